From an optimization exercise on the open Yosys and OpenROAD flow, aimed at small area, a short achievable clock period and few clock cycles; shortcuts taken in it are not production practice.
In this exercise RTL edits were held to simulation tests only and were not proved equivalent to the original.
Order is by start time. A run may have started before the one above it ended, and the first run may already hold edits.
The series may have gaps, and a smaller design here may also do less where the tests do not look.
Power figures rest on the tool's default switching activity, not on a simulated workload.

==> design/flow/run.sh <==
#!/bin/bash
# synth_recipe.tcl (not shown) runs the flow's synth.tcl, then flattens the netlist and writes it again
# the make line also repeats each setting of config.mk as NAME=value (left out here)
make -C /OpenROAD-flow-scripts/flow DESIGN_CONFIG=/design/flow/config.mk WORK_HOME=/design/flow/orfs CLKGATE_MAP_FILE= SYNTH_SCRIPT=/design/flow/synth_recipe.tcl finish
==> design/flow/config.mk <==
export PLATFORM = sky130hd
export DESIGN_NAME = ascon_hash
export DESIGN_NICKNAME = ascon_hash
export VERILOG_FILES = /design/flow/design.v
export SDC_FILE = /design/flow/constraint.sdc
export NUM_CORES = 4
export LEC_CHECK = 0
export CAP_MARGIN = 20
export CORE_MARGIN = 2
export CORE_UTILIZATION = 40
export SLEW_MARGIN = 20
==> design/flow/constraint.sdc <==
create_clock -name core_clock -period 10.0 [get_ports {clk}]
set_input_delay 2.0000 -clock core_clock [delete_from_list [all_inputs] [get_ports {clk}]]
set_output_delay 2.0000 -clock core_clock [all_outputs]
set_load 0.01 [all_outputs]
==> design/flow/design.v <==
package ascon_pkg;
    localparam int WORD_W = 16;
    localparam int RATE_W = 64;
    localparam int STATE_W = 320;
    localparam int WORDS_PER_BLOCK = 4;
    localparam int PERM_ROUNDS = 12;
    localparam int IN_DEPTH = 4;
    localparam int HASH_OUT_BITS = 256;
    localparam int LEN_W = 32;
    localparam int RND_W = $clog2(PERM_ROUNDS);
    localparam int IN_PTR_W = $clog2(IN_DEPTH);
    localparam int IN_CNT_W = $clog2(IN_DEPTH + 1);
    localparam int TX_CREDIT_W = 8;
    localparam logic [STATE_W-1:0] HASH_IV =
        320'hee9398aadb67f03d8bb21831c60f1002b48a92db98d5da6243189921b8f8e3e8348fa5c9d525e140;
    localparam logic [STATE_W-1:0] XOF_IV =
        320'hb57e273b814cd4162b51042562ae242066a3a7768ddf22185aad0a7a8153650c4f3e0e32539493b6;
    typedef enum logic [3:0] {
        CONF  = 4'h1,
        LEN   = 4'h2,
        MSG   = 4'h3,
        HASH  = 4'h4,
        ABORT = 4'h5
    } word_type_t;
    typedef struct packed {
        logic [WORD_W-2:0] rsvd;
        logic              xof;
    } conf_fields_t;
    typedef union packed {
        logic [WORD_W-1:0] raw;
        conf_fields_t      conf;
    } in_word_u;
    typedef struct packed {
        in_word_u   word;
        word_type_t kind;
        logic       last;
    } in_beat_t;
    typedef struct packed {
        logic [WORD_W-1:0] data;
        word_type_t        kind;
        logic              last;
    } out_beat_t;
    typedef struct packed {
        logic [RATE_W-1:0] block;
        word_type_t        kind;
        logic [2:0]        fin_words;
    } squeeze_t;
endpackage
module block_rx (
    input  logic                clk,
    input  logic                rst,
    input  logic                in_valid,
    input  ascon_pkg::in_beat_t in_beat,
    output logic                in_credit,
    output ascon_pkg::in_beat_t head,
    output logic                head_valid,
    input  logic                pop
);
    logic [ascon_pkg::WORD_W+4:0]     mem [0:ascon_pkg::IN_DEPTH-1];
    logic [ascon_pkg::IN_PTR_W-1:0]   wr_ptr;
    logic [ascon_pkg::IN_PTR_W-1:0]   rd_ptr;
    logic [ascon_pkg::IN_CNT_W-1:0]   count;
    logic                  do_pop;
    assign do_pop = pop && head_valid;
    assign head = mem[rd_ptr];
    assign head_valid = (count != '0);
    always_ff @(posedge clk) begin
        if (in_valid) begin
            mem[wr_ptr] <= in_beat;
        end
    end
    always_ff @(posedge clk) begin
        if (!rst) begin
            wr_ptr <= '0;
            rd_ptr <= '0;
            count <= '0;
            in_credit <= 1'b0;
        end else begin
            in_credit <= do_pop;
            if (in_valid) begin
                wr_ptr <= wr_ptr + 1'b1;
            end
            if (do_pop) begin
                rd_ptr <= rd_ptr + 1'b1;
            end
            count <= count + ascon_pkg::IN_CNT_W'(in_valid) - ascon_pkg::IN_CNT_W'(do_pop);
        end
    end
endmodule
module hash_config_regs (
    input  logic                        clk,
    input  logic                        rst,
    input  logic                        load_conf,
    input  ascon_pkg::conf_fields_t     conf,
    input  logic                        load_len,
    input  logic [ascon_pkg::WORD_W-1:0] len_word,
    input  logic                        consume,
    output logic                        xof,
    output logic                        len_zero,
    output logic                        last_chunk,
    output logic [2:0]                  last_words
);
    logic [ascon_pkg::LEN_W-1:0] remain;
    assign len_zero = (remain == '0);
    assign last_chunk = (remain <= ascon_pkg::LEN_W'(ascon_pkg::RATE_W));
    assign last_words = (remain[5:4] == 2'd0) ? 3'd4 : {1'b0, remain[5:4]};
    always_ff @(posedge clk) begin
        if (!rst) begin
            xof <= 1'b0;
            remain <= '0;
        end else if (load_conf) begin
            xof <= conf.xof;
            remain <= conf.xof ? '0 : ascon_pkg::LEN_W'(ascon_pkg::HASH_OUT_BITS);
        end else if (load_len) begin
            remain <= {remain[ascon_pkg::LEN_W-ascon_pkg::WORD_W-1:0], len_word};
        end else if (consume) begin
            remain <= last_chunk ? '0 : remain - ascon_pkg::LEN_W'(ascon_pkg::RATE_W);
        end
    end
endmodule
module hash_control (
    input  logic                          clk,
    input  logic                          rst,
    input  ascon_pkg::in_beat_t           head,
    input  logic                          head_valid,
    output logic                          pop,
    output logic                          load_conf,
    output ascon_pkg::conf_fields_t       conf,
    output logic                          load_len,
    output logic [ascon_pkg::WORD_W-1:0]  len_word,
    output logic                          consume,
    input  logic                          xof,
    input  logic                          len_zero,
    input  logic                          last_chunk,
    input  logic [2:0]                    last_words,
    output logic                          perm_start,
    output logic [ascon_pkg::STATE_W-1:0] perm_state_in,
    input  logic                          perm_done,
    input  logic [ascon_pkg::STATE_W-1:0] perm_state_out,
    output logic                          tx_load,
    output ascon_pkg::squeeze_t           tx_blk,
    input  logic                          tx_idle
);
    typedef enum logic [3:0] {
        S_IDLE, S_INIT, S_LEN, S_ABSORB, S_ABS_START, S_ABS_WAIT,
        S_SQUEEZE, S_SQZ_START, S_SQZ_WAIT, S_ABORT
    } fsm_t;
    fsm_t               fsm;
    logic [ascon_pkg::STATE_W-1:0] st;
    logic [ascon_pkg::RATE_W-1:0]  acc;
    logic [1:0]         wcnt;
    logic               lcnt;
    logic               fin;
    logic               take;
    assign take = head_valid && (fsm == S_IDLE || fsm == S_LEN || fsm == S_ABSORB);
    assign pop = take;
    assign conf = head.word.conf;
    assign len_word = head.word.raw;
    assign load_conf = take && fsm == S_IDLE && head.kind == ascon_pkg::CONF;
    assign load_len = take && fsm == S_LEN && head.kind == ascon_pkg::LEN;
    assign perm_start = (fsm == S_ABS_START) || (fsm == S_SQZ_START);
    assign perm_state_in = (fsm == S_ABS_START) ?
        {st[ascon_pkg::STATE_W-1 -: ascon_pkg::RATE_W] ^ acc, st[ascon_pkg::STATE_W-ascon_pkg::RATE_W-1:0]} : st;
    assign tx_load = tx_idle && ((fsm == S_SQUEEZE && !len_zero) || fsm == S_ABORT);
    assign consume = tx_load && fsm == S_SQUEEZE;
    always_comb begin
        if (fsm == S_ABORT) begin
            tx_blk.block = '0;
            tx_blk.kind = ascon_pkg::ABORT;
            tx_blk.fin_words = 3'd1;
        end else begin
            tx_blk.block = st[ascon_pkg::STATE_W-1 -: ascon_pkg::RATE_W];
            tx_blk.kind = ascon_pkg::HASH;
            tx_blk.fin_words = last_chunk ? last_words : 3'd0;
        end
    end
    always_ff @(posedge clk) begin
        if (take && fsm == S_ABSORB) begin
            acc <= {acc[ascon_pkg::RATE_W-ascon_pkg::WORD_W-1:0], head.word.raw};
        end
        if (fsm == S_INIT) begin
            st <= xof ? ascon_pkg::XOF_IV : ascon_pkg::HASH_IV;
        end else if (perm_done) begin
            st <= perm_state_out;
        end
    end
    always_ff @(posedge clk) begin
        if (!rst) begin
            fsm <= S_IDLE;
            wcnt <= '0;
            lcnt <= 1'b0;
            fin <= 1'b0;
        end else begin
            case (fsm)
                S_IDLE: begin
                    if (take) begin
                        fsm <= (head.kind == ascon_pkg::CONF) ? S_INIT : S_ABORT;
                    end
                end
                S_INIT: begin
                    wcnt <= '0;
                    lcnt <= 1'b0;
                    fsm <= xof ? S_LEN : S_ABSORB;
                end
                S_LEN: begin
                    if (take) begin
                        lcnt <= 1'b1;
                        if (head.kind != ascon_pkg::LEN) begin
                            fsm <= S_ABORT;
                        end else if (lcnt) begin
                            fsm <= S_ABSORB;
                        end
                    end
                end
                S_ABSORB: begin
                    if (take) begin
                        wcnt <= wcnt + 1'b1;
                        fin <= head.last;
                        if (head.kind != ascon_pkg::MSG || (head.last && wcnt != 2'd3)) begin
                            fsm <= S_ABORT;
                        end else if (wcnt == 2'd3) begin
                            fsm <= S_ABS_START;
                        end
                    end
                end
                S_ABS_START: fsm <= S_ABS_WAIT;
                S_ABS_WAIT: begin
                    if (perm_done) begin
                        fsm <= fin ? S_SQUEEZE : S_ABSORB;
                    end
                end
                S_SQUEEZE: begin
                    if (len_zero) begin
                        fsm <= S_IDLE;
                    end else if (tx_load) begin
                        fsm <= last_chunk ? S_IDLE : S_SQZ_START;
                    end
                end
                S_SQZ_START: fsm <= S_SQZ_WAIT;
                S_SQZ_WAIT: begin
                    if (perm_done) begin
                        fsm <= S_SQUEEZE;
                    end
                end
                S_ABORT: begin
                    if (tx_load) begin
                        fsm <= S_IDLE;
                    end
                end
                default: fsm <= S_IDLE;
            endcase
        end
    end
endmodule
module ascon_permutation (
    input  logic                          clk,
    input  logic                          rst,
    input  logic                          start,
    input  logic [ascon_pkg::STATE_W-1:0] state_in,
    output logic                          done,
    output logic [ascon_pkg::STATE_W-1:0] state_out
);
    logic [ascon_pkg::STATE_W-1:0] state;
    logic [ascon_pkg::RND_W-1:0]   rnd;
    logic               busy;
    function automatic logic [63:0] ror(input logic [63:0] x, input int n);
        ror = (x >> n) | (x << (64 - n));
    endfunction
    function automatic logic [ascon_pkg::STATE_W-1:0] perm_round(input logic [ascon_pkg::STATE_W-1:0] s,
                                                      input logic [7:0] rc);
        logic [63:0] x0, x1, x2, x3, x4;
        logic [63:0] t0, t1, t2, t3, t4;
        {x0, x1, x2, x3, x4} = s;
        x2 = x2 ^ {56'd0, rc};
        x0 = x0 ^ x4;
        x4 = x4 ^ x3;
        x2 = x2 ^ x1;
        t0 = ~x0 & x1;
        t1 = ~x1 & x2;
        t2 = ~x2 & x3;
        t3 = ~x3 & x4;
        t4 = ~x4 & x0;
        x0 = x0 ^ t1;
        x1 = x1 ^ t2;
        x2 = x2 ^ t3;
        x3 = x3 ^ t4;
        x4 = x4 ^ t0;
        x1 = x1 ^ x0;
        x0 = x0 ^ x4;
        x3 = x3 ^ x2;
        x2 = ~x2;
        x0 = x0 ^ ror(x0, 19) ^ ror(x0, 28);
        x1 = x1 ^ ror(x1, 61) ^ ror(x1, 39);
        x2 = x2 ^ ror(x2, 1) ^ ror(x2, 6);
        x3 = x3 ^ ror(x3, 10) ^ ror(x3, 17);
        x4 = x4 ^ ror(x4, 7) ^ ror(x4, 41);
        perm_round = {x0, x1, x2, x3, x4};
    endfunction
    assign state_out = state;
    always_ff @(posedge clk) begin
        if (start) begin
            state <= perm_round(state_in, 8'hf0);
        end else if (busy) begin
            state <= perm_round(state, {4'hf - 4'(rnd), 4'(rnd)});
        end
    end
    always_ff @(posedge clk) begin
        if (!rst) begin
            busy <= 1'b0;
            rnd <= '0;
            done <= 1'b0;
        end else begin
            done <= 1'b0;
            if (start) begin
                busy <= 1'b1;
                rnd <= ascon_pkg::RND_W'(1);
            end else if (busy) begin
                rnd <= rnd + 1'b1;
                if (rnd == ascon_pkg::RND_W'(ascon_pkg::PERM_ROUNDS - 1)) begin
                    busy <= 1'b0;
                    done <= 1'b1;
                end
            end
        end
    end
endmodule
module block_tx (
    input  logic                 clk,
    input  logic                 rst,
    input  logic                 load,
    input  ascon_pkg::squeeze_t  blk,
    output logic                 idle,
    input  logic                 out_credit,
    output logic                 out_valid,
    output ascon_pkg::out_beat_t out_beat
);
    logic [ascon_pkg::RATE_W-1:0]      shreg;
    ascon_pkg::word_type_t             kind_q;
    logic                   fin_q;
    logic [2:0]             left;
    logic [ascon_pkg::TX_CREDIT_W-1:0] credits;
    logic                   emit;
    logic                   is_abort;
    assign idle = (left == 3'd0);
    assign emit = !idle && (credits != '0);
    assign is_abort = (blk.kind == ascon_pkg::ABORT);
    always_ff @(posedge clk) begin
        if (load && idle) begin
            shreg <= is_abort ? '0 : blk.block;
            kind_q <= blk.kind;
            fin_q <= is_abort || (blk.fin_words != 3'd0);
        end else if (emit) begin
            shreg <= shreg << ascon_pkg::WORD_W;
        end
        if (emit) begin
            out_beat.data <= shreg[ascon_pkg::RATE_W-1 -: ascon_pkg::WORD_W];
            out_beat.kind <= kind_q;
            out_beat.last <= fin_q && (left == 3'd1);
        end
    end
    always_ff @(posedge clk) begin
        if (!rst) begin
            left <= 3'd0;
            credits <= '0;
            out_valid <= 1'b0;
        end else begin
            out_valid <= emit;
            credits <= credits + ascon_pkg::TX_CREDIT_W'(out_credit) - ascon_pkg::TX_CREDIT_W'(emit);
            if (load && idle) begin
                if (is_abort) begin
                    left <= 3'd1;
                end else if (blk.fin_words == 3'd0) begin
                    left <= 3'(ascon_pkg::WORDS_PER_BLOCK);
                end else begin
                    left <= blk.fin_words;
                end
            end else if (emit) begin
                left <= left - 3'd1;
            end
        end
    end
endmodule
module ascon_hash_top (
    input  logic                 clk,
    input  logic                 rst,
    input  logic                 in_valid,
    input  ascon_pkg::in_beat_t  in_beat,
    output logic                 in_credit,
    input  logic                 out_credit,
    output logic                 out_valid,
    output ascon_pkg::out_beat_t out_beat
);
    ascon_pkg::in_beat_t          head;
    logic              head_valid;
    logic              pop;
    logic              load_conf;
    ascon_pkg::conf_fields_t      conf;
    logic              load_len;
    logic [ascon_pkg::WORD_W-1:0] len_word;
    logic              consume;
    logic              xof;
    logic              len_zero;
    logic              last_chunk;
    logic [2:0]        last_words;
    logic              perm_start;
    logic [ascon_pkg::STATE_W-1:0] perm_state_in;
    logic              perm_done;
    logic [ascon_pkg::STATE_W-1:0] perm_state_out;
    logic              tx_load;
    ascon_pkg::squeeze_t          tx_blk;
    logic              tx_idle;
    block_rx u_rx (
        .clk, .rst, .in_valid, .in_beat, .in_credit,
        .head, .head_valid, .pop
    );
    hash_control u_ctrl (
        .clk, .rst, .head, .head_valid, .pop,
        .load_conf, .conf, .load_len, .len_word, .consume,
        .xof, .len_zero, .last_chunk, .last_words,
        .perm_start, .perm_state_in, .perm_done, .perm_state_out,
        .tx_load, .tx_blk, .tx_idle
    );
    hash_config_regs u_cfg (
        .clk, .rst, .load_conf, .conf, .load_len, .len_word, .consume,
        .xof, .len_zero, .last_chunk, .last_words
    );
    ascon_permutation u_perm (
        .clk, .rst, .start(perm_start), .state_in(perm_state_in),
        .done(perm_done), .state_out(perm_state_out)
    );
    block_tx u_tx (
        .clk, .rst, .load(tx_load), .blk(tx_blk), .idle(tx_idle),
        .out_credit, .out_valid, .out_beat
    );
endmodule
module ascon_hash (
    input  logic        clk,
    input  logic        rst,
    input  logic        in_valid,
    input  logic [15:0] in_data,
    input  logic [3:0]  in_kind,
    input  logic        in_last,
    output logic        in_credit,
    input  logic        out_credit,
    output logic        out_valid,
    output logic [15:0] out_data,
    output logic [3:0]  out_kind,
    output logic        out_last
);
    ascon_pkg::in_beat_t  in_beat;
    ascon_pkg::out_beat_t out_beat;
    assign in_beat = {in_data, in_kind, in_last};
    assign {out_data, out_kind, out_last} = out_beat;
    ascon_hash_top u_top (
        .clk(clk), .rst(rst), .in_valid(in_valid), .in_beat(in_beat),
        .in_credit(in_credit), .out_credit(out_credit),
        .out_valid(out_valid), .out_beat(out_beat)
    );
endmodule
==> results.py, run 1 <==
metrics = {
    "layout": {
        "nNetsFinal": 6870,
        "final_cell_mix": "1,310 x xnor2_1, 872 x edfxtp_1, 632 x nand2_1, 506 x xor2_1, 361 x inv_1",
        "final_common_cell": "xnor2_1",
        "syn_to_final_growth_pct": 13.1,
        "finish.utilization_pct": 45.6,
        "layout-drive-gt1-share_pct": 9.28,
        "finalInstanceArea_mm2": 0.0774,
        "fillers": 15700,
    },
    "drt": {
        "vias_per_cell": 5.83,
        "first_pass_iters": 7,
        "wl_um": 316000,
        "routedWlPerCell_um": 35.6,
        "postRouteAntennaNets": 0,
        "drc": 0,
        "vias": 51800,
        "drt_iter0_drc": 7693,
    },
    "timing": {
        "finClkSkew_ns": 0.104,
        "period_minus_slack_ns": 4.86,
        "max_freq_mhz": 206,
        "hold_viol_final": 0,
        "hold_slack_ns": 0.418,
        "rsz0062_at_grt": "false",
        "fin_crit_sh_pct": 48.6,
        "tns_ns": 0,
        "setup_violations": 0,
        "tightest_slew_ns": 1.30,
        "slew-limit-headroom_pct": 13.3,
        "slew_violations": 0,
    },
    "synthesis": {
        "async_flop_share_pct": 0,
        "yosysWarnings": 5,
        "synth-main-ff-cell": "edfxtp_1",
        "yosys-top-cells-area": "edfxtp_1 38%, xnor2_1 18%, xor2_1 6.7%, ha_1 5.1%, xnor3_1 3.7%",
        "avgSynthCellArea_um2": 10.7,
        "synth_fa_ha_area_share_pct": 6.20,
        "synth_mux_area_share_pct": 2.93,
        "synth_compound_area_share_pct": 6.12,
        "syn_area_mm2": 0.0684,
        "yosysSeqAreaShare_pct": 40.3,
        "synth_xor_area_share_pct": 30.7,
        "synth_comb_area_leader": "XOR/XNOR gates",
        "synth_edf_count": 872,
        "synth_simple_gate_area_share_pct": 10.6,
        "synth_top_area_cell": "edfxtp_1",
        "synth.top_cell.area_share_pct": 38.3,
        "ys_ff_latch": 941,
        "syn_inst": 6390,
        "synth_cell_types": 76,
    },
    "die": {
        "ioPinCount": 48,
        "die_h_um": 418,
        "die_area_mm2": 0.174,
        "row_count": 151,
        "core_area_mm2": 0.170,
        "die_x_um": 418,
        "initial_core_util_pct": 40.3,
    },
    "critical_path": {
        "critPathKind": "reg2reg",
        "cp_num_buf_inv": 2,
        "slowest_delay_ns": 0.93,
        "r2r_setup_slack_ns": 5.14,
        "rr_startpoint": "u_top.u_ctrl.fsm[2]",
        "cp_top_family": "XOR/XNOR gates",
        "cp.arrival_ns": 5.45,
        "path_cells": "nor4b_2 > buf_4 > buf_4 > nand2_1 > xor3_1 > nand2_1 > xnor2_1 > xnor3_1 > mux2_2",
        "crit_path_start_kind": "register",
        "end_kind": "register",
        "critical_path_required_ns": 10.58,
        "r2r-end": "u_top.u_perm.state[10]",
        "cp_slowest_cell": "xnor2_1",
        "critPathMaxFanout": 46,
        "reg2reg_depth": 9,
    },
    "cts": {
        "htree_levels": 3,
        "clock_latency_ns": 0.86,
        "cts_tree": "built",
        "clk_path_buf_depth": 3,
        "cts_buffers": 117,
        "post_cts_resize_count": 0,
        "clkTransAtPathRegs_ns": 0.06,
        "cts_setup_buffers": 0,
        "root_buffer": "clkbuf_16",
        "cts_hold_buffers": 0,
        "clock_sinks": 941,
    },
    "placement": {
        "place_hpwl_um": 253000,
        "portBuffers": 44,
        "gp_congestion": 1.11,
        "placed_area_mm2": 0.0733,
    },
    "global_route": {
        "grt_pass1_wl_um": 416000,
        "grt_use_total_pct": 35.6,
        "globalRouteOverflowTotal": 0,
        "antenna_found_initial": 16,
        "grt_max_degree": 157,
        "grt_pass1_vias": 47400,
    },
    "worst_hold_path": {
        "min_path_cells": 0,
        "min_to": "u_top.u_tx.out_beat[5]",
        "hold_path_class": "reg2reg",
        "hold_start": "u_top.u_tx.shreg[48]",
    },
    "outcome": {
        "status": "no timing/DRC/antenna violations",
    },
    "run": {
        "maxCapViolCount": 0,
    },
}
[registers in the layout, summed over array words and instances, names as in the netlist, 2 cells and up, named ones only]
register and flops:
u_top.u_ctrl.st 320, u_top.u_ctrl.fsm 4, u_top.u_tx.out_beat 18, u_top.u_rx.rd_ptr 2, u_top.u_rx.mem 84, u_top.u_perm.rnd 4, u_top.u_rx.wr_ptr 2, u_top.u_ctrl.acc 64
u_top.u_perm.state 320, u_top.u_tx.shreg 64, u_top.u_tx.left 3, u_top.u_rx.count 3, u_top.u_cfg.remain 32, u_top.u_ctrl.wcnt 2, u_top.u_tx.credits 8
[final cells by class]
type	count	area, µm²	area share, %
clock buffer	129	2980	3.85
clock inverter	88	1060	1.37
multi-input combinational	4882	39500	51.1
tap	2218	2780	3.58
antenna	7	17.5	0.0226
inverter	363	1370	1.76
sequential	941	27600	35.6
timing repair buffer	257	2130	2.75
[Yosys cell counts (78+ instances only)]
cell and n:
xnor3_1 112, ha_1 281, a21o_1 83, nor2_1 343, xor3_1 78, clkbuf_1 162, edfxtp_1 872, nand2_1 635
mux2i_1 79, nor3_1 178, inv_1 362, o21ai_0 188, nor2b_1 124, a21oi_1 258, xnor2_1 1371, xor2_1 527
[through the flow]
stage / std cells / worst slack, ns
finish: 8885 / 5.14
CTS: 8875 / 5.19
detailed placement: 8658 / 5.25
global route: 8880 / 5.07
global placement: 8655 / 5.21
floorplan: 6391 / 0.306
[routing by layer]
metal / up-vias / wire (µm) / GRT usage (%)
met2: 2950 / 130000 / 51.0
met4: 12 / 27000 / 25.1
li1: 22200 / - / -
met3: 657 / 33600 / 8.21
met5: - / 80 / 0
met1: 26000 / 126000 / 47.4
[cell families (layout without fill, tap and decap cells)]
group | count (synthesis) | after routing
buf+inv | 568 | 837
simple gates | 1578 | 1578
other cells | 2 | 10
mux | 167 | 167
flops | 941 | 941
xor+xnor | 2088 | 2088
fa+ha+maj | 352 | 352
compound gates | 694 | 694
[worst reg2reg max path: stages (launching register included)]
cell	delay (ns)
dfxtp_1	0.72
nor4b_2	0.31
buf_4	0.47
buf_4	0.69
nand2_1	0.23
xor3_1	0.35
nand2_1	0.10
xnor2_1	0.93
xnor3_1	0.56
mux2_2	0.27
[how the worst max path moves through the flow]
stage | start | to | depth (start not counted)
after floorplan | u_top.u_ctrl.fsm[1] | u_top.u_perm.state[0] | 9
after global placement | u_top.u_ctrl.fsm[2] | u_top.u_perm.state[121] | 9
after detailed placement | u_top.u_ctrl.fsm[2] | u_top.u_perm.state[295] | 9
after CTS | u_top.u_ctrl.fsm[2] | u_top.u_perm.state[295] | 9
after global routing | u_top.u_ctrl.fsm[2] | u_top.u_perm.state[295] | 9
final | u_top.u_ctrl.fsm[2] | u_top.u_perm.state[10] | 9
Testbench counts, summed over its fixed seeds: cycles 18,259.
Power of run 1 is not shown: default switching activity piles up to over one toggle a cycle in this logic, so the estimate is an artifact.
==> inputs of run 2 (changes only) <==
==> design/flow/design.v (replaced) <==
module ascon_hash (
    input  logic        clk,
    input  logic        rst,
    input  logic        in_valid,
    input  logic [15:0] in_data,
    input  logic [3:0]  in_kind,
    input  logic        in_last,
    output logic        in_credit,
    input  logic        out_credit,
    output logic        out_valid,
    output logic [15:0] out_data,
    output logic [3:0]  out_kind,
    output logic        out_last
);
    localparam int UNROLL = 2;
    localparam int NPH    = 12 / UNROLL;
    localparam int PH_W   = (NPH > 1) ? $clog2(NPH) : 1;
    localparam logic [319:0] HASH_IV =
        320'hee9398aadb67f03d8bb21831c60f1002b48a92db98d5da6243189921b8f8e3e8348fa5c9d525e140;
    localparam logic [319:0] XOF_IV =
        320'hb57e273b814cd4162b51042562ae242066a3a7768ddf22185aad0a7a8153650c4f3e0e32539493b6;
    localparam logic [1:0] P_IDLE = 2'd0, P_LEN0 = 2'd1, P_LEN1 = 2'd2, P_ABS = 2'd3;
    function automatic logic [63:0] ror(input logic [63:0] x, input int n);
        ror = (x >> n) | (x << (64 - n));
    endfunction
    function automatic logic [319:0] perm_round(input logic [319:0] s, input logic [7:0] rc);
        logic [63:0] x0, x1, x2, x3, x4;
        logic [63:0] t0, t1, t2, t3, t4;
        {x0, x1, x2, x3, x4} = s;
        x2 = x2 ^ {56'd0, rc};
        x0 = x0 ^ x4;
        x4 = x4 ^ x3;
        x2 = x2 ^ x1;
        t0 = ~x0 & x1;
        t1 = ~x1 & x2;
        t2 = ~x2 & x3;
        t3 = ~x3 & x4;
        t4 = ~x4 & x0;
        x0 = x0 ^ t1;
        x1 = x1 ^ t2;
        x2 = x2 ^ t3;
        x3 = x3 ^ t4;
        x4 = x4 ^ t0;
        x1 = x1 ^ x0;
        x0 = x0 ^ x4;
        x3 = x3 ^ x2;
        x2 = ~x2;
        x0 = x0 ^ ror(x0, 19) ^ ror(x0, 28);
        x1 = x1 ^ ror(x1, 61) ^ ror(x1, 39);
        x2 = x2 ^ ror(x2, 1) ^ ror(x2, 6);
        x3 = x3 ^ ror(x3, 10) ^ ror(x3, 17);
        x4 = x4 ^ ror(x4, 7) ^ ror(x4, 41);
        perm_round = {x0, x1, x2, x3, x4};
    endfunction
    logic [1:0]   pst;
    logic [1:0]   wcnt;           
    logic         job_started;    
    logic         jpend;          
    logic [63:0]  acc;            
    logic [2:0]   acc_cnt;        
    logic         blk_done;       
    logic         acc_last;       
    logic         xof_next;
    logic [31:4]  len_next;
    logic         len_next_lo;    
    logic [2:0]   abort_cnt;      
    logic [2:0]   owed;           
    logic [319:0] st;
    logic         eng_active;
    logic         eng_busy;       
    logic         eng_sq;         
    logic [PH_W-1:0] ph;
    logic [31:4]  remain;
    logic         remain_lo;
    logic         last_chunk;
    logic         len_zero;
    logic         new_job;        
    logic         acc_sel;        
    logic [63:0]  obuf;
    logic [2:0]   tn;             
    logic         tfin;
    logic         tabort;
    logic [6:0]   ocred;
    assign out_data = obuf[63:48];
    assign out_kind = {3'b010, tabort};
    logic k_conf, k_len, k_msg;
    logic take_conf, take_len, take_msg, abort_beat, kill;
    assign k_conf = (in_kind == 4'h1);
    assign k_len  = (in_kind == 4'h2);
    assign k_msg  = (in_kind == 4'h3);
    assign take_conf  = in_valid && pst == P_IDLE && k_conf;
    assign take_len   = in_valid && (pst == P_LEN0 || pst == P_LEN1) && k_len;
    assign take_msg   = in_valid && pst == P_ABS && k_msg && !(in_last && wcnt != 2'd3);
    assign abort_beat = in_valid && !take_conf && !take_len && !take_msg;
    assign kill       = abort_beat && pst == P_ABS && (job_started || new_job);
    logic tx_free, absorb_wait, decide_sq, sq_out, sq_cont, sq_end, abs_go, run;
    logic abort_emit;
    assign tx_free     = (tn == 3'd0) || (tn == 3'd1 && out_valid);
    assign absorb_wait = eng_active && !eng_busy && !eng_sq;
    assign decide_sq   = eng_active && !eng_busy && eng_sq;
    assign sq_out      = decide_sq && !len_zero && tx_free;
    assign sq_cont     = sq_out && !last_chunk;
    assign sq_end      = decide_sq && (len_zero || (tx_free && last_chunk));
    assign abs_go      = (absorb_wait || new_job) && blk_done;
    assign run         = eng_busy || abs_go || sq_cont;
    assign abort_emit  = !eng_active && abort_cnt != 3'd0 && tx_free;
    logic [319:0] rin;
    logic [319:0] iv;
    assign iv = xof_next ? XOF_IV : HASH_IV;
    always_comb begin
        rin = new_job ? iv : st;
        rin[319:256] = rin[319:256] ^ (acc & {64{acc_sel}});
    end
    logic [319:0] rout;
    logic [3:0]   rn;
    always_comb begin
        rout = rin;
        for (int r = 0; r < UNROLL; r++) begin
            rn = 4'(ph * UNROLL + r);
            rout = perm_round(rout, {4'hf - rn, rn});
        end
    end
    logic         eng_active_n, eng_busy_n, eng_sq_n;
    logic [31:4]  remain_n;
    logic         remain_lo_n;
    logic         last_chunk_n, len_zero_n;
    logic [2:0]   nwords;
    logic         jpend_n;
    logic [2:0]   abort_cnt_n;
    logic [2:0]   tn_n;
    logic         tfin_n;
    logic         ov_n;
    logic         tx_free_n, sq_end_n, new_job_n, acc_sel_n;
    assign nwords = !last_chunk ? 3'd4 : (remain[5:4] == 2'd0) ? 3'd4 : {1'b0, remain[5:4]};
    always_comb begin
        eng_active_n = eng_active;
        eng_busy_n   = eng_busy && (ph != PH_W'(NPH - 1));
        eng_sq_n     = eng_sq;
        remain_n     = remain;
        remain_lo_n  = remain_lo;
        if (sq_end) begin
            eng_active_n = 1'b0;
        end
        if (sq_cont) begin
            eng_busy_n = (NPH > 1);
            remain_n = remain - 28'd4;
        end
        if (new_job) begin
            eng_active_n = 1'b1;
            eng_sq_n = 1'b0;
            remain_n = xof_next ? len_next : 28'd16;
            remain_lo_n = xof_next ? len_next_lo : 1'b0;
        end
        if (abs_go) begin
            eng_busy_n = (NPH > 1);
            eng_sq_n = acc_last;
        end
        if (kill) begin
            eng_active_n = 1'b0;
            eng_busy_n = 1'b0;
        end
    end
    assign last_chunk_n = (remain_n[31:7] == '0) &&
                          (!remain_n[6] || (remain_n[5:4] == 2'd0 && !remain_lo_n));
    assign len_zero_n   = (remain_n == '0) && !remain_lo_n;
    assign jpend_n = (jpend && !new_job && !abort_beat) ||
                     (take_conf && !in_data[0]) || (take_len && pst == P_LEN1);
    assign abort_cnt_n = abort_cnt + 3'(abort_beat) - 3'(abort_emit);
    always_comb begin
        tn_n = tn - 3'(out_valid);
        tfin_n = tfin;
        if (sq_out) begin
            tn_n = nwords;
            tfin_n = last_chunk;
        end else if (abort_emit) begin
            tn_n = 3'd1;
            tfin_n = 1'b1;
        end
        ov_n = (tn_n != 3'd0) && (ocred != 7'd0);
    end
    assign tx_free_n = (tn_n == 3'd0) || (tn_n == 3'd1 && ov_n);
    assign sq_end_n  = eng_active_n && !eng_busy_n && eng_sq_n &&
                       (len_zero_n || (tx_free_n && last_chunk_n));
    assign new_job_n = (!eng_active_n || sq_end_n) && jpend_n && abort_cnt_n == 3'd0;
    assign acc_sel_n = new_job_n || (eng_active_n && !eng_busy_n && !eng_sq_n);
    always_ff @(posedge clk) begin
        if (run) begin
            st <= rout;
        end else begin
            st <= rin;
        end
        for (int w = 0; w < 4; w++) begin
            if (take_msg && wcnt == 2'(w)) begin
                acc[63 - 16 * w -: 16] <= in_data;
            end else if (!rst || acc_sel || abort_beat) begin
                acc[63 - 16 * w -: 16] <= 16'h0000;
            end
        end
        if (take_conf) begin
            xof_next <= in_data[0];
        end
        if (take_len) begin
            if (pst == P_LEN0) begin
                len_next[31:16] <= in_data;
            end else begin
                len_next[15:4] <= in_data[15:4];
                len_next_lo <= |in_data[3:0];
            end
        end
        remain <= remain_n;
        remain_lo <= remain_lo_n;
        last_chunk <= last_chunk_n;
        len_zero <= len_zero_n;
        if (sq_out) begin
            obuf <= st[319:256];
        end else if (abort_emit) begin
            obuf <= '0;
        end else if (out_valid) begin
            obuf <= {obuf[47:0], 16'h0000};
        end
        if (sq_out) begin
            tabort <= 1'b0;
        end else if (abort_emit) begin
            tabort <= 1'b1;
        end
        if (abs_go) begin
            acc_last <= 1'b0;
        end
        if (take_msg && wcnt == 2'd3) begin
            acc_last <= in_last;
        end
    end
    always_ff @(posedge clk) begin
        if (!rst) begin
            pst <= P_IDLE;
            wcnt <= 2'd0;
            job_started <= 1'b0;
            jpend <= 1'b0;
            acc_cnt <= 3'd0;
            blk_done <= 1'b0;
            abort_cnt <= 3'd0;
            owed <= 3'd0;
            in_credit <= 1'b0;
            eng_active <= 1'b0;
            eng_busy <= 1'b0;
            eng_sq <= 1'b0;
            ph <= '0;
            new_job <= 1'b0;
            acc_sel <= 1'b0;
            tn <= 3'd0;
            tfin <= 1'b0;
            out_valid <= 1'b0;
            out_last <= 1'b0;
            ocred <= 7'd0;
        end else begin
            if (take_conf) begin
                pst <= in_data[0] ? P_LEN0 : P_ABS;
                wcnt <= 2'd0;
                job_started <= 1'b0;
            end
            if (take_len) begin
                pst <= (pst == P_LEN0) ? P_LEN1 : P_ABS;
            end
            if (take_msg) begin
                wcnt <= wcnt + 2'd1;
                if (wcnt == 2'd3 && in_last) begin
                    pst <= P_IDLE;
                end
            end
            if (abort_beat) begin
                pst <= P_IDLE;
                wcnt <= 2'd0;
            end
            if (new_job) begin
                job_started <= 1'b1;
            end
            jpend <= jpend_n;
            if (abs_go || abort_beat) begin
                blk_done <= 1'b0;
            end
            if (take_msg && wcnt == 2'd3) begin
                blk_done <= 1'b1;
            end
            if (acc_sel || abort_beat) begin
                acc_cnt <= 3'(take_msg);
            end else begin
                acc_cnt <= acc_cnt + 3'(take_msg);
            end
            abort_cnt <= abort_cnt_n;
            owed <= owed - 3'(owed != 3'd0) + 3'(take_conf || take_len)
                    + ((acc_sel || abort_beat) ? acc_cnt : 3'd0)
                    + 3'(abort_emit);
            in_credit <= (owed != 3'd0);
            eng_active <= eng_active_n;
            eng_busy <= eng_busy_n;
            eng_sq <= eng_sq_n;
            ph <= eng_busy_n ? ph + 1'b1 : '0;
            new_job <= new_job_n;
            acc_sel <= acc_sel_n;
            tn <= tn_n;
            tfin <= tfin_n;
            out_valid <= ov_n;
            out_last <= ov_n && tfin_n && tn_n == 3'd1;
            ocred <= ocred + 7'(out_credit) - 7'(ov_n);
        end
    end
endmodule
==> run 2 against run 1 <==
Effect of this change: still clean; hold slack improved by 0.045 ns; flip-flop and latch count decreased by 392; wire length increased by 6.3%; clock skew decreased by 0.046 ns; non-clock buffer count increased by 33; maximum frequency decreased by 38%; synthesized area decreased by 18%; setup slack got worse by 3.0 ns; synthesized cell count decreased by 10%; sequential share of layout area decreased by 16 points; via count decreased by 10%; register-to-register slack got worse by 3.0 ns.
==> results.py, run 2 <==
metrics = {
    "outcome": {
        "status": "no timing/DRC/antenna violations",
    },
    "die": {
        "initial_core_util_pct": 40.3,
        "die_x_um": 379,
        "die_area_mm2": 0.143,
        "row_count": 137,
        "core_area_mm2": 0.140,
        "die_h_um": 379,
        "ioPinCount": 48,
    },
    "drt": {
        "drc": 0,
        "vias_per_cell": 5.93,
        "drt_iter0_drc": 6790,
        "postRouteAntennaNets": 0,
        "routedWlPerCell_um": 43.0,
        "vias": 46400,
        "wl_um": 336000,
        "first_pass_iters": 8,
    },
    "placement": {
        "gp_congestion": 1.14,
        "portBuffers": 44,
        "dp_slack_ns": 2.84,
        "placed_area_mm2": 0.0606,
        "place_hpwl_um": 284000,
    },
    "synthesis": {
        "yosysWarnings": 1,
        "synth_edf_count": 159,
        "synth_top_area_cell": "xnor2_1",
        "syn_area_mm2": 0.0562,
        "syn_inst": 5728,
        "synth.top_cell.area_share_pct": 21.7,
        "yosys-top-cells-area": "xnor2_1 22%, dfxtp_1 14%, edfxtp_1 8.5%, xor2_1 7.2%, xnor3_1 7.2%",
        "yosysSeqAreaShare_pct": 22.4,
        "synth_common_cells": "1,394 x xnor2_1, 463 x xor2_1, 390 x dfxtp_1",
        "avgSynthCellArea_um2": 9.81,
        "ys_ff_latch": 549,
        "synth_cell_types": 105,
        "synth-main-ff-cell": "dfxtp_1",
        "yosysMostFrequentCell": "xnor2_1",
        "async_flop_share_pct": 0,
    },
    "timing": {
        "tns_ns": 0,
        "slew-limit-headroom_pct": 6.32,
        "max_freq_mhz": 127,
        "slew_violations": 0,
        "setup_ws_ns": 2.11,
        "rsz0062_at_grt": "false",
        "setup_violations": 0,
        "finClkSkew_ns": 0.0578,
        "tightest_slew_ns": 1.40,
        "hold_viol_final": 0,
        "fin_crit_sh_pct": 78.9,
        "period_minus_slack_ns": 7.89,
    },
    "cts": {
        "htree_levels": 3,
        "cts_buffers": 73,
        "clock_latency_ns": 0.74,
        "cts_tree": "built",
        "cts_hold_buffers": 0,
        "clock_sinks": 549,
        "clk_path_buf_depth": 3,
        "root_buffer": "clkbuf_16",
        "clkTransAtPathRegs_ns": 0.06,
        "post_cts_resize_count": 0,
        "cts_setup_buffers": 0,
    },
    "critical_path": {
        "cp.arrival_ns": 8.46,
        "critPathMaxFanout": 24,
        "rr_startpoint": "new_job",
        "crit_path_start": "new_job",
        "crit_path_start_kind": "register",
        "end_kind": "register",
        "r2r-end": "st[69]",
        "r2r_setup_slack_ns": 2.11,
        "critPathKind": "reg2reg",
        "crit_path_end": "st[69]",
        "critical_path_required_ns": 10.57,
        "reg2reg_depth": 16,
    },
    "layout": {
        "final_common_cell": "xnor2_1",
        "regMostFlops": "st",
        "final_cell_mix": "1,295 x xnor2_1, 447 x xor2_1, 388 x dfxtp_1, 329 x nand2_1, 299 x nor2_1",
        "layout-drive-gt1-share_pct": 12.2,
        "syn_to_final_growth_pct": 12.3,
        "finish.utilization_pct": 45.2,
        "nNetsFinal": 6190,
        "finalInstanceArea_mm2": 0.0631,
        "top_regs": "st: 320 flops, acc: 64 flops, obuf: 64 flops",
        "largest_register_ffs": 320,
    },
    "worst_hold_path": {
        "hold_path_class": "reg2reg",
        "min_path_cells": 2,
    },
    "global_route": {
        "grt_max_degree": 113,
        "grt_use_total_pct": 46.2,
        "globalRouteOverflowTotal": 0,
        "grt_pass1_vias": 42400,
        "grt_pass1_wl_um": 426000,
        "antenna_found_initial": 38,
    },
    "run": {
        "maxCapViolCount": 0,
    },
}
[run 2: cell types whose count changed after synthesis, moves of 136 or more]
cell / previous run / this run
nand2_1: 635 / 329
mux2i_1: 79 / 219
nor3_1: 178 / 42
dfxtp_1: 69 / 390
edfxtp_1: 872 / 159
inv_1: 362 / 215
[run 2: worst min path at each step]
stage	startpoint	endpoint
6_report	tfin	tfin
5_1_grt	len_next[12]	remain[12]
4_1_cts	tfin	tfin
3_5_place_dp	tfin	tfin
3_3_place_gp	tfin	tfin
2_1_floorplan	tfin	tfin
[run 2: per-layer routing]
metal  GRT usage, %  part of all wire [%]  up-vias
met2           63.0                    39     2904
met5              0                 0.031        -
li1               -                     -    19500
met3           12.4                    11      774
met1           60.5                    40    23200
met4           38.1                    10       16
[run 2: area by class of cell]
| type | instances | area, µm² |
|---|---|---|
| inverter | 222 | 838 |
| multi-input combinational | 4739 | 42400 |
| timing repair buffer | 290 | 2400 |
| antenna | 12 | 30.0 |
| fill | 13500 | 76400 |
| tap | 1876 | 2350 |
| sequential | 549 | 12600 |
| clock buffer | 102 | 2040 |
| clock inverter | 30 | 423 |
[run 2: metrics by stage]
stage	cells	hold slack (ns)
final	7820	0.463
after global routing	7811	0.508
after CTS	7808	0.464
after detailed placement	7676	0.452
after global placement	7670	0.435
after floorplan	5729	0.419
[run 2: critical path, cell delays in order, from the launching register on]
cell	delay, ns
dfxtp_4	0.70
nor2b_4	0.90
buf_4	0.49
a21o_1	0.15
inv_1	0.06
ha_1	0.20
xor2_1	1.03
xnor2_2	0.33
xnor2_1	0.77
xnor2_1	0.29
ha_1	0.30
xnor2_1	0.14
buf_4	0.17
xor2_1	0.93
xnor2_1	0.23
xnor2_1	0.82
mux2i_1	0.16
[run 2: cell families (layout without fill, tap and decap cells)]
kind of cell / Yosys count / in the layout / synth area share, %
xor gates and xnor gates: 2241 / 2241 / 43.2
buffers and inverters: 441 / 644 / 3.78
adders and majority gates: 389 / 389 / 8.30
DFF: 549 / 549 / 22.4
other: 2 / 15 / 0.0134
and+or+nand+nor: 1173 / 1173 / 10.3
muxes: 244 / 244 / 4.43
AOI/OAI and AO/OA: 689 / 689 / 7.59
Testbench counts for the RTL of run 2, summed over its fixed seeds: cycles 6,908.
Power of run 2 is left out for the same reason.
==> inputs of run 3 (changes only) <==
==> design/flow/flow/run.sh (new file) <==
#!/bin/bash
# The standard layout, with timing repair asked to leave extra setup slack
# at the design's own clock period and constraints.
set -euo pipefail
bash standard.sh SETUP_SLACK_MARGIN=6.5 finish > standard_flow.log 2>&1
==> design/flow/standard.sh (new file) <==
#!/bin/bash
# synth_recipe.tcl (not shown) runs the flow's synth.tcl, then flattens the netlist and writes it again
# the make line also repeats each setting of config.mk as NAME=value (left out here)
make -C /OpenROAD-flow-scripts/flow DESIGN_CONFIG=/design/flow/config.mk WORK_HOME=/design/flow/orfs CLKGATE_MAP_FILE= SYNTH_SCRIPT=/design/flow/synth_recipe.tcl "${@:-finish}"
--- a/design/flow/config.mk
+++ b/design/flow/config.mk
@@ -9,3 +9,3 @@
 export CORE_MARGIN = 2
-export CORE_UTILIZATION = 40
+export CORE_UTILIZATION = 55
 export SLEW_MARGIN = 20
removed: design/flow/run.sh
==> run 3 against run 2 <==
Effect of this change: the flow now stops in clock tree synthesis; synthesized area did not move; synthesized cell count did not move.
==> results.py, run 3 <==
metrics = {
    "cts": {
        "cts_hold_buffers": 0,
        "cts_setup_buffers": 1450,
        "cts_buffers": 72,
        "root_buffer": "clkbuf_16",
        "post_cts_resize_count": 3033,
        "clock_sinks": 549,
        "htree_levels": 3,
        "clk_path_buf_depth": 3,
    },
    "synthesis": {
        "syn_inst": 5728,
        "avgSynthCellArea_um2": 9.81,
        "synth_common_cells": "1,394 x xnor2_1, 463 x xor2_1, 390 x dfxtp_1",
        "yosysWarnings": 1,
        "yosys-top-cells-area": "xnor2_1 22%, dfxtp_1 14%, edfxtp_1 8.5%, xor2_1 7.2%, xnor3_1 7.2%",
        "async_flop_share_pct": 0,
        "synth.top_cell.area_share_pct": 21.7,
        "synth_cell_types": 105,
        "ys_ff_latch": 549,
        "yosysSeqAreaShare_pct": 22.4,
        "syn_area_mm2": 0.0562,
        "synth_top_area_cell": "xnor2_1",
        "yosysMostFrequentCell": "xnor2_1",
        "synth_edf_count": 159,
        "synth-main-ff-cell": "dfxtp_1",
    },
    "outcome": {
        "haltStage": "clock tree synthesis",
        "status": "aborted with a tool error",
        "first-error": "[ERROR DPL-0038] Utilization greater than 100%, impossible to legalize",
    },
    "placement": {
        "portBuffers": 44,
        "place_hpwl_um": 250000,
        "gp_congestion": 1.25,
    },
    "die": {
        "initial_core_util_pct": 55.3,
        "row_count": 117,
        "ioPinCount": 48,
        "die_h_um": 324,
        "die_x_um": 324,
    },
}
run 3: how the worst max path moves through the flow:
stage	slack [ns]	to	cells past startpoint	start
global placement	2.36	st[214]	14	new_job
detailed placement	3.01	st[278]	15	new_job
floorplan	5.26	owed[2]	17	in_kind[2]
run 3: cell families after synthesis:
| kind of cell | synth area share, % |
|---|---|
| AO/OA/AOI/OAI | 7.59 |
| XOR/XNOR | 43.2 |
| adder cells (fa/ha/maj) | 8.30 |
| buffers and inverters | 3.78 |
| flip-flops | 22.4 |
| multiplexers | 4.43 |
| other | 0.0134 |
| AND/OR/NAND/NOR | 10.3 |
run 3: through the flow:
stage / area, µm² / instances / worst slack [ns] / hold slack (ns)
detailed placement: 64000 / 7033 / 3.01 / 0.445
global placement: 63800 / 7032 / 2.36 / 0.430
floorplan: 62100 / 5729 / 5.26 / 0.419
==> inputs of run 4 (changes only) <==
--- a/design/flow/design.v
+++ b/design/flow/design.v
@@ -61,2 +61,3 @@
     logic         blk_done;       
+    logic         blk_abs;        
     logic         acc_last;       
@@ -72,2 +73,3 @@
     logic [PH_W-1:0] ph;
+    logic         xacc;           
     logic [31:4]  remain;
@@ -76,4 +78,2 @@
     logic         len_zero;
-    logic         new_job;        
-    logic         acc_sel;        
     logic [63:0]  obuf;
@@ -86,3 +86,4 @@
     logic k_conf, k_len, k_msg;
-    logic take_conf, take_len, take_msg, abort_beat, kill;
+    logic take_conf, take_len, take_msg, abort_beat, abort_abs, kill;
+    logic new_job;
     assign k_conf = (in_kind == 4'h1);
@@ -94,5 +95,6 @@
     assign abort_beat = in_valid && !take_conf && !take_len && !take_msg;
-    assign kill       = abort_beat && pst == P_ABS && (job_started || new_job);
+    assign abort_abs  = abort_beat && pst == P_ABS;
+    assign kill       = abort_abs && (job_started || new_job);
     logic tx_free, absorb_wait, decide_sq, sq_out, sq_cont, sq_end, abs_go, run;
-    logic abort_emit;
+    logic eng_free, flush, absorb, abort_emit;
     assign tx_free     = (tn == 3'd0) || (tn == 3'd1 && out_valid);
@@ -103,12 +105,11 @@
     assign sq_end      = decide_sq && (len_zero || (tx_free && last_chunk));
-    assign abs_go      = (absorb_wait || new_job) && blk_done;
+    assign abs_go      = absorb_wait && blk_abs;
     assign run         = eng_busy || abs_go || sq_cont;
+    assign eng_free    = !eng_active || sq_end;
+    assign new_job     = eng_free && jpend && abort_cnt == 3'd0;
     assign abort_emit  = !eng_active && abort_cnt != 3'd0 && tx_free;
-    logic [319:0] rin;
+    assign flush       = new_job || (absorb_wait && !blk_abs);
+    assign absorb      = flush || xacc;
     logic [319:0] iv;
     assign iv = xof_next ? XOF_IV : HASH_IV;
-    always_comb begin
-        rin = new_job ? iv : st;
-        rin[319:256] = rin[319:256] ^ (acc & {64{acc_sel}});
-    end
     logic [319:0] rout;
@@ -116,3 +117,3 @@
     always_comb begin
-        rout = rin;
+        rout = st;
         for (int r = 0; r < UNROLL; r++) begin
@@ -122,9 +123,19 @@
     end
+    logic [319:0] st_n;
+    always_comb begin
+        if (run) begin
+            st_n = rout;
+            st_n[319:256] = st_n[319:256] ^ (acc & {64{xacc}});
+        end else begin
+            st_n = new_job ? iv : st;
+            st_n[319:256] = st_n[319:256] ^ (acc & {64{flush}});
+        end
+    end
     logic         eng_active_n, eng_busy_n, eng_sq_n;
+    logic [PH_W-1:0] ph_n;
     logic [31:4]  remain_n;
     logic         remain_lo_n;
-    logic         last_chunk_n, len_zero_n;
     logic [2:0]   nwords;
-    logic         jpend_n;
-    logic [2:0]   abort_cnt_n;
+    logic [2:0]   rel_fast;
+    logic [2:0]   owed_all;
     logic [2:0]   tn_n;
@@ -132,3 +143,2 @@
     logic         ov_n;
-    logic         tx_free_n, sq_end_n, new_job_n, acc_sel_n;
     assign nwords = !last_chunk ? 3'd4 : (remain[5:4] == 2'd0) ? 3'd4 : {1'b0, remain[5:4]};
@@ -161,9 +171,4 @@
         end
+        ph_n = eng_busy_n ? ph + 1'b1 : '0;
     end
-    assign last_chunk_n = (remain_n[31:7] == '0) &&
-                          (!remain_n[6] || (remain_n[5:4] == 2'd0 && !remain_lo_n));
-    assign len_zero_n   = (remain_n == '0) && !remain_lo_n;
-    assign jpend_n = (jpend && !new_job && !abort_beat) ||
-                     (take_conf && !in_data[0]) || (take_len && pst == P_LEN1);
-    assign abort_cnt_n = abort_cnt + 3'(abort_beat) - 3'(abort_emit);
     always_comb begin
@@ -180,13 +185,6 @@
     end
-    assign tx_free_n = (tn_n == 3'd0) || (tn_n == 3'd1 && ov_n);
-    assign sq_end_n  = eng_active_n && !eng_busy_n && eng_sq_n &&
-                       (len_zero_n || (tx_free_n && last_chunk_n));
-    assign new_job_n = (!eng_active_n || sq_end_n) && jpend_n && abort_cnt_n == 3'd0;
-    assign acc_sel_n = new_job_n || (eng_active_n && !eng_busy_n && !eng_sq_n);
+    assign rel_fast = ((absorb || abort_abs) ? acc_cnt : 3'd0) + 3'(abort_emit);
+    assign owed_all = owed + rel_fast;
     always_ff @(posedge clk) begin
-        if (run) begin
-            st <= rout;
-        end else begin
-            st <= rin;
-        end
+        st <= st_n;
         for (int w = 0; w < 4; w++) begin
@@ -194,3 +192,3 @@
                 acc[63 - 16 * w -: 16] <= in_data;
-            end else if (!rst || acc_sel || abort_beat) begin
+            end else if (!rst || absorb || abort_abs) begin
                 acc[63 - 16 * w -: 16] <= 16'h0000;
@@ -211,4 +209,5 @@
         remain_lo <= remain_lo_n;
-        last_chunk <= last_chunk_n;
-        len_zero <= len_zero_n;
+        last_chunk <= (remain_n[31:7] == '0) &&
+                      (!remain_n[6] || (remain_n[5:4] == 2'd0 && !remain_lo_n));
+        len_zero <= (remain_n == '0) && !remain_lo_n;
         if (sq_out) begin
@@ -225,5 +224,2 @@
         end
-        if (abs_go) begin
-            acc_last <= 1'b0;
-        end
         if (take_msg && wcnt == 2'd3) begin
@@ -240,2 +236,3 @@
             blk_done <= 1'b0;
+            blk_abs <= 1'b0;
             abort_cnt <= 3'd0;
@@ -247,4 +244,3 @@
             ph <= '0;
-            new_job <= 1'b0;
-            acc_sel <= 1'b0;
+            xacc <= 1'b0;
             tn <= 3'd0;
@@ -276,5 +272,6 @@
             end
-            jpend <= jpend_n;
-            if (abs_go || abort_beat) begin
-                blk_done <= 1'b0;
+            jpend <= (jpend && !new_job && !abort_beat) ||
+                     (take_conf && !in_data[0]) || (take_len && pst == P_LEN1);
+            if (absorb && blk_done) begin
+                blk_abs <= 1'b1;
             end
@@ -283,3 +280,7 @@
             end
-            if (acc_sel || abort_beat) begin
+            if (abs_go || abort_abs) begin
+                blk_done <= 1'b0;
+                blk_abs <= 1'b0;
+            end
+            if (absorb || abort_abs) begin
                 acc_cnt <= 3'(take_msg);
@@ -288,7 +289,5 @@
             end
-            abort_cnt <= abort_cnt_n;
-            owed <= owed - 3'(owed != 3'd0) + 3'(take_conf || take_len)
-                    + ((acc_sel || abort_beat) ? acc_cnt : 3'd0)
-                    + 3'(abort_emit);
-            in_credit <= (owed != 3'd0);
+            abort_cnt <= abort_cnt + 3'(abort_beat) - 3'(abort_emit);
+            in_credit <= (owed_all != 3'd0);
+            owed <= owed_all - 3'(owed_all != 3'd0) + 3'(take_conf || take_len);
             eng_active <= eng_active_n;
@@ -296,5 +295,4 @@
             eng_sq <= eng_sq_n;
-            ph <= eng_busy_n ? ph + 1'b1 : '0;
-            new_job <= new_job_n;
-            acc_sel <= acc_sel_n;
+            ph <= ph_n;
+            xacc <= eng_busy_n && ph_n == PH_W'(NPH - 1) && !eng_sq_n;
             tn <= tn_n;
==> design/flow/run.sh (new file) <==
#!/bin/bash
# synth_recipe.tcl (not shown) runs the flow's synth.tcl, then flattens the netlist and writes it again
# the make line also repeats each setting of config.mk as NAME=value (left out here)
make -C /OpenROAD-flow-scripts/flow DESIGN_CONFIG=/design/flow/config.mk WORK_HOME=/design/flow/orfs CLKGATE_MAP_FILE= SYNTH_SCRIPT=/design/flow/synth_recipe.tcl finish
removed: design/flow/flow/run.sh
removed: design/flow/standard.sh
==> run 4 against run 3 <==
Effect of this change: the run now finishes clean; synthesized area down 6.3%; synthesized cell count down 8.4%.
==> results.py, run 4 <==
metrics = {
    "synthesis": {
        "synth.top_cell.area_share_pct": 26.0,
        "synth_cell_types": 71,
        "syn_area_mm2": 0.0526,
        "avgSynthCellArea_um2": 10.0,
        "synth_common_cells": "1,564 x xnor2_1, 578 x xor2_1, 415 x edfxtp_1",
        "yosysSeqAreaShare_pct": 28.8,
        "yosysWarnings": 1,
        "yosysMostFrequentCell": "xnor2_1",
        "syn_inst": 5247,
        "synth_edf_count": 415,
        "async_flop_share_pct": 0,
        "synth_top_area_cell": "xnor2_1",
        "synth-main-ff-cell": "edfxtp_1",
        "ys_ff_latch": 549,
        "yosys-top-cells-area": "xnor2_1 26%, edfxtp_1 24%, xor2_1 9.6%, ha_1 6.8%, dfxtp_1 5.1%",
    },
    "timing": {
        "setup_ws_ns": 3.32,
        "tns_ns": 0,
        "hold_viol_final": 0,
        "setup_violations": 0,
        "max_freq_mhz": 150,
        "period_minus_slack_ns": 6.68,
        "slew-limit-headroom_pct": 4.36,
        "tightest_slew_ns": 1.42,
        "fin_crit_sh_pct": 66.8,
        "finClkSkew_ns": 0.0423,
        "slew_violations": 0,
        "rsz0062_at_grt": "false",
    },
    "critical_path": {
        "cp_top_family": "simple AND/OR/NAND/NOR gates",
        "reg2reg_depth": 12,
        "slowest_delay_ns": 0.56,
        "critical_path_required_ns": 10.55,
        "cp_num_buf_inv": 4,
        "crit_path_start_kind": "primary input",
        "path_cells": "clkdlybuf4s50_1 > nor3b_1 > and4_1 > a21boi_4 > nor2_1 > nand3_1 > nor3b_1 > nand2b_1 > fa_1 > inv_1 > fa_1 > xnor2_1 > xnor2_1 > or3b_2 > ha_1 > inv_1 > ha_1 > inv_1 > fa_1 > xor2_1 > xnor2_1 > nor2_1",
        "cp_slowest_cell": "and4_1",
        "critPathMaxFanout": 18,
        "cp.depth": 22,
        "end_kind": "register",
        "critPathKind": "in2reg",
        "cp.arrival_ns": 7.24,
    },
    "placement": {
        "dp_slack_ns": 2.71,
        "portBuffers": 44,
        "place_hpwl_um": 210000,
        "gp_congestion": 1.19,
    },
    "layout": {
        "largest_register_ffs": 320,
        "regMostFlops": "st",
        "fillers": 8010,
        "syn_to_final_growth_pct": 10.7,
        "layout-drive-gt1-share_pct": 8.75,
        "final_common_cell": "xnor2_1",
        "final_cell_mix": "1,522 x xnor2_1, 570 x xor2_1, 415 x edfxtp_1, 407 x nand2_1, 284 x ha_1",
        "multiInputGateArea_mm2": 0.0363,
        "top_regs": "st: 320 flops, acc: 64 flops, obuf: 64 flops",
        "regArea_mm2": 0.0151,
        "nNetsFinal": 5711,
    },
    "cts": {
        "cts_buffers": 70,
        "clock_latency_ns": 0.70,
        "htree_levels": 3,
        "clock_sinks": 549,
        "clk_path_buf_depth": 3,
        "cts_tree": "built",
        "root_buffer": "clkbuf_16",
        "cts_setup_buffers": 0,
        "clkTransAtPathRegs_ns": 0.06,
        "post_cts_resize_count": 0,
        "cts_hold_buffers": 0,
    },
    "global_route": {
        "globalRouteOverflowTotal": 0,
        "antenna_found_initial": 18,
        "grt_max_degree": 132,
        "grt_pass1_wl_um": 335000,
        "grt_use_total_pct": 51.2,
        "grt_pass1_vias": 39200,
    },
    "drt": {
        "drc": 0,
        "vias": 42500,
        "wl_met2_um": 94800,
        "routedWlPerCell_um": 37.8,
        "first_pass_iters": 6,
        "wl_met1_um": 91900,
        "vias_per_cell": 6.31,
        "wl_met3_um": 41800,
        "postRouteAntennaNets": 0,
        "top_layer_used": "met5",
        "drt_iter0_drc": 7787,
        "wl_um": 254000,
    },
    "worst_hold_path": {
        "min_path_cells": 2,
        "hold_path_class": "reg2reg",
    },
    "run": {
        "maxCapViolCount": 0,
    },
    "die": {
        "row_count": 113,
        "die_h_um": 313,
        "die_x_um": 313,
        "die_area_mm2": 0.0982,
        "ioPinCount": 48,
        "initial_core_util_pct": 55.5,
        "core_area_mm2": 0.0949,
    },
    "outcome": {
        "status": "no timing/DRC/antenna violations",
    },
}
-- run 4: changes by cell type after synthesis, moves of 63 or more --
| cell | before | now |
|---|---|---|
| xor3_1 | 76 | 11 |
| xor2_1 | 463 | 578 |
| xnor2_1 | 1394 | 1564 |
| o21ai_0 | 166 | 90 |
| xnor3_1 | 179 | 113 |
| edfxtp_1 | 159 | 415 |
| nor2b_1 | 127 | 64 |
| mux2i_1 | 219 | 120 |
| dfxtp_1 | 390 | 134 |
| nand2_1 | 329 | 408 |
-- run 4: layer usage --
layer	global-route usage (%)	vias up
li1	-	17500
met1	65.0	20600
met2	66.5	3523
met3	23.1	813
met4	40.7	4
met5	0	-
-- run 4: final timing paths --
path / start / end / slack (ns)
min: remain_lo / remain_lo / 0.46
max: in_valid / owed[2] / 3.32
max reg2reg: st[204] / st[76] / 4.16
min reg2reg: remain_lo / remain_lo / 0.46
-- run 4: cells by family (layout without fill, tap and decap cells) --
| kind of cell | after synthesis | after routing | synth area share [%] |
|---|---|---|---|
| AO/OA/AOI/OAI | 484 | 484 | 5.10 |
| XOR/XNOR | 2376 | 2376 | 44.5 |
| adder cells (fa/ha/maj) | 360 | 360 | 8.29 |
| buffers and inverters | 424 | 630 | 3.19 |
| flip-flops | 549 | 549 | 28.8 |
| multiplexers | 120 | 120 | 2.28 |
| other | 2 | 12 | 0.0143 |
| AND/OR/NAND/NOR | 932 | 932 | 7.85 |
-- run 4: final cells by class --
| class | count | share of cell area [%] |
|---|---|---|
| clock inverter | 39 | 0.726 |
| tap | 1265 | 2.72 |
| inverter | 274 | 1.78 |
| clock buffer | 90 | 3.31 |
| sequential | 549 | 26.0 |
| antenna | 9 | 0.0387 |
| timing repair buffer | 227 | 3.16 |
| multi-input combinational | 4275 | 62.3 |
-- run 4: per-stage QoR --
| stage | area (µm²) | utilization [%] | hold WS [ns] | cells |
|---|---|---|---|---|
| final | 58300 | 61.4 | 0.456 | 6728 |
| after global routing | 58200 | 61.4 | 0.484 | 6719 |
| after CTS | 58100 | 61.3 | 0.453 | 6718 |
| after detailed placement | 55800 | 58.8 | 0.445 | 6589 |
| after global placement | 55700 | 58.7 | 0.419 | 6587 |
| after floorplan | 52600 | - | 0.410 | 5248 |
-- run 4: worst register-to-register path, cell delays in order, from the launching register on --
cell and delay [ns]:
edfxtp_1 0.38, inv_1 0.12, ha_1 0.25, xnor2_1 0.78, xnor2_2 0.56, xnor2_1 0.45
xnor2_2 0.24, ha_1 0.32, xnor2_1 0.70, xor2_2 0.91, xnor2_1 0.20, xnor2_1 0.55
nor2_1 0.10
Testbench counts for the RTL of run 4, summed over its fixed seeds: cycles 7,029.
Power of run 4 is left out for the same reason.
==> inputs of run 5 (changes only) <==
==> design/flow/flow/run.sh (new file) <==
#!/bin/bash
# The standard layout, with timing repair asked to leave extra setup slack
# at the design's own clock period and constraints.
set -euo pipefail
bash standard.sh SETUP_SLACK_MARGIN=6 finish > standard_flow.log 2>&1
==> design/flow/standard.sh (new file) <==
#!/bin/bash
# synth_recipe.tcl (not shown) runs the flow's synth.tcl, then flattens the netlist and writes it again
# the make line also repeats each setting of config.mk as NAME=value (left out here)
make -C /OpenROAD-flow-scripts/flow DESIGN_CONFIG=/design/flow/config.mk WORK_HOME=/design/flow/orfs CLKGATE_MAP_FILE= SYNTH_SCRIPT=/design/flow/synth_recipe.tcl "${@:-finish}"
--- a/design/flow/config.mk
+++ b/design/flow/config.mk
@@ -9,3 +9,3 @@
 export CORE_MARGIN = 2
-export CORE_UTILIZATION = 55
+export CORE_UTILIZATION = 50
 export SLEW_MARGIN = 20
removed: design/flow/run.sh
==> run 5 against run 4 <==
Effect of this change: global-route usage is 2.2 points lower; utilization is 3.1 points higher; hold slack better by 0.0013 ns; flip-flop and latch count stayed put; first-iteration DRC count is 18% lower; setup slack better by 1.4 ns; synthesized area stayed put.
==> results.py, run 5 <==
metrics = {
    "worst_hold_path": {
        "min_path_cells": 2,
        "hold_path_class": "reg2reg",
        "min_to": "remain_lo",
        "hold_start": "remain_lo",
    },
    "die": {
        "die_h_um": 328,
        "die_x_um": 328,
        "initial_core_util_pct": 50.2,
        "die_area_mm2": 0.108,
        "ioPinCount": 48,
        "row_count": 119,
        "core_area_mm2": 0.105,
    },
    "layout": {
        "top_regs": "st: 320 flops, acc: 64 flops, obuf: 64 flops",
        "nNetsFinal": 5912,
        "syn_to_final_growth_pct": 28.5,
        "regMostFlops": "st",
        "layout-drive-gt1-share_pct": 22.0,
        "largest_register_ffs": 320,
        "final_common_cell": "xnor2_1",
        "final_cell_mix": "1,136 x xnor2_1, 464 x xor2_1, 415 x edfxtp_1, 405 x nand2_1, 311 x buf_4",
    },
    "timing": {
        "finClkSkew_ns": 0.0291,
        "slew_violations": 0,
        "tns_ns": 0,
        "setup_violations": 0,
        "slew-limit-headroom_pct": 22.1,
        "max_freq_mhz": 189,
        "hold_viol_final": 0,
        "fin_crit_sh_pct": 52.9,
        "tightest_slew_ns": 1.17,
        "period_minus_slack_ns": 5.29,
        "rsz0062_at_grt": "true",
    },
    "cts": {
        "cts_tree": "built",
        "cts_buffers": 70,
        "clock_latency_ns": 0.68,
        "clkTransAtPathRegs_ns": 0.06,
        "clk_path_buf_depth": 3,
        "root_buffer": "clkbuf_16",
        "htree_levels": 3,
        "clock_sinks": 549,
        "cts_hold_buffers": 0,
    },
    "synthesis": {
        "synth-main-ff-cell": "edfxtp_1",
        "syn_area_mm2": 0.0526,
        "synth_top_area_cell": "xnor2_1",
        "async_flop_share_pct": 0,
        "syn_inst": 5247,
        "avgSynthCellArea_um2": 10.0,
        "synth_edf_count": 415,
        "synth.top_cell.area_share_pct": 26.0,
        "synth_common_cells": "1,564 x xnor2_1, 578 x xor2_1, 415 x edfxtp_1",
        "yosys-top-cells-area": "xnor2_1 26%, edfxtp_1 24%, xor2_1 9.6%, ha_1 6.8%, dfxtp_1 5.1%",
        "yosysMostFrequentCell": "xnor2_1",
        "yosysSeqAreaShare_pct": 28.8,
        "ys_ff_latch": 549,
        "yosysWarnings": 1,
        "synth_cell_types": 71,
    },
    "critical_path": {
        "critPathMaxFanout": 4,
        "end_kind": "register",
        "crit_path_start_kind": "primary input",
        "reg2reg_depth": 19,
        "crit_path_start": "in_kind[2]",
        "cp.arrival_ns": 5.85,
        "critical_path_required_ns": 10.56,
        "r2r-end": "owed[2]",
        "r2r_setup_slack_ns": 4.93,
        "rr_startpoint": "last_chunk",
        "critPathKind": "in2reg",
    },
    "global_route": {
        "grt_pass1_wl_um": 350000,
        "antenna_found_initial": 12,
        "globalRouteOverflowTotal": 0,
        "grt_use_total_pct": 49.0,
        "grt_max_degree": 162,
        "grt_pass1_vias": 39500,
    },
    "placement": {
        "gp_congestion": 1.15,
        "portBuffers": 44,
        "place_hpwl_um": 218000,
    },
    "run": {
        "maxCapViolCount": 0,
    },
    "outcome": {
        "status": "no timing/DRC/antenna violations",
    },
    "drt": {
        "vias_per_cell": 6.10,
        "drc": 0,
        "wl_um": 270000,
        "vias": 43000,
        "postRouteAntennaNets": 0,
        "routedWlPerCell_um": 38.3,
        "drt_iter0_drc": 6359,
        "first_pass_iters": 6,
    },
}
[run 5: repair_timing]
item / in CTS / in global routing
setup buffers: 69 / 130
gates cloned: 0 / 2
resized for setup: 625 / 241
hold endpoints to repair: 0 / 0
endpoints found under the setup margin: 572 / 402
pin swaps: 69 / 119
[run 5: final cells by class]
type                    count  area, µm²
repair buffers            426       4150
clock buffers              94       1920
multi-input cells        4277      43100
inverters                 274       1040
flip-flops and latches    549      15200
fillers                  8477      37200
diodes                      3       7.51
clock inverters            35        430
well taps                1391       1740
[run 5: cell families after synthesis]
family                   count (synthesis)  synth area share [%]
buffers and inverters                  424                  3.19
other                                    2                0.0143
XOR/XNOR                              2376                  44.5
AO/OA/AOI/OAI                          484                  5.10
multiplexers                           120                  2.28
adder cells (fa/ha/maj)                360                  8.29
flip-flops                             549                  28.8
AND/OR/NAND/NOR                        932                  7.85
[run 5: worst max-delay path by stage]
stage                     endpoint  slack, ns  cells past startpoint
final                      owed[2]       4.71                     22
after global routing       owed[2]       4.53                     22
after detailed placement   owed[2]       3.25                     22
after CTS                  owed[2]       4.74                     22
after global placement     owed[2]       3.30                     22
after floorplan              st[0]       4.08                      9
[run 5: stage by stage]
step | setup WS, ns | util [%] | instance area (µm²) | cells | hold slack (ns)
detailed placement | 3.25 | 53.6 | 56100 | 6716 | 0.450
CTS | 4.74 | 61.3 | 64200 | 6914 | 0.458
global placement | 3.30 | 53.5 | 56100 | 6715 | 0.427
floorplan | 4.08 | - | 52700 | 5248 | 0.410
global route | 4.53 | 64.5 | 67600 | 7046 | 0.479
finish | 4.71 | 64.5 | 67600 | 7049 | 0.458
[run 5: per-layer routing]
| metal | GRT usage, % | share of wire [%] | vias to the layer above |
|---|---|---|---|
| li1 | - | - | 17900 |
| met1 | 63.9 | 37 | 21200 |
| met2 | 63.7 | 38 | 3183 |
| met3 | 20.0 | 16 | 768 |
| met4 | 37.7 | 9.8 | 14 |
| met5 | 0 | 0.060 | - |
[run 5: worst max-delay path, cell delays in order]
cell,delay [ns]
buf_6,0.09
nor3b_4,0.25
and4_4,0.27
a21boi_4,0.20
nor2_2,0.07
nand3_2,0.08
nor3b_4,0.19
nand2b_4,0.16
fa_2,0.19
inv_2,0.04
fa_2,0.36
xnor2_2,0.16
xnor2_2,0.15
or3b_4,0.40
ha_4,0.22
inv_2,0.06
ha_4,0.12
inv_2,0.03
fa_2,0.40
xor2_2,0.17
xnor2_1,0.18
nor2_1,0.06
Power of run 5 is left out for the same reason.
==> inputs of run 6 (changes only) <==
--- a/design/flow/design.v
+++ b/design/flow/design.v
@@ -25,3 +25,3 @@
     endfunction
-    function automatic logic [319:0] perm_round(input logic [319:0] s, input logic [7:0] rc);
+    function automatic logic [319:0] perm_round(input logic [319:0] s);
         logic [63:0] x0, x1, x2, x3, x4;
@@ -29,3 +29,2 @@
         {x0, x1, x2, x3, x4} = s;
-        x2 = x2 ^ {56'd0, rc};
         x0 = x0 ^ x4;
@@ -85,12 +84,13 @@
     assign out_kind = {3'b010, tabort};
-    logic k_conf, k_len, k_msg;
+    logic        b_valid;
+    logic [15:0] b_data;
+    logic        b_last;
+    logic        k_conf, k_len, k_msg;
+    logic        ocr_q;
     logic take_conf, take_len, take_msg, abort_beat, abort_abs, kill;
     logic new_job;
-    assign k_conf = (in_kind == 4'h1);
-    assign k_len  = (in_kind == 4'h2);
-    assign k_msg  = (in_kind == 4'h3);
-    assign take_conf  = in_valid && pst == P_IDLE && k_conf;
-    assign take_len   = in_valid && (pst == P_LEN0 || pst == P_LEN1) && k_len;
-    assign take_msg   = in_valid && pst == P_ABS && k_msg && !(in_last && wcnt != 2'd3);
-    assign abort_beat = in_valid && !take_conf && !take_len && !take_msg;
+    assign take_conf  = b_valid && pst == P_IDLE && k_conf;
+    assign take_len   = b_valid && (pst == P_LEN0 || pst == P_LEN1) && k_len;
+    assign take_msg   = b_valid && pst == P_ABS && k_msg && !(b_last && wcnt != 2'd3);
+    assign abort_beat = b_valid && !take_conf && !take_len && !take_msg;
     assign abort_abs  = abort_beat && pst == P_ABS;
@@ -113,3 +113,6 @@
     logic [319:0] iv;
-    assign iv = xof_next ? XOF_IV : HASH_IV;
+    assign iv = (xof_next ? XOF_IV : HASH_IV) ^ {184'd0, 8'hf0, 128'd0};
+    function automatic logic [7:0] rconst(input int n);
+        rconst = {4'(15 - (n % 12)), 4'(n % 12)};
+    endfunction
     logic [319:0] rout;
@@ -119,4 +122,5 @@
         for (int r = 0; r < UNROLL; r++) begin
-            rn = 4'(ph * UNROLL + r);
-            rout = perm_round(rout, {4'hf - rn, rn});
+            rn = 4'((ph * UNROLL + r + 1) % 12);
+            rout = perm_round(rout);
+            rout[135:128] = rout[135:128] ^ {4'hf - rn, rn};
         end
@@ -138,3 +142,3 @@
     logic [2:0]   nwords;
-    logic [2:0]   rel_fast;
+    logic [2:0]   rel_q;          
     logic [2:0]   owed_all;
@@ -143,2 +147,4 @@
     logic         ov_n;
+    logic [6:0]   ocred_n;        
+    assign ocred_n = ocred + 7'(ocr_q) - 7'(out_valid);
     assign nwords = !last_chunk ? 3'd4 : (remain[5:4] == 2'd0) ? 3'd4 : {1'b0, remain[5:4]};
@@ -183,6 +189,11 @@
         end
-        ov_n = (tn_n != 3'd0) && (ocred != 7'd0);
+        ov_n = (tn_n != 3'd0) && (ocred_n != 7'd0);
     end
-    assign rel_fast = ((absorb || abort_abs) ? acc_cnt : 3'd0) + 3'(abort_emit);
-    assign owed_all = owed + rel_fast;
+    logic       rel_now;
+    logic [2:0] rel_x;
+    logic       cred_n;
+    assign rel_now  = xacc || (absorb_wait && !blk_abs);
+    assign rel_x    = rel_now ? acc_cnt : 3'd0;
+    assign owed_all = owed + rel_q + rel_x;
+    assign cred_n   = (owed != 3'd0) || (rel_q != 3'd0) || (rel_now && acc_cnt != 3'd0);
     always_ff @(posedge clk) begin
@@ -190,4 +201,4 @@
         for (int w = 0; w < 4; w++) begin
-            if (take_msg && wcnt == 2'(w)) begin
-                acc[63 - 16 * w -: 16] <= in_data;
+            if (rst && take_msg && wcnt == 2'(w)) begin
+                acc[63 - 16 * w -: 16] <= b_data;
             end else if (!rst || absorb || abort_abs) begin
@@ -197,3 +208,3 @@
         if (take_conf) begin
-            xof_next <= in_data[0];
+            xof_next <= b_data[0];
         end
@@ -201,6 +212,6 @@
             if (pst == P_LEN0) begin
-                len_next[31:16] <= in_data;
+                len_next[31:16] <= b_data;
             end else begin
-                len_next[15:4] <= in_data[15:4];
-                len_next_lo <= |in_data[3:0];
+                len_next[15:4] <= b_data[15:4];
+                len_next_lo <= |b_data[3:0];
             end
@@ -225,4 +236,9 @@
         if (take_msg && wcnt == 2'd3) begin
-            acc_last <= in_last;
+            acc_last <= b_last;
         end
+        b_data <= in_data;
+        b_last <= in_last;
+        k_conf <= (in_kind == 4'h1);
+        k_len  <= (in_kind == 4'h2);
+        k_msg  <= (in_kind == 4'h3);
     end
@@ -239,2 +255,3 @@
             owed <= 3'd0;
+            rel_q <= 3'd0;
             in_credit <= 1'b0;
@@ -250,5 +267,9 @@
             ocred <= 7'd0;
+            b_valid <= 1'b0;
+            ocr_q <= 1'b0;
         end else begin
+            b_valid <= in_valid;
+            ocr_q <= out_credit;
             if (take_conf) begin
-                pst <= in_data[0] ? P_LEN0 : P_ABS;
+                pst <= b_data[0] ? P_LEN0 : P_ABS;
                 wcnt <= 2'd0;
@@ -261,3 +282,3 @@
                 wcnt <= wcnt + 2'd1;
-                if (wcnt == 2'd3 && in_last) begin
+                if (wcnt == 2'd3 && b_last) begin
                     pst <= P_IDLE;
@@ -273,3 +294,3 @@
             jpend <= (jpend && !new_job && !abort_beat) ||
-                     (take_conf && !in_data[0]) || (take_len && pst == P_LEN1);
+                     (take_conf && !b_data[0]) || (take_len && pst == P_LEN1);
             if (absorb && blk_done) begin
@@ -290,4 +311,6 @@
             abort_cnt <= abort_cnt + 3'(abort_beat) - 3'(abort_emit);
-            in_credit <= (owed_all != 3'd0);
-            owed <= owed_all - 3'(owed_all != 3'd0) + 3'(take_conf || take_len);
+            rel_q <= (((new_job || abort_abs) && !rel_now) ? acc_cnt : 3'd0) + 3'(abort_emit)
+                     + 3'(take_conf || take_len);
+            in_credit <= cred_n;
+            owed <= owed_all - 3'(cred_n);
             eng_active <= eng_active_n;
@@ -296,3 +319,3 @@
             ph <= ph_n;
-            xacc <= eng_busy_n && ph_n == PH_W'(NPH - 1) && !eng_sq_n;
+            xacc <= eng_busy && ph == PH_W'(NPH - 2) && !eng_sq && !kill;
             tn <= tn_n;
@@ -301,3 +324,3 @@
             out_last <= ov_n && tfin_n && tn_n == 3'd1;
-            ocred <= ocred + 7'(out_credit) - 7'(ov_n);
+            ocred <= ocred_n;
         end
--- a/design/flow/config.mk
+++ b/design/flow/config.mk
@@ -9,3 +9,3 @@
 export CORE_MARGIN = 2
-export CORE_UTILIZATION = 50
+export CORE_UTILIZATION = 55
 export SLEW_MARGIN = 20
==> run 6 against run 5 <==
Effect of this change: non-clock buffer count shrank 59; count of clock-buffer cells in the layout shrank 4; sequential share of layout area grew 0.80 points; critical endpoint is now st[83]; wire length grew 0.40%; via count grew 6.1%; critical path depth shrank 9; setup slack gained 1.0 ns; maximum frequency grew 24%; utilization grew 5.2 points.
==> results.py, run 6 <==
metrics = {
    "placement": {
        "gp_congestion": 1.21,
        "place_hpwl_um": 215000,
        "portBuffers": 44,
    },
    "cts": {
        "root_buffer": "clkbuf_16",
        "clk_path_buf_depth": 3,
        "clock_sinks": 574,
        "cts_buffers": 72,
        "cts_hold_buffers": 0,
        "clock_latency_ns": 0.71,
        "cts_tree": "built",
        "htree_levels": 3,
        "clkTransAtPathRegs_ns": 0.06,
    },
    "layout": {
        "final_common_cell": "xnor2_1",
        "top_regs": "st: 320 flops, acc: 64 flops, obuf: 64 flops",
        "syn_to_final_growth_pct": 25.4,
        "regMostFlops": "st",
        "largest_register_ffs": 320,
        "fillers": 7124,
        "layout-drive-gt1-share_pct": 19.4,
        "final_cell_mix": "1,208 x xnor2_1, 548 x nand2_1, 424 x xor2_1, 415 x edfxtp_1, 323 x xnor2_2",
        "nNetsFinal": 6084,
    },
    "drt": {
        "drc": 0,
        "postRouteAntennaNets": 0,
        "vias": 45700,
        "first_pass_iters": 6,
        "routedWlPerCell_um": 38.1,
        "wl_um": 271000,
        "drt_iter0_drc": 8091,
        "vias_per_cell": 6.42,
    },
    "critical_path": {
        "critical_path_required_ns": 10.39,
        "path_cells": "inv_1 > ha_1 > xnor2_4 > xnor2_4 > xnor2_2 > xor2_1 > inv_1 > ha_1 > xnor2_4 > xor2_2 > xor2_1 > xnor2_1 > o21ai_0",
        "critPathKind": "reg2reg",
        "slowest_delay_ns": 0.49,
        "cp.arrival_ns": 4.66,
        "cp_slowest_cell": "xnor2_4",
        "crit_path_start_kind": "register",
        "critPathMaxFanout": 4,
        "end_kind": "register",
        "crit_top_cell": "xnor2_4",
    },
    "timing": {
        "fin_crit_sh_pct": 42.7,
        "tns_ns": 0,
        "slew_violations": 0,
        "setup_violations": 0,
        "hold_viol_final": 0,
        "finClkSkew_ns": 0.0453,
        "rsz0062_at_grt": "true",
        "slew-limit-headroom_pct": 29.8,
        "period_minus_slack_ns": 4.27,
        "tightest_slew_ns": 1.05,
        "max_freq_mhz": 234,
        "hold_slack_ns": 0.473,
    },
    "synthesis": {
        "ys_ff_latch": 574,
        "synth_top_area_cell": "xnor2_1",
        "synth.top_cell.area_share_pct": 26.9,
        "yosysMostFrequentCell": "xnor2_1",
        "syn_inst": 5482,
        "synth_cell_types": 63,
        "yosysSeqAreaShare_pct": 29.1,
        "yosysWarnings": 1,
        "async_flop_share_pct": 0,
        "avgSynthCellArea_um2": 9.80,
        "yosys-top-cells-area": "xnor2_1 27%, edfxtp_1 23%, xor2_1 8.7%, ha_1 6.7%, dfxtp_1 5.9%",
        "synth_edf_count": 415,
        "syn_area_mm2": 0.0537,
        "synth-main-ff-cell": "edfxtp_1",
        "synth_common_cells": "1,649 x xnor2_1, 548 x nand2_1, 533 x xor2_1",
    },
    "worst_hold_path": {
        "hold_path_class": "reg2reg",
    },
    "die": {
        "die_h_um": 317,
        "die_x_um": 317,
        "initial_core_util_pct": 55.5,
        "core_area_mm2": 0.0967,
        "row_count": 114,
        "ioPinCount": 48,
        "die_area_mm2": 0.100,
    },
    "global_route": {
        "grt_max_degree": 92,
        "grt_pass1_vias": 41800,
        "antenna_found_initial": 16,
        "grt_pass1_wl_um": 354000,
        "grt_use_total_pct": 53.3,
        "globalRouteOverflowTotal": 0,
    },
    "outcome": {
        "status": "no timing/DRC/antenna violations",
    },
    "run": {
        "maxCapViolCount": 0,
    },
}
## run 6: cell count changes after synthesis, moves of 59 or more
cell / before / now
xnor2_1: 1564 / 1649
nor2_1: 277 / 211
nand2_1: 408 / 548
and3_1: 66 / 7
and2_1: 25 / 104
o21ai_0: 90 / 262
o21ai_1: 92 / 14
## run 6: cell families (layout without fill, tap and decap cells)
kind of cell               after synthesis  in the layout  synth area share [%]
other                                    2             15                0.0140
and+or+nand+nor                       1075           1076                  8.91
buffers and inverters                  432            773                  3.16
adders and majority gates              362            362                  8.18
DFF                                    574            574                  29.1
muxes                                   88             88                  1.64
AOI/OAI and AO/OA                      566            566                  5.62
xor gates and xnor gates              2383           2383                  43.4
## run 6: cell type report
class	instances	area (µm²)	share of cell area, %
Antenna cell	12	30.0	0.0446
Clock buffer	90	1910	2.83
Clock inverter	42	503	0.746
Inverter	274	1030	1.53
Multi-Input combinational cell	4478	43200	64.1
Sequential cell	574	15700	23.3
Tap cell	1276	1600	2.37
Timing Repair Buffer	367	3450	5.12
## run 6: worst max-delay path: cells and delay by family (launching register included)
family | cells | cell delay [ns]
XOR/XNOR | 8 | 2.64
adder cells (fa/ha/maj) | 2 | 0.55
flip-flops | 1 | 0.40
buffers and inverters | 2 | 0.22
AO/OA/AOI/OAI | 1 | 0.16
## run 6: final timing paths
path,startpoint,end,slack [ns],cells past startpoint
setup / recovery,st[238],st[83],5.73,13
hold / removal,job_started,job_started,0.47,2
setup reg to reg,st[238],st[83],5.73,13
hold reg to reg,job_started,job_started,0.47,2
## run 6: per-layer routing
layer	global-route usage, %	vias to the layer above	routed length, µm
li1	-	18500	-
met1	65.4	22200	93200
met2	69.5	3975	102000
met3	25.8	976	47300
met4	44.1	12	28700
met5	2.37	-	222
## run 6: what timing repair did
action,4_1_cts,5_1_grt
setup buffers,55,88
cloned,4,0
gates resized for setup,541,254
pin swaps,46,75
setup endpoints to repair,517,318
## run 6: per-stage QoR
stage	instances	util [%]	setup slack, ns	cell area (µm²)
after floorplan	5483	-	4.21	53800
after global routing	7103	69.7	5.82	67400
after global placement	6821	58.7	4.52	56800
final	7113	69.7	5.73	67400
after CTS	7013	66.6	5.73	64400
after detailed placement	6822	58.9	4.58	56900
Testbench counts for the RTL of run 6, summed over its fixed seeds: cycles 7,147.
Power of run 6 is left out for the same reason.
==> inputs of run 7 (changes only) <==
--- a/design/flow/design.v
+++ b/design/flow/design.v
@@ -14,3 +14,3 @@
 );
-    localparam int UNROLL = 2;
+    localparam int UNROLL = 1;
     localparam int NPH    = 12 / UNROLL;
==> design/flow/flow/run.sh (replaced) <==
#!/bin/bash
# The standard layout, with timing repair asked to leave extra setup slack
# at the design's own clock period and constraints.
set -euo pipefail
bash standard.sh SETUP_SLACK_MARGIN=6.5 finish > standard_flow.log 2>&1
==> run 7 against run 6 <==
Effect of this change: non-clock buffer count shrank 237; setup slack gained 0.80 ns; clock skew shrank 0.021 ns; highest routed layer unchanged; critical endpoint is now out_valid; die area shrank 29%.
==> results.py, run 7 <==
metrics = {
    "outcome": {
        "status": "no timing/DRC/antenna violations",
    },
    "global_route": {
        "grt_pass1_wl_um": 201000,
        "use_met3_pct": 10.5,
        "grt_max_degree": 220,
        "use_met1_pct": 55.7,
        "grtUsageMet2_pct": 57.3,
        "busiest_layer": "met2",
        "grt_pass1_vias": 27800,
        "antenna_found_initial": 10,
        "globalRouteOverflowTotal": 0,
        "grt_use_total_pct": 40.1,
    },
    "pwr": {
        "p_leak_nw": 15.9,
        "pwr_density_cell_mw_per_mm2": 320,
        "irDropWorstVdd_mv": 0.204,
    },
    "die": {
        "die_h_um": 266,
        "die_x_um": 266,
        "initial_core_util_pct": 55.8,
        "ioPinCount": 48,
        "die_area_mm2": 0.0706,
        "core_area_mm2": 0.0675,
        "row_count": 95,
    },
    "layout": {
        "largest_register_ffs": 320,
        "syn_to_final_growth_pct": 10.8,
        "final_cell_mix": "881 x xnor2_1, 415 x edfxtp_1, 375 x nand2_1, 363 x xor2_1, 287 x o21ai_0",
        "nNetsFinal": 4034,
        "top_regs": "st: 320 flops, acc: 64 flops, obuf: 64 flops",
        "layout-drive-gt1-share_pct": 6.13,
        "regMostFlops": "st",
        "fin_cells": 4778,
        "fillers": 5606,
        "final_common_cell": "xnor2_1",
    },
    "synthesis": {
        "yosysMostFrequentCell": "xnor2_1",
        "syn_inst": 3797,
        "syn_area_mm2": 0.0377,
        "synth.top_cell.area_share_pct": 33.1,
        "ys_ff_latch": 575,
        "yosysSeqAreaShare_pct": 41.6,
        "synth_common_cells": "894 x xnor2_1, 415 x edfxtp_1, 376 x nand2_1",
        "yosysWarnings": 1,
        "avgSynthCellArea_um2": 9.93,
        "yosys-top-cells-area": "edfxtp_1 33%, xnor2_1 21%, xor2_1 8.5%, dfxtp_1 8.5%, ha_1 5.2%",
        "async_flop_share_pct": 0,
        "synth-main-ff-cell": "edfxtp_1",
        "synth_edf_count": 415,
        "synth_cell_types": 70,
        "synth_top_area_cell": "edfxtp_1",
    },
    "critical_path": {
        "rr_startpoint": "eng_active",
        "crit_path_start_kind": "register",
        "crit_path_start": "out_valid",
        "critPathMaxFanout": 6,
        "cp_num_buf_inv": 1,
        "cp.arrival_ns": 1.47,
        "path_cells": "clkbuf_2",
        "cp_slowest_cell": "dfxtp_1",
        "critical_path_required_ns": 8.00,
        "end_kind": "output port",
        "critPathKind": "reg2out",
        "cp_top_family": "flip-flops",
        "slowest_delay_ns": 0.54,
    },
    "cts": {
        "clock_latency_ns": 0.63,
        "clock_sinks": 575,
        "cts_hold_buffers": 0,
        "cts_tree": "built",
        "root_buffer": "clkbuf_16",
        "clkTransAtPathRegs_ns": 0.06,
        "cts_buffers": 69,
        "clk_path_buf_depth": 3,
        "htree_levels": 3,
    },
    "timing": {
        "fin_crit_sh_pct": 34.7,
        "rsz0062_at_grt": "true",
        "max_freq_mhz": 288,
        "setup_violations": 0,
        "tightest_slew_ns": 1.28,
        "finClkSkew_ns": 0.0243,
        "slew-limit-headroom_pct": 14.0,
        "tns_ns": 0,
        "period_minus_slack_ns": 3.47,
        "setup_ws_ns": 6.53,
        "slew_violations": 0,
        "hold_viol_final": 0,
    },
    "drt": {
        "vias_per_cell": 6.24,
        "drt_iter0_drc": 4508,
        "drc": 0,
        "routedWlPerCell_um": 30.0,
        "wl_um": 144000,
        "vias": 29800,
        "first_pass_iters": 7,
        "postRouteAntennaNets": 0,
    },
    "worst_hold_path": {
        "hold_start": "remain_lo",
        "hold_path_class": "reg2reg",
    },
    "placement": {
        "dp_slack_ns": 5.56,
        "gp_congestion": 1.06,
        "place_hpwl_um": 109000,
        "dp_cells": 4633,
        "portBuffers": 44,
    },
    "run": {
        "maxCapViolCount": 0,
    },
}
[run 7: changes by cell type after synthesis, moves of 49 or more]
cell,change
xnor2_1,-755
nand2_1,-172
xor2_1,-167
ha_1,-130
xnor3_1,-115
inv_1,-84
mux2i_1,-80
nor2b_1,-63
maj3_1,-59
a22o_1,+49
xnor2_2,-49
[run 7: final timing paths]
path               endpoint  slack (ns)  cells past startpoint
hold / removal    remain_lo        0.45                      2
setup / recovery  out_valid        6.53                      1
setup reg to reg    owed[2]        6.56                     13
hold reg to reg   remain_lo        0.45                      2
[run 7: area by class of cell]
cell class                 instances  area (µm²)  area share, %
antenna                            3        7.51         0.0180
clock buffer                      87        1880           4.49
clock inverter                    39         308          0.737
inverter                         190         717           1.72
multi-input combinational       2880       20900           50.0
sequential                       575       15700           37.5
tap                              873        1090           2.61
timing repair buffer             130        1190           2.86
timing repair inverter             1        7.51         0.0180
[run 7: worst min-delay path: cells and delay by family, from the launching register on]
kind          cells  cell delay (ns)
flops             1             0.31
simple gates      2             0.09
[run 7: cells by family after synthesis]
family	Yosys count	synth area share [%]
XOR/XNOR	1260	29.3
AND/OR/NAND/NOR	805	9.63
AO/OA/AOI/OAI	629	9.84
flip-flops	575	41.6
buffers and inverters	345	3.70
adder cells (fa/ha/maj)	173	5.77
multiplexers	8	0.216
other	2	0.0199
[run 7: through the flow]
stage / util, % / power [mW] / cell area (µm²) / hold WS, ns
6_report: 61.9 / 13.4 / 41800 / 0.446
3_5_place_dp: 58.1 / 10.5 / 39200 / 0.436
2_1_floorplan: - / 7.81 / 37700 / 0.417
4_1_cts: 61.5 / 13.1 / 41500 / 0.444
5_1_grt: 61.9 / 13.7 / 41800 / 0.480
3_3_place_gp: 58.1 / 10.5 / 39200 / 0.426
[run 7: layer usage]
layer	wire length, µm	part of all wire [%]
met2	59200	41
met1	56000	39
met5	8	0.0056
met3	19100	13
met4	9160	6.4
[run 7: timing repair]
action | in CTS | in global routing
endpoints found under the setup margin | 433 | 461
pin swaps | 1 | 3
setup buffers | 0 | 13
cloned | 2 | 1
gates resized for setup | 34 | 21
[run 7: power by group]
part	leakage (nW)	switching (mW)	internal, mW	total [mW]
clock network	1.08	1.08	1.43	2.51
registers	5.22	0.517	3.00	3.52
logic	9.56	4.59	2.74	7.33
total	15.9	6.18	7.18	13.4
Testbench counts for the RTL of run 7, summed over its fixed seeds: cycles 13,850.
==> inputs of run 8 (changes only) <==
--- a/design/flow/design.v
+++ b/design/flow/design.v
@@ -90,3 +90,3 @@
     logic take_conf, take_len, take_msg, abort_beat, abort_abs, kill;
-    logic new_job;
+    logic new_job;                
     assign take_conf  = b_valid && pst == P_IDLE && k_conf;
@@ -97,15 +97,8 @@
     assign kill       = abort_abs && (job_started || new_job);
-    logic tx_free, absorb_wait, decide_sq, sq_out, sq_cont, sq_end, abs_go, run;
-    logic eng_free, flush, absorb, abort_emit;
-    assign tx_free     = (tn == 3'd0) || (tn == 3'd1 && out_valid);
+    logic absorb_wait, sq_out, sq_cont, sq_end, abs_go, run;
+    logic flush, absorb, abort_emit;
     assign absorb_wait = eng_active && !eng_busy && !eng_sq;
-    assign decide_sq   = eng_active && !eng_busy && eng_sq;
-    assign sq_out      = decide_sq && !len_zero && tx_free;
     assign sq_cont     = sq_out && !last_chunk;
-    assign sq_end      = decide_sq && (len_zero || (tx_free && last_chunk));
     assign abs_go      = absorb_wait && blk_abs;
     assign run         = eng_busy || abs_go || sq_cont;
-    assign eng_free    = !eng_active || sq_end;
-    assign new_job     = eng_free && jpend && abort_cnt == 3'd0;
-    assign abort_emit  = !eng_active && abort_cnt != 3'd0 && tx_free;
     assign flush       = new_job || (absorb_wait && !blk_abs);
@@ -114,5 +107,2 @@
     assign iv = (xof_next ? XOF_IV : HASH_IV) ^ {184'd0, 8'hf0, 128'd0};
-    function automatic logic [7:0] rconst(input int n);
-        rconst = {4'(15 - (n % 12)), 4'(n % 12)};
-    endfunction
     logic [319:0] rout;
@@ -149,2 +139,17 @@
     assign ocred_n = ocred + 7'(ocr_q) - 7'(out_valid);
+    logic       jpend_n, last_chunk_n, len_zero_n, tx_free_n, sq_end_n, new_job_n;
+    logic       decide_sq_n, sq_out_n, abort_emit_n;
+    logic [2:0] abort_cnt_n;
+    assign jpend_n = (jpend && !new_job && !abort_beat) ||
+                     (take_conf && !b_data[0]) || (take_len && pst == P_LEN1);
+    assign abort_cnt_n  = abort_cnt + 3'(abort_beat) - 3'(abort_emit);
+    assign last_chunk_n = (remain_n[31:7] == '0) &&
+                          (!remain_n[6] || (remain_n[5:4] == 2'd0 && !remain_lo_n));
+    assign len_zero_n   = (remain_n == '0) && !remain_lo_n;
+    assign tx_free_n    = (tn_n == 3'd0) || (tn_n == 3'd1 && ov_n);
+    assign decide_sq_n  = eng_active_n && !eng_busy_n && eng_sq_n;
+    assign sq_out_n     = decide_sq_n && !len_zero_n && tx_free_n;
+    assign sq_end_n     = decide_sq_n && (len_zero_n || (tx_free_n && last_chunk_n));
+    assign new_job_n    = (!eng_active_n || sq_end_n) && jpend_n && abort_cnt_n == 3'd0;
+    assign abort_emit_n = !eng_active_n && abort_cnt_n != 3'd0 && tx_free_n;
     assign nwords = !last_chunk ? 3'd4 : (remain[5:4] == 2'd0) ? 3'd4 : {1'b0, remain[5:4]};
@@ -194,3 +199,3 @@
     logic       cred_n;
-    assign rel_now  = xacc || (absorb_wait && !blk_abs);
+    assign rel_now  = absorb;
     assign rel_x    = rel_now ? acc_cnt : 3'd0;
@@ -220,5 +225,4 @@
         remain_lo <= remain_lo_n;
-        last_chunk <= (remain_n[31:7] == '0) &&
-                      (!remain_n[6] || (remain_n[5:4] == 2'd0 && !remain_lo_n));
-        len_zero <= (remain_n == '0) && !remain_lo_n;
+        last_chunk <= last_chunk_n;
+        len_zero <= len_zero_n;
         if (sq_out) begin
@@ -250,2 +254,6 @@
             jpend <= 1'b0;
+            new_job <= 1'b0;
+            sq_out <= 1'b0;
+            sq_end <= 1'b0;
+            abort_emit <= 1'b0;
             acc_cnt <= 3'd0;
@@ -293,4 +301,7 @@
             end
-            jpend <= (jpend && !new_job && !abort_beat) ||
-                     (take_conf && !b_data[0]) || (take_len && pst == P_LEN1);
+            jpend <= jpend_n;
+            new_job <= new_job_n;
+            sq_out <= sq_out_n;
+            sq_end <= sq_end_n;
+            abort_emit <= abort_emit_n;
             if (absorb && blk_done) begin
@@ -310,4 +321,4 @@
             end
-            abort_cnt <= abort_cnt + 3'(abort_beat) - 3'(abort_emit);
-            rel_q <= (((new_job || abort_abs) && !rel_now) ? acc_cnt : 3'd0) + 3'(abort_emit)
+            abort_cnt <= abort_cnt_n;
+            rel_q <= ((abort_abs && !rel_now) ? acc_cnt : 3'd0) + 3'(abort_emit)
                      + 3'(take_conf || take_len);
==> design/flow/flow/run.sh (replaced) <==
#!/bin/bash
# The standard layout, with timing repair asked to leave extra setup slack
# at the design's own clock period and constraints.
set -euo pipefail
bash standard.sh SETUP_SLACK_MARGIN=7 finish > standard_flow.log 2>&1
--- a/design/flow/config.mk
+++ b/design/flow/config.mk
@@ -9,3 +9,3 @@
 export CORE_MARGIN = 2
-export CORE_UTILIZATION = 55
+export CORE_UTILIZATION = 65
 export SLEW_MARGIN = 20
==> run 8 against run 7 <==
Effect of this change: register-to-register slack better by 0.28 ns; via count down 2.4%; flip-flop and latch count rose by 3; clock skew is 0.00062 ns higher; maximum frequency increased by 9.7%; utilization grew 12 points; wire length down 6.5%; combinational power down 28%; sequential power down 7.7%; cell area shrank 1.0%; synthesized cell count fell by 2.8%; critical path depth unchanged; critical endpoint is now out_data[15]; largest power group unchanged.
==> results.py, run 8 <==
metrics = {
    "outcome": {
        "status": "no timing/DRC/antenna violations",
    },
    "synthesis": {
        "synth_edf_count": 415,
        "synth_comb_area_leader": "XOR/XNOR gates",
        "synth_common_cells": "895 x xnor2_1, 415 x edfxtp_1, 377 x nand2_1",
        "synth_top_area_cell": "edfxtp_1",
        "synth_xor_area_share_pct": 29.5,
        "avgSynthCellArea_um2": 10.0,
        "yosysMostFrequentCell": "xnor2_1",
        "ys_ff_latch": 578,
        "synth.top_cell.area_share_pct": 33.8,
        "synth_simple_gate_area_share_pct": 9.81,
        "synth_mux_area_share_pct": 0.136,
        "syn_inst": 3690,
        "synth_compound_area_share_pct": 8.46,
        "syn_area_mm2": 0.0369,
        "synth_fa_ha_area_share_pct": 5.86,
        "yosysWarnings": 1,
        "async_flop_share_pct": 0,
        "yosys-top-cells-area": "edfxtp_1 34%, xnor2_1 21%, dfxtp_1 8.8%, xor2_1 8.3%, ha_1 5.3%",
        "synth_cell_types": 67,
        "synth-main-ff-cell": "edfxtp_1",
        "yosysSeqAreaShare_pct": 42.6,
    },
    "placement": {
        "placed_area_mm2": 0.0382,
        "dp_slack_ns": 5.57,
        "portBuffers": 44,
        "place_hpwl_um": 99000,
        "gp_congestion": 1.08,
    },
    "worst_hold_path": {
        "hold_path_class": "reg2reg",
    },
    "drt": {
        "vias_per_cell": 6.37,
        "drc": 0,
        "vias": 29100,
        "drt_iter0_drc": 4719,
        "postRouteAntennaNets": 0,
        "first_pass_iters": 7,
        "wl_um": 134000,
        "routedWlPerCell_um": 29.4,
    },
    "timing": {
        "max_freq_mhz": 316,
        "hold_viol_final": 0,
        "tns_ns": 0,
        "period_minus_slack_ns": 3.17,
        "hold_slack_ns": 0.475,
        "finClkSkew_ns": 0.0249,
        "rsz0062_at_grt": "true",
        "slew-limit-headroom_pct": 2.90,
        "tightest_slew_ns": 1.45,
        "slew_violations": 0,
        "setup_ws_ns": 6.83,
        "fin_crit_sh_pct": 31.7,
        "setup_violations": 0,
    },
    "pwr": {
        "clkPwrFrac_pct": 22.0,
        "total_power_mw": 11.0,
        "intPower_mw": 6.28,
        "pwr_density_cell_mw_per_mm2": 265,
        "irDropWorstVdd_mv": 0.251,
        "swShare_pct": 42.7,
        "switchingPower_mw": 4.68,
        "p_leak_nw": 16.0,
        "p_seq_share_pct": 29.6,
        "power_frac_comb_pct": 48.4,
    },
    "cts": {
        "clk_path_buf_depth": 3,
        "htree_levels": 3,
        "cts_tree": "built",
        "cts_hold_buffers": 0,
        "clock_sinks": 578,
        "clkTransAtPathRegs_ns": 0.06,
        "cts_buffers": 67,
        "root_buffer": "clkbuf_16",
        "clock_latency_ns": 0.63,
    },
    "layout": {
        "largest_register_ffs": 320,
        "nNetsFinal": 3946,
        "layout-drive-gt1-share_pct": 8.79,
        "final_common_cell": "xnor2_1",
        "syn_to_final_growth_pct": 12.0,
        "final_cell_mix": "875 x xnor2_1, 415 x edfxtp_1, 372 x nand2_1, 329 x xor2_1, 324 x o21ai_0",
        "regMostFlops": "st",
        "finalInstanceArea_mm2": 0.0414,
        "top_regs": "st: 320 flops, acc: 64 flops, obuf: 64 flops",
    },
    "global_route": {
        "grt_use_total_pct": 44.9,
        "globalRouteOverflowTotal": 0,
        "grt_pass1_vias": 27800,
        "grt_pass1_wl_um": 189000,
        "antenna_found_initial": 10,
        "grt_max_degree": 107,
    },
    "critical_path": {
        "critPathMaxFanout": 1,
        "end_kind": "output port",
        "path_cells": "buf_6",
        "critPathKind": "reg2out",
        "cp_top_family": "flip-flops",
        "cp.arrival_ns": 1.17,
        "slowest_delay_ns": 0.40,
        "cp_num_buf_inv": 1,
        "critical_path_required_ns": 8.00,
        "cp_slowest_cell": "edfxtp_1",
        "crit_path_start_kind": "register",
    },
    "run": {
        "maxCapViolCount": 0,
    },
    "die": {
        "die_area_mm2": 0.0587,
        "core_area_mm2": 0.0563,
        "ioPinCount": 48,
        "die_x_um": 242,
        "die_h_um": 242,
        "row_count": 87,
        "initial_core_util_pct": 65.6,
    },
}
[run 8: changes by cell type in the layout (fill, tap and decap cells not counted), sizes merged, moves of 7 or more]
| cell | before | now |
|---|---|---|
| a221oi | 18 | 1 |
| and3 | 9 | 31 |
| buf | 86 | 103 |
| clkbuf | 88 | 96 |
| clkinv | 32 | 20 |
| dlygate4sd2 | 10 | 0 |
| nand3 | 20 | 12 |
| nand4 | 12 | 5 |
| o211ai | 53 | 0 |
| o21ai | 288 | 330 |
| xor2 | 366 | 350 |
[run 8: repair_timing]
| item | CTS | global route |
|---|---|---|
| pin swaps | 14 | 17 |
| setup buffers | 17 | 15 |
| hold endpoints to repair | 0 | 0 |
| gates cloned | 7 | 3 |
| endpoints found under the setup margin | 331 | 211 |
| gates resized for setup | 141 | 65 |
[run 8: power groups by stage]
stage	Sequential (mW)	Combinational [mW]	Clock, mW
floorplan	3.10	3.31	0
global placement	3.25	4.83	0
detailed placement	3.27	4.89	0
CTS	3.22	4.95	2.41
global route	3.25	5.45	2.50
finish	3.25	5.30	2.41
[run 8: layout make-up]
class,instances,area (µm²)
Fill cell,3993,14900
Timing Repair Buffer,131,1250
Tap cell,756,946
Sequential cell,578,15800
Clock inverter,25,219
Antenna cell,2,5.00
Clock buffer,94,1880
Timing Repair inverter,1,5.00
Multi-Input combinational cell,2796,20600
Inverter,184,698
[run 8: kinds of logic (layout without fill, tap and decap cells)]
kind of cell / after synthesis / after routing
xor gates and xnor gates: 1245 / 1245
and+or+nand+nor: 796 / 801
DFF: 578 / 578
AOI/OAI and AO/OA: 570 / 570
buffers and inverters: 322 / 435
adders and majority gates: 172 / 172
muxes: 5 / 5
other: 2 / 5
[run 8: final timing paths]
path	startpoint	depth (start not counted)	to	slack [ns]
worst min-delay path	tabort	2	tabort	0.47
worst max-delay path	obuf[63]	1	out_data[15]	6.83
worst min register to register	tabort	2	tabort	0.47
worst max register to register	pst[1]	16	new_job	6.84
[run 8: metrics by stage]
stage                     std cells  util [%]
after floorplan                3691         -
after global placement         4404      67.9
after global routing           4565      73.5
after detailed placement       4404      67.9
final                          4567      73.5
after CTS                      4547      72.5
[run 8: metal layers]
layer	vias to the layer above	share of wire [%]	global-route usage, %
li1	12400	-	-
met1	14100	36	60.0
met2	2223	41	62.7
met3	441	16	15.4
met4	12	7.3	27.2
met5	-	0.16	0
Testbench counts for the RTL of run 8, summed over its fixed seeds: cycles 13,850.
==> inputs of run 9 (changes only) <==
--- a/design/flow/config.mk
+++ b/design/flow/config.mk
@@ -10,2 +10,4 @@
 export CORE_UTILIZATION = 65
+export CTS_CLUSTER_DIAMETER = 60
+export CTS_CLUSTER_SIZE = 20
 export SLEW_MARGIN = 20
==> run 9 against run 8 <==
Effect of this change: highest routed layer unchanged; cell area is 0.99% lower; first-iteration DRC count is 0.59% lower; hold slack better by 0.013 ns; critical path depth is 15 higher; still clean on timing, DRC and antenna; largest cell class unchanged; die area stayed put; flip-flop and latch count stayed put; clock skew is 0.0080 ns higher; non-clock buffer count is 6 higher; final cell count is 0.61% lower; sequential share of layout area is 0.38 points higher; combinational power hardly changed.
==> results.py, run 9 <==
metrics = {
    "pwr": {
        "p_leak_nw": 15.8,
        "total_power_mw": 10.6,
        "pwr_density_cell_mw_per_mm2": 259,
        "irDropWorstVdd_mv": 0.267,
    },
    "global_route": {
        "antenna_found_initial": 8,
        "grt_pass1_wl_um": 187000,
        "globalRouteOverflowTotal": 0,
        "grt_max_degree": 107,
        "grt_pass1_vias": 27400,
        "grt_use_total_pct": 44.4,
    },
    "synthesis": {
        "synth.top_cell.area_share_pct": 33.8,
        "synth_common_cells": "895 x xnor2_1, 415 x edfxtp_1, 377 x nand2_1",
        "synth_cell_types": 67,
        "syn_inst": 3690,
        "yosys-top-cells-area": "edfxtp_1 34%, xnor2_1 21%, dfxtp_1 8.8%, xor2_1 8.3%, ha_1 5.3%",
        "synth-main-ff-cell": "edfxtp_1",
        "async_flop_share_pct": 0,
        "syn_area_mm2": 0.0369,
        "ys_ff_latch": 578,
        "synth_top_area_cell": "edfxtp_1",
        "synth_edf_count": 415,
        "avgSynthCellArea_um2": 10.0,
        "yosysMostFrequentCell": "xnor2_1",
        "yosysWarnings": 1,
        "yosysSeqAreaShare_pct": 42.6,
    },
    "die": {
        "die_h_um": 242,
        "initial_core_util_pct": 65.6,
        "ioPinCount": 48,
        "core_area_mm2": 0.0563,
        "die_area_mm2": 0.0587,
        "die_x_um": 242,
        "row_count": 87,
    },
    "timing": {
        "setup_ws_ns": 6.83,
        "slew_violations": 0,
        "setup_violations": 0,
        "hold_viol_final": 0,
        "max_freq_mhz": 316,
        "rsz0062_at_grt": "true",
        "finClkSkew_ns": 0.0329,
        "tns_ns": 0,
        "fin_crit_sh_pct": 31.7,
        "tightest_slew_ns": 1.40,
        "period_minus_slack_ns": 3.17,
        "slew-limit-headroom_pct": 5.95,
    },
    "critical_path": {
        "r2r-end": "new_job",
        "crit_path_start_kind": "register",
        "critPathKind": "reg2reg",
        "rr_startpoint": "pst[1]",
        "cp.arrival_ns": 3.71,
        "reg2reg_depth": 16,
        "end_kind": "register",
        "r2r_setup_slack_ns": 6.83,
        "critical_path_required_ns": 10.54,
        "critPathMaxFanout": 3,
    },
    "run": {
        "maxCapViolCount": 0,
    },
    "cts": {
        "cts_tree": "built",
        "cts_buffers": 47,
        "root_buffer": "clkbuf_16",
        "clock_latency_ns": 0.62,
        "clk_path_buf_depth": 3,
        "clock_sinks": 578,
        "htree_levels": 2,
        "clkTransAtPathRegs_ns": 0.09,
    },
    "placement": {
        "place_hpwl_um": 99000,
        "gp_congestion": 1.08,
        "dp_slack_ns": 5.57,
        "dp_cells": 4404,
        "portBuffers": 44,
    },
    "drt": {
        "vias": 28800,
        "wl_met3_um": 20900,
        "vias_per_cell": 6.34,
        "wl_met2_um": 53100,
        "first_pass_iters": 8,
        "postRouteAntennaNets": 0,
        "routedWlPerCell_um": 29.4,
        "top_layer_used": "met5",
        "drc": 0,
        "wl_met1_um": 48300,
        "drt_iter0_drc": 4691,
        "wl_um": 133000,
    },
    "layout": {
        "final_common_cell": "xnor2_1",
        "largest_register_ffs": 320,
        "syn_to_final_growth_pct": 10.9,
        "top_regs": "st: 320 flops, acc: 64 flops, obuf: 64 flops",
        "layout-drive-gt1-share_pct": 8.86,
        "fin_cells": 4539,
        "nNetsFinal": 3932,
        "finish.utilization_pct": 72.8,
        "final_cell_mix": "874 x xnor2_1, 415 x edfxtp_1, 371 x nand2_1, 328 x xor2_1, 323 x o21ai_0",
        "regMostFlops": "st",
        "fillers": 4022,
    },
    "worst_hold_path": {
        "min_path_cells": 2,
        "hold_path_class": "reg2reg",
        "min_to": "tabort",
        "hold_start": "tabort",
    },
    "outcome": {
        "status": "no timing/DRC/antenna violations",
    },
}
run 9: cell counts after synthesis:
Identical to the previous run, type by type.
run 9: layout make-up:
cell class                 instances  area (µm²)  share of cell area (%)
antenna                            3        7.51                  0.0183
clock buffer                      54        1230                    3.01
clock inverter                    30         382                   0.932
inverter                         184         701                    1.71
multi-input combinational       2796       20600                    50.4
sequential                       578       15800                    38.5
tap                              756         946                    2.31
timing repair buffer             137        1290                    3.14
timing repair inverter             1        7.51                  0.0183
run 9: critical path, stage by stage (launching register included):
cell	delay, ns
dfxtp_2	0.36
inv_2	0.06
ha_4	0.25
nand3_4	0.10
nand2_4	0.07
nor2_4	0.12
nand2_4	0.09
ha_4	0.23
inv_2	0.06
ha_4	0.12
inv_2	0.03
fa_2	0.35
xor2_2	0.17
xnor2_2	0.20
nand3b_1	0.14
or4b_4	0.53
o31ai_2	0.21
run 9: cells by family (layout without fill, tap and decap cells):
kind of cell	after synthesis	in the layout	synth area share (%)
simple gates	796	801	9.81
xor+xnor	1245	1245	29.5
mux	5	5	0.136
flops	578	578	42.6
fa+ha+maj	172	172	5.86
buf+inv	322	406	3.58
other cells	2	6	0.0203
compound gates	570	570	8.46
run 9: stage by stage:
stage	hold WS (ns)	instance area, µm²
2_1_floorplan	0.435	37100
3_3_place_gp	0.460	38200
3_5_place_dp	0.467	38200
4_1_cts	0.487	40400
5_1_grt	0.520	40900
6_report	0.487	40900
run 9: where the power goes:
group,total [mW],switching [mW],internal [mW],leakage (nW)
Clock,2.05,0.986,1.07,0.775
Combinational,5.32,3.29,2.03,10.2
Sequential,3.25,0.345,2.90,4.77
run 9: worst max-delay path by stage:
stage          slack (ns)  depth (start not counted)           end        from
2_1_floorplan        4.60                          7         st[0]  last_chunk
3_3_place_gp         5.66                          9       st[117]    eng_busy
3_5_place_dp         5.57                          5        acc[2]         rst
4_1_cts              6.82                          1  out_data[15]    obuf[63]
5_1_grt              6.73                         16       new_job      pst[1]
6_report             6.83                         16       new_job      pst[1]
run 9: what timing repair did:
item / in CTS / in global routing
setup endpoints to repair: 358 / 217
hold buffers: 0 / 0
pin swaps: 17 / 20
gates cloned: 7 / 3
setup buffers: 21 / 16
resized for setup: 151 / 64
run 9: metal layers:
metal | vias up | track usage [%]
met3 | 482 | 17.4
li1 | 12300 | -
met5 | - | 0
met4 | 6 | 28.8
met1 | 13900 | 58.1
met2 | 2108 | 60.9
==> inputs of run 10 (changes only) <==
--- a/design/flow/design.v
+++ b/design/flow/design.v
@@ -82,4 +82,8 @@
     logic [6:0]   ocred;
-    assign out_data = obuf[63:48];
-    assign out_kind = {3'b010, tabort};
+    logic [15:0]  out_q;
+    logic         okind_q;
+    logic [63:0]  obuf_n;
+    logic         tabort_n;
+    assign out_data = out_q;
+    assign out_kind = {3'b010, okind_q};
     logic        b_valid;
@@ -152,4 +156,6 @@
     assign sq_end_n     = decide_sq_n && (len_zero_n || (tx_free_n && last_chunk_n));
-    assign new_job_n    = (!eng_active_n || sq_end_n) && jpend_n && abort_cnt_n == 3'd0;
-    assign abort_emit_n = !eng_active_n && abort_cnt_n != 3'd0 && tx_free_n;
+    logic az_n;                   
+    assign az_n = !abort_beat && (abort_cnt == 3'd0 || (abort_cnt == 3'd1 && abort_emit));
+    assign new_job_n    = (!eng_active_n || sq_end_n) && jpend_n && az_n;
+    assign abort_emit_n = !eng_active_n && !az_n && tx_free_n;
     assign nwords = !last_chunk ? 3'd4 : (remain[5:4] == 2'd0) ? 3'd4 : {1'b0, remain[5:4]};
@@ -203,2 +209,15 @@
     assign cred_n   = (owed != 3'd0) || (rel_q != 3'd0) || (rel_now && acc_cnt != 3'd0);
+    always_comb begin
+        obuf_n = obuf;
+        tabort_n = tabort;
+        if (sq_out) begin
+            obuf_n = st[319:256];
+            tabort_n = 1'b0;
+        end else if (abort_emit) begin
+            obuf_n = '0;
+            tabort_n = 1'b1;
+        end else if (out_valid) begin
+            obuf_n = {obuf[47:0], 16'h0000};
+        end
+    end
     always_ff @(posedge clk) begin
@@ -227,14 +246,6 @@
         len_zero <= len_zero_n;
-        if (sq_out) begin
-            obuf <= st[319:256];
-        end else if (abort_emit) begin
-            obuf <= '0;
-        end else if (out_valid) begin
-            obuf <= {obuf[47:0], 16'h0000};
-        end
-        if (sq_out) begin
-            tabort <= 1'b0;
-        end else if (abort_emit) begin
-            tabort <= 1'b1;
-        end
+        obuf <= obuf_n;
+        out_q <= obuf_n[63:48] & {16{ov_n}};
+        tabort <= tabort_n;
+        okind_q <= tabort_n && ov_n;
         if (take_msg && wcnt == 2'd3) begin
--- a/design/flow/config.mk
+++ b/design/flow/config.mk
@@ -10,4 +10,2 @@
 export CORE_UTILIZATION = 65
-export CTS_CLUSTER_DIAMETER = 60
-export CTS_CLUSTER_SIZE = 20
 export SLEW_MARGIN = 20
==> run 10 against run 9 <==
Effect of this change: power increased by 9.5%; hold slack got worse by 0.0056 ns; critical path depth fell by 15; die area rose by 1.7%; clock power grew 23%; synthesized area up 1.7%; still clean; utilization rose by 0.63 points; non-clock buffer count is 6 lower; register-to-register slack better by 0.06 ns; highest routed layer unchanged; maximum frequency is 1.5% higher; cell area rose by 2.8%; final cell count grew 2.6%.
==> results.py, run 10 <==
metrics = {
    "outcome": {
        "status": "no timing/DRC/antenna violations",
    },
    "cts": {
        "root_buffer": "clkbuf_16",
        "clock_sinks": 595,
        "clk_path_buf_depth": 3,
        "cts_buffers": 67,
        "cts_tree": "built",
        "clkTransAtPathRegs_ns": 0.06,
        "htree_levels": 3,
        "clock_latency_ns": 0.63,
        "cts_hold_buffers": 0,
    },
    "run": {
        "maxCapViolCount": 0,
    },
    "layout": {
        "finish.utilization_pct": 73.4,
        "layout-drive-gt1-share_pct": 8.27,
        "finalInstanceArea_mm2": 0.0421,
        "top_regs": "st: 320 flops, acc: 64 flops, obuf: 64 flops",
        "syn_to_final_growth_pct": 12.1,
        "final_cell_mix": "865 x xnor2_1, 402 x nand2_1, 399 x edfxtp_1, 354 x xor2_1, 229 x o21ai_0",
        "final_common_cell": "xnor2_1",
        "nNetsFinal": 4026,
        "antenna_cells": 0,
        "largest_register_ffs": 320,
        "regMostFlops": "st",
    },
    "synthesis": {
        "avgSynthCellArea_um2": 9.97,
        "yosysMostFrequentCell": "xnor2_1",
        "syn_inst": 3769,
        "syn_area_mm2": 0.0376,
        "synth_cell_types": 77,
        "synth_edf_count": 399,
        "yosysSeqAreaShare_pct": 42.3,
        "synth-main-ff-cell": "edfxtp_1",
        "synth_common_cells": "878 x xnor2_1, 405 x nand2_1, 399 x edfxtp_1",
        "ys_ff_latch": 595,
        "synth_top_area_cell": "edfxtp_1",
        "synth.top_cell.area_share_pct": 31.9,
        "yosys-top-cells-area": "edfxtp_1 32%, xnor2_1 20%, dfxtp_1 10%, xor2_1 8.6%, ha_1 5.2%",
        "yosysWarnings": 1,
        "async_flop_share_pct": 0,
    },
    "pwr": {
        "pwr_density_cell_mw_per_mm2": 276,
        "irDropWorstVdd_mv": 0.234,
        "p_leak_nw": 15.8,
    },
    "die": {
        "die_h_um": 244,
        "core_area_mm2": 0.0574,
        "die_area_mm2": 0.0597,
        "row_count": 88,
        "initial_core_util_pct": 65.5,
        "die_x_um": 244,
        "ioPinCount": 48,
    },
    "global_route": {
        "grt_use_total_pct": 44.8,
        "grt_pass1_wl_um": 191000,
        "antenna_found_initial": 5,
        "grt_max_degree": 196,
        "globalRouteOverflowTotal": 0,
        "grt_pass1_vias": 28100,
    },
    "timing": {
        "fin_crit_sh_pct": 31.2,
        "hold_viol_final": 0,
        "rsz0062_at_grt": "true",
        "finClkSkew_ns": 0.0224,
        "slew_violations": 0,
        "tns_ns": 0,
        "tightest_slew_ns": 1.37,
        "max_freq_mhz": 321,
        "period_minus_slack_ns": 3.12,
        "slew-limit-headroom_pct": 7.91,
        "setup_violations": 0,
    },
    "drt": {
        "vias": 29800,
        "routedWlPerCell_um": 29.2,
        "drt_iter0_drc": 4681,
        "first_pass_iters": 9,
        "vias_per_cell": 6.40,
        "wl_met2_um": 55200,
        "drc": 0,
        "wl_um": 136000,
        "wl_met3_um": 21000,
        "postRouteAntennaNets": 0,
        "wl_met1_um": 50700,
        "top_layer_used": "met5",
    },
    "worst_hold_path": {
        "hold_start": "tabort",
        "hold_path_class": "reg2reg",
    },
    "critical_path": {
        "cp_top_family": "flip-flops",
        "cp_slowest_cell": "dfxtp_4",
        "slowest_delay_ns": 0.37,
        "critPathKind": "reg2out",
        "crit_path_start": "out_valid",
        "path_cells": "buf_2",
        "end_kind": "output port",
        "cp.arrival_ns": 1.12,
        "cp_num_buf_inv": 1,
        "crit_path_start_kind": "register",
        "critPathMaxFanout": 2,
        "rr_startpoint": "out_valid",
        "critical_path_required_ns": 8.00,
    },
    "placement": {
        "placed_area_mm2": 0.0389,
        "place_hpwl_um": 100000,
        "gp_congestion": 1.09,
        "portBuffers": 44,
    },
}
run 10: cell types whose count changed in the layout (fill, tap and decap cells not counted), moves of 26 or more:
cell / previous run / this run
nand2_1: 371 / 402
o21ai_0: 323 / 229
dfxtp_1: 148 / 181
a21oi_1: 163 / 122
o21ai_1: 5 / 74
xor2_1: 328 / 354
nor2b_1: 5 / 39
run 10: through the flow:
step	hold slack, ns	total power, mW	std cells	setup slack (ns)
after floorplan	0.420	6.71	3770	6.96
after global placement	0.427	8.51	4489	5.61
after detailed placement	0.451	8.61	4490	5.53
after CTS	0.472	11.2	4640	6.88
after global routing	0.503	11.8	4657	6.80
final	0.482	11.6	4657	6.88
run 10: kinds of logic after synthesis:
kind of cell             Yosys count  share of synthesized area, %
XOR/XNOR                        1247                          29.1
AND/OR/NAND/NOR                  855                          10.5
flip-flops                       595                          42.3
AO/OA/AOI/OAI                    518                          7.77
buffers and inverters            337                          3.42
adder cells (fa/ha/maj)          194                          6.35
multiplexers                      21                         0.563
other                              2                        0.0200
run 10: final timing paths:
path | endpoint | depth (start not counted) | slack, ns
worst min register to register | tabort | 2 | 0.48
worst max-delay path | out_valid | 1 | 6.88
worst min-delay path | tabort | 2 | 0.48
worst max register to register | new_job | 14 | 6.89
run 10: layout make-up:
cell class / instances / area, µm²
timing repair buffer: 131 / 1290
clock inverter: 35 / 315
inverter: 202 / 792
multi-input combinational: 2841 / 20900
tap: 765 / 957
sequential: 595 / 15900
fill: 4077 / 15300
timing repair inverter: 1 / 16.3
clock buffer: 87 / 1870
run 10: report_power, final:
group,switching [mW],internal [mW],total (mW)
Clock,1.08,1.43,2.52
Combinational,3.52,2.18,5.70
Sequential,0.434,2.98,3.41
run 10: repair_timing:
item | 4_1_cts | 5_1_grt
gates cloned | 6 | 1
setup endpoints to repair | 389 | 247
pin swaps | 16 | 15
endpoints found under the hold margin | 0 | 0
gates resized for setup | 155 | 47
setup buffers | 22 | 16
run 10: routing by layer:
metal | GRT usage [%] | up-vias
li1 | - | 12600
met1 | 61.3 | 14500
met2 | 62.7 | 2304
met3 | 14.7 | 423
met4 | 24.4 | 2
met5 | 0 | -
Testbench counts for the RTL of run 10, summed over its fixed seeds: cycles 13,850.
==> inputs of run 11 (changes only) <==
--- a/design/flow/design.v
+++ b/design/flow/design.v
@@ -82,8 +82,4 @@
     logic [6:0]   ocred;
-    logic [15:0]  out_q;
-    logic         okind_q;
-    logic [63:0]  obuf_n;
-    logic         tabort_n;
-    assign out_data = out_q;
-    assign out_kind = {3'b010, okind_q};
+    assign out_data = obuf[63:48];
+    assign out_kind = {3'b010, tabort};
     logic        b_valid;
@@ -209,15 +205,2 @@
     assign cred_n   = (owed != 3'd0) || (rel_q != 3'd0) || (rel_now && acc_cnt != 3'd0);
-    always_comb begin
-        obuf_n = obuf;
-        tabort_n = tabort;
-        if (sq_out) begin
-            obuf_n = st[319:256];
-            tabort_n = 1'b0;
-        end else if (abort_emit) begin
-            obuf_n = '0;
-            tabort_n = 1'b1;
-        end else if (out_valid) begin
-            obuf_n = {obuf[47:0], 16'h0000};
-        end
-    end
     always_ff @(posedge clk) begin
@@ -246,6 +229,14 @@
         len_zero <= len_zero_n;
-        obuf <= obuf_n;
-        out_q <= obuf_n[63:48] & {16{ov_n}};
-        tabort <= tabort_n;
-        okind_q <= tabort_n && ov_n;
+        if (sq_out) begin
+            obuf <= st[319:256];
+        end else if (abort_emit) begin
+            obuf <= '0;
+        end else if (out_valid) begin
+            obuf <= {obuf[47:0], 16'h0000};
+        end
+        if (sq_out) begin
+            tabort <= 1'b0;
+        end else if (abort_emit) begin
+            tabort <= 1'b1;
+        end
         if (take_msg && wcnt == 2'd3) begin
--- a/design/flow/config.mk
+++ b/design/flow/config.mk
@@ -10,2 +10,4 @@
 export CORE_UTILIZATION = 65
+export CTS_CLUSTER_DIAMETER = 60
+export CTS_CLUSTER_SIZE = 20
 export SLEW_MARGIN = 20
==> run 11 against run 10 <==
Effect of this change: die area down 1.7%; via count decreased by 5.2%; largest power group unchanged; flip-flop and latch count down 17; utilization is 1.4 points lower; clock power fell by 19%; maximum frequency shrank 1.4%; power down 13%; sequential share of layout area grew 1.0 points; count of clock-buffer cells in the layout decreased by 30; final cell count shrank 3.4%; critical endpoint is now out_data[2]; still clean.
==> results.py, run 11 <==
metrics = {
    "critical_path": {
        "cp_top_family": "flip-flops",
        "slowest_delay_ns": 0.37,
        "critPathMaxFanout": 1,
        "cp_num_buf_inv": 1,
        "path_cells": "buf_2",
        "cp_slowest_cell": "edfxtp_1",
        "end_kind": "output port",
        "critical_path_required_ns": 8.00,
        "r2r_setup_slack_ns": 6.89,
        "cp.arrival_ns": 1.16,
        "critPathKind": "reg2out",
        "crit_path_start_kind": "register",
    },
    "pwr": {
        "pwr_density_cell_mw_per_mm2": 248,
        "total_power_mw": 10.1,
        "p_leak_nw": 14.7,
        "irDropWorstVdd_mv": 0.208,
    },
    "placement": {
        "place_hpwl_um": 97900,
        "placed_area_mm2": 0.0382,
        "portBuffers": 44,
        "gp_congestion": 1.05,
    },
    "cts": {
        "clkTransAtPathRegs_ns": 0.08,
        "clock_latency_ns": 0.64,
        "htree_levels": 2,
        "cts_tree": "built",
        "cts_buffers": 47,
        "clk_path_buf_depth": 3,
        "clock_sinks": 578,
        "root_buffer": "clkbuf_16",
    },
    "die": {
        "die_area_mm2": 0.0587,
        "ioPinCount": 48,
        "initial_core_util_pct": 65.6,
        "die_h_um": 242,
        "die_x_um": 242,
        "core_area_mm2": 0.0563,
        "row_count": 87,
    },
    "global_route": {
        "globalRouteOverflowTotal": 0,
        "grt_use_total_pct": 44.0,
        "grt_pass1_vias": 27100,
        "grt_max_degree": 197,
        "antenna_found_initial": 4,
        "grt_pass1_wl_um": 186000,
    },
    "timing": {
        "tns_ns": 0,
        "period_minus_slack_ns": 3.16,
        "max_freq_mhz": 316,
        "hold_viol_final": 0,
        "slew_violations": 0,
        "fin_crit_sh_pct": 31.6,
        "finClkSkew_ns": 0.0338,
        "tightest_slew_ns": 1.40,
        "setup_violations": 0,
        "slew-limit-headroom_pct": 6.25,
        "rsz0062_at_grt": "true",
    },
    "drt": {
        "vias_per_cell": 6.28,
        "vias": 28200,
        "wl_um": 131000,
        "postRouteAntennaNets": 0,
        "first_pass_iters": 6,
        "drc": 0,
        "routedWlPerCell_um": 29.0,
        "drt_iter0_drc": 4361,
    },
    "synthesis": {
        "avgSynthCellArea_um2": 10.0,
        "synth_edf_count": 415,
        "yosys-top-cells-area": "edfxtp_1 34%, xnor2_1 21%, xor2_1 8.9%, dfxtp_1 8.8%, ha_1 5.3%",
        "synth-main-ff-cell": "edfxtp_1",
        "synth_top_area_cell": "edfxtp_1",
        "syn_area_mm2": 0.0369,
        "syn_inst": 3678,
        "ys_ff_latch": 578,
        "async_flop_share_pct": 0,
        "synth.top_cell.area_share_pct": 33.8,
        "yosysWarnings": 1,
        "yosysMostFrequentCell": "xnor2_1",
        "yosysSeqAreaShare_pct": 42.6,
        "synth_common_cells": "890 x xnor2_1, 415 x edfxtp_1, 409 x nand2_1",
        "synth_cell_types": 68,
    },
    "layout": {
        "regMostFlops": "st",
        "layout-drive-gt1-share_pct": 7.53,
        "largest_register_ffs": 320,
        "multiInputGateArea_mm2": 0.0204,
        "finalInstanceArea_mm2": 0.0405,
        "fillers": 4120,
        "nNetsFinal": 3893,
        "regArea_mm2": 0.0158,
        "final_common_cell": "xnor2_1",
        "final_cell_mix": "880 x xnor2_1, 415 x edfxtp_1, 406 x nand2_1, 353 x xor2_1, 298 x o21ai_0",
        "finish.utilization_pct": 72.0,
        "top_regs": "st: 320 flops, acc: 64 flops, obuf: 64 flops",
        "syn_to_final_growth_pct": 9.78,
    },
    "outcome": {
        "status": "no timing/DRC/antenna violations",
    },
    "worst_hold_path": {
        "hold_path_class": "reg2reg",
    },
    "run": {
        "maxCapViolCount": 0,
    },
}
-- run 11: cell count changes in the layout (fill, tap and decap cells not counted), sizes merged, moves of 8 or more --
cell / before / now
dfxtp: 196 / 163
nor2b: 40 / 9
clkbuf: 88 / 58
a21oi: 122 / 145
maj3: 32 / 9
buf: 104 / 88
edfxtp: 399 / 415
a22o: 36 / 51
clkinv: 25 / 13
xnor2: 878 / 890
inv: 206 / 195
nor2: 188 / 177
mux2i: 20 / 10
nand3: 19 / 11
-- run 11: area by class of cell --
| class | count | area share [%] |
|---|---|---|
| multi-input cells | 2776 | 50.4 |
| clock inverters | 29 | 0.828 |
| repair buffers | 116 | 2.66 |
| inverters | 187 | 1.74 |
| diodes | 1 | 0.00618 |
| clock buffers | 57 | 3.14 |
| well taps | 756 | 2.33 |
| flip-flops and latches | 578 | 38.9 |
-- run 11: kinds of logic (layout without fill, tap and decap cells) --
| family | count (synthesis) | after routing | share of synthesized area, % |
|---|---|---|---|
| xor gates and xnor gates | 1263 | 1263 | 30.0 |
| and+or+nand+nor | 799 | 802 | 9.72 |
| DFF | 578 | 578 | 42.6 |
| AOI/OAI and AO/OA | 526 | 526 | 7.94 |
| buffers and inverters | 328 | 389 | 3.61 |
| adders and majority gates | 171 | 171 | 5.84 |
| muxes | 11 | 11 | 0.302 |
| other | 2 | 4 | 0.0203 |
-- run 11: power by group --
| group | internal [mW] | switching [mW] |
|---|---|---|
| registers | 2.91 | 0.425 |
| clock network | 1.06 | 0.972 |
| logic | 1.87 | 2.83 |
| total | 5.84 | 4.22 |
-- run 11: what timing repair did --
item	4_1_cts	5_1_grt
gates cloned	4	2
gates resized for setup	144	56
hold buffers	0	0
pin swaps	9	16
endpoints found under the setup margin	359	283
setup buffers	10	8
-- run 11: worst paths after layout --
path,startpoint,endpoint,cells past startpoint
setup / recovery,obuf[50],out_data[2],1
hold / removal,tabort,tabort,2
hold reg to reg,tabort,tabort,2
setup reg to reg,st[299],st[280],7
-- run 11: metrics by stage --
| stage | instances | hold slack [ns] | setup WS, ns |
|---|---|---|---|
| after detailed placement | 4389 | 0.465 | 5.53 |
| after global placement | 4389 | 0.457 | 5.63 |
| final | 4500 | 0.483 | 6.84 |
| after CTS | 4489 | 0.487 | 6.82 |
| after global routing | 4499 | 0.517 | 6.81 |
| after floorplan | 3679 | 0.419 | 4.43 |
-- run 11: per-layer routing --
| metal | wire (µm) | track usage (%) | vias up |
|---|---|---|---|
| li1 | - | - | 12200 |
| met1 | 47400 | 58.2 | 13600 |
| met4 | 11800 | 32.1 | 4 |
| met2 | 53900 | 62.6 | 2010 |
| met5 | 31 | 0 | - |
| met3 | 17500 | 11.1 | 462 |
Testbench counts for the RTL of run 11, summed over its fixed seeds: cycles 13,850.
==> inputs of run 12 (changes only) <==
--- a/design/flow/config.mk
+++ b/design/flow/config.mk
@@ -10,4 +10,4 @@
 export CORE_UTILIZATION = 65
-export CTS_CLUSTER_DIAMETER = 60
-export CTS_CLUSTER_SIZE = 20
+export CTS_CLUSTER_DIAMETER = 70
+export CTS_CLUSTER_SIZE = 25
 export SLEW_MARGIN = 20
==> run 12 against run 11 <==
Effect of this change: first-iteration DRC count decreased by 0.64%; global-route usage decreased by 0.14 points; largest cell class unchanged; die area unchanged; still clean on timing, DRC and antenna; sequential share of layout area increased by 0.074 points; flip-flop and latch count unchanged; sequential power about the same; utilization decreased by 0.12 points; hold slack improved by 0.0031 ns; power decreased by 1.7%; wire length about the same; highest routed layer is now met4.
==> results.py, run 12 <==
metrics = {
    "layout": {
        "final_cell_mix": "879 x xnor2_1, 415 x edfxtp_1, 406 x nand2_1, 354 x xor2_1, 297 x o21ai_0",
        "layout-drive-gt1-share_pct": 7.78,
        "top_regs": "st: 320 flops, acc: 64 flops, obuf: 64 flops",
        "largest_register_ffs": 320,
        "syn_to_final_growth_pct": 9.59,
        "nNetsFinal": 3897,
        "final_common_cell": "xnor2_1",
        "fillers": 4141,
        "fin_cells": 4499,
        "regMostFlops": "st",
    },
    "critical_path": {
        "cp.arrival_ns": 1.15,
        "r2r-end": "st[297]",
        "cp_top_family": "flip-flops",
        "r2r_setup_slack_ns": 6.92,
        "end_kind": "output port",
        "crit_path_start_kind": "register",
        "critPathKind": "reg2out",
        "cp_slowest_cell": "edfxtp_1",
        "cp_num_buf_inv": 1,
        "reg2reg_depth": 6,
        "critical_path_required_ns": 8.00,
        "critPathMaxFanout": 1,
        "slowest_delay_ns": 0.38,
        "rr_startpoint": "st[60]",
        "crit_path_start": "obuf[50]",
        "path_cells": "buf_2",
    },
    "die": {
        "core_area_mm2": 0.0563,
        "die_x_um": 242,
        "row_count": 87,
        "die_h_um": 242,
        "die_area_mm2": 0.0587,
        "initial_core_util_pct": 65.6,
        "ioPinCount": 48,
    },
    "drt": {
        "first_pass_iters": 6,
        "wl_um": 131000,
        "wl_met2_um": 53800,
        "top_layer_used": "met4",
        "vias": 28300,
        "routedWlPerCell_um": 29.0,
        "wl_met1_um": 47300,
        "drc": 0,
        "postRouteAntennaNets": 0,
        "wl_met3_um": 17800,
        "vias_per_cell": 6.28,
        "drt_iter0_drc": 4333,
    },
    "pwr": {
        "irDropWorstVdd_mv": 0.208,
        "pwr_density_cell_mw_per_mm2": 245,
        "p_leak_nw": 14.7,
    },
    "timing": {
        "slew_violations": 0,
        "fin_crit_sh_pct": 31.5,
        "hold_viol_final": 0,
        "setup_ws_ns": 6.85,
        "rsz0062_at_grt": "true",
        "tns_ns": 0,
        "setup_violations": 0,
        "slew-limit-headroom_pct": 8.79,
        "tightest_slew_ns": 1.36,
        "finClkSkew_ns": 0.0325,
        "max_freq_mhz": 317,
        "period_minus_slack_ns": 3.15,
    },
    "cts": {
        "root_buffer": "clkbuf_16",
        "clock_latency_ns": 0.64,
        "clkTransAtPathRegs_ns": 0.09,
        "clock_sinks": 578,
        "cts_buffers": 40,
        "cts_tree": "built",
        "cts_hold_buffers": 0,
        "clk_path_buf_depth": 3,
        "htree_levels": 2,
    },
    "synthesis": {
        "async_flop_share_pct": 0,
        "synth_common_cells": "890 x xnor2_1, 415 x edfxtp_1, 409 x nand2_1",
        "avgSynthCellArea_um2": 10.0,
        "synth_top_area_cell": "edfxtp_1",
        "yosys-top-cells-area": "edfxtp_1 34%, xnor2_1 21%, xor2_1 8.9%, dfxtp_1 8.8%, ha_1 5.3%",
        "ys_ff_latch": 578,
        "syn_area_mm2": 0.0369,
        "yosysSeqAreaShare_pct": 42.6,
        "synth_cell_types": 68,
        "yosysMostFrequentCell": "xnor2_1",
        "synth_edf_count": 415,
        "yosysWarnings": 1,
        "syn_inst": 3678,
        "synth-main-ff-cell": "edfxtp_1",
        "synth.top_cell.area_share_pct": 33.8,
    },
    "global_route": {
        "grt_use_total_pct": 43.8,
        "grt_max_degree": 197,
        "grt_pass1_wl_um": 185000,
        "antenna_found_initial": 5,
        "grt_pass1_vias": 26900,
        "globalRouteOverflowTotal": 0,
    },
    "placement": {
        "dp_cells": 4389,
        "dp_slack_ns": 5.53,
        "place_hpwl_um": 97900,
        "portBuffers": 44,
        "gp_congestion": 1.05,
    },
    "outcome": {
        "status": "no timing/DRC/antenna violations",
    },
    "worst_hold_path": {
        "min_path_cells": 2,
        "min_to": "tabort",
        "hold_start": "tabort",
        "hold_path_class": "reg2reg",
    },
    "run": {
        "maxCapViolCount": 0,
    },
}
[run 12: cell counts after synthesis]
Identical to the previous run, type by type.
[run 12: area by class of cell]
| cell class | count | area, µm² | area share (%) |
|---|---|---|---|
| Timing Repair Buffer | 129 | 1200 | 2.97 |
| Inverter | 187 | 706 | 1.74 |
| Multi-Input combinational cell | 2774 | 20400 | 50.5 |
| Sequential cell | 578 | 15800 | 39.0 |
| Antenna cell | 3 | 7.51 | 0.0186 |
| Clock inverter | 24 | 282 | 0.696 |
| Clock buffer | 48 | 1100 | 2.73 |
| Tap cell | 756 | 946 | 2.34 |
[run 12: cell families after synthesis]
logic type | count (synthesis) | synth area share [%]
buffers and inverters | 328 | 3.61
xor gates and xnor gates | 1263 | 30.0
and+or+nand+nor | 799 | 9.72
muxes | 11 | 0.302
DFF | 578 | 42.6
other | 2 | 0.0203
AOI/OAI and AO/OA | 526 | 7.94
adders and majority gates | 171 | 5.84
[run 12: power by group]
part / switching [mW] / internal (mW) / total, mW
Combinational: 2.84 / 1.88 / 4.72
Clock: 0.962 / 0.881 / 1.84
Sequential: 0.423 / 2.91 / 3.33
[run 12: timing repair]
action                     CTS  global route
setup endpoints to repair  355           277
cloned                       3             3
resized for setup          150            61
setup buffers               10            19
pin swaps                   11            16
[run 12: metrics by stage]
step	hold WS, ns	utilization (%)	area (µm²)	power (mW)
after global routing	0.520	71.9	40400	10.2
after global placement	0.457	67.8	38200	7.70
after CTS	0.489	71.0	39900	9.61
after detailed placement	0.465	67.9	38200	7.76
after floorplan	0.419	-	37000	6.21
final	0.486	71.9	40400	9.89
[run 12: routing by layer]
metal  vias to the layer above  global-route usage [%]
li1                      12200                       -
met1                     13600                    57.6
met2                      1997                    62.4
met3                       439                    12.2
met4                         0                    31.1
met5                         -                       0
[run 12: how the worst max path moves through the flow]
stage / depth (start not counted) / to
3_5_place_dp: 4 / acc[21]
6_report: 1 / out_data[2]
2_1_floorplan: 9 / st[0]
3_3_place_gp: 4 / acc[16]
4_1_cts: 1 / out_data[2]
5_1_grt: 1 / out_data[5]
==> inputs of run 13 (changes only) <==
==> design/flow/flow/run.sh (replaced) <==
#!/bin/bash
# The standard layout, with timing repair asked to leave extra setup slack
# at the design's own clock period and constraints.
set -euo pipefail
bash standard.sh SETUP_SLACK_MARGIN=7.15 finish > standard_flow.log 2>&1
==> run 13 against run 12 <==
Effect of this change: global-route usage increased by 1.4 points; non-clock buffer count increased by 14; first-iteration DRC count increased by 7.5%; synthesized cell count unchanged; sequential power about the same; combinational power increased by 5.5%; largest cell class unchanged; highest routed layer is now met5; clock skew increased by 0.0096 ns; largest power group unchanged.
==> results.py, run 13 <==
metrics = {
    "placement": {
        "gp_congestion": 1.09,
        "portBuffers": 44,
        "dp_slack_ns": 5.39,
        "dp_cells": 4387,
        "placed_area_mm2": 0.0382,
        "place_hpwl_um": 99400,
    },
    "pwr": {
        "pwr_density_cell_mw_per_mm2": 249,
        "total_power_mw": 10.3,
        "power_frac_comb_pct": 48.4,
        "intPower_mw": 5.86,
        "irDropWorstVdd_mv": 0.323,
        "clkPwrFrac_pct": 19.2,
        "switchingPower_mw": 4.42,
        "p_leak_nw": 15.2,
        "swShare_pct": 43.0,
        "p_seq_share_pct": 32.4,
    },
    "critical_path": {
        "r2r_setup_slack_ns": 6.84,
        "critPathMaxFanout": 5,
        "cp_slowest_cell": "or4_4",
        "critical_path_required_ns": 10.51,
        "path_cells": "or4_4 > or3_4 > nor4_2 > xnor2_1 > o21ai_0 > or4b_4 > nand4b_4 > o31a_1",
        "r2r-end": "sq_out",
        "cp.arrival_ns": 3.66,
        "crit_path_start_kind": "register",
        "end_kind": "register",
        "rr_startpoint": "remain[16]",
        "reg2reg_depth": 8,
        "critPathKind": "reg2reg",
        "slowest_delay_ns": 0.58,
    },
    "layout": {
        "final_common_cell": "xnor2_1",
        "syn_to_final_growth_pct": 12.0,
        "fin_cells": 4522,
        "final_cell_mix": "846 x xnor2_1, 415 x edfxtp_1, 405 x nand2_1, 338 x xor2_1, 295 x o21ai_0",
        "layout-drive-gt1-share_pct": 9.86,
        "finalInstanceArea_mm2": 0.0413,
        "nNetsFinal": 3918,
        "largest_register_ffs": 320,
        "finish.utilization_pct": 73.5,
        "regMostFlops": "st",
        "top_regs": "st: 320 flops, acc: 64 flops, obuf: 64 flops",
    },
    "timing": {
        "slew_violations": 0,
        "tightest_slew_ns": 1.28,
        "max_freq_mhz": 317,
        "hold_slack_ns": 0.471,
        "setup_ws_ns": 6.84,
        "setup_violations": 0,
        "hold_viol_final": 0,
        "fin_crit_sh_pct": 31.6,
        "finClkSkew_ns": 0.0420,
        "tns_ns": 0,
        "slew-limit-headroom_pct": 13.8,
        "period_minus_slack_ns": 3.16,
        "rsz0062_at_grt": "true",
    },
    "die": {
        "row_count": 87,
        "die_x_um": 242,
        "die_area_mm2": 0.0587,
        "initial_core_util_pct": 65.6,
        "core_area_mm2": 0.0563,
        "die_h_um": 242,
        "ioPinCount": 48,
    },
    "drt": {
        "drt_iter0_drc": 4659,
        "routedWlPerCell_um": 30.0,
        "vias_per_cell": 6.37,
        "vias": 28800,
        "postRouteAntennaNets": 0,
        "first_pass_iters": 7,
        "wl_um": 135000,
        "top_layer_used": "met5",
        "drc": 0,
        "wl_met3_um": 21400,
        "wl_met1_um": 48500,
        "wl_met2_um": 55100,
    },
    "synthesis": {
        "yosys-top-cells-area": "edfxtp_1 34%, xnor2_1 21%, xor2_1 8.9%, dfxtp_1 8.8%, ha_1 5.3%",
        "synth_top_area_cell": "edfxtp_1",
        "yosysMostFrequentCell": "xnor2_1",
        "synth_common_cells": "890 x xnor2_1, 415 x edfxtp_1, 409 x nand2_1",
        "syn_inst": 3678,
        "yosysSeqAreaShare_pct": 42.6,
        "synth.top_cell.area_share_pct": 33.8,
        "avgSynthCellArea_um2": 10.0,
        "yosysWarnings": 1,
        "synth_cell_types": 68,
        "synth-main-ff-cell": "edfxtp_1",
        "syn_area_mm2": 0.0369,
        "ys_ff_latch": 578,
        "async_flop_share_pct": 0,
        "synth_edf_count": 415,
    },
    "cts": {
        "clkTransAtPathRegs_ns": 0.09,
        "cts_tree": "built",
        "clock_sinks": 578,
        "htree_levels": 2,
        "cts_buffers": 42,
        "clock_latency_ns": 0.63,
        "clk_path_buf_depth": 3,
        "root_buffer": "clkbuf_16",
    },
    "global_route": {
        "grt_pass1_vias": 27600,
        "globalRouteOverflowTotal": 0,
        "grt_use_total_pct": 45.2,
        "grt_max_degree": 107,
        "grt_pass1_wl_um": 190000,
        "antenna_found_initial": 9,
    },
    "worst_hold_path": {
        "min_to": "remain[11]",
        "min_path_cells": 2,
        "hold_path_class": "reg2reg",
        "hold_start": "len_next[11]",
    },
    "run": {
        "maxCapViolCount": 0,
    },
    "outcome": {
        "status": "no timing/DRC/antenna violations",
    },
}
-- run 13: cell count changes in the layout (fill, tap and decap cells not counted), sizes merged, moves of 2 or more --
cell    delta
or2        +2
clkinv     -4
buf       +13
inv        +4
bufbuf     +3
-- run 13: what timing repair did --
action	in CTS	in global routing
hold endpoints to repair	0	0
hold buffers	0	0
setup buffers	38	6
pin swaps	18	25
setup endpoints to repair	616	124
resized for setup	191	97
gates cloned	12	0
-- run 13: cell type report --
| type | count | area [µm²] |
|---|---|---|
| Antenna cell | 3 | 7.51 |
| Clock buffer | 51 | 1180 |
| Clock inverter | 25 | 365 |
| Fill cell | 3938 | 14900 |
| Inverter | 187 | 706 |
| Multi-Input combinational cell | 2778 | 20900 |
| Sequential cell | 578 | 15800 |
| Tap cell | 756 | 946 |
| Timing Repair Buffer | 143 | 1480 |
| Timing Repair inverter | 1 | 7.51 |
-- run 13: kinds of logic after synthesis --
group                    synth area share [%]
buffers and inverters                    3.61
multiplexers                            0.302
adder cells (fa/ha/maj)                  5.84
other                                  0.0203
AND/OR/NAND/NOR                          9.72
XOR/XNOR                                 30.0
AO/OA/AOI/OAI                            7.94
flip-flops                               42.6
-- run 13: per-layer routing --
layer / up-vias / global-route usage (%)
li1: 12200 / -
met1: 13800 / 59.6
met2: 2249 / 63.9
met3: 489 / 16.7
met4: 10 / 25.8
met5: - / 0
-- run 13: worst max path at each step --
stage,end,start
finish,sq_out,remain[16]
global route,new_job,out_valid
global placement,st[0],eng_busy
CTS,out_data[6],obuf[54]
detailed placement,st[0],eng_busy
floorplan,st[0],eng_active
-- run 13: worst max-delay path, delay by kind of cell, from the launching register on --
family	cells	cell delay (ns)
simple gates	5	2.08
flops	1	0.35
xor+xnor	1	0.16
compound gates	2	0.45
-- run 13: power groups by stage --
stage / clock network [mW] / logic, mW / registers (mW)
after global routing: 2.05 / 5.13 / 3.32
final: 1.98 / 4.98 / 3.33
after global placement: 0 / 4.38 / 3.33
after detailed placement: 0 / 4.45 / 3.35
after floorplan: 0 / 3.09 / 3.13
after CTS: 1.97 / 4.60 / 3.29
==> inputs of run 14 (changes only) <==
==> design/flow/flow/run.sh (replaced) <==
#!/bin/bash
# The standard layout, with timing repair asked to leave extra setup slack
# at the design's own clock period and constraints.
set -euo pipefail
bash standard.sh SETUP_SLACK_MARGIN=7 finish > standard_flow.log 2>&1
--- a/design/flow/config.mk
+++ b/design/flow/config.mk
@@ -9,3 +9,3 @@
 export CORE_MARGIN = 2
-export CORE_UTILIZATION = 65
+export CORE_UTILIZATION = 60
 export CTS_CLUSTER_DIAMETER = 70
==> run 14 against run 13 <==
Effect of this change: still clean; count of clock-buffer cells in the layout shrank 4; wire length increased by 1.0%; hold slack improved by 0.0024 ns; sequential power about the same; flip-flop and latch count is the same; first-iteration DRC count is 2.5% lower; cell area down 1.3%; global-route usage fell by 2.3 points; synthesized cell count is the same; critical endpoint is now out_data[10].
==> results.py, run 14 <==
metrics = {
    "outcome": {
        "status": "no timing/DRC/antenna violations",
    },
    "die": {
        "die_area_mm2": 0.0635,
        "die_h_um": 252,
        "initial_core_util_pct": 60.9,
        "die_x_um": 252,
        "core_area_mm2": 0.0606,
        "row_count": 90,
        "ioPinCount": 48,
    },
    "global_route": {
        "busiest_layer": "met2",
        "grt_pass1_vias": 26900,
        "globalRouteOverflowTotal": 0,
        "antenna_found_initial": 5,
        "grt_max_degree": 194,
        "grt_use_total_pct": 42.9,
        "grt_pass1_wl_um": 193000,
        "use_met1_pct": 57.0,
        "use_met3_pct": 12.6,
        "grtUsageMet2_pct": 61.3,
    },
    "cts": {
        "clk_path_buf_depth": 3,
        "cts_hold_buffers": 0,
        "clock_sinks": 578,
        "cts_tree": "built",
        "clkTransAtPathRegs_ns": 0.10,
        "cts_buffers": 42,
        "clock_latency_ns": 0.63,
        "root_buffer": "clkbuf_16",
        "htree_levels": 2,
    },
    "layout": {
        "final_cell_mix": "864 x xnor2_1, 415 x edfxtp_1, 406 x nand2_1, 354 x xor2_1, 297 x o21ai_0",
        "layout-drive-gt1-share_pct": 8.44,
        "largest_register_ffs": 320,
        "syn_to_final_growth_pct": 10.5,
        "finish.utilization_pct": 67.3,
        "final_common_cell": "xnor2_1",
        "regMostFlops": "st",
        "top_regs": "st: 320 flops, acc: 64 flops, obuf: 64 flops",
        "nNetsFinal": 3909,
    },
    "synthesis": {
        "synth_simple_gate_area_share_pct": 9.72,
        "synth_edf_count": 415,
        "synth_compound_area_share_pct": 7.94,
        "ys_ff_latch": 578,
        "yosysSeqAreaShare_pct": 42.6,
        "synth_fa_ha_area_share_pct": 5.84,
        "yosys-top-cells-area": "edfxtp_1 34%, xnor2_1 21%, xor2_1 8.9%, dfxtp_1 8.8%, ha_1 5.3%",
        "synth_mux_area_share_pct": 0.302,
        "yosysWarnings": 1,
        "synth-main-ff-cell": "edfxtp_1",
        "async_flop_share_pct": 0,
        "syn_inst": 3678,
        "synth_top_area_cell": "edfxtp_1",
        "syn_area_mm2": 0.0369,
        "synth.top_cell.area_share_pct": 33.8,
        "synth_xor_area_share_pct": 30.0,
        "synth_comb_area_leader": "XOR/XNOR gates",
        "synth_common_cells": "890 x xnor2_1, 415 x edfxtp_1, 409 x nand2_1",
        "avgSynthCellArea_um2": 10.0,
        "synth_cell_types": 68,
        "yosysMostFrequentCell": "xnor2_1",
    },
    "critical_path": {
        "rr_startpoint": "st[301]",
        "cp_slowest_cell": "edfxtp_1",
        "cp_top_family": "flip-flops",
        "critPathKind": "reg2out",
        "critical_path_required_ns": 8.00,
        "slowest_delay_ns": 0.39,
        "path_cells": "buf_2",
        "cp_num_buf_inv": 1,
        "cp.depth": 1,
        "crit_path_start_kind": "register",
        "r2r-end": "st[282]",
        "crit_path_start": "obuf[58]",
        "reg2reg_depth": 8,
        "r2r_setup_slack_ns": 6.90,
        "critPathMaxFanout": 1,
        "end_kind": "output port",
        "crit_path_end": "out_data[10]",
        "cp.arrival_ns": 1.15,
    },
    "timing": {
        "finClkSkew_ns": 0.0385,
        "hold_viol_final": 0,
        "setup_violations": 0,
        "fin_crit_sh_pct": 31.5,
        "tns_ns": 0,
        "tightest_slew_ns": 1.31,
        "max_freq_mhz": 317,
        "slew-limit-headroom_pct": 12.1,
        "slew_violations": 0,
        "period_minus_slack_ns": 3.15,
        "rsz0062_at_grt": "true",
    },
    "pwr": {
        "irDropWorstVdd_mv": 0.264,
        "clkPwrFrac_pct": 19.1,
        "p_leak_nw": 14.9,
        "switchingPower_mw": 4.44,
        "pwr_density_cell_mw_per_mm2": 250,
        "swShare_pct": 43.6,
        "power_frac_comb_pct": 48.1,
        "intPower_mw": 5.75,
        "p_seq_share_pct": 32.7,
    },
    "drt": {
        "drc": 0,
        "wl_um": 137000,
        "vias": 28300,
        "first_pass_iters": 6,
        "postRouteAntennaNets": 0,
        "drt_iter0_drc": 4541,
        "routedWlPerCell_um": 30.2,
        "vias_per_cell": 6.24,
    },
    "placement": {
        "portBuffers": 44,
        "gp_congestion": 1.07,
        "place_hpwl_um": 102000,
    },
    "worst_hold_path": {
        "hold_start": "len_next[5]",
        "hold_path_class": "reg2reg",
    },
    "run": {
        "maxCapViolCount": 0,
    },
}
-- run 14: cell counts after synthesis --
No cell type changed its count.
-- run 14: how the worst min path moves through the flow --
| stage | end | slack, ns | depth (start not counted) |
|---|---|---|---|
| 2_1_floorplan | remain[11] | 0.42 | 2 |
| 3_3_place_gp | blk_done | 0.45 | 2 |
| 3_5_place_dp | remain[11] | 0.47 | 2 |
| 4_1_cts | remain[5] | 0.48 | 1 |
| 5_1_grt | remain[5] | 0.48 | 1 |
| 6_report | remain[5] | 0.47 | 1 |
-- run 14: kinds of logic after synthesis --
kind of cell	count (synthesis)
mux	11
buf+inv	328
xor+xnor	1263
other cells	2
fa+ha+maj	171
simple gates	799
compound gates	526
flops	578
-- run 14: through the flow --
stage          setup WS [ns]  std cells  hold slack [ns]  power [mW]  cell area, µm²
2_1_floorplan           4.43       3679            0.419        6.21           37000
3_3_place_gp            5.98       4418            0.452        7.86           38200
3_5_place_dp            5.90       4419            0.466        7.95           38300
4_1_cts                 6.82       4516            0.477        9.92           40300
5_1_grt                 6.81       4537            0.480        10.4           40800
6_report                6.85       4538            0.474        10.2           40800
-- run 14: layout make-up --
cell class / instances / area (µm²)
Multi-Input combinational cell: 2777 / 20600
Clock buffer: 47 / 1110
Fill cell: 4758 / 19800
Timing Repair Buffer: 135 / 1280
Antenna cell: 1 / 2.50
Clock inverter: 30 / 407
Inverter: 187 / 706
Sequential cell: 578 / 15800
Timing Repair inverter: 1 / 7.51
Tap cell: 782 / 978
-- run 14: power by group through the flow --
stage	Sequential, mW	Combinational (mW)	Clock [mW]
after CTS	3.32	4.65	1.95
after global routing	3.34	5.08	2.03
after detailed placement	3.37	4.58	0
after floorplan	3.13	3.08	0
after global placement	3.35	4.51	0
final	3.34	4.91	1.95
-- run 14: repair_timing --
action                     in CTS  in global routing
gates resized for setup       151                 57
gates cloned                   10                  0
setup buffers                  10                 21
pin swaps                      15                 28
setup endpoints to repair     342                192
-- run 14: routing by layer --
metal	wire (µm)	up-vias	part of all wire (%)
met2	56100	1907	41
met1	51100	13800	37
met4	10900	4	8.0
li1	-	12200	-
met3	18700	423	14
met5	23	-	0.017
==> inputs of run 15 (changes only) <==
==> design/flow/flow/run.sh (replaced) <==
#!/bin/bash
# The standard layout, with timing repair asked to leave extra setup slack
# at the design's own clock period and constraints.
set -euo pipefail
bash standard.sh SETUP_SLACK_MARGIN=6.9 finish > standard_flow.log 2>&1
--- a/design/flow/config.mk
+++ b/design/flow/config.mk
@@ -9,3 +9,3 @@
 export CORE_MARGIN = 2
-export CORE_UTILIZATION = 60
+export CORE_UTILIZATION = 65
 export CTS_CLUSTER_DIAMETER = 70
==> run 15 against run 14 <==
Effect of this change: utilization increased by 4.1 points; hold slack improved by 0.017 ns; combinational power is 3% lower; setup slack got worse by 0.055 ns; via count fell by 0.33%; power down 3.4%; clock power decreased by 9%; count of clock-buffer cells in the layout is the same; largest cell class unchanged.
==> results.py, run 15 <==
metrics = {
    "outcome": {
        "status": "no timing/DRC/antenna violations",
    },
    "drt": {
        "wl_um": 132000,
        "wl_met1_um": 48100,
        "top_layer_used": "met5",
        "vias": 28200,
        "drc": 0,
        "first_pass_iters": 8,
        "wl_met3_um": 18000,
        "drt_iter0_drc": 4593,
        "wl_met2_um": 54000,
        "vias_per_cell": 6.30,
        "routedWlPerCell_um": 29.3,
        "postRouteAntennaNets": 0,
    },
    "timing": {
        "hold_slack_ns": 0.490,
        "rsz0062_at_grt": "true",
        "fin_crit_sh_pct": 32.1,
        "tns_ns": 0,
        "max_freq_mhz": 312,
        "finClkSkew_ns": 0.0340,
        "period_minus_slack_ns": 3.21,
        "setup_violations": 0,
        "hold_viol_final": 0,
        "slew-limit-headroom_pct": 12.5,
        "tightest_slew_ns": 1.30,
        "slew_violations": 0,
        "setup_ws_ns": 6.79,
    },
    "pwr": {
        "p_seq_share_pct": 33.9,
        "intPower_mw": 5.57,
        "total_power_mw": 9.85,
        "p_leak_nw": 14.6,
        "clkPwrFrac_pct": 18.0,
        "pwr_density_cell_mw_per_mm2": 245,
        "switchingPower_mw": 4.28,
        "irDropWorstVdd_mv": 0.245,
        "swShare_pct": 43.4,
        "power_frac_comb_pct": 48.1,
    },
    "die": {
        "core_area_mm2": 0.0563,
        "row_count": 87,
        "initial_core_util_pct": 65.6,
        "ioPinCount": 48,
        "die_x_um": 242,
        "die_area_mm2": 0.0587,
        "die_h_um": 242,
    },
    "cts": {
        "clkTransAtPathRegs_ns": 0.10,
        "cts_buffers": 39,
        "cts_tree": "built",
        "clock_sinks": 578,
        "cts_hold_buffers": 0,
        "clock_latency_ns": 0.62,
        "htree_levels": 2,
        "clk_path_buf_depth": 3,
        "root_buffer": "clkbuf_16",
    },
    "global_route": {
        "grt_pass1_wl_um": 185000,
        "globalRouteOverflowTotal": 0,
        "grt_pass1_vias": 26700,
        "antenna_found_initial": 4,
        "grt_max_degree": 218,
        "grt_use_total_pct": 43.9,
    },
    "run": {
        "maxCapViolCount": 0,
    },
    "synthesis": {
        "yosysWarnings": 1,
        "synth.top_cell.area_share_pct": 33.8,
        "synth_cell_types": 68,
        "synth-main-ff-cell": "edfxtp_1",
        "yosys-top-cells-area": "edfxtp_1 34%, xnor2_1 21%, xor2_1 8.9%, dfxtp_1 8.8%, ha_1 5.3%",
        "avgSynthCellArea_um2": 10.0,
        "yosysMostFrequentCell": "xnor2_1",
        "synth_common_cells": "890 x xnor2_1, 415 x edfxtp_1, 409 x nand2_1",
        "synth_top_area_cell": "edfxtp_1",
        "syn_inst": 3678,
        "ys_ff_latch": 578,
        "syn_area_mm2": 0.0369,
        "yosysSeqAreaShare_pct": 42.6,
        "synth_edf_count": 415,
        "async_flop_share_pct": 0,
    },
    "critical_path": {
        "critPathKind": "reg2reg",
        "crit_path_start_kind": "register",
        "critical_path_required_ns": 10.45,
        "cp.arrival_ns": 3.65,
        "end_kind": "register",
        "critPathMaxFanout": 5,
    },
    "placement": {
        "portBuffers": 44,
        "placed_area_mm2": 0.0382,
        "dp_slack_ns": 5.87,
        "place_hpwl_um": 98700,
        "dp_cells": 4384,
        "gp_congestion": 1.07,
    },
    "layout": {
        "layout-drive-gt1-share_pct": 6.76,
        "syn_to_final_growth_pct": 8.92,
        "largest_register_ffs": 320,
        "final_common_cell": "xnor2_1",
        "top_regs": "st: 320 flops, acc: 64 flops, obuf: 64 flops",
        "nNetsFinal": 3883,
        "finalInstanceArea_mm2": 0.0402,
        "regMostFlops": "st",
        "finish.utilization_pct": 71.4,
        "fin_cells": 4485,
        "final_cell_mix": "879 x xnor2_1, 415 x edfxtp_1, 406 x nand2_1, 361 x xor2_1, 297 x o21ai_0",
    },
    "worst_hold_path": {
        "hold_path_class": "reg2reg",
    },
}
## run 15: cell counts after synthesis
No cell type changed its count.
## run 15: cells by family after synthesis
logic type      share of synthesized area [%]
buf+inv                                  3.61
xor+xnor                                 30.0
mux                                     0.302
simple gates                             9.72
flops                                    42.6
fa+ha+maj                                5.84
other cells                            0.0203
compound gates                           7.94
## run 15: critical path, stage by stage, from the launching register on
cell     delay, ns
dfxtp_1       0.63
xnor2_1       0.23
nand2_1       0.10
xor2_1        0.86
xnor2_1       0.54
xor2_1        0.44
xnor2_1       0.15
o21ai_0       0.09
## run 15: final cells by class
class	count	area [µm²]
multi-input cells	2776	20400
diodes	2	5.00
repair buffers	113	1100
clock inverters	25	272
inverters	187	706
fillers	4204	16100
well taps	756	946
clock buffers	47	1060
flip-flops and latches	578	15700
repair inverters	1	7.51
## run 15: worst paths after layout
check,start,endpoint,slack [ns],cells past startpoint
setup / recovery,st[300],st[272],6.79,7
hold / removal,blk_done,blk_done,0.49,2
setup reg to reg,st[300],st[272],6.79,7
hold reg to reg,blk_done,blk_done,0.49,2
## run 15: what timing repair did
action | in CTS | in global routing
setup endpoints to repair | 494 | 159
resized for setup | 132 | 44
gates cloned | 5 | 5
setup buffers | 7 | 10
pin swaps | 1 | 23
## run 15: metal layers
layer  global-route usage [%]  vias up
li1                         -    12200
met1                     58.3    13700
met2                     62.5     2022
met3                     11.4      414
met4                     31.1        2
met5                        0        -
## run 15: power by group through the flow
stage	combinational [mW]	sequential (mW)	clock [mW]
2_1_floorplan	3.08	3.13	0
3_3_place_gp	4.38	3.36	0
3_5_place_dp	4.45	3.37	0
4_1_cts	4.49	3.31	1.77
5_1_grt	4.89	3.34	1.84
6_report	4.74	3.34	1.77
==> inputs of run 16 (changes only) <==
==> design/flow/flow/run.sh (replaced) <==
#!/bin/bash
# The standard layout, with timing repair asked to leave extra setup slack
# at the design's own clock period and constraints.
set -euo pipefail
bash standard.sh SETUP_SLACK_MARGIN=7 finish > standard_flow.log 2>&1
--- a/design/flow/config.mk
+++ b/design/flow/config.mk
@@ -10,4 +10,4 @@
 export CORE_UTILIZATION = 65
-export CTS_CLUSTER_DIAMETER = 70
-export CTS_CLUSTER_SIZE = 25
+export CTS_CLUSTER_DIAMETER = 60
+export CTS_CLUSTER_SIZE = 30
 export SLEW_MARGIN = 20
==> run 16 against run 15 <==
Effect of this change: synthesized area is the same; sequential power barely moved; global-route usage about the same; non-clock buffer count grew 1; sequential share of layout area fell by 0.33 points; highest routed layer unchanged.
==> results.py, run 16 <==
metrics = {
    "critical_path": {
        "cp_num_buf_inv": 1,
        "critical_path_required_ns": 8.00,
        "critPathMaxFanout": 1,
        "path_cells": "buf_2",
        "r2r_setup_slack_ns": 6.90,
        "critPathKind": "reg2out",
        "end_kind": "output port",
        "cp.arrival_ns": 1.17,
        "rr_startpoint": "st[266]",
        "reg2reg_depth": 8,
        "crit_path_start_kind": "register",
        "slowest_delay_ns": 0.38,
        "cp_top_family": "flip-flops",
        "r2r-end": "st[302]",
        "cp_slowest_cell": "edfxtp_1",
    },
    "layout": {
        "largest_register_ffs": 320,
        "nNetsFinal": 3890,
        "final_cell_mix": "882 x xnor2_1, 415 x edfxtp_1, 405 x nand2_1, 354 x xor2_1, 298 x o21ai_0",
        "regMostFlops": "st",
        "layout-drive-gt1-share_pct": 7.38,
        "final_common_cell": "xnor2_1",
        "fillers": 4129,
        "syn_to_final_growth_pct": 9.85,
        "top_regs": "st: 320 flops, acc: 64 flops, obuf: 64 flops",
    },
    "cts": {
        "clock_sinks": 578,
        "htree_levels": 2,
        "root_buffer": "clkbuf_16",
        "clock_latency_ns": 0.65,
        "clkTransAtPathRegs_ns": 0.09,
        "cts_tree": "built",
        "cts_buffers": 46,
        "clk_path_buf_depth": 3,
    },
    "drt": {
        "wl_um": 131000,
        "drc": 0,
        "first_pass_iters": 9,
        "vias": 28300,
        "routedWlPerCell_um": 29.0,
        "drt_iter0_drc": 4455,
        "vias_per_cell": 6.28,
        "postRouteAntennaNets": 0,
    },
    "synthesis": {
        "synth_top_area_cell": "edfxtp_1",
        "ys_ff_latch": 578,
        "yosys-top-cells-area": "edfxtp_1 34%, xnor2_1 21%, xor2_1 8.9%, dfxtp_1 8.8%, ha_1 5.3%",
        "syn_area_mm2": 0.0369,
        "synth_cell_types": 68,
        "synth.top_cell.area_share_pct": 33.8,
        "syn_inst": 3678,
        "yosysWarnings": 1,
        "synth-main-ff-cell": "edfxtp_1",
        "async_flop_share_pct": 0,
        "synth_common_cells": "890 x xnor2_1, 415 x edfxtp_1, 409 x nand2_1",
        "synth_edf_count": 415,
        "yosysMostFrequentCell": "xnor2_1",
        "avgSynthCellArea_um2": 10.0,
        "yosysSeqAreaShare_pct": 42.6,
    },
    "timing": {
        "max_freq_mhz": 315,
        "slew-limit-headroom_pct": 6.86,
        "finClkSkew_ns": 0.0341,
        "rsz0062_at_grt": "true",
        "fin_crit_sh_pct": 31.7,
        "tns_ns": 0,
        "period_minus_slack_ns": 3.17,
        "setup_violations": 0,
        "slew_violations": 0,
        "hold_slack_ns": 0.485,
        "hold_viol_final": 0,
        "tightest_slew_ns": 1.39,
    },
    "worst_hold_path": {
        "min_path_cells": 2,
        "min_to": "tabort",
        "hold_path_class": "reg2reg",
        "hold_start": "tabort",
    },
    "pwr": {
        "p_leak_nw": 14.8,
        "intPower_mw": 5.85,
        "power_frac_comb_pct": 46.1,
        "total_power_mw": 10.1,
        "clkPwrFrac_pct": 21.1,
        "swShare_pct": 42.3,
        "pwr_density_cell_mw_per_mm2": 250,
        "p_seq_share_pct": 32.8,
        "switchingPower_mw": 4.29,
        "irDropWorstVdd_mv": 0.232,
    },
    "run": {
        "maxCapViolCount": 0,
    },
    "global_route": {
        "antenna_found_initial": 3,
        "globalRouteOverflowTotal": 0,
        "grt_use_total_pct": 44.0,
        "grt_pass1_vias": 27000,
        "grt_pass1_wl_um": 185000,
        "grt_max_degree": 197,
    },
    "outcome": {
        "status": "no timing/DRC/antenna violations",
    },
    "die": {
        "core_area_mm2": 0.0563,
        "initial_core_util_pct": 65.6,
        "die_h_um": 242,
        "row_count": 87,
        "ioPinCount": 48,
        "die_x_um": 242,
        "die_area_mm2": 0.0587,
    },
    "placement": {
        "place_hpwl_um": 97900,
        "portBuffers": 44,
        "gp_congestion": 1.05,
    },
}
## run 16: cell count changes in the layout (fill, tap and decap cells not counted), sizes merged, moves of 3 or more
cell    previous run  this run
buf               82        86
bufinv             0         3
clkbuf            50        56
inv              199       202
## run 16: power groups by stage
stage	clock network (mW)	registers [mW]	logic (mW)
6_report	2.14	3.33	4.68
3_3_place_gp	0	3.35	4.35
5_1_grt	2.21	3.33	4.87
4_1_cts	2.13	3.31	4.48
2_1_floorplan	0	3.13	3.08
3_5_place_dp	0	3.36	4.40
## run 16: worst max path at each step
stage                           from           to  slack, ns  cells past startpoint
after floorplan           eng_active        st[0]       4.43                      9
after CTS                   obuf[56]  out_data[8]       6.80                      1
after global placement           rst      acc[16]       5.63                      4
after detailed placement         rst      acc[21]       5.53                      4
after global routing      remain[12]      new_job       6.79                      8
final                       obuf[56]  out_data[8]       6.83                      1
## run 16: cell type report
cell class                      instances  area, µm²  area share, %
Clock inverter                         30        432           1.06
Sequential cell                       578      15800           38.8
Timing Repair Buffer                  114       1050           2.59
Clock buffer                           55       1310           3.23
Antenna cell                            1       2.50        0.00617
Multi-Input combinational cell       2776      20400           50.2
Inverter                              187        706           1.74
Tap cell                              756        946           2.33
## run 16: kinds of logic after synthesis
kind of cell	synth area share, %
compound gates	7.94
xor+xnor	30.0
fa+ha+maj	5.84
buf+inv	3.61
flops	42.6
mux	0.302
other cells	0.0203
simple gates	9.72
## run 16: repair_timing
item / in CTS / in global routing
resized for setup: 150 / 38
hold buffers: 0 / 0
setup buffers: 12 / 4
cloned: 3 / 3
setup endpoints to repair: 367 / 288
endpoints found under the hold margin: 0 / 0
pin swaps: 15 / 10
## run 16: per-stage QoR
step	utilization, %	area, µm²	setup WS [ns]	instances
2_1_floorplan	-	37000	4.43	3679
3_3_place_gp	67.8	38200	5.63	4389
3_5_place_dp	67.9	38200	5.53	4389
4_1_cts	71.6	40300	6.80	4489
5_1_grt	72.0	40500	6.79	4496
6_report	72.0	40500	6.83	4497
## run 16: metal layers
| metal | GRT usage (%) | routed length [µm] | vias up |
|---|---|---|---|
| met4 | 32.2 | 11900 | 4 |
| li1 | - | - | 12200 |
| met5 | 0 | 37 | - |
| met3 | 11.3 | 17500 | 440 |
| met2 | 62.5 | 53900 | 2093 |
| met1 | 58.1 | 47200 | 13500 |

==> afterwards: timing with drivers on the ports <==
The flow's constraints put no driver on any port. The routed layouts listed below were extracted and timed again, unchanged, in two steps.
Step 1: set_driving_cell puts a clkbuf_16 on clk and a buf_2 on each other input, an assumption about the parent block.
Step 2 times the ports against the registers' clock, not the clock port: input delays grow and output delays shrink by t, the midpoint of the rising clock arrivals with the driver on.
Three values: ideal, step 1, step 2; two values: the first two.
run	shift t [ns]	setup WS [ns]	hold WS [ns]	worst setup path at the end	pins driven straight from the clock port
run 1	0.891	5.136 / 5.136 / 5.136	0.418 / 0.418 / 0.418	register to register	1
run 2	0.803	2.115 / 2.115 / 2.115	0.463 / 0.463 / 0.463	register to register	1
run 4	0.758	3.316 / 3.366 / 2.608	0.456 / 0.456 / 0.456	input to register	1
run 5	0.749	4.708 / 4.752 / 4.003	0.458 / 0.458 / 0.458	input to register	1
run 6	0.770	5.726 / 5.726 / 5.248	0.473 / 0.473 / 0.473	input to register	1
run 7	0.683	6.528 / 6.459 / 5.903	0.446 / 0.446 / 0.446	input to register	1
run 8	0.683	6.833 / 6.770 / 6.318	0.475 / 0.475 / 0.475	input to register	1
run 9	0.672	6.835 / 6.768 / 6.297	0.487 / 0.487 / 0.487	input to register	1
run 10	0.679	6.880 / 6.815 / 6.418	0.482 / 0.482 / 0.482	input to register	1
run 11	0.690	6.836 / 6.769 / 6.446	0.483 / 0.483 / 0.483	input to register	1
run 12	0.691	6.847 / 6.778 / 6.443	0.486 / 0.486 / 0.486	input to register	1
run 13	0.673	6.845 / 6.782 / 6.607	0.471 / 0.471 / 0.471	input to register	1
run 14	0.677	6.849 / 6.785 / 6.395	0.474 / 0.474 / 0.474	input to register	1
run 15	0.659	6.794 / 6.794 / 6.329	0.490 / 0.490 / 0.490	input to register	1
run 16	0.700	6.828 / 6.762 / 6.456	0.485 / 0.485 / 0.485	input to register	1
After both steps every run listed still meets setup and hold. The setup slack of run 4, which loses most, moves by +0.050 ns with the drivers and by -0.708 ns with both steps.
